From an optimization exercise on the open Yosys and OpenROAD flow, aimed at small area, a short achievable clock period and few clock cycles; shortcuts taken in it are not production practice.
In this exercise RTL edits were held to simulation tests only and were not proved equivalent to the original.
Runs are listed by start time; runs that overlapped did not see each other's results, and the first one shown may already differ from the original design.
Not every run is shown, and edits may drop behaviour that the tests do not exercise.
Power is estimated from default activity; no workload was simulated.

**run.sh**
```bash
#!/bin/bash
# synth_recipe.tcl (not shown) runs the flow's synth.tcl, then flattens the netlist and writes it again
# the make line also repeats each setting of config.mk as NAME=value (left out here)
make -C /OpenROAD-flow-scripts/flow DESIGN_CONFIG=/design/flow/config.mk WORK_HOME=/design/flow/orfs CLKGATE_MAP_FILE= SYNTH_SCRIPT=/design/flow/synth_recipe.tcl finish
```
**config.mk**
```make
export PLATFORM = sky130hd
export DESIGN_NAME = prbs_corr_top
export DESIGN_NICKNAME = prbs_corr_top
export VERILOG_FILES = /design/flow/design.v
export SDC_FILE = /design/flow/constraint.sdc
export NUM_CORES = 4
export LEC_CHECK = 0
export CAP_MARGIN = 20
export CORE_MARGIN = 2
export CORE_UTILIZATION = 40
export SLEW_MARGIN = 20
```
**constraint.sdc**
```tcl
create_clock -name core_clock -period 8.0 [get_ports {clk}]
set_input_delay 1.6000 -clock core_clock [delete_from_list [all_inputs] [get_ports {clk}]]
set_output_delay 1.6000 -clock core_clock [all_outputs]
set_load 0.01 [all_outputs]
```
**design.v**
```verilog
`timescale 1ns/1ps
module sample_capture (
    input  logic       clk,
    input  logic       rst_n,
    input  logic signed [12-1:0] adc_i_i,
    input  logic signed [12-1:0] adc_q_i,
    input  logic       adc_valid_i,
    input  logic       cfg_enable_i,
    input  logic cfg_mode_i,
    output logic       adc_ready_o,
    output logic       wr_en_o,
    output logic [7-1:0] wr_addr_o,
    output logic signed [12-1:0] wr_i_o,
    output logic signed [12-1:0] wr_q_o,
    output logic       frame_req_o,
    output logic frame_mode_o,
    input  logic       frame_ack_i
);
    logic [7-1:0]       addr_q;
    logic mode_q;
    logic [7-1:0]       last_addr;
    logic       frame_req_q;
    logic       accept;
    assign adc_ready_o = cfg_enable_i & ~frame_req_q;
    assign accept      = adc_valid_i & adc_ready_o;
    assign last_addr = (mode_q == 1'b1) ? 7'(127 - 1) : 7'(30);
    assign wr_en_o   = accept;
    assign wr_addr_o = addr_q;
    assign wr_i_o    = adc_i_i;
    assign wr_q_o    = adc_q_i;
    assign frame_req_o  = frame_req_q;
    assign frame_mode_o = mode_q;
    always_ff @(posedge clk or negedge rst_n) begin
        if (!rst_n) begin
            addr_q      <= '0;
            mode_q      <= 1'b0;
            frame_req_q <= 1'b0;
        end else if (frame_req_q) begin
            if (frame_ack_i) begin
                frame_req_q <= 1'b0;
                addr_q      <= '0;
            end
        end else if (accept) begin
            if (addr_q == '0) begin
                mode_q <= cfg_mode_i;
            end
            if (addr_q == last_addr) begin
                frame_req_q <= 1'b1;
            end else begin
                addr_q <= addr_q + 1'b1;
            end
        end
    end
endmodule
`timescale 1ns/1ps
module sample_ram (
    input  logic    clk,
    input  logic    wr_en_i,
    input  logic [7-1:0] wr_addr_i,
    input  logic signed [12-1:0] wr_i_i,
    input  logic signed [12-1:0] wr_q_i,
    input  logic [7-1:0] rd_addr_i,
    output logic signed [12-1:0] rd_i_o,
    output logic signed [12-1:0] rd_q_o
);
    localparam int DEPTH  = 127;
    localparam int WORD_W = 2 * 12;
    logic [WORD_W-1:0] mem [DEPTH];
    logic [WORD_W-1:0] rd_word_q;
    always_ff @(posedge clk) begin
        if (wr_en_i) begin
            mem[wr_addr_i] <= {wr_q_i, wr_i_i};
        end
        rd_word_q <= mem[rd_addr_i];
    end
    assign rd_i_o = rd_word_q[12-1:0];
    assign rd_q_o = rd_word_q[WORD_W-1:12];
endmodule
`timescale 1ns/1ps
module prbs_gen (
    input  logic       clk,
    input  logic       rst_n,
    input  logic mode_i,
    input  logic       restart_i,
    input  logic       step_i,
    output logic       chip_o
);
    localparam int LFSR_W = 7;
    localparam logic [LFSR_W-1:0] SEED = '1;
    logic [LFSR_W-1:0] lfsr_q;
    logic [LFSR_W-1:0] lfsr_next;
    logic              feedback;
    always_comb begin
        if (mode_i == 1'b1) begin
            feedback  = lfsr_q[6] ^ lfsr_q[5];
            lfsr_next = {lfsr_q[5:0], feedback};
        end else begin
            feedback  = lfsr_q[4] ^ lfsr_q[2];
            lfsr_next = {lfsr_q[6:5], lfsr_q[3:0], feedback};
        end
    end
    assign chip_o = (mode_i == 1'b1) ? lfsr_q[6] : lfsr_q[4];
    always_ff @(posedge clk or negedge rst_n) begin
        if (!rst_n) begin
            lfsr_q <= SEED;
        end else if (restart_i) begin
            lfsr_q <= SEED;
        end else if (step_i) begin
            lfsr_q <= lfsr_next;
        end
    end
endmodule
`timescale 1ns/1ps
module corr_engine (
    input  logic       clk,
    input  logic       rst_n,
    input  logic cfg_mode_i,
    input  logic       frame_req_i,
    output logic       frame_ack_o,
    output logic [7-1:0] rd_addr_o,
    input  logic signed [12-1:0] rd_i_i,
    input  logic signed [12-1:0] rd_q_i,
    output logic       prbs_restart_o,
    output logic       prbs_step_o,
    output logic prbs_mode_o,
    input  logic       prbs_chip_i,
    output logic signed [24-1:0] corr_i_o,
    output logic signed [24-1:0] corr_q_o,
    output logic [7-1:0] corr_bin_o,
    output logic       corr_valid_o,
    output logic       corr_last_o
);
    typedef enum logic [2:0] {
        S_IDLE,
        S_RUN,
        S_DRAIN,
        S_OUTPUT,
        S_ACK
    } state_t;
    state_t     state_q;
    logic mode_q;
    logic [7-1:0]       last_idx;
    logic [7-1:0]       bin_q;
    logic [7-1:0]       addr_q;
    logic [7-1:0]       tap_q;
    logic       bin_last;
    logic       tap_last;
    logic       start_bin;
    logic       data_vld_q;
    logic       chip_q;
    logic signed [24-1:0]       acc_i_q;
    logic signed [24-1:0]       acc_q_q;
    assign last_idx = (mode_q == 1'b1) ? 7'(127 - 1) : 7'(30);
    assign bin_last = (bin_q == last_idx);
    assign tap_last = (tap_q == last_idx);
    assign start_bin = ((state_q == S_IDLE) && frame_req_i) ||
                       ((state_q == S_OUTPUT) && !bin_last);
    always_ff @(posedge clk or negedge rst_n) begin
        if (!rst_n) begin
            state_q <= S_IDLE;
            mode_q  <= 1'b0;
            bin_q   <= '0;
            addr_q  <= '0;
            tap_q   <= '0;
        end else begin
            case (state_q)
                S_IDLE: begin
                    if (frame_req_i) begin
                        mode_q  <= cfg_mode_i;
                        bin_q   <= '0;
                        addr_q  <= '0;
                        tap_q   <= '0;
                        state_q <= S_RUN;
                    end
                end
                S_RUN: begin
                    tap_q  <= tap_q + 1'b1;
                    addr_q <= (addr_q == last_idx) ? '0 : addr_q + 1'b1;
                    if (tap_last) begin
                        state_q <= S_DRAIN;
                    end
                end
                S_DRAIN: state_q <= S_OUTPUT;
                S_OUTPUT: begin
                    if (bin_last) begin
                        state_q <= S_ACK;
                    end else begin
                        bin_q   <= bin_q + 1'b1;
                        addr_q  <= bin_q + 1'b1;
                        tap_q   <= '0;
                        state_q <= S_RUN;
                    end
                end
                S_ACK: begin
                    if (!frame_req_i) begin
                        state_q <= S_IDLE;
                    end
                end
                default: state_q <= S_IDLE;
            endcase
        end
    end
    always_ff @(posedge clk or negedge rst_n) begin
        if (!rst_n) begin
            data_vld_q <= 1'b0;
        end else begin
            data_vld_q <= (state_q == S_RUN);
        end
    end
    always_ff @(posedge clk) begin
        chip_q <= prbs_chip_i;
        if (start_bin) begin
            acc_i_q <= '0;
            acc_q_q <= '0;
        end else if (data_vld_q) begin
            if (chip_q) begin
                acc_i_q <= acc_i_q + {{(24-12){rd_i_i[12-1]}}, rd_i_i};
                acc_q_q <= acc_q_q + {{(24-12){rd_q_i[12-1]}}, rd_q_i};
            end else begin
                acc_i_q <= acc_i_q - {{(24-12){rd_i_i[12-1]}}, rd_i_i};
                acc_q_q <= acc_q_q - {{(24-12){rd_q_i[12-1]}}, rd_q_i};
            end
        end
    end
    assign rd_addr_o      = addr_q;
    assign prbs_restart_o = start_bin;
    assign prbs_step_o    = (state_q == S_RUN);
    assign prbs_mode_o    = mode_q;
    assign frame_ack_o    = (state_q == S_ACK);
    assign corr_i_o     = acc_i_q;
    assign corr_q_o     = acc_q_q;
    assign corr_bin_o   = bin_q;
    assign corr_valid_o = (state_q == S_OUTPUT);
    assign corr_last_o  = corr_valid_o && bin_last;
endmodule
`timescale 1ns/1ps
module peak_detector (
    input  logic                       clk,
    input  logic                       rst_n,
    input  logic signed [24-1:0] corr_i_i,
    input  logic signed [24-1:0] corr_q_i,
    input  logic [7-1:0] corr_bin_i,
    input  logic                       corr_valid_i,
    input  logic [24-1:0] cfg_threshold_i,
    output logic [24-1:0] det_mag_o,
    output logic [7-1:0] det_bin_o,
    output logic                       det_valid_o,
    output logic [16-1:0] det_count_o
);
    logic [24-1:0] abs_i;
    logic [24-1:0] abs_q;
    logic [24-1:0] mag;
    logic hit;
    function automatic logic [24-1:0] abs_val(input logic signed [24-1:0] x);
        abs_val = (x < 0) ? -x : x;
    endfunction
    assign abs_i = abs_val(corr_i_i);
    assign abs_q = abs_val(corr_q_i);
    assign mag   = abs_i + abs_q;
    assign hit   = corr_valid_i && (mag > cfg_threshold_i);
    always_ff @(posedge clk or negedge rst_n) begin
        if (!rst_n) begin
            det_valid_o <= 1'b0;
            det_count_o <= '0;
        end else begin
            det_valid_o <= hit;
            if (hit) begin
                det_count_o <= det_count_o + 1'b1;
            end
        end
    end
    always_ff @(posedge clk) begin
        if (hit) begin
            det_mag_o <= mag;
            det_bin_o <= corr_bin_i;
        end
    end
endmodule
`timescale 1ns/1ps
module prbs_corr_top (
    input  logic                       clk,
    input  logic                       rst_n,
    input  logic signed [12-1:0] adc_i_i,
    input  logic signed [12-1:0] adc_q_i,
    input  logic                       adc_valid_i,
    output logic                       adc_ready_o,
    input  logic                       cfg_enable_i,
    input  logic                 cfg_mode_i,
    input  logic [24-1:0] cfg_threshold_i,
    output logic signed [24-1:0] corr_i_o,
    output logic signed [24-1:0] corr_q_o,
    output logic [7-1:0] corr_bin_o,
    output logic                       corr_valid_o,
    output logic                       corr_last_o,
    output logic [24-1:0] det_mag_o,
    output logic [7-1:0] det_bin_o,
    output logic                       det_valid_o,
    output logic [16-1:0] det_count_o
);
    logic       wr_en;
    logic [7-1:0]       wr_addr;
    logic signed [12-1:0]    wr_i;
    logic signed [12-1:0]    wr_q;
    logic       frame_req;
    logic       frame_ack;
    logic frame_mode;
    logic [7-1:0]       rd_addr;
    logic signed [12-1:0]    rd_i;
    logic signed [12-1:0]    rd_q;
    logic       prbs_restart;
    logic       prbs_step;
    logic prbs_mode;
    logic       prbs_chip;
    sample_capture u_sample_capture (
        .clk          (clk),
        .rst_n        (rst_n),
        .adc_i_i      (adc_i_i),
        .adc_q_i      (adc_q_i),
        .adc_valid_i  (adc_valid_i),
        .cfg_enable_i (cfg_enable_i),
        .cfg_mode_i   (cfg_mode_i),
        .adc_ready_o  (adc_ready_o),
        .wr_en_o      (wr_en),
        .wr_addr_o    (wr_addr),
        .wr_i_o       (wr_i),
        .wr_q_o       (wr_q),
        .frame_req_o  (frame_req),
        .frame_mode_o (frame_mode),
        .frame_ack_i  (frame_ack)
    );
    sample_ram u_sample_ram (
        .clk       (clk),
        .wr_en_i   (wr_en),
        .wr_addr_i (wr_addr),
        .wr_i_i    (wr_i),
        .wr_q_i    (wr_q),
        .rd_addr_i (rd_addr),
        .rd_i_o    (rd_i),
        .rd_q_o    (rd_q)
    );
    prbs_gen u_prbs_gen (
        .clk       (clk),
        .rst_n     (rst_n),
        .mode_i    (prbs_mode),
        .restart_i (prbs_restart),
        .step_i    (prbs_step),
        .chip_o    (prbs_chip)
    );
    corr_engine u_corr_engine (
        .clk            (clk),
        .rst_n          (rst_n),
        .cfg_mode_i     (frame_mode),
        .frame_req_i    (frame_req),
        .frame_ack_o    (frame_ack),
        .rd_addr_o      (rd_addr),
        .rd_i_i         (rd_i),
        .rd_q_i         (rd_q),
        .prbs_restart_o (prbs_restart),
        .prbs_step_o    (prbs_step),
        .prbs_mode_o    (prbs_mode),
        .prbs_chip_i    (prbs_chip),
        .corr_i_o       (corr_i_o),
        .corr_q_o       (corr_q_o),
        .corr_bin_o     (corr_bin_o),
        .corr_valid_o   (corr_valid_o),
        .corr_last_o    (corr_last_o)
    );
    peak_detector u_peak_detector (
        .clk             (clk),
        .rst_n           (rst_n),
        .corr_i_i        (corr_i_o),
        .corr_q_i        (corr_q_o),
        .corr_bin_i      (corr_bin_o),
        .corr_valid_i    (corr_valid_o),
        .cfg_threshold_i (cfg_threshold_i),
        .det_mag_o       (det_mag_o),
        .det_bin_o       (det_bin_o),
        .det_valid_o     (det_valid_o),
        .det_count_o     (det_count_o)
    );
endmodule
```
==> results.yml, run 1 <==
grt:
  grt_max_degree: 119
  gr-max-usage-layer: "met2"
  antenna_found_initial: 23
  grt_pass1_vias: 62031
  grt_usage_pct: 19.50
  grt_pass1_wl_mm: 457.0
  grt_util_met3_pct: 2.843
  gr-usage-met1_pct: 27.92
  overflow: 0
  grt_util_met2_pct: 31.63
timing:
  hold_viol: 0
  slew_headroom_pct: 25.10
  hold_slack_ps: 484.7
  finalClockSkew_ps: 62.98
  fin_crit_ps: 6807
  slew_viol_final: 0
  worst_slew_pin_slew_ps: 1122
  grt_setup_unrepaired: "no"
  fin_crit_sh_pct: 85.09
  setup_viol: 0
  clock.fmax_ghz: 0.1469
  tns_ps: 0
synthesis:
  syn_area_per_cell_um2: 21.80
  synth_top_flop_cell: "edfxtp_1"
  synthCells: 5850
  synth_top_area_share_pct: 72.50
  synth_commonest_cells: "edfxtp_1, mux4_2, nor2_1, clkbuf_1, nand2_1"
  yosysMostFrequentCell: "edfxtp_1"
  synth_top_area_cell: "edfxtp_1"
  synth_seq_cells: 3211
  syn-cell-area_um2: 127500
  synth-async-reset-ratio_pct: 1.837
  synth.distinct_cells: 69
  synth_edf_count: 3079
  synth_warnings: 5
  synth_seq_area_share_pct: 74.81
  synth.area.top_cells: "edfxtp_1, mux4_2, dfxtp_1"
critical_path:
  timing.rr.end: "u_peak_detector.det_mag_o[10]"
  crit_fanout: 20
  cp_top_family: "simple AND/OR/NAND/NOR gates"
  cp-start-kind: "flip-flop"
  cp.arrival_ps: 7370
  required_ps: 8570
  critPathKind: "flip-flop to flip-flop"
  critical_path_depth: 21
  startpoint: "u_corr_engine.acc_i_q[2]"
  crit_chain: "or3_1 > or3b_2 > or2_2 > o41ai_1 > xnor2_1 > ha_1 > nor3_1 > nor2_1 > a211o_1 > a31oi_1 > o31ai_1 > a31o_2 > a31oi_1 > xnor2_1 > ha_1 > nand4_1 > nor4_1 > o31ai_1 > a31o_2 > inv_1 > buf_4"
  r2r_cells: 21
  path_buf_inv: 2
  end_kind: "flip-flop"
  crit_slowest_cell: "inv_1"
  crit_end: "u_peak_detector.det_mag_o[10]"
  r2r_slack_ps: 1190
  cpPeakStageDelay_ps: 520
  regToRegStartpoint: "u_corr_engine.acc_i_q[2]"
clocking:
  cts_buffers: 330
  cts.root.buffer_cell: "clkbuf_16"
  cts_buffer_depth: 4
  cts_tree: "built"
  insertion_delay_ps: 940
  cts.sinks: 3211
  cts_resized: 0
  clkTransAtPathRegs_ps: 60
  h-tree-depth: 5
  postCtsSetupBuffers: 0
  cts_hold_buf: 0
floorplanning:
  die_x_um: 568.7
  dieArea_um2: 323400
  fp.dieH_um: 568.7
  initial_core_util_pct: 40.16
  placementRows: 207
  ioPinCount: 159
  core-area_um2: 317500
placed_design:
  dp_hpwl_mm: 183.6
  place_congestion: 0.8275
  portBuffers: 158
detailed_routing:
  wl_per_cell_um: 29.92
  dr_total_vias: 61211
  vias_per_cell: 5.753
  drtIter0Drc: 7311
  drtAntennaViolNets: 0
  routed_wl_mm: 318.4
  drc: 0
  drtPass1Iterations: 6
layout:
  layout.nets: 6354
  fillers: 26083
  drive_above_1_share_pct: 28.10
  area_growth_pct: 14.58
pwr:
  leakagePower_nw: 45.47
  p_total_w: 0.05029
  powerDensity_nw_per_um2: 344.2
  max-vdd-ir-drop_mv: 0.2717
worst_hold_path:
  holdPathStages: 2
  hp-class: "flip-flop to flip-flop"
run_status:
  status: "complete, no violations"
job:
  maxCapViolCount: 0
[per-stage QoR]
stage	std cells	worst slack, ps	instance area, um2	utilization, %
5_1_grt	10634	793.8	146100	46.02
3_3_place_gp	10019	1360	135000	42.51
3_5_place_dp	10030	1359	135300	42.60
4_1_cts	10624	1290	145900	45.95
2_1_floorplan	5850	1929	127500	-
6_report	10640	1193	146100	46.02
[worst min-delay path by stage]
stage                                      end                            start
3_3_place_gp   u_peak_detector.det_count_o[15]  u_peak_detector.det_count_o[15]
2_1_floorplan             u_prbs_gen.lfsr_q[1]             u_prbs_gen.lfsr_q[1]
3_5_place_dp              u_prbs_gen.lfsr_q[4]             u_prbs_gen.lfsr_q[3]
6_report                  u_prbs_gen.lfsr_q[4]             u_prbs_gen.lfsr_q[3]
5_1_grt                   u_prbs_gen.lfsr_q[4]             u_prbs_gen.lfsr_q[3]
4_1_cts                   u_prbs_gen.lfsr_q[2]             u_prbs_gen.lfsr_q[1]
[sequential cells by signal (all words and copies together) (netlist names), 3 cells and up]
signal / cells
u_peak_detector.det_count_o: 16
u_corr_engine.tap_q: 7
u_sample_ram.mem: 3048
u_corr_engine.bin_q: 7
u_sample_capture.addr_q: 7
u_peak_detector.det_bin_o: 7
u_prbs_gen.lfsr_q: 7
u_corr_engine.acc_i_q: 24
u_corr_engine.state_q: 3
u_sample_ram.rd_word_q: 24
u_corr_engine.acc_q_q: 24
u_corr_engine.addr_q: 7
u_peak_detector.det_mag_o: 24
[placed cells by master, fill, tap and decap left out, types with 20 or more instances in the layout]
master / count
dfxtp_1: 73
bufinv_16: 29
nor2_2: 45
clkinv_2: 56
a21o_1: 41
and3_1: 20
mux2i_1: 57
nor2_1: 124
o21ai_0: 98
clkdlybuf4s50_1: 133
inv_1: 55
mux4_2: 980
mux2_2: 36
nand3_1: 43
clkinv_1: 63
dfrtp_1: 44
ha_1: 107
nand2_1: 155
nor3_1: 26
buf_4: 126
clkbuf_1: 69
edfxtp_1: 3079
buf_12: 27
xnor2_1: 92
clkbuf_16: 335
o31ai_1: 23
xor2_1: 53
nor2_4: 83
a21oi_1: 78
nand4_1: 23
[tightest hold or removal path, delay by kind of cell, from the launching register on]
| family | cells | cell delay [ps] |
|---|---|---|
| flip-flops | 1 | 370 |
| AND/OR/NAND/NOR | 2 | 120 |
[per-layer routing]
layer | vias to the layer above | share of wire, %
li1 | 25309 | -
met1 | 33151 | 43
met2 | 2309 | 48
met3 | 436 | 6.6
met4 | 6 | 2.4
met5 | - | 0.012
[cell type report]
class | count | area (um2) | area share (%)
flip-flops and latches | 3211 | 95430 | 65.30
multi-input cells | 2295 | 31490 | 21.55
clock buffers | 414 | 8773 | 6.004
well taps | 4180 | 5230 | 3.579
repair buffers | 298 | 3126 | 2.139
clock inverters | 180 | 1867 | 1.277
inverters | 55 | 206.4 | 0.1413
diodes | 7 | 17.52 | 0.01199
[power by group]
| part | internal, W | total (W) | leakage (nW) | switching [W] |
|---|---|---|---|---|
| logic | 0.00719 | 0.0156 | 11.2 | 0.00841 |
| clock network | 0.00876 | 0.0152 | 5.19 | 0.00649 |
| registers | 0.0189 | 0.0194 | 29.0 | 0.000544 |
[kinds of logic (layout without fill, tap and decap cells)]
group	Yosys count	in the layout	synth area share (%)
AO/OA/AOI/OAI	340	340	1.682
XOR/XNOR	145	145	0.9958
adder cells (fa/ha/maj)	110	110	1.097
buffers and inverters	344	947	1.102
flip-flops	3211	3211	74.81
multiplexers	1073	1073	18.07
other	0	7	0
AND/OR/NAND/NOR	627	627	2.245
Testbench counts, summed over its fixed seeds: cycles 408,954.
==> run 2, diff against run 1 <==
==> design.v (replaced) <==
`timescale 1ns/1ps
module sample_capture (
    input  logic        clk,
    input  logic        rst_n,
    input  logic [11:0] adc_i_i,
    input  logic [11:0] adc_q_i,
    input  logic        adc_valid_i,
    input  logic        cfg_enable_i,
    input  logic        cfg_mode_i,
    output logic        adc_ready_o,
    output logic [11:0] ua_i_o,
    output logic [11:0] u7_i_o,
    output logic [11:0] u5_i_o,
    output logic [11:0] ua_q_o,
    output logic [11:0] u7_q_o,
    output logic [11:0] u5_q_o,
    output logic        m7_o,
    output logic        wrap_pass_o,
    output logic        flush_o,
    output logic        first_add_o,
    output logic        tap_valid_o,
    output logic [6:0]  tap_bin_o,
    output logic        tap_last_o
);
    logic [3:0] fl_cnt_q;
    logic       flush_q;
    logic       cap_q;
    logic       m7_q;
    logic [6:0] n_q;
    logic [6:0] cnt_q;
    logic       addlast_q;
    logic       first_add_q;
    logic       out_q;
    logic [6:0] obin_q;
    logic [6:0] lm1;
    logic       out_last;
    logic       first_ok;
    logic       mid_ok;
    logic       accept;
    logic       first;
    logic       last;
    logic       smode;
    assign lm1      = m7_q ? 7'd126 : 7'd30;
    assign out_last = out_q && (obin_q == lm1);
    assign first_ok = !cap_q && !addlast_q && (!out_q || out_last) &&
                      (!flush_q || fl_cnt_q == 4'd15);
    assign mid_ok   = cap_q && (cnt_q == 7'd0);
    assign adc_ready_o = cfg_enable_i && (first_ok || mid_ok);
    assign accept      = adc_valid_i && adc_ready_o;
    assign first       = accept && !cap_q;
    assign last        = accept && cap_q && (n_q == lm1);
    assign smode       = cap_q ? m7_q : cfg_mode_i;
    always_ff @(posedge clk or negedge rst_n) begin
        if (!rst_n) begin
            fl_cnt_q    <= '0;
            flush_q     <= 1'b1;
            cap_q       <= 1'b0;
            m7_q        <= 1'b0;
            n_q         <= '0;
            cnt_q       <= '0;
            addlast_q   <= 1'b0;
            first_add_q <= 1'b0;
            out_q       <= 1'b0;
            obin_q      <= '0;
        end else begin
            if (flush_q) begin
                fl_cnt_q <= fl_cnt_q + 1'b1;
                if (fl_cnt_q == 4'd15) flush_q <= 1'b0;
            end
            if (first) begin
                cap_q <= 1'b1;
                m7_q  <= cfg_mode_i;
                n_q   <= 7'd1;
            end else if (accept) begin
                n_q <= n_q + 1'b1;
                if (last) cap_q <= 1'b0;
            end
            if (accept || cnt_q == lm1) cnt_q <= '0;
            else                        cnt_q <= cnt_q + 1'b1;
            addlast_q   <= last;
            first_add_q <= first;
            if (addlast_q) begin
                out_q  <= 1'b1;
                obin_q <= '0;
            end else if (out_q) begin
                if (obin_q == lm1) out_q <= 1'b0;
                obin_q <= obin_q + 1'b1;
            end
        end
    end
    logic [11:0] ui, uq;
    assign ui = {~adc_i_i[11], adc_i_i[10:0]};
    assign uq = {~adc_q_i[11], adc_q_i[10:0]};
    always_ff @(posedge clk) begin
        ua_i_o <= accept ? ui : 12'd0;
        ua_q_o <= accept ? uq : 12'd0;
        u7_i_o <= (accept && smode) ? ui : 12'd0;
        u7_q_o <= (accept && smode) ? uq : 12'd0;
        u5_i_o <= (accept && !smode) ? ui : 12'd0;
        u5_q_o <= (accept && !smode) ? uq : 12'd0;
    end
    assign m7_o        = m7_q;
    assign wrap_pass_o = cap_q || addlast_q;
    assign flush_o     = flush_q;
    assign first_add_o = first_add_q;
    assign tap_valid_o = out_q;
    assign tap_bin_o   = obin_q;
    assign tap_last_o  = out_last;
endmodule
`timescale 1ns/1ps
`timescale 1ns/1ps
`timescale 1ns/1ps
module corr_engine #(
    parameter int W = 18
) (
    input  logic          clk,
    input  logic [11:0]   ua_i,
    input  logic [11:0]   u7_i,
    input  logic [11:0]   u5_i,
    input  logic [11:0]   ua_q,
    input  logic [11:0]   u7_q,
    input  logic [11:0]   u5_q,
    input  logic          m7_i,
    input  logic          wrap_pass_i,
    input  logic          flush_i,
    output logic [W-1:0]  tap_i_o,
    output logic [W-1:0]  tap_q_o
);
    localparam logic [126:0] MA = 127'h000000000000000000000000020019a2;
    localparam logic [126:0] M7 = 127'h01fbe7ae1ba62b05e3b64a4270d10008;
    localparam logic [126:0] M5 = 127'h0000000000000000000000000522a404;
    logic [127*W-1:0] ri;
    logic [127*W-1:0] rq;
    genvar d;
    generate
        for (d = 0; d < 127; d++) begin : g_pos
            localparam int J  = (d == 126) ? 0 : d + 1;
            localparam int J5 = 0;
            logic [11:0]  bi, bq;
            logic [W-1:0] si, sq;
            logic [W-1:0] ni, nq;
            assign bi = MA[J] ? ua_i : M7[J] ? u7_i : M5[J] ? u5_i : 12'd0;
            assign bq = MA[J] ? ua_q : M7[J] ? u7_q : M5[J] ? u5_q : 12'd0;
            assign si = ri[J*W +: W] + {{(W-12){1'b0}}, bi};
            assign sq = rq[J*W +: W] + {{(W-12){1'b0}}, bq};
            if (d == 126) begin : g_wrap7
                assign ni = (m7_i && wrap_pass_i) ? si : '0;
                assign nq = (m7_i && wrap_pass_i) ? sq : '0;
            end else if (d == 30) begin : g_wrap5
                assign ni = m7_i ? si : (wrap_pass_i ? ri[0 +: W] : '0);
                assign nq = m7_i ? sq : (wrap_pass_i ? rq[0 +: W] : '0);
            end else if (d == 110 || d == 94 || d == 78 || d == 62 || d == 46) begin : g_dead
                assign ni = m7_i ? si : '0;
                assign nq = m7_i ? sq : '0;
            end else if (d == 14) begin : g_flush
                assign ni = flush_i ? '0 : si;
                assign nq = flush_i ? '0 : sq;
            end else begin : g_plain
                assign ni = si;
                assign nq = sq;
            end
            always_ff @(posedge clk) begin
                ri[d*W +: W] <= ni;
                rq[d*W +: W] <= nq;
            end
        end
    endgenerate
    assign tap_i_o = ri[0 +: W];
    assign tap_q_o = rq[0 +: W];
endmodule
`timescale 1ns/1ps
module peak_detector (
    input  logic                        clk,
    input  logic                        rst_n,
    input  logic [19:0]                 c_i_i,
    input  logic [19:0]                 c_q_i,
    input  logic [7-1:0]     bin_i,
    input  logic                        valid_i,
    input  logic                        last_i,
    input  logic [24-1:0]      cfg_threshold_i,
    output logic signed [24-1:0] corr_i_o,
    output logic signed [24-1:0] corr_q_o,
    output logic [7-1:0]     corr_bin_o,
    output logic                        corr_valid_o,
    output logic                        corr_last_o,
    output logic [24-1:0]      det_mag_o,
    output logic [7-1:0]     det_bin_o,
    output logic                        det_valid_o,
    output logic [16-1:0]  det_count_o
);
    logic [18:0] ri_q, rq_q;
    logic [19:0]        mag_q;
    logic [19:0]        ai, aq;
    logic               hit;
    assign ai = c_i_i[19] ? -c_i_i : c_i_i;
    assign aq = c_q_i[19] ? -c_q_i : c_q_i;
    always_ff @(posedge clk) begin
        ri_q       <= c_i_i[18:0];
        rq_q       <= c_q_i[18:0];
        mag_q      <= ai + aq;
        corr_bin_o <= bin_i;
        corr_last_o <= last_i;
    end
    always_ff @(posedge clk or negedge rst_n) begin
        if (!rst_n) corr_valid_o <= 1'b0;
        else        corr_valid_o <= valid_i;
    end
    assign corr_i_o = {{5{ri_q[18]}}, ri_q};
    assign corr_q_o = {{5{rq_q[18]}}, rq_q};
    assign hit = corr_valid_o && ({4'd0, mag_q} > cfg_threshold_i);
    always_ff @(posedge clk or negedge rst_n) begin
        if (!rst_n) begin
            det_valid_o <= 1'b0;
            det_count_o <= '0;
        end else begin
            det_valid_o <= hit;
            if (hit) det_count_o <= det_count_o + 1'b1;
        end
    end
    always_ff @(posedge clk) begin
        det_mag_o <= {4'd0, mag_q};
        det_bin_o <= corr_bin_o;
    end
endmodule
`timescale 1ns/1ps
module prbs_corr_top (
    input  logic                       clk,
    input  logic                       rst_n,
    input  logic signed [12-1:0] adc_i_i,
    input  logic signed [12-1:0] adc_q_i,
    input  logic                       adc_valid_i,
    output logic                       adc_ready_o,
    input  logic                       cfg_enable_i,
    input  logic                       cfg_mode_i,
    input  logic [24-1:0]     cfg_threshold_i,
    output logic signed [24-1:0] corr_i_o,
    output logic signed [24-1:0] corr_q_o,
    output logic [7-1:0]    corr_bin_o,
    output logic                       corr_valid_o,
    output logic                       corr_last_o,
    output logic [24-1:0]     det_mag_o,
    output logic [7-1:0]    det_bin_o,
    output logic                       det_valid_o,
    output logic [16-1:0] det_count_o
);
    localparam int W = 18;
    logic [11:0] ua_i, u7_i, u5_i, ua_q, u7_q, u5_q;
    logic        m7, wrap_pass, flush, first_add;
    logic        tap_valid, tap_last;
    logic [6:0]  tap_bin;
    logic [W-1:0] tap_i, tap_q;
    sample_capture u_sample_capture (
        .clk          (clk),
        .rst_n        (rst_n),
        .adc_i_i      (adc_i_i),
        .adc_q_i      (adc_q_i),
        .adc_valid_i  (adc_valid_i),
        .cfg_enable_i (cfg_enable_i),
        .cfg_mode_i   (cfg_mode_i),
        .adc_ready_o  (adc_ready_o),
        .ua_i_o       (ua_i),
        .u7_i_o       (u7_i),
        .u5_i_o       (u5_i),
        .ua_q_o       (ua_q),
        .u7_q_o       (u7_q),
        .u5_q_o       (u5_q),
        .m7_o         (m7),
        .wrap_pass_o  (wrap_pass),
        .flush_o      (flush),
        .first_add_o  (first_add),
        .tap_valid_o  (tap_valid),
        .tap_bin_o    (tap_bin),
        .tap_last_o   (tap_last)
    );
    corr_engine #(.W(W)) u_corr_engine (
        .clk         (clk),
        .ua_i        (ua_i),
        .u7_i        (u7_i),
        .u5_i        (u5_i),
        .ua_q        (ua_q),
        .u7_q        (u7_q),
        .u5_q        (u5_q),
        .m7_i        (m7),
        .wrap_pass_i (wrap_pass),
        .flush_i     (flush),
        .tap_i_o     (tap_i),
        .tap_q_o     (tap_q)
    );
    logic [18:0] s_i_q, s_q_q;
    always_ff @(posedge clk) begin
        s_i_q <= (first_add ? 19'd0 : s_i_q) + {7'd0, ua_i};
        s_q_q <= (first_add ? 19'd0 : s_q_q) + {7'd0, ua_q};
    end
    logic [19:0] c_i_q, c_q_q;
    logic [6:0]         c_bin_q;
    logic               c_last_q;
    logic               c_valid_q;
    always_ff @(posedge clk) begin
        c_i_q    <= {1'b0, s_i_q} - {1'b0, tap_i, 1'b0} - 20'd2048;
        c_q_q    <= {1'b0, s_q_q} - {1'b0, tap_q, 1'b0} - 20'd2048;
        c_bin_q  <= tap_bin;
        c_last_q <= tap_last;
    end
    always_ff @(posedge clk or negedge rst_n) begin
        if (!rst_n) c_valid_q <= 1'b0;
        else        c_valid_q <= tap_valid;
    end
    peak_detector u_peak_detector (
        .clk             (clk),
        .rst_n           (rst_n),
        .c_i_i           (c_i_q),
        .c_q_i           (c_q_q),
        .bin_i           (c_bin_q),
        .valid_i         (c_valid_q),
        .last_i          (c_last_q),
        .cfg_threshold_i (cfg_threshold_i),
        .corr_i_o        (corr_i_o),
        .corr_q_o        (corr_q_o),
        .corr_bin_o      (corr_bin_o),
        .corr_valid_o    (corr_valid_o),
        .corr_last_o     (corr_last_o),
        .det_mag_o       (det_mag_o),
        .det_bin_o       (det_bin_o),
        .det_valid_o     (det_valid_o),
        .det_count_o     (det_count_o)
    );
endmodule
==> results.yml, run 2 <==
clocking:
  cts.sinks: 4873
  cts_resized: 0
  clkTransAtPathRegs_ps: 60
  cts_buffer_depth: 4
  insertion_delay_ps: 1050
  cts_hold_buf: 0
  postCtsSetupBuffers: 0
  h-tree-depth: 6
  cts.root.buffer_cell: "clkbuf_16"
  cts_tree: "built"
  cts_buffers: 530
detailed_routing:
  drtIter0Drc: 7622
  drc: 0
  wl_per_cell_um: 15.60
  routed_wl_mm: 435.7
  drtPass1Iterations: 6
  dr_total_vias: 140834
  drtAntennaViolNets: 0
  vias_per_cell: 5.042
grt:
  grt_max_degree: 72
  grt_usage_pct: 16.57
  overflow: 0
  grt_pass1_wl_mm: 703.9
  grt_pass1_vias: 135505
  antenna_found_initial: 18
synthesis:
  yosysMostFrequentCell: "dfxtp_1"
  synth_commonest_cells: "dfxtp_1, ha_1, nand2_1, o21ai_0, nor2_1"
  synth-async-reset-ratio_pct: 1.026
  synth_warnings: 4
  synth.distinct_cells: 83
  synth_seq_cells: 4873
  synthCells: 20296
  syn_area_per_cell_um2: 9.989
  synth_edf_count: 0
  synth_top_area_share_pct: 47.63
  syn-cell-area_um2: 202700
  synth_seq_area_share_pct: 48.24
  synth_top_area_cell: "dfxtp_1"
  synth.area.top_cells: "dfxtp_1, ha_1, xnor2_1"
  synth_top_flop_cell: "dfxtp_1"
floorplanning:
  initial_core_util_pct: 40.15
  ioPinCount: 159
  core-area_um2: 504900
  placementRows: 261
  die_x_um: 715.9
  dieArea_um2: 512500
  fp.dieH_um: 715.9
timing:
  setup_viol: 0
  grt_setup_unrepaired: "no"
  worst_slew_pin_slew_ps: 1212
  clock.fmax_ghz: 0.1853
  finalClockSkew_ps: 49.59
  fin_crit_ps: 5398
  slew_headroom_pct: 19.12
  fin_crit_sh_pct: 67.48
  hold_slack_ps: 295.8
  hold_viol: 0
  tns_ps: 0
  slew_viol_final: 0
critical_path:
  required_ps: 6400
  end_kind: "primary output"
  cpPeakStageDelay_ps: 830
  cp-start-kind: "flip-flop"
  r2r_cells: 11
  regToRegStartpoint: "u_sample_capture.u7_i_o[0]"
  cp.arrival_ps: 3800
  crit_chain: "and3_1 > o211ai_1 > a2111oi_2 > o21a_1 > clkdlybuf4s50_1"
  r2r_slack_ps: 4100
  critPathKind: "flip-flop to primary output"
  crit_fanout: 42
  path_buf_inv: 1
  timing.rr.end: "u_corr_engine.ri[1742]"
  crit_slowest_cell: "dfrtp_4"
  cp_top_family: "compound AO/OA/AOI/OAI gates"
pwr:
  p_int_w: 0.05598
  p_total_w: 0.07991
  max-vdd-ir-drop_mv: 0.2467
  powerDensity_nw_per_um2: 346.2
  power.switching_w: 0.02393
  swShare_pct: 29.94
  seqPwrFrac_pct: 44.7
  pwr-share-clk_pct: 31.8
  p_comb_share_pct: 23.6
  leakagePower_nw: 103.5
layout:
  drive_above_1_share_pct: 5.081
  mostFrequentLayoutCell: "dfxtp_1"
  fillers: 47273
  area_growth_pct: 13.85
  reg_top3: "u_corr_engine.ri (2286), u_corr_engine.rq (2286)"
  layout.nets: 22844
  mostFrequentLayoutCells: "dfxtp_1, ha_1, nand2_1"
worst_hold_path:
  holdPathStages: 0
  min-delay-start: "u_corr_engine.rq[1927]"
  hp-class: "flip-flop to flip-flop"
  whs_endpoint: "u_corr_engine.rq[1909]"
placed_design:
  dp_hpwl_mm: 298.6
  portBuffers: 154
  place_congestion: 0.8259
job:
  maxCapViolCount: 0
run_status:
  status: "complete, no violations"
## run 2: cell count changes after synthesis, sizes merged, moves of 446 or more
cell / delta
xor2: +646
edfxtp: -3079
a21oi: +977
nand2: +1460
nand2b: +472
nor2: +890
dfxtp: +4750
ha: +1741
mux4: -980
inv: +889
xnor2: +913
nand3: +446
o21ai: +1076
nor3b: +620
## run 2: layer usage
metal	part of all wire (%)	GRT usage [%]
met2	43	26.32
met1	50	23.55
met3	3.9	2.296
met4	2.4	4.376
met5	0.0062	0
## run 2: how the worst max path moves through the flow
stage / to / startpoint / cells after the start
after floorplan: u_corr_engine.ri[1994] / u_sample_capture.u7_i_o[1] / 9
after global placement: u_peak_detector.det_count_o[1] / cfg_threshold_i[9] / 10
after detailed placement: u_peak_detector.det_count_o[1] / cfg_threshold_i[9] / 10
after CTS: adc_ready_o / u_sample_capture.m7_q / 5
after global routing: adc_ready_o / u_sample_capture.m7_q / 5
final: adc_ready_o / u_sample_capture.m7_q / 5
## run 2: area by class of cell
cell class / count / area (um2) / area share, %
antenna: 10 / 25.02 / 0.01084
clock inverter: 237 / 3361 / 1.456
multi-input combinational: 14231 / 100400 / 43.51
timing repair buffer: 216 / 2027 / 0.8782
tap: 6706 / 8391 / 3.635
clock buffer: 714 / 15130 / 6.555
inverter: 944 / 3556 / 1.541
sequential: 4873 / 97900 / 42.42
## run 2: logic make-up (layout without fill, tap and decap cells)
logic type	Yosys count	count (layout)	share of synthesized area (%)
simple gates	6256	6256	15.96
fa+ha+maj	1995	1995	12.86
compound gates	4251	4251	13.23
xor+xnor	1704	1704	7.362
mux	21	21	0.1092
flops	4873	4873	48.24
buf+inv	1195	2111	2.239
other cells	1	14	0.001850
## run 2: metrics by stage
stage / setup WS, ps / cell area, um2 / instances / utilization, %
final: 2602 / 230800 / 27931 / 45.72
after global routing: 2302 / 230800 / 27926 / 45.71
after CTS: 2344 / 230800 / 27921 / 45.71
after detailed placement: 3350 / 212300 / 26970 / 42.05
after global placement: 3248 / 212300 / 26970 / 42.05
after floorplan: 2066 / 202700 / 20299 / -
## run 2: power by group through the flow
stage,Clock (W),Combinational (W),Sequential (W)
6_report,0.0254,0.0188,0.0357
5_1_grt,0.0272,0.0213,0.0365
4_1_cts,0.0262,0.0189,0.0358
3_5_place_dp,0,0.0187,0.0361
3_3_place_gp,0,0.0185,0.0361
2_1_floorplan,0,0.0147,0.0347
Testbench counts for the RTL of run 2, summed over its fixed seeds: cycles 6,942.
==> run 3, diff against run 2 <==
--- a/design.v
+++ b/design.v
@@ -129,44 +129,91 @@
     localparam logic [126:0] MA = 127'h000000000000000000000000020019a2;
     localparam logic [126:0] M7 = 127'h01fbe7ae1ba62b05e3b64a4270d10008;
     localparam logic [126:0] M5 = 127'h0000000000000000000000000522a404;
-    logic [127*W-1:0] ri;
-    logic [127*W-1:0] rq;
-    genvar d;
+    localparam int K = 7;
+    logic [127*W-1:0] ri, rq;
+    logic [126:0]     pi, pq;
+    genvar d, b;
     generate
         for (d = 0; d < 127; d++) begin : g_pos
             localparam int J  = (d == 126) ? 0 : d + 1;
-            localparam int J5 = 0;
             logic [11:0]  bi, bq;
+            logic [W-1:0] vi, vq;
+            logic         qi, qq;
             logic [W-1:0] si, sq;
+            logic         ci, cq;
             logic [W-1:0] ni, nq;
-            assign bi = MA[J] ? ua_i : M7[J] ? u7_i : M5[J] ? u5_i : 12'd0;
-            assign bq = MA[J] ? ua_q : M7[J] ? u7_q : M5[J] ? u5_q : 12'd0;
-            assign si = ri[J*W +: W] + {{(W-12){1'b0}}, bi};
-            assign sq = rq[J*W +: W] + {{(W-12){1'b0}}, bq};
+            logic         npi, npq;
+            assign vi = ri[J*W +: W];
+            assign vq = rq[J*W +: W];
+            assign qi = pi[J];
+            assign qq = pq[J];
+            if (MA[J] || M7[J] || M5[J]) begin : g_add
+                assign bi = MA[J] ? ua_i : M7[J] ? u7_i : u5_i;
+                assign bq = MA[J] ? ua_q : M7[J] ? u7_q : u5_q;
+                logic [W:0] kci, kcq;
+                assign kci[0] = 1'b0;
+                assign kcq[0] = 1'b0;
+                for (b = 0; b < W; b++) begin : g_bit
+                    logic xi, xq, cini, cinq;
+                    assign xi   = (b < 12) ? bi[b] : 1'b0;
+                    assign xq   = (b < 12) ? bq[b] : 1'b0;
+                    assign cini = (b == K) ? qi : kci[b];
+                    assign cinq = (b == K) ? qq : kcq[b];
+                    assign si[b]    = vi[b] ^ xi ^ cini;
+                    assign sq[b]    = vq[b] ^ xq ^ cinq;
+                    assign kci[b+1] = (vi[b] & xi) | (vi[b] & cini) | (xi & cini);
+                    assign kcq[b+1] = (vq[b] & xq) | (vq[b] & cinq) | (xq & cinq);
+                end
+                assign ci = kci[K];
+                assign cq = kcq[K];
+            end else begin : g_pass
+                assign si = vi;
+                assign sq = vq;
+                assign ci = qi;
+                assign cq = qq;
+            end
+            logic keep;
             if (d == 126) begin : g_wrap7
-                assign ni = (m7_i && wrap_pass_i) ? si : '0;
-                assign nq = (m7_i && wrap_pass_i) ? sq : '0;
+                assign keep = m7_i && wrap_pass_i;
+                assign ni  = keep ? si : '0;
+                assign nq  = keep ? sq : '0;
+                assign npi = keep & ci;
+                assign npq = keep & cq;
             end else if (d == 30) begin : g_wrap5
-                assign ni = m7_i ? si : (wrap_pass_i ? ri[0 +: W] : '0);
-                assign nq = m7_i ? sq : (wrap_pass_i ? rq[0 +: W] : '0);
+                assign keep = m7_i || wrap_pass_i;
+                assign ni  = m7_i ? si : (wrap_pass_i ? ri[0 +: W] : '0);
+                assign nq  = m7_i ? sq : (wrap_pass_i ? rq[0 +: W] : '0);
+                assign npi = m7_i ? ci : (wrap_pass_i & pi[0]);
+                assign npq = m7_i ? cq : (wrap_pass_i & pq[0]);
             end else if (d == 110 || d == 94 || d == 78 || d == 62 || d == 46) begin : g_dead
-                assign ni = m7_i ? si : '0;
-                assign nq = m7_i ? sq : '0;
+                assign keep = m7_i;
+                assign ni  = keep ? si : '0;
+                assign nq  = keep ? sq : '0;
+                assign npi = keep & ci;
+                assign npq = keep & cq;
             end else if (d == 14) begin : g_flush
-                assign ni = flush_i ? '0 : si;
-                assign nq = flush_i ? '0 : sq;
+                assign keep = !flush_i;
+                assign ni  = keep ? si : '0;
+                assign nq  = keep ? sq : '0;
+                assign npi = keep & ci;
+                assign npq = keep & cq;
             end else begin : g_plain
-                assign ni = si;
-                assign nq = sq;
+                assign keep = 1'b1;
+                assign ni  = si;
+                assign nq  = sq;
+                assign npi = ci;
+                assign npq = cq;
             end
             always_ff @(posedge clk) begin
                 ri[d*W +: W] <= ni;
                 rq[d*W +: W] <= nq;
+                pi[d]        <= npi;
+                pq[d]        <= npq;
             end
         end
     endgenerate
-    assign tap_i_o = ri[0 +: W];
-    assign tap_q_o = rq[0 +: W];
+    assign tap_i_o = ri[0 +: W] + {{(W-K-1){1'b0}}, pi[0], {K{1'b0}}};
+    assign tap_q_o = rq[0 +: W] + {{(W-K-1){1'b0}}, pq[0], {K{1'b0}}};
 endmodule
 `timescale 1ns/1ps
 module peak_detector (
==> results.yml, run 3 <==
run_status:
  status: "complete, no violations"
timing:
  slew_viol_final: 0
  slew_headroom_pct: 29.38
  setup_viol: 0
  hold_viol: 0
  worst_slack_ps: 2936
  clock.fmax_ghz: 0.1975
  grt_setup_unrepaired: "no"
  worst_slew_pin_slew_ps: 1055
  fin_crit_sh_pct: 63.30
  tns_ps: 0
  finalClockSkew_ps: 101.6
  fin_crit_ps: 5064
floorplanning:
  placementRows: 232
  ioPinCount: 159
  die_x_um: 636.9
  fp.dieH_um: 636.9
  dieArea_um2: 405700
  initial_core_util_pct: 40.15
  core-area_um2: 399100
detailed_routing:
  wl_met1_mm: 113.9
  drtPass1Iterations: 5
  drc: 0
  wl_per_cell_um: 14.45
  wl_met2_mm: 110.8
  dr_total_vias: 68767
  drtAntennaViolNets: 0
  drtIter0Drc: 2513
  top_layer_used: "met4"
  routed_wl_mm: 239.6
  wl_met3_mm: 8.870
  vias_per_cell: 4.149
critical_path:
  critPathKind: "flip-flop to primary output"
  crit_slowest_cell: "dfrtp_4"
  required_ps: 6400
  crit_chain: "nor3_1 > o211ai_1 > nand2_1 > a31o_2 > and2_1 > clkdlybuf4s50_1"
  critical_path_depth: 6
  cpPeakStageDelay_ps: 880
  end_kind: "primary output"
  cp-start-kind: "flip-flop"
  crit_fanout: 48
  cp_top_family: "flip-flops"
  r2r_cells: 14
  path_buf_inv: 1
  cp.arrival_ps: 3460
clocking:
  insertion_delay_ps: 980
  cts_buffers: 484
  h-tree-depth: 5
  cts.sinks: 5127
  cts_tree: "built"
  cts_buffer_depth: 4
  cts.root.buffer_cell: "clkbuf_16"
  clkTransAtPathRegs_ps: 60
  cts_hold_buf: 0
  postCtsSetupBuffers: 0
  cts_resized: 0
synthesis:
  synth_seq_cells: 5127
  syn-cell-area_um2: 160200
  synth-async-reset-ratio_pct: 0.9752
  syn_area_per_cell_um2: 15.58
  yosysMostFrequentCell: "dfxtp_1"
  synth_top_area_cell: "dfxtp_1"
  synth_commonest_cells: "dfxtp_1, fa_1, inv_1, ha_1, and2_1"
  synth.distinct_cells: 68
  synthCells: 10284
  synth_seq_area_share_pct: 64.21
  synth_top_flop_cell: "dfxtp_1"
  synth_edf_count: 0
  synth.area.top_cells: "dfxtp_1, fa_1, ha_1"
  synth_top_area_share_pct: 63.43
  synth_warnings: 4
layout:
  finalInstanceArea_um2: 185600
  reg_top3: "u_corr_engine.ri (2286), u_corr_engine.rq (2286)"
  area_growth_pct: 15.83
  mostFrequentLayoutCell: "dfxtp_1"
  drive_above_1_share_pct: 8.096
  layout.nets: 13503
  fin_cells: 16576
  mostFrequentLayoutCells: "dfxtp_1, fa_1, inv_1"
placed_design:
  placed_cells: 15662
  pre_cts_ws_ps: 2088
  place_congestion: 0.7741
  dp_hpwl_mm: 164.9
  post_dp_cell_area_um2: 168400
  portBuffers: 154
job:
  maxCapViolCount: 0
grt:
  grt_usage_pct: 12.55
  grt_pass1_wl_mm: 415.4
  grt_max_degree: 81
  antenna_found_initial: 21
  overflow: 0
  grt_pass1_vias: 79085
pwr:
  powerDensity_nw_per_um2: 309.0
  max-vdd-ir-drop_mv: 0.2061
  leakagePower_nw: 88.74
worst_hold_path:
  holdPathStages: 0
  hp-class: "flip-flop to flip-flop"
[run 3: worst paths after layout]
path / from / slack [ps] / endpoint
worst max register to register: u_sample_capture.u7_q_o[7] / 2970 / u_corr_engine.rq[1745]
min in group asynchronous: rst_n / 730 / u_sample_capture.obin_q[4]
worst min-delay path: u_corr_engine.rq[165] / 270 / u_corr_engine.rq[147]
max in group asynchronous: rst_n / 6730 / u_sample_capture.m7_q
worst min register to register: u_corr_engine.rq[165] / 270 / u_corr_engine.rq[147]
worst max-delay path: u_sample_capture.m7_q / 2940 / adc_ready_o
[run 3: per-layer routing]
layer | up-vias | track usage [%]
li1 | 32928 | -
met1 | 34559 | 17.47
met2 | 835 | 20.24
met3 | 445 | 2.149
met4 | 0 | 3.462
met5 | - | 0
[run 3: power by group]
| part | switching (W) | internal [W] | total, W |
|---|---|---|---|
| clock network | 0.00964 | 0.0142 | 0.0239 |
| registers | 0.00127 | 0.0278 | 0.0291 |
| logic | 0.00234 | 0.00209 | 0.00442 |
[run 3: logic make-up after synthesis]
family	share of synthesized area [%]
xor+xnor	1.639
fa+ha+maj	27.39
compound gates	1.093
mux	0.05310
buf+inv	3.159
simple gates	2.453
flops	64.21
other cells	0.002340
[run 3: worst reg2reg max path: stages, from the launching register on]
cell	delay [ps]
dfxtp_1	320
inv_4	600
buf_4	620
fa_1	300
inv_1	60
fa_1	440
fa_1	460
fa_1	460
fa_1	430
ha_1	210
ha_1	190
ha_1	200
ha_1	200
ha_1	200
xor2_1	160
[run 3: metrics by stage]
step	util (%)	power, W	hold slack [ps]
after floorplan	-	0.03223	309.6
after global placement	42.19	0.03380	309.6
after detailed placement	42.19	0.03408	312.1
after CTS	46.50	0.05817	268.1
after global routing	46.50	0.06006	273.4
final	46.50	0.05735	274.1
[run 3: layout make-up]
cell class	instances	area [um2]
Multi-Input combinational cell	3826	52320
Sequential cell	5127	103000
Clock inverter	205	2790
Fill cell	34206	213500
Clock buffer	700	14400
Timing Repair Buffer	190	1807
Inverter	1254	4715
Tap cell	5265	6588
Antenna cell	9	22.52
Testbench counts for the RTL of run 3, summed over its fixed seeds: cycles 6,942.
==> run 4, diff against run 3 <==
--- a/design.v
+++ b/design.v
@@ -22,34 +22,50 @@
     output logic [6:0]  tap_bin_o,
     output logic        tap_last_o
 );
-    logic [3:0] fl_cnt_q;
-    logic       flush_q;
-    logic       cap_q;
-    logic       m7_q;
-    logic [6:0] n_q;
-    logic [6:0] cnt_q;
-    logic       addlast_q;
+    logic [3:0] fl_cnt_q, fl_cnt_d;
+    logic       flush_q, flush_d;
+    logic       cap_q, cap_d;
+    logic       m7_q, m7_d;
+    logic [6:0] n_q, n_d;
+    logic [6:0] cnt_q, cnt_d;
+    logic       addlast_q, addlast_d;
     logic       first_add_q;
-    logic       out_q;
-    logic [6:0] obin_q;
-    logic [6:0] lm1;
+    logic       out_q, out_d;
+    logic [6:0] obin_q, obin_d;
+    logic       ready_q, ready_d;
+    logic [6:0] lm1, lm1_d;
     logic       out_last;
-    logic       first_ok;
-    logic       mid_ok;
     logic       accept;
     logic       first;
     logic       last;
     logic       smode;
-    assign lm1      = m7_q ? 7'd126 : 7'd30;
-    assign out_last = out_q && (obin_q == lm1);
-    assign first_ok = !cap_q && !addlast_q && (!out_q || out_last) &&
-                      (!flush_q || fl_cnt_q == 4'd15);
-    assign mid_ok   = cap_q && (cnt_q == 7'd0);
-    assign adc_ready_o = cfg_enable_i && (first_ok || mid_ok);
+    assign adc_ready_o = cfg_enable_i && ready_q;
     assign accept      = adc_valid_i && adc_ready_o;
     assign first       = accept && !cap_q;
+    assign lm1         = m7_q ? 7'd126 : 7'd30;
     assign last        = accept && cap_q && (n_q == lm1);
     assign smode       = cap_q ? m7_q : cfg_mode_i;
+    assign out_last    = out_q && (obin_q == lm1);
+    always_comb begin
+        flush_d  = flush_q && (fl_cnt_q != 4'd15);
+        fl_cnt_d = flush_q ? fl_cnt_q + 1'b1 : fl_cnt_q;
+        cap_d    = first ? 1'b1 : (last ? 1'b0 : cap_q);
+        m7_d     = first ? cfg_mode_i : m7_q;
+        n_d      = first ? 7'd1 : (accept ? n_q + 1'b1 : n_q);
+        cnt_d    = (accept || cnt_q == lm1) ? 7'd0 : cnt_q + 1'b1;
+        addlast_d = last;
+        if (addlast_q) begin
+            out_d  = 1'b1;
+            obin_d = 7'd0;
+        end else begin
+            out_d  = out_q && (obin_q != lm1);
+            obin_d = out_q ? obin_q + 1'b1 : obin_q;
+        end
+        lm1_d   = m7_d ? 7'd126 : 7'd30;
+        ready_d = (cap_d && cnt_d == 7'd0) ||
+                  (!cap_d && !addlast_d && (!out_d || obin_d == lm1_d) &&
+                   (!flush_d || fl_cnt_d == 4'd15));
+    end
     always_ff @(posedge clk or negedge rst_n) begin
         if (!rst_n) begin
             fl_cnt_q    <= '0;
@@ -62,30 +78,19 @@
             first_add_q <= 1'b0;
             out_q       <= 1'b0;
             obin_q      <= '0;
+            ready_q     <= 1'b0;
         end else begin
-            if (flush_q) begin
-                fl_cnt_q <= fl_cnt_q + 1'b1;
-                if (fl_cnt_q == 4'd15) flush_q <= 1'b0;
-            end
-            if (first) begin
-                cap_q <= 1'b1;
-                m7_q  <= cfg_mode_i;
-                n_q   <= 7'd1;
-            end else if (accept) begin
-                n_q <= n_q + 1'b1;
-                if (last) cap_q <= 1'b0;
-            end
-            if (accept || cnt_q == lm1) cnt_q <= '0;
-            else                        cnt_q <= cnt_q + 1'b1;
-            addlast_q   <= last;
+            fl_cnt_q    <= fl_cnt_d;
+            flush_q     <= flush_d;
+            cap_q       <= cap_d;
+            m7_q        <= m7_d;
+            n_q         <= n_d;
+            cnt_q       <= cnt_d;
+            addlast_q   <= addlast_d;
             first_add_q <= first;
-            if (addlast_q) begin
-                out_q  <= 1'b1;
-                obin_q <= '0;
-            end else if (out_q) begin
-                if (obin_q == lm1) out_q <= 1'b0;
-                obin_q <= obin_q + 1'b1;
-            end
+            out_q       <= out_d;
+            obin_q      <= obin_d;
+            ready_q     <= ready_d;
         end
     end
     logic [11:0] ui, uq;
@@ -129,91 +134,104 @@
     localparam logic [126:0] MA = 127'h000000000000000000000000020019a2;
     localparam logic [126:0] M7 = 127'h01fbe7ae1ba62b05e3b64a4270d10008;
     localparam logic [126:0] M5 = 127'h0000000000000000000000000522a404;
-    localparam int K = 7;
+    localparam int K1 = 6;
+    localparam int K2 = 12;
     logic [127*W-1:0] ri, rq;
-    logic [126:0]     pi, pq;
+    logic [126:0]     p1i, p1q, p2i, p2q;
     genvar d, b;
     generate
         for (d = 0; d < 127; d++) begin : g_pos
-            localparam int J  = (d == 126) ? 0 : d + 1;
+            localparam int J = (d == 126) ? 0 : d + 1;
             logic [11:0]  bi, bq;
             logic [W-1:0] vi, vq;
-            logic         qi, qq;
             logic [W-1:0] si, sq;
-            logic         ci, cq;
+            logic         c1i, c1q, c2i, c2q;
             logic [W-1:0] ni, nq;
-            logic         npi, npq;
+            logic         n1i, n1q, n2i, n2q;
             assign vi = ri[J*W +: W];
             assign vq = rq[J*W +: W];
-            assign qi = pi[J];
-            assign qq = pq[J];
             if (MA[J] || M7[J] || M5[J]) begin : g_add
                 assign bi = MA[J] ? ua_i : M7[J] ? u7_i : u5_i;
                 assign bq = MA[J] ? ua_q : M7[J] ? u7_q : u5_q;
                 logic [W:0] kci, kcq;
-                assign kci[0] = 1'b0;
-                assign kcq[0] = 1'b0;
                 for (b = 0; b < W; b++) begin : g_bit
-                    logic xi, xq, cini, cinq;
+                    logic xi, xq, cini, cinq, hi_, hq_;
                     assign xi   = (b < 12) ? bi[b] : 1'b0;
                     assign xq   = (b < 12) ? bq[b] : 1'b0;
-                    assign cini = (b == K) ? qi : kci[b];
-                    assign cinq = (b == K) ? qq : kcq[b];
-                    assign si[b]    = vi[b] ^ xi ^ cini;
-                    assign sq[b]    = vq[b] ^ xq ^ cinq;
-                    assign kci[b+1] = (vi[b] & xi) | (vi[b] & cini) | (xi & cini);
-                    assign kcq[b+1] = (vq[b] & xq) | (vq[b] & cinq) | (xq & cinq);
+                    assign cini = (b == 0) ? 1'b0 : (b == K1) ? p1i[J] : (b == K2) ? p2i[J] : kci[b];
+                    assign cinq = (b == 0) ? 1'b0 : (b == K1) ? p1q[J] : (b == K2) ? p2q[J] : kcq[b];
+                    assign hi_  = vi[b] ^ xi;
+                    assign hq_  = vq[b] ^ xq;
+                    assign si[b]    = hi_ ^ cini;
+                    assign sq[b]    = hq_ ^ cinq;
+                    assign kci[b+1] = (vi[b] & xi) | (cini & hi_);
+                    assign kcq[b+1] = (vq[b] & xq) | (cinq & hq_);
                 end
-                assign ci = kci[K];
-                assign cq = kcq[K];
+                assign kci[0] = 1'b0;
+                assign kcq[0] = 1'b0;
+                assign c1i = kci[K1];
+                assign c1q = kcq[K1];
+                assign c2i = kci[K2];
+                assign c2q = kcq[K2];
             end else begin : g_pass
-                assign si = vi;
-                assign sq = vq;
-                assign ci = qi;
-                assign cq = qq;
+                assign si  = vi;
+                assign sq  = vq;
+                assign c1i = p1i[J];
+                assign c1q = p1q[J];
+                assign c2i = p2i[J];
+                assign c2q = p2q[J];
             end
-            logic keep;
             if (d == 126) begin : g_wrap7
+                logic keep;
                 assign keep = m7_i && wrap_pass_i;
                 assign ni  = keep ? si : '0;
                 assign nq  = keep ? sq : '0;
-                assign npi = keep & ci;
-                assign npq = keep & cq;
+                assign n1i = keep & c1i;
+                assign n1q = keep & c1q;
+                assign n2i = keep & c2i;
+                assign n2q = keep & c2q;
             end else if (d == 30) begin : g_wrap5
-                assign keep = m7_i || wrap_pass_i;
-                assign ni  = m7_i ? si : (wrap_pass_i ? ri[0 +: W] : '0);
-                assign nq  = m7_i ? sq : (wrap_pass_i ? rq[0 +: W] : '0);
-                assign npi = m7_i ? ci : (wrap_pass_i & pi[0]);
-                assign npq = m7_i ? cq : (wrap_pass_i & pq[0]);
-            end else if (d == 110 || d == 94 || d == 78 || d == 62 || d == 46) begin : g_dead
-                assign keep = m7_i;
-                assign ni  = keep ? si : '0;
-                assign nq  = keep ? sq : '0;
-                assign npi = keep & ci;
-                assign npq = keep & cq;
-            end else if (d == 14) begin : g_flush
-                assign keep = !flush_i;
+                logic w5;
+                assign w5  = wrap_pass_i && !m7_i;
+                assign ni  = m7_i ? si : (w5 ? ri[0 +: W] : '0);
+                assign nq  = m7_i ? sq : (w5 ? rq[0 +: W] : '0);
+                assign n1i = m7_i ? c1i : (w5 & p1i[0]);
+                assign n1q = m7_i ? c1q : (w5 & p1q[0]);
+                assign n2i = m7_i ? c2i : (w5 & p2i[0]);
+                assign n2q = m7_i ? c2q : (w5 & p2q[0]);
+            end else if (d == 110 || d == 94 || d == 78 || d == 62 || d == 46 || d == 14) begin : g_clr
+                logic keep;
+                if (d == 14) begin : g_f
+                    assign keep = !flush_i;
+                end else begin : g_m
+                    assign keep = m7_i;
+                end
                 assign ni  = keep ? si : '0;
                 assign nq  = keep ? sq : '0;
-                assign npi = keep & ci;
-                assign npq = keep & cq;
+                assign n1i = keep & c1i;
+                assign n1q = keep & c1q;
+                assign n2i = keep & c2i;
+                assign n2q = keep & c2q;
             end else begin : g_plain
-                assign keep = 1'b1;
                 assign ni  = si;
                 assign nq  = sq;
-                assign npi = ci;
-                assign npq = cq;
+                assign n1i = c1i;
+                assign n1q = c1q;
+                assign n2i = c2i;
+                assign n2q = c2q;
             end
             always_ff @(posedge clk) begin
                 ri[d*W +: W] <= ni;
                 rq[d*W +: W] <= nq;
-                pi[d]        <= npi;
-                pq[d]        <= npq;
+                p1i[d]       <= n1i;
+                p1q[d]       <= n1q;
+                p2i[d]       <= n2i;
+                p2q[d]       <= n2q;
             end
         end
     endgenerate
-    assign tap_i_o = ri[0 +: W] + {{(W-K-1){1'b0}}, pi[0], {K{1'b0}}};
-    assign tap_q_o = rq[0 +: W] + {{(W-K-1){1'b0}}, pq[0], {K{1'b0}}};
+    assign tap_i_o = ri[0 +: W] + {{(W-K2-1){1'b0}}, p2i[0], {(K2-K1-1){1'b0}}, p1i[0], {K1{1'b0}}};
+    assign tap_q_o = rq[0 +: W] + {{(W-K2-1){1'b0}}, p2q[0], {(K2-K1-1){1'b0}}, p1q[0], {K1{1'b0}}};
 endmodule
 `timescale 1ns/1ps
 module peak_detector (
@@ -338,19 +356,34 @@
         s_i_q <= (first_add ? 19'd0 : s_i_q) + {7'd0, ua_i};
         s_q_q <= (first_add ? 19'd0 : s_q_q) + {7'd0, ua_q};
     end
+    logic [W-1:0] t_i_q, t_q_q;
+    logic [6:0]   t_bin_q;
+    logic         t_last_q;
+    logic         t_valid_q;
+    always_ff @(posedge clk) begin
+        t_i_q    <= tap_i;
+        t_q_q    <= tap_q;
+        t_bin_q  <= tap_bin;
+        t_last_q <= tap_last;
+    end
     logic [19:0] c_i_q, c_q_q;
-    logic [6:0]         c_bin_q;
-    logic               c_last_q;
-    logic               c_valid_q;
+    logic [6:0]  c_bin_q;
+    logic        c_last_q;
+    logic        c_valid_q;
     always_ff @(posedge clk) begin
-        c_i_q    <= {1'b0, s_i_q} - {1'b0, tap_i, 1'b0} - 20'd2048;
-        c_q_q    <= {1'b0, s_q_q} - {1'b0, tap_q, 1'b0} - 20'd2048;
-        c_bin_q  <= tap_bin;
-        c_last_q <= tap_last;
+        c_i_q    <= {1'b0, s_i_q} - {1'b0, t_i_q, 1'b0} - 20'd2048;
+        c_q_q    <= {1'b0, s_q_q} - {1'b0, t_q_q, 1'b0} - 20'd2048;
+        c_bin_q  <= t_bin_q;
+        c_last_q <= t_last_q;
     end
     always_ff @(posedge clk or negedge rst_n) begin
-        if (!rst_n) c_valid_q <= 1'b0;
-        else        c_valid_q <= tap_valid;
+        if (!rst_n) begin
+            t_valid_q <= 1'b0;
+            c_valid_q <= 1'b0;
+        end else begin
+            t_valid_q <= tap_valid;
+            c_valid_q <= t_valid_q;
+        end
     end
     peak_detector u_peak_detector (
         .clk             (clk),
--- a/config.mk
+++ b/config.mk
@@ -7,5 +7,6 @@
 export LEC_CHECK = 0
 export CAP_MARGIN = 20
 export CORE_MARGIN = 2
-export CORE_UTILIZATION = 40
+export CORE_UTILIZATION = 50
+export SETUP_SLACK_MARGIN = 4.3
 export SLEW_MARGIN = 20
==> results.yml, run 4 <==
run_status:
  status: "complete, no violations"
placed_design:
  place_congestion: 0.7939
  portBuffers: 154
  post_dp_cell_area_um2: 177100
  dp_hpwl_mm: 193.8
  pre_cts_ws_ps: 3288
layout:
  fillers: 26392
  reg_top3: "u_corr_engine.ri (2286), u_corr_engine.rq (2286)"
  finalInstanceArea_um2: 195400
  seqCellArea_um2: 109000
  area_growth_pct: 15.10
  mostFrequentLayoutCell: "dfxtp_1"
  layout.nets: 14793
  mostFrequentLayoutCells: "dfxtp_1, inv_1, fa_1"
  multi_input_area_um2: 52760
  drive_above_1_share_pct: 8.010
floorplanning:
  fp.dieH_um: 586.6
  initial_core_util_pct: 50.34
  placementRows: 213
  die_x_um: 586.6
  core-area_um2: 337100
  ioPinCount: 159
  dieArea_um2: 344100
detailed_routing:
  drtAntennaViolNets: 0
  wl_per_cell_um: 16.28
  drtPass1Iterations: 5
  vias_per_cell: 4.390
  routed_wl_mm: 278.6
  drtIter0Drc: 2606
  dr_total_vias: 75141
  drc: 0
critical_path:
  cp-start-kind: "primary input"
  cp.arrival_ps: 2080
  required_ps: 6400
  critPathKind: "primary input to primary output"
  regToRegStartpoint: "c_i_q[4]"
  end_kind: "primary output"
  startpoint: "cfg_enable_i"
  crit_fanout: 3
synthesis:
  synth_seq_area_share_pct: 64.17
  synth_commonest_cells: "dfxtp_1, inv_1, fa_1, ha_1, and2_1"
  synthCells: 11508
  synthAdderAreaFrac_pct: 25.86
  syn-cell-area_um2: 169700
  synth_top_flop_cell: "dfxtp_1"
  synth.area.top_cells: "dfxtp_1, fa_1, ha_1"
  synth_simple_gate_area_share_pct: 2.210
  synth_seq_cells: 5427
  synth-async-reset-ratio_pct: 0.9582
  synth_compound_area_share_pct: 1.362
  synth.distinct_cells: 67
  synth_edf_count: 0
  synthMuxAreaShare_pct: 0.03760
  synthXorXnorAreaFrac_pct: 1.491
  yosysMostFrequentCell: "dfxtp_1"
  synth_top_area_share_pct: 63.40
  synth_warnings: 4
  synth_top_area_cell: "dfxtp_1"
  synth_comb_area_leader: "adder cells"
  syn_area_per_cell_um2: 14.75
grt:
  grt_usage_pct: 17.07
  overflow: 0
  grt_pass1_vias: 85826
  antenna_found_initial: 9
  grt_pass1_wl_mm: 465.1
  grt_max_degree: 82
pwr:
  seqPwrFrac_pct: 51.8
  leakagePower_nw: 93.57
  p_total_w: 0.07171
  max-vdd-ir-drop_mv: 0.2719
  pwr-share-clk_pct: 34.9
  p_int_w: 0.05311
  p_comb_share_pct: 13.2
  power.switching_w: 0.01861
  swShare_pct: 25.94
  powerDensity_nw_per_um2: 367.1
clocking:
  cts.sinks: 5427
  insertion_delay_ps: 980
  cts_hold_buf: 0
  cts_buffer_depth: 4
  clkTransAtPathRegs_ps: 60
  cts.root.buffer_cell: "clkbuf_16"
  cts_tree: "built"
  cts_buffers: 535
  h-tree-depth: 6
timing:
  finalClockSkew_ps: 47.91
  fin_crit_ps: 3678
  slew_viol_final: 0
  tns_ps: 0
  fin_crit_sh_pct: 45.97
  worst_slack_ps: 4322
  slew_headroom_pct: 33.41
  worst_slew_pin_slew_ps: 996.1
  hold_viol: 0
  clock.fmax_ghz: 0.2719
  grt_setup_unrepaired: "yes"
  setup_viol: 0
job:
  maxCapViolCount: 0
worst_hold_path:
  min-delay-start: "u_corr_engine.rq[659]"
  hp-class: "flip-flop to flip-flop"
run 4: changes by cell type in the layout (fill, tap and decap cells not counted), moves of 39 or more:
cell	change
clkbuf_16	+60
fa_2	+44
dfxtp_1	+300
and3_1	-40
nor2_1	+39
inv_1	+851
fa_1	-44
run 4: logic make-up (layout without fill, tap and decap cells):
| kind of cell | count (synthesis) | count (layout) |
|---|---|---|
| DFF | 5427 | 5427 |
| adders and majority gates | 2568 | 2568 |
| buffers and inverters | 2188 | 3273 |
| and+or+nand+nor | 687 | 687 |
| AOI/OAI and AO/OA | 342 | 342 |
| xor gates and xnor gates | 289 | 289 |
| muxes | 6 | 6 |
| other | 1 | 9 |
run 4: path summary, 6_finish.rpt:
path | to | slack [ps] | cells past startpoint
setup / recovery | adc_ready_o | 4320 | 3
setup reg to reg | u_peak_detector.mag_q[18] | 4410 | 12
hold / removal | u_corr_engine.rq[641] | 300 | 0
hold reg to reg | u_corr_engine.rq[641] | 300 | 0
max in group asynchronous | u_sample_capture.m7_q | 6750 | 2
min in group asynchronous | u_sample_capture.cnt_q[3] | 740 | 2
run 4: worst max-delay path, stage by stage:
cell and delay, ps:
clkdlybuf4s15_1 190, and2_1 160, buf_2 130
run 4: timing repair:
item / in CTS / in global routing
gates resized for setup: 23 / 16
setup endpoints to repair: 309 / 24
hold endpoints to repair: 0 / 0
cloned: 2 / 0
setup buffers: 6 / 4
run 4: power by group through the flow:
stage | Combinational, W | Sequential (W) | Clock [W]
floorplan | 0.00651 | 0.0366 | 0
global placement | 0.00922 | 0.0377 | 0
detailed placement | 0.00949 | 0.0378 | 0
CTS | 0.00972 | 0.0373 | 0.0258
global route | 0.0112 | 0.0379 | 0.0269
finish | 0.00950 | 0.0372 | 0.0251
run 4: stage by stage:
step / cells / utilization [%] / hold WS [ps]
after floorplan: 11511 / - / 309.6
after global placement: 16138 / 52.52 / 309.5
after detailed placement: 16138 / 52.52 / 312.1
after CTS: 17107 / 57.92 / 299.9
after global routing: 17113 / 57.95 / 312.2
final: 17116 / 57.95 / 301.0
run 4: cell type report:
class                      count  share of cell area [%]
sequential                  5427                   55.78
multi-input combinational   3896                   27.00
clock buffer                 780                   8.133
inverter                    2109                   4.062
tap                         4515                   2.892
clock inverter               181                   1.085
timing repair buffer         202                   1.032
antenna                        5                0.006405
timing repair inverter         1                0.003843
run 4: layer usage:
metal / global-route usage (%) / routed length (um) / up-vias
met5: 0 / 0 / -
met4: 4.743 / 6848 / 0
met3: 2.615 / 9028 / 535
met2: 29.42 / 139200 / 968
met1: 22.38 / 123500 / 37594
li1: - / - / 36044
Testbench counts for the RTL of run 4, summed over its fixed seeds: cycles 6,948.
==> run 5, diff against run 4 <==
--- a/design.v
+++ b/design.v
@@ -22,7 +22,7 @@
     output logic [6:0]  tap_bin_o,
     output logic        tap_last_o
 );
-    logic [3:0] fl_cnt_q, fl_cnt_d;
+    logic [4:0] fl_cnt_q, fl_cnt_d;
     logic       flush_q, flush_d;
     logic       cap_q, cap_d;
     logic       m7_q, m7_d;
@@ -47,7 +47,7 @@
     assign smode       = cap_q ? m7_q : cfg_mode_i;
     assign out_last    = out_q && (obin_q == lm1);
     always_comb begin
-        flush_d  = flush_q && (fl_cnt_q != 4'd15);
+        flush_d  = flush_q && (fl_cnt_q != 5'd18);
         fl_cnt_d = flush_q ? fl_cnt_q + 1'b1 : fl_cnt_q;
         cap_d    = first ? 1'b1 : (last ? 1'b0 : cap_q);
         m7_d     = first ? cfg_mode_i : m7_q;
@@ -64,7 +64,7 @@
         lm1_d   = m7_d ? 7'd126 : 7'd30;
         ready_d = (cap_d && cnt_d == 7'd0) ||
                   (!cap_d && !addlast_d && (!out_d || obin_d == lm1_d) &&
-                   (!flush_d || fl_cnt_d == 4'd15));
+                   (!flush_d || fl_cnt_d == 5'd18));
     end
     always_ff @(posedge clk or negedge rst_n) begin
         if (!rst_n) begin
@@ -131,17 +131,34 @@
     output logic [W-1:0]  tap_i_o,
     output logic [W-1:0]  tap_q_o
 );
-    localparam logic [126:0] MA = 127'h000000000000000000000000020019a2;
-    localparam logic [126:0] M7 = 127'h01fbe7ae1ba62b05e3b64a4270d10008;
-    localparam logic [126:0] M5 = 127'h0000000000000000000000000522a404;
+    localparam logic [253:0] BUS = 254'h00000aaa2aa0aa2a8028a8828088a002aa02a28a082208022a37ae0ecd7144b4;
+    localparam logic [253:0] DLY = 254'h0000fffffffffffaaaaaaaaaaaaaaaaa55555555555555554000000000000000;
     localparam int K1 = 6;
     localparam int K2 = 12;
     logic [127*W-1:0] ri, rq;
     logic [126:0]     p1i, p1q, p2i, p2q;
+    logic [4*12-1:0] dua_i, du7_i, du5_i, dua_q, du7_q, du5_q;
+    logic [3*12-1:0] rua_i, ru7_i, ru5_i, rua_q, ru7_q, ru5_q;
+    always_ff @(posedge clk) begin
+        rua_i <= {rua_i[23:0], ua_i};
+        ru7_i <= {ru7_i[23:0], u7_i};
+        ru5_i <= {ru5_i[23:0], u5_i};
+        rua_q <= {rua_q[23:0], ua_q};
+        ru7_q <= {ru7_q[23:0], u7_q};
+        ru5_q <= {ru5_q[23:0], u5_q};
+    end
+    assign dua_i = {rua_i, ua_i};
+    assign du7_i = {ru7_i, u7_i};
+    assign du5_i = {ru5_i, u5_i};
+    assign dua_q = {rua_q, ua_q};
+    assign du7_q = {ru7_q, u7_q};
+    assign du5_q = {ru5_q, u5_q};
     genvar d, b;
     generate
         for (d = 0; d < 127; d++) begin : g_pos
-            localparam int J = (d == 126) ? 0 : d + 1;
+            localparam int J  = (d == 126) ? 0 : d + 1;
+            localparam int DL = DLY[2*J +: 2];
+            localparam int BS = BUS[2*J +: 2];
             logic [11:0]  bi, bq;
             logic [W-1:0] vi, vq;
             logic [W-1:0] si, sq;
@@ -150,9 +167,9 @@
             logic         n1i, n1q, n2i, n2q;
             assign vi = ri[J*W +: W];
             assign vq = rq[J*W +: W];
-            if (MA[J] || M7[J] || M5[J]) begin : g_add
-                assign bi = MA[J] ? ua_i : M7[J] ? u7_i : u5_i;
-                assign bq = MA[J] ? ua_q : M7[J] ? u7_q : u5_q;
+            if (BS != 0) begin : g_add
+                assign bi = (BS == 1) ? dua_i[DL*12 +: 12] : (BS == 2) ? du7_i[DL*12 +: 12] : du5_i[DL*12 +: 12];
+                assign bq = (BS == 1) ? dua_q[DL*12 +: 12] : (BS == 2) ? du7_q[DL*12 +: 12] : du5_q[DL*12 +: 12];
                 logic [W:0] kci, kcq;
                 for (b = 0; b < W; b++) begin : g_bit
                     logic xi, xq, cini, cinq, hi_, hq_;
--- a/config.mk
+++ b/config.mk
@@ -8,5 +8,7 @@
 export CAP_MARGIN = 20
 export CORE_MARGIN = 2
 export CORE_UTILIZATION = 50
+export CTS_BUF_LIST = sky130_fd_sc_hd__clkbuf_8
+export CTS_CLUSTER_SIZE = 30
 export SETUP_SLACK_MARGIN = 4.3
 export SLEW_MARGIN = 20
==> results.yml, run 5 <==
run_status:
  status: "complete, no violations"
detailed_routing:
  drtIter0Drc: 2641
  routed_wl_mm: 276.1
  drtAntennaViolNets: 0
  vias_per_cell: 4.290
  wl_per_cell_um: 15.58
  dr_total_vias: 76000
  drc: 0
  drtPass1Iterations: 5
clocking:
  cts_buffer_depth: 4
  h-tree-depth: 6
  insertion_delay_ps: 1200
  cts.root.buffer_cell: "clkbuf_8"
  cts.sinks: 5500
  cts_hold_buf: 0
  cts_buffers: 827
  clkTransAtPathRegs_ps: 60
  cts_tree: "built"
layout:
  drive_above_1_share_pct: 9.948
  multi_input_area_um2: 52710
  mostFrequentLayoutCells: "dfxtp_1, inv_1, fa_1"
  utilization_pct: 57.53
  layout.nets: 15147
  fillers: 27029
  reg_top3: "u_corr_engine.ri (2286), u_corr_engine.rq (2286)"
  area_growth_pct: 14.30
  mostFrequentLayoutCell: "dfxtp_1"
  seqCellArea_um2: 110400
pwr:
  power.switching_w: 0.01953
  seqPwrFrac_pct: 53.5
  max-vdd-ir-drop_mv: 0.3164
  p_int_w: 0.05107
  powerDensity_nw_per_um2: 360.6
  pwr-share-clk_pct: 32.8
  p_comb_share_pct: 13.7
  swShare_pct: 27.67
  leakagePower_nw: 95.20
timing:
  fin_crit_ps: 3766
  tns_ps: 0
  hold_viol: 0
  hold_slack_ps: 277.3
  slew_viol_final: 0
  setup_viol: 0
  finalClockSkew_ps: 76.15
  fin_crit_sh_pct: 47.07
  grt_setup_unrepaired: "yes"
  clock.fmax_ghz: 0.2656
  worst_slew_pin_slew_ps: 1087
  slew_headroom_pct: 27.46
critical_path:
  critPathKind: "primary input to primary output"
  cp.arrival_ps: 2170
  required_ps: 6400
  cp_top_family: "buffers and inverters"
  cp-start-kind: "primary input"
  crit_chain: "dlygate4sd2_1 > and2_4 > buf_2"
  cpPeakStageDelay_ps: 260
  crit_slowest_cell: "dlygate4sd2_1"
  crit_fanout: 3
  path_buf_inv: 2
  end_kind: "primary output"
floorplanning:
  dieArea_um2: 347300
  core-area_um2: 340300
  placementRows: 214
  initial_core_util_pct: 50.33
  fp.dieH_um: 589.3
  ioPinCount: 159
  die_x_um: 589.3
placed_design:
  dp_hpwl_mm: 185.6
  portBuffers: 154
  place_congestion: 0.8182
synthesis:
  synth_seq_cells: 5500
  syn_area_per_cell_um2: 14.77
  synthMuxAreaShare_pct: 0.06720
  yosysMostFrequentCell: "dfxtp_1"
  synth_top_flop_cell: "dfxtp_1"
  synth_simple_gate_area_share_pct: 2.223
  synth_comb_area_leader: "adder cells"
  syn-cell-area_um2: 171300
  synth_edf_count: 0
  synth_compound_area_share_pct: 1.332
  synth_commonest_cells: "dfxtp_1, inv_1, fa_1, ha_1, and2_1"
  synthCells: 11594
  synth_top_area_cell: "dfxtp_1"
  synthAdderAreaFrac_pct: 25.63
  synth-async-reset-ratio_pct: 0.9636
  synth.distinct_cells: 69
  synth_top_area_share_pct: 63.66
  synth.area.top_cells: "dfxtp_1, fa_1, ha_1"
  synth_seq_area_share_pct: 64.43
  synth_warnings: 4
  synthXorXnorAreaFrac_pct: 1.483
grt:
  grt_pass1_wl_mm: 473.7
  antenna_found_initial: 19
  grt_usage_pct: 16.96
  overflow: 0
  grt_max_degree: 162
  grt_pass1_vias: 87961
worst_hold_path:
  hp-class: "flip-flop to flip-flop"
job:
  maxCapViolCount: 0
==> run 5: stage by stage <==
step | std cells | instance area, um2 | worst slack [ps] | total power (W)
after global routing | 17706 | 195800 | 4225 | 0.07509
after global placement | 16226 | 178300 | 2797 | 0.04785
final | 17714 | 195800 | 4234 | 0.07060
after floorplan | 11597 | 171300 | 4398 | 0.04351
after CTS | 17702 | 195700 | 4147 | 0.07186
after detailed placement | 16226 | 178300 | 2794 | 0.04808
==> run 5: worst reg2reg max path, stage by stage (launching register included) <==
cell and delay [ps]:
dfxtp_1 340, nor4_1 450, nand3_1 300, or3_1 430, or2_2 310, o21ai_0 220
xnor2_1 100, ha_1 380, a21o_1 230, a21o_1 190, a221oi_1 330, xnor2_1 130
==> run 5: cell families (layout without fill, tap and decap cells) <==
kind of cell             count (synthesis)  after routing
adder cells (fa/ha/maj)               2569           2569
buffers and inverters                 2188           3759
XOR/XNOR                               290            290
AND/OR/NAND/NOR                        697            697
multiplexers                            11             11
other                                    1             14
flip-flops                            5500           5500
AO/OA/AOI/OAI                          338            338
==> run 5: area by class of cell <==
cell class / instances / area share, %
Multi-Input combinational cell: 3909 / 26.92
Sequential cell: 5500 / 56.39
Tap cell: 4536 / 2.899
Timing Repair Buffer: 178 / 0.8404
Clock inverter: 406 / 1.398
Antenna cell: 10 / 0.01278
Inverter: 2109 / 4.043
Clock buffer: 1066 / 7.494
==> run 5: repair_timing <==
item	CTS	global route
endpoints found under the setup margin	118	4
hold endpoints to repair	0	0
gates resized for setup	131	3
setup buffers	4	0
==> run 5: power by group through the flow <==
stage	Clock, W	Sequential [W]	Combinational, W
floorplan	0	0.0370	0.00652
global placement	0	0.0383	0.00958
detailed placement	0	0.0383	0.00979
CTS	0.0240	0.0379	0.00995
global route	0.0252	0.0385	0.0113
finish	0.0232	0.0377	0.00968
==> run 5: layer usage <==
metal	global-route usage [%]	up-vias	part of all wire [%]
met2	25.31	1189	44
met5	0	-	0.0058
met3	3.158	521	4.2
met1	25.18	37343	50
li1	-	36945	-
met4	5.060	2	2.3
==> run 5: final timing paths <==
| kind | depth (start not counted) | startpoint | to | slack, ps |
|---|---|---|---|---|
| worst min-delay path | 0 | u_corr_engine.ri[84] | u_corr_engine.ri[66] | 280 |
| max in group asynchronous | 2 | rst_n | u_sample_capture.m7_q | 6880 |
| worst max-delay path | 3 | cfg_enable_i | adc_ready_o | 4230 |
| worst max register to register | 11 | c_q_q[7] | u_peak_detector.mag_q[19] | 4480 |
| min in group asynchronous | 2 | rst_n | u_peak_detector.det_count_o[15] | 540 |
| worst min register to register | 0 | u_corr_engine.ri[84] | u_corr_engine.ri[66] | 280 |
Testbench counts for the RTL of run 5, summed over its fixed seeds: cycles 6,966.
==> run 6, diff against run 5 <==
--- a/design.v
+++ b/design.v
@@ -8,12 +8,8 @@
     input  logic        cfg_enable_i,
     input  logic        cfg_mode_i,
     output logic        adc_ready_o,
-    output logic [11:0] ua_i_o,
-    output logic [11:0] u7_i_o,
-    output logic [11:0] u5_i_o,
-    output logic [11:0] ua_q_o,
-    output logic [11:0] u7_q_o,
-    output logic [11:0] u5_q_o,
+    output logic [7*15-1:0]  bus_i_o,
+    output logic [7*15-1:0]  bus_q_o,
     output logic        m7_o,
     output logic        wrap_pass_o,
     output logic        flush_o,
@@ -33,6 +29,7 @@
     logic       out_q, out_d;
     logic [6:0] obin_q, obin_d;
     logic       ready_q, ready_d;
+    logic [2:0] vcnt_q;
     logic [6:0] lm1, lm1_d;
     logic       out_last;
     logic       accept;
@@ -47,7 +44,7 @@
     assign smode       = cap_q ? m7_q : cfg_mode_i;
     assign out_last    = out_q && (obin_q == lm1);
     always_comb begin
-        flush_d  = flush_q && (fl_cnt_q != 5'd18);
+        flush_d  = flush_q && (fl_cnt_q != 5'd15);
         fl_cnt_d = flush_q ? fl_cnt_q + 1'b1 : fl_cnt_q;
         cap_d    = first ? 1'b1 : (last ? 1'b0 : cap_q);
         m7_d     = first ? cfg_mode_i : m7_q;
@@ -64,7 +61,7 @@
         lm1_d   = m7_d ? 7'd126 : 7'd30;
         ready_d = (cap_d && cnt_d == 7'd0) ||
                   (!cap_d && !addlast_d && (!out_d || obin_d == lm1_d) &&
-                   (!flush_d || fl_cnt_d == 5'd18));
+                   (!flush_d || fl_cnt_d == 5'd15));
     end
     always_ff @(posedge clk or negedge rst_n) begin
         if (!rst_n) begin
@@ -79,6 +76,7 @@
             out_q       <= 1'b0;
             obin_q      <= '0;
             ready_q     <= 1'b0;
+            vcnt_q      <= '0;
         end else begin
             fl_cnt_q    <= fl_cnt_d;
             flush_q     <= flush_d;
@@ -91,19 +89,60 @@
             out_q       <= out_d;
             obin_q      <= obin_d;
             ready_q     <= ready_d;
+            vcnt_q      <= last ? 3'd5 : (vcnt_q != 3'd0 ? vcnt_q - 1'b1 : 3'd0);
         end
     end
     logic [11:0] ui, uq;
-    assign ui = {~adc_i_i[11], adc_i_i[10:0]};
-    assign uq = {~adc_q_i[11], adc_q_i[10:0]};
+    assign ui = accept ? {~adc_i_i[11], adc_i_i[10:0]} : 12'd0;
+    assign uq = accept ? {~adc_q_i[11], adc_q_i[10:0]} : 12'd0;
+    logic        step;
+    assign step  = accept || (vcnt_q != 3'd0);
+    logic [11:0] p1i_q, p1q_q;
+    logic [12:0] p2i_q, p2q_q;
+    logic [13:0] p3i_q, p3q_q, p4i_q, p4q_q;
+    logic [14:0] p5i_q, p5q_q;
+    logic [11:0] w1i, w1q;
+    logic [12:0] w2i, w2q;
+    logic [13:0] w3i, w3q, w4i, w4q;
+    logic [14:0] w5i, w5q, w6i, w6q;
+    assign w1i = ui;
+    assign w1q = uq;
+    assign w2i = {1'b0, ui} + {1'b0, p1i_q};
+    assign w2q = {1'b0, uq} + {1'b0, p1q_q};
+    assign w3i = {2'b0, ui} + {1'b0, p2i_q};
+    assign w3q = {2'b0, uq} + {1'b0, p2q_q};
+    assign w4i = {2'b0, ui} + p3i_q;
+    assign w4q = {2'b0, uq} + p3q_q;
+    assign w5i = {3'b0, ui} + {1'b0, p4i_q};
+    assign w5q = {3'b0, uq} + {1'b0, p4q_q};
+    assign w6i = {3'b0, ui} + p5i_q;
+    assign w6q = {3'b0, uq} + p5q_q;
     always_ff @(posedge clk) begin
-        ua_i_o <= accept ? ui : 12'd0;
-        ua_q_o <= accept ? uq : 12'd0;
-        u7_i_o <= (accept && smode) ? ui : 12'd0;
-        u7_q_o <= (accept && smode) ? uq : 12'd0;
-        u5_i_o <= (accept && !smode) ? ui : 12'd0;
-        u5_q_o <= (accept && !smode) ? uq : 12'd0;
+        if (step) begin
+            p1i_q <= w1i; p2i_q <= w2i; p3i_q <= w3i; p4i_q <= w4i; p5i_q <= w5i;
+            p1q_q <= w1q; p2q_q <= w2q; p3q_q <= w3q; p4q_q <= w4q; p5q_q <= w5q;
+        end else if (flush_q) begin
+            p1i_q <= '0; p2i_q <= '0; p3i_q <= '0; p4i_q <= '0; p5i_q <= '0;
+            p1q_q <= '0; p2q_q <= '0; p3q_q <= '0; p4q_q <= '0; p5q_q <= '0;
+        end
+    end
+    logic [14:0] wzi [7], wzq [7];
+    assign wzi[0] = '0;              assign wzq[0] = '0;
+    assign wzi[1] = {3'b0, w1i};     assign wzq[1] = {3'b0, w1q};
+    assign wzi[2] = {2'b0, w2i};     assign wzq[2] = {2'b0, w2q};
+    assign wzi[3] = {1'b0, w3i};     assign wzq[3] = {1'b0, w3q};
+    assign wzi[4] = {1'b0, w4i};     assign wzq[4] = {1'b0, w4q};
+    assign wzi[5] = w5i;             assign wzq[5] = w5q;
+    assign wzi[6] = w6i;             assign wzq[6] = w6q;
+    logic [7*15-1:0] bus_i_q, bus_q_q;
+    always_ff @(posedge clk) begin
+        for (int k = 1; k <= 6; k++) begin
+            bus_i_q[k*15 +: 15] <= step ? wzi[k] : 15'd0;
+            bus_q_q[k*15 +: 15] <= step ? wzq[k] : 15'd0;
+        end
     end
+    assign bus_i_o = {bus_i_q[7*15-1:15], 15'd0};
+    assign bus_q_o = {bus_q_q[7*15-1:15], 15'd0};
     assign m7_o        = m7_q;
     assign wrap_pass_o = cap_q || addlast_q;
     assign flush_o     = flush_q;
@@ -119,47 +158,26 @@
     parameter int W = 18
 ) (
     input  logic          clk,
-    input  logic [11:0]   ua_i,
-    input  logic [11:0]   u7_i,
-    input  logic [11:0]   u5_i,
-    input  logic [11:0]   ua_q,
-    input  logic [11:0]   u7_q,
-    input  logic [11:0]   u5_q,
+    input  logic [7*15-1:0]  bus_i,
+    input  logic [7*15-1:0]  bus_q,
     input  logic          m7_i,
     input  logic          wrap_pass_i,
     input  logic          flush_i,
     output logic [W-1:0]  tap_i_o,
     output logic [W-1:0]  tap_q_o
 );
-    localparam logic [253:0] BUS = 254'h00000aaa2aa0aa2a8028a8828088a002aa02a28a082208022a37ae0ecd7144b4;
-    localparam logic [253:0] DLY = 254'h0000fffffffffffaaaaaaaaaaaaaaaaa55555555555555554000000000000000;
+    localparam logic [1015:0] TAB = 1016'h00000000000000000000007600000000007500000000007400710000007300000000007200000073007100000072000000710071000072000000000071000000007400000000007300007200007200007100007100710000710000000071000000000300000130000210010000100110000000024000007200710001002100;
     localparam int K1 = 6;
     localparam int K2 = 12;
     logic [127*W-1:0] ri, rq;
     logic [126:0]     p1i, p1q, p2i, p2q;
-    logic [4*12-1:0] dua_i, du7_i, du5_i, dua_q, du7_q, du5_q;
-    logic [3*12-1:0] rua_i, ru7_i, ru5_i, rua_q, ru7_q, ru5_q;
-    always_ff @(posedge clk) begin
-        rua_i <= {rua_i[23:0], ua_i};
-        ru7_i <= {ru7_i[23:0], u7_i};
-        ru5_i <= {ru5_i[23:0], u5_i};
-        rua_q <= {rua_q[23:0], ua_q};
-        ru7_q <= {ru7_q[23:0], u7_q};
-        ru5_q <= {ru5_q[23:0], u5_q};
-    end
-    assign dua_i = {rua_i, ua_i};
-    assign du7_i = {ru7_i, u7_i};
-    assign du5_i = {ru5_i, u5_i};
-    assign dua_q = {rua_q, ua_q};
-    assign du7_q = {ru7_q, u7_q};
-    assign du5_q = {ru5_q, u5_q};
     genvar d, b;
     generate
         for (d = 0; d < 127; d++) begin : g_pos
             localparam int J  = (d == 126) ? 0 : d + 1;
-            localparam int DL = DLY[2*J +: 2];
-            localparam int BS = BUS[2*J +: 2];
-            logic [11:0]  bi, bq;
+            localparam int BA = TAB[8*J +: 4];
+            localparam int BB = TAB[8*J+4 +: 4];
+            logic [14:0]  bi, bq;
             logic [W-1:0] vi, vq;
             logic [W-1:0] si, sq;
             logic         c1i, c1q, c2i, c2q;
@@ -167,14 +185,19 @@
             logic         n1i, n1q, n2i, n2q;
             assign vi = ri[J*W +: W];
             assign vq = rq[J*W +: W];
-            if (BS != 0) begin : g_add
-                assign bi = (BS == 1) ? dua_i[DL*12 +: 12] : (BS == 2) ? du7_i[DL*12 +: 12] : du5_i[DL*12 +: 12];
-                assign bq = (BS == 1) ? dua_q[DL*12 +: 12] : (BS == 2) ? du7_q[DL*12 +: 12] : du5_q[DL*12 +: 12];
+            if (BA != 0 || BB != 0) begin : g_add
+                if (BB == 7) begin : g_both
+                    assign bi = bus_i[BA*15 +: 15];
+                    assign bq = bus_q[BA*15 +: 15];
+                end else begin : g_gated
+                    assign bi = (m7_i ? bus_i[BA*15 +: 15] : 15'd0) | (m7_i ? 15'd0 : bus_i[BB*15 +: 15]);
+                    assign bq = (m7_i ? bus_q[BA*15 +: 15] : 15'd0) | (m7_i ? 15'd0 : bus_q[BB*15 +: 15]);
+                end
                 logic [W:0] kci, kcq;
                 for (b = 0; b < W; b++) begin : g_bit
                     logic xi, xq, cini, cinq, hi_, hq_;
-                    assign xi   = (b < 12) ? bi[b] : 1'b0;
-                    assign xq   = (b < 12) ? bq[b] : 1'b0;
+                    assign xi   = (b < 15) ? bi[b] : 1'b0;
+                    assign xq   = (b < 15) ? bq[b] : 1'b0;
                     assign cini = (b == 0) ? 1'b0 : (b == K1) ? p1i[J] : (b == K2) ? p2i[J] : kci[b];
                     assign cinq = (b == 0) ? 1'b0 : (b == K1) ? p1q[J] : (b == K2) ? p2q[J] : kcq[b];
                     assign hi_  = vi[b] ^ xi;
@@ -326,7 +349,7 @@
     output logic [16-1:0] det_count_o
 );
     localparam int W = 18;
-    logic [11:0] ua_i, u7_i, u5_i, ua_q, u7_q, u5_q;
+    logic [7*15-1:0]  bus_i, bus_q;
     logic        m7, wrap_pass, flush, first_add;
     logic        tap_valid, tap_last;
     logic [6:0]  tap_bin;
@@ -340,12 +363,8 @@
         .cfg_enable_i (cfg_enable_i),
         .cfg_mode_i   (cfg_mode_i),
         .adc_ready_o  (adc_ready_o),
-        .ua_i_o       (ua_i),
-        .u7_i_o       (u7_i),
-        .u5_i_o       (u5_i),
-        .ua_q_o       (ua_q),
-        .u7_q_o       (u7_q),
-        .u5_q_o       (u5_q),
+        .bus_i_o      (bus_i),
+        .bus_q_o      (bus_q),
         .m7_o         (m7),
         .wrap_pass_o  (wrap_pass),
         .flush_o      (flush),
@@ -356,12 +375,8 @@
     );
     corr_engine #(.W(W)) u_corr_engine (
         .clk         (clk),
-        .ua_i        (ua_i),
-        .u7_i        (u7_i),
-        .u5_i        (u5_i),
-        .ua_q        (ua_q),
-        .u7_q        (u7_q),
-        .u5_q        (u5_q),
+        .bus_i       (bus_i),
+        .bus_q       (bus_q),
         .m7_i        (m7),
         .wrap_pass_i (wrap_pass),
         .flush_i     (flush),
@@ -370,8 +385,8 @@
     );
     logic [18:0] s_i_q, s_q_q;
     always_ff @(posedge clk) begin
-        s_i_q <= (first_add ? 19'd0 : s_i_q) + {7'd0, ua_i};
-        s_q_q <= (first_add ? 19'd0 : s_q_q) + {7'd0, ua_q};
+        s_i_q <= (first_add ? 19'd0 : s_i_q) + {7'd0, bus_i[15 +: 12]};
+        s_q_q <= (first_add ? 19'd0 : s_q_q) + {7'd0, bus_q[15 +: 12]};
     end
     logic [W-1:0] t_i_q, t_q_q;
     logic [6:0]   t_bin_q;
--- a/config.mk
+++ b/config.mk
@@ -8,7 +8,7 @@
 export CAP_MARGIN = 20
 export CORE_MARGIN = 2
 export CORE_UTILIZATION = 50
-export CTS_BUF_LIST = sky130_fd_sc_hd__clkbuf_8
-export CTS_CLUSTER_SIZE = 30
+export CTS_CLUSTER_DIAMETER = 150
+export CTS_CLUSTER_SIZE = 24
 export SETUP_SLACK_MARGIN = 4.3
 export SLEW_MARGIN = 20
==> results.yml, run 6 <==
clocking:
  cts_hold_buf: 0
  insertion_delay_ps: 930
  h-tree-depth: 5
  cts.root.buffer_cell: "clkbuf_16"
  cts.sinks: 5661
  cts_buffers: 274
  cts_tree: "built"
  cts_buffer_depth: 4
  clkTransAtPathRegs_ps: 100
job:
  maxCapViolCount: 0
synthesis:
  synth-async-reset-ratio_pct: 0.9892
  synth.distinct_cells: 68
  synth_warnings: 6
  yosysMostFrequentCell: "dfxtp_1"
  synth_edf_count: 136
  syn_area_per_cell_um2: 14.97
  synth_top_area_cell: "dfxtp_1"
  synth_seq_cells: 5661
  synth_commonest_cells: "dfxtp_1, inv_1, fa_1, ha_1, and2_1"
  synth_top_flop_cell: "dfxtp_1"
  synth_seq_area_share_pct: 72.43
  syn-cell-area_um2: 158700
  synth_top_area_share_pct: 68.97
  synthCells: 10601
  synth.area.top_cells: "dfxtp_1, fa_1, ha_1"
worst_hold_path:
  min-delay-start: "u_corr_engine.rq[1504]"
  hp-class: "flip-flop to flip-flop"
placed_design:
  dp_hpwl_mm: 197.4
  place_congestion: 0.8139
  portBuffers: 154
timing:
  clock.fmax_ghz: 0.2705
  hold_slack_ps: 312.6
  slew_viol_final: 0
  grt_setup_unrepaired: "yes"
  slew_headroom_pct: 34.82
  fin_crit_sh_pct: 46.21
  tns_ps: 0
  hold_viol: 0
  finalClockSkew_ps: 49.07
  setup_viol: 0
  worst_slew_pin_slew_ps: 975.4
  fin_crit_ps: 3697
pwr:
  swShare_pct: 26.34
  p_comb_share_pct: 15.0
  max-vdd-ir-drop_mv: 0.2234
  leakagePower_nw: 77.57
  seqPwrFrac_pct: 61.5
  power.switching_w: 0.01662
  pwr-share-clk_pct: 23.5
  powerDensity_nw_per_um2: 361.9
  p_int_w: 0.04649
floorplanning:
  placementRows: 206
  die_x_um: 567.5
  core-area_um2: 315500
  fp.dieH_um: 567.5
  initial_core_util_pct: 50.32
  dieArea_um2: 322000
  ioPinCount: 159
grt:
  grt_max_degree: 69
  grt_usage_pct: 18.06
  grt_pass1_wl_mm: 439.2
  overflow: 0
  antenna_found_initial: 21
  grt_pass1_vias: 73991
layout:
  reg_top3: "u_corr_engine.ri (2286), u_corr_engine.rq (2286)"
  seqCellArea_um2: 115000
  mostFrequentLayoutCells: "dfxtp_1, inv_1, fa_1"
  drive_above_1_share_pct: 5.728
  multi_input_area_um2: 39200
  mostFrequentLayoutCell: "dfxtp_1"
  layout.nets: 12607
  fillers: 25420
  area_growth_pct: 9.863
critical_path:
  end_kind: "flip-flop"
  critPathKind: "primary input to flip-flop"
  startpoint: "adc_q_i[1]"
  required_ps: 8660
  regToRegStartpoint: "u_sample_capture.m7_q"
  cp-start-kind: "primary input"
  crit_fanout: 5
  cp.arrival_ps: 4360
detailed_routing:
  vias_per_cell: 4.480
  drtIter0Drc: 2873
  wl_met3_mm: 7.538
  wl_met1_mm: 125.0
  wl_per_cell_um: 18.67
  drtPass1Iterations: 5
  drtAntennaViolNets: 0
  dr_total_vias: 68250
  drc: 0
  routed_wl_mm: 284.4
  wl_met2_mm: 142.2
  top_layer_used: "met5"
run_status:
  status: "complete, no violations"
[run 6: cell types whose count changed after synthesis, sizes merged, moves of 49 or more]
cell,delta
a21oi,+55
and2,+149
edfxtp,+136
fa,-676
ha,-348
inv,-786
nor2,+124
xnor2,+49
[run 6: cell families (layout without fill, tap and decap cells)]
| logic type | after synthesis | count (layout) | synth area share, % |
|---|---|---|---|
| xor+xnor | 327 | 327 | 1.804 |
| fa+ha+maj | 1545 | 1545 | 16.39 |
| compound gates | 493 | 493 | 2.016 |
| mux | 26 | 26 | 0.1773 |
| buf+inv | 1432 | 1892 | 3.419 |
| flops | 5661 | 5661 | 72.43 |
| simple gates | 1116 | 1120 | 3.762 |
| other cells | 1 | 9 | 0.002362 |
[run 6: cell type report]
| class | instances | area share (%) |
|---|---|---|
| Sequential cell | 5661 | 65.94 |
| Clock inverter | 23 | 0.2253 |
| Antenna cell | 5 | 0.007174 |
| Inverter | 1323 | 2.852 |
| Timing Repair Buffer | 234 | 1.454 |
| Multi-Input combinational cell | 3515 | 22.48 |
| Tap cell | 4160 | 2.985 |
| Clock buffer | 312 | 4.062 |
[run 6: power by group through the flow]
| stage | Combinational, W | Clock (W) | Sequential (W) |
|---|---|---|---|
| final | 0.00945 | 0.0148 | 0.0388 |
| after global placement | 0.00866 | 0 | 0.0394 |
| after detailed placement | 0.00884 | 0 | 0.0395 |
| after CTS | 0.00949 | 0.0154 | 0.0390 |
| after global routing | 0.0108 | 0.0163 | 0.0396 |
| after floorplan | 0.00599 | 0 | 0.0382 |
[run 6: stage by stage]
step	setup slack, ps	total power (W)	area [um2]	instances	util (%)
CTS	4302	0.06384	174000	15213	55.16
floorplan	3930	0.04420	159200	10604	-
finish	4303	0.06311	174400	15233	55.28
global placement	2643	0.04809	165700	14843	52.53
global route	4236	0.06672	174400	15230	55.28
detailed placement	2598	0.04835	165700	14843	52.54
[run 6: final timing paths]
path | cells after the start | to | slack [ps]
worst max register to register | 9 | u_corr_engine.ri[275] | 4380
worst max-delay path | 12 | u_sample_capture.p3q_q[10] | 4300
max in group asynchronous | 2 | u_sample_capture.m7_q | 6550
worst min register to register | 0 | u_corr_engine.rq[1486] | 310
worst min-delay path | 0 | u_corr_engine.rq[1486] | 310
min in group asynchronous | 2 | u_sample_capture.obin_q[2] | 850
[run 6: critical path, cell delays in order]
cell and delay (ps):
clkdlybuf4s50_1 580, and2_2 350, buf_4 160, fa_2 390
a21o_1 180, a21oi_2 190, o21ai_1 100, a21oi_2 200
o21ai_2 120, a31oi_1 190, xor2_1 210, nor2_1 80
[run 6: what timing repair did]
action                                 CTS  global route
setup buffers                           23            13
endpoints found under the hold margin    0             0
pin swaps                               13            26
setup endpoints to repair              336            78
gates resized for setup                102            81
gates cloned                            12             2
[run 6: routing by layer]
layer  GRT usage (%)  up-vias
met4           5.780        4
met3           2.004      428
met1           23.25    33877
met2           31.80      742
met5               0        -
li1                -    33199
Testbench counts for the RTL of run 6, summed over its fixed seeds: cycles 6,948.
==> run 7, diff against run 6 <==
--- a/design.v
+++ b/design.v
@@ -297,12 +297,12 @@
     logic [19:0]        mag_q;
     logic [19:0]        ai, aq;
     logic               hit;
-    assign ai = c_i_i[19] ? -c_i_i : c_i_i;
-    assign aq = c_q_i[19] ? -c_q_i : c_q_i;
+    assign ai = c_i_i ^ {20{c_i_i[19]}};
+    assign aq = c_q_i ^ {20{c_q_i[19]}};
     always_ff @(posedge clk) begin
         ri_q       <= c_i_i[18:0];
         rq_q       <= c_q_i[18:0];
-        mag_q      <= ai + aq;
+        mag_q      <= ai + aq + {19'd0, c_i_i[19]} + {19'd0, c_q_i[19]};
         corr_bin_o <= bin_i;
         corr_last_o <= last_i;
     end
--- a/config.mk
+++ b/config.mk
@@ -7,8 +7,9 @@
 export LEC_CHECK = 0
 export CAP_MARGIN = 20
 export CORE_MARGIN = 2
-export CORE_UTILIZATION = 50
+export CORE_UTILIZATION = 60
 export CTS_CLUSTER_DIAMETER = 150
 export CTS_CLUSTER_SIZE = 24
-export SETUP_SLACK_MARGIN = 4.3
+export PLACE_DENSITY = 0.72
+export SETUP_SLACK_MARGIN = 4.5
 export SLEW_MARGIN = 20
==> results.yml, run 7 <==
synthesis:
  synth_comb_area_leader: "adder cells"
  synth_top_area_share_pct: 68.93
  synth_top_area_cell: "dfxtp_1"
  synth_warnings: 6
  synth_edf_count: 136
  synthAdderAreaFrac_pct: 16.51
  synth.area.top_cells: "dfxtp_1, fa_1, ha_1"
  syn-cell-area_um2: 158800
  yosysMostFrequentCell: "dfxtp_1"
  synth_simple_gate_area_share_pct: 3.753
  synthXorXnorAreaFrac_pct: 1.825
  synth_seq_cells: 5661
  syn_area_per_cell_um2: 15.09
  synth_commonest_cells: "dfxtp_1, inv_1, fa_1, ha_1, and2_1"
  synth-async-reset-ratio_pct: 0.9892
  synth_seq_area_share_pct: 72.39
  synthCells: 10527
  synthMuxAreaShare_pct: 0.1709
  synth_compound_area_share_pct: 2.218
  synth_top_flop_cell: "dfxtp_1"
  synth.distinct_cells: 75
pwr:
  p_comb_share_pct: 16.1
  seqPwrFrac_pct: 61.0
  swShare_pct: 26.73
  pwr-share-clk_pct: 22.9
  p_int_w: 0.04755
  powerDensity_nw_per_um2: 373.1
  power.switching_w: 0.01735
  leakagePower_nw: 77.89
  max-vdd-ir-drop_mv: 0.2947
detailed_routing:
  drtPass1Iterations: 8
  drc: 0
  drtIter0Drc: 3268
  vias_per_cell: 4.738
  wl_per_cell_um: 18.91
  drtAntennaViolNets: 0
  dr_total_vias: 68838
  routed_wl_mm: 274.7
run_status:
  status: "complete, no violations"
timing:
  slew_headroom_pct: 35.04
  setup_viol: 0
  tns_ps: 0
  grt_setup_unrepaired: "yes"
  worst_slew_pin_slew_ps: 973.3
  hold_viol: 0
  clock.fmax_ghz: 0.2807
  slew_viol_final: 0
  finalClockSkew_ps: 58.38
  fin_crit_ps: 3562
  fin_crit_sh_pct: 44.53
worst_hold_path:
  holdPathStages: 0
  min-delay-start: "u_corr_engine.rq[1030]"
  hp-class: "flip-flop to flip-flop"
  whs_endpoint: "u_corr_engine.rq[1012]"
floorplanning:
  die_x_um: 518.5
  fp.dieH_um: 518.5
  ioPinCount: 159
  dieArea_um2: 268800
  placementRows: 188
  initial_core_util_pct: 60.45
  core-area_um2: 262700
placed_design:
  portBuffers: 154
  placed_cells: 14123
  dp_hpwl_mm: 188.0
  place_congestion: 0.8228
clocking:
  cts_buffers: 285
  cts_tree: "built"
  insertion_delay_ps: 930
  clkTransAtPathRegs_ps: 90
  cts.root.buffer_cell: "clkbuf_16"
  h-tree-depth: 5
  cts_buffer_depth: 4
  cts_hold_buf: 0
  cts.sinks: 5661
layout:
  mostFrequentLayoutCell: "dfxtp_1"
  area_growth_pct: 9.519
  utilization_pct: 66.20
  mostFrequentLayoutCells: "dfxtp_1, inv_1, fa_1"
  reg_top3: "u_corr_engine.ri (2286), u_corr_engine.rq (2286)"
  drive_above_1_share_pct: 6.380
  fin_cells: 14529
  layout.nets: 12564
job:
  maxCapViolCount: 0
critical_path:
  r2r_slack_ps: 4540
  cp-start-kind: "primary input"
  regToRegStartpoint: "u_sample_capture.m7_q"
  required_ps: 6400
  end_kind: "primary output"
  cpPeakStageDelay_ps: 140
  timing.rr.end: "u_corr_engine.rq[371]"
  crit_chain: "buf_12 > and2_4 > buf_6"
  crit_fanout: 4
  critPathKind: "primary input to primary output"
  r2r_cells: 14
  cp.arrival_ps: 1960
  crit_slowest_cell: "and2_4"
grt:
  grt_usage_pct: 20.91
  antenna_found_initial: 20
  grt_pass1_vias: 74990
  overflow: 0
  grt_pass1_wl_mm: 427.1
  grt_max_degree: 68
==> run 7: changes by cell type in the layout (fill, tap and decap cells not counted), sizes merged, moves of 15 or more <==
cell	previous run	this run
nand2b	53	72
xnor2	170	131
a211oi	8	39
dlygate4sd2	2	17
xor2	157	200
clkdlybuf4s50	148	122
ha	654	670
nand3	35	52
clkbuf	313	333
or3	33	16
inv	1334	1205
and2	377	353
a21oi	133	117
==> run 7: worst max path at each step <==
stage	to	cells after the start	from	slack, ps
2_1_floorplan	u_sample_capture.p3q_q[13]	12	adc_valid_i	3940
3_3_place_gp	u_sample_capture.p4q_q[12]	11	cfg_enable_i	2790
3_5_place_dp	u_sample_capture.p4q_q[11]	11	cfg_enable_i	2640
4_1_cts	adc_ready_o	3	cfg_enable_i	4340
5_1_grt	u_corr_engine.ri[437]	13	u_sample_capture.m7_q	4420
6_report	adc_ready_o	3	cfg_enable_i	4440
==> run 7: area by class of cell <==
type / count / area, um2
repair buffers: 242 / 2522
inverters: 1198 / 4497
flip-flops and latches: 5661 / 115000
clock inverters: 8 / 66.31
clock buffers: 332 / 7478
fillers: 18279 / 88800
multi-input cells: 3562 / 39960
diodes: 11 / 27.53
well taps: 3515 / 4398
==> run 7: through the flow <==
stage / hold slack (ps) / cell area [um2] / total power [W] / setup WS [ps]
CTS: 285.2 / 173400 / 0.06541 / 4337
detailed placement: 312.1 / 165000 / 0.05010 / 2635
global placement: 309.6 / 165000 / 0.04947 / 2788
floorplan: 309.6 / 159300 / 0.04562 / 3943
finish: 291.6 / 173900 / 0.06489 / 4438
global route: 298.6 / 173900 / 0.06846 / 4417
==> run 7: kinds of logic after synthesis <==
logic type,after synthesis
fa+ha+maj,1561
mux,25
flops,5661
simple gates,1113
compound gates,525
xor+xnor,331
buf+inv,1310
other cells,1
==> run 7: critical path, delay by kind of cell <==
family | cells | cell delay, ps
buf+inv | 2 | 210
simple gates | 1 | 140
==> run 7: power by group through the flow <==
| stage | Sequential [W] | Clock [W] | Combinational, W |
|---|---|---|---|
| after CTS | 0.0397 | 0.0152 | 0.0105 |
| after global routing | 0.0403 | 0.0162 | 0.0119 |
| after global placement | 0.0400 | 0 | 0.00949 |
| after floorplan | 0.0388 | 0 | 0.00687 |
| after detailed placement | 0.0402 | 0 | 0.00987 |
| final | 0.0396 | 0.0149 | 0.0104 |
==> run 7: what timing repair did <==
action / 4_1_cts / 5_1_grt
setup endpoints to repair: 436 / 162
resized for setup: 151 / 136
setup buffers: 30 / 16
cloned: 8 / 1
pin swaps: 29 / 62
==> run 7: layer usage <==
metal / track usage (%) / share of wire (%) / vias to the layer above
met1: 27.37 / 44 / 34274
met4: 6.634 / 3.5 / 0
met2: 36.46 / 50 / 885
li1: - / - / 33244
met3: 2.398 / 3.0 / 435
met5: 0 / 0 / -
Testbench counts for the RTL of run 7, summed over its fixed seeds: cycles 6,948.
==> run 8, diff against run 7 <==
--- a/design.v
+++ b/design.v
@@ -30,6 +30,9 @@
     logic [6:0] obin_q, obin_d;
     logic       ready_q, ready_d;
     logic [2:0] vcnt_q;
+    logic       accept_r, last_r, flush_r, m7_r, wrap_r, first_add_r;
+    logic       tap_valid_r, tap_last_r;
+    logic [6:0] tap_bin_r;
     logic [6:0] lm1, lm1_d;
     logic       out_last;
     logic       accept;
@@ -77,6 +80,15 @@
             obin_q      <= '0;
             ready_q     <= 1'b0;
             vcnt_q      <= '0;
+            accept_r    <= 1'b0;
+            last_r      <= 1'b0;
+            flush_r     <= 1'b1;
+            m7_r        <= 1'b0;
+            wrap_r      <= 1'b0;
+            first_add_r <= 1'b0;
+            tap_valid_r <= 1'b0;
+            tap_last_r  <= 1'b0;
+            tap_bin_r   <= '0;
         end else begin
             fl_cnt_q    <= fl_cnt_d;
             flush_q     <= flush_d;
@@ -89,14 +101,28 @@
             out_q       <= out_d;
             obin_q      <= obin_d;
             ready_q     <= ready_d;
-            vcnt_q      <= last ? 3'd5 : (vcnt_q != 3'd0 ? vcnt_q - 1'b1 : 3'd0);
+            vcnt_q      <= last_r ? 3'd5 : (vcnt_q != 3'd0 ? vcnt_q - 1'b1 : 3'd0);
+            accept_r    <= accept;
+            last_r      <= last;
+            flush_r     <= flush_q;
+            m7_r        <= m7_q;
+            wrap_r      <= cap_q || addlast_q;
+            first_add_r <= first_add_q;
+            tap_valid_r <= out_q;
+            tap_last_r  <= out_last;
+            tap_bin_r   <= obin_q;
         end
     end
+    logic [11:0] ui_r, uq_r;
+    always_ff @(posedge clk) begin
+        ui_r <= {~adc_i_i[11], adc_i_i[10:0]};
+        uq_r <= {~adc_q_i[11], adc_q_i[10:0]};
+    end
     logic [11:0] ui, uq;
-    assign ui = accept ? {~adc_i_i[11], adc_i_i[10:0]} : 12'd0;
-    assign uq = accept ? {~adc_q_i[11], adc_q_i[10:0]} : 12'd0;
+    assign ui = accept_r ? ui_r : 12'd0;
+    assign uq = accept_r ? uq_r : 12'd0;
     logic        step;
-    assign step  = accept || (vcnt_q != 3'd0);
+    assign step  = accept_r || (vcnt_q != 3'd0);
     logic [11:0] p1i_q, p1q_q;
     logic [12:0] p2i_q, p2q_q;
     logic [13:0] p3i_q, p3q_q, p4i_q, p4q_q;
@@ -121,7 +147,7 @@
         if (step) begin
             p1i_q <= w1i; p2i_q <= w2i; p3i_q <= w3i; p4i_q <= w4i; p5i_q <= w5i;
             p1q_q <= w1q; p2q_q <= w2q; p3q_q <= w3q; p4q_q <= w4q; p5q_q <= w5q;
-        end else if (flush_q) begin
+        end else if (flush_r) begin
             p1i_q <= '0; p2i_q <= '0; p3i_q <= '0; p4i_q <= '0; p5i_q <= '0;
             p1q_q <= '0; p2q_q <= '0; p3q_q <= '0; p4q_q <= '0; p5q_q <= '0;
         end
@@ -143,13 +169,13 @@
     end
     assign bus_i_o = {bus_i_q[7*15-1:15], 15'd0};
     assign bus_q_o = {bus_q_q[7*15-1:15], 15'd0};
-    assign m7_o        = m7_q;
-    assign wrap_pass_o = cap_q || addlast_q;
-    assign flush_o     = flush_q;
-    assign first_add_o = first_add_q;
-    assign tap_valid_o = out_q;
-    assign tap_bin_o   = obin_q;
-    assign tap_last_o  = out_last;
+    assign m7_o        = m7_r;
+    assign wrap_pass_o = wrap_r;
+    assign flush_o     = flush_r;
+    assign first_add_o = first_add_r;
+    assign tap_valid_o = tap_valid_r;
+    assign tap_bin_o   = tap_bin_r;
+    assign tap_last_o  = tap_last_r;
 endmodule
 `timescale 1ns/1ps
 `timescale 1ns/1ps
==> results.yml, run 8 <==
timing:
  finalClockSkew_ps: 48.24
  fin_crit_ps: 3532
  worst_slew_pin_slew_ps: 1033
  grt_setup_unrepaired: "yes"
  tns_ps: 0
  setup_viol: 0
  slew_viol_final: 0
  hold_viol: 0
  clock.fmax_ghz: 0.2831
  fin_crit_sh_pct: 44.15
  slew_headroom_pct: 31.15
run_status:
  status: "complete, no violations"
clocking:
  cts.sinks: 5699
  clkTransAtPathRegs_ps: 90
  h-tree-depth: 5
  cts.root.buffer_cell: "clkbuf_16"
  cts_buffer_depth: 4
  cts_buffers: 287
  cts_tree: "built"
  cts_hold_buf: 0
  insertion_delay_ps: 940
placed_design:
  portBuffers: 154
  dp_hpwl_mm: 182.0
  placed_cells: 14215
  place_congestion: 0.8518
pwr:
  swShare_pct: 26.30
  pwr-share-clk_pct: 23.2
  seqPwrFrac_pct: 61.1
  max-vdd-ir-drop_mv: 0.2770
  p_int_w: 0.04732
  p_total_w: 0.06420
  power.switching_w: 0.01689
  powerDensity_nw_per_um2: 367.8
  leakagePower_nw: 78.69
  p_comb_share_pct: 15.7
grt:
  grt_usage_pct: 20.44
  grt_max_degree: 79
  antenna_found_initial: 13
  grt_pass1_wl_mm: 421.3
  overflow: 0
  grt_pass1_vias: 75962
layout:
  mostFrequentLayoutCell: "dfxtp_1"
  area_growth_pct: 9.503
  fin_cells: 14645
  layout.nets: 12662
  fillers: 18372
  reg_top3: "u_corr_engine.ri (2286), u_corr_engine.rq (2286)"
  drive_above_1_share_pct: 6.114
  mostFrequentLayoutCells: "dfxtp_1, inv_1, fa_1"
job:
  maxCapViolCount: 0
detailed_routing:
  drc: 0
  vias_per_cell: 4.738
  dr_total_vias: 69387
  top_layer_used: "met5"
  wl_met1_mm: 118.5
  wl_met2_mm: 136.3
  drtPass1Iterations: 5
  routed_wl_mm: 270.5
  drtAntennaViolNets: 0
  wl_met3_mm: 8.496
  wl_per_cell_um: 18.47
  drtIter0Drc: 3512
critical_path:
  cp_top_family: "buffers and inverters"
  crit_top_cell: "buf_6"
  required_ps: 6400
  crit_fanout: 2
  end_kind: "primary output"
  crit_chain: "buf_6 > and2_4 > buf_6"
  cp.arrival_ps: 1930
  regToRegStartpoint: "u_sample_capture.m7_r"
  cp-start-kind: "primary input"
  cpPeakStageDelay_ps: 130
  startpoint: "cfg_enable_i"
  path_buf_inv: 2
  crit_slowest_cell: "and2_4"
  critPathKind: "primary input to primary output"
synthesis:
  synthCells: 10604
  synthMuxAreaShare_pct: 0.1672
  synth_commonest_cells: "dfxtp_1, inv_1, fa_1, ha_1, and2_1"
  synth_seq_area_share_pct: 72.64
  synth.area.top_cells: "dfxtp_1, fa_1, ha_1"
  synth_simple_gate_area_share_pct: 3.816
  synth.distinct_cells: 68
  synth_comb_area_leader: "adder cells"
  synthXorXnorAreaFrac_pct: 1.643
  syn_area_per_cell_um2: 15.03
  synth_top_area_share_pct: 68.98
  synth-async-reset-ratio_pct: 1.228
  synth_edf_count: 136
  syn-cell-area_um2: 159400
  synthAdderAreaFrac_pct: 16.45
  synth_top_area_cell: "dfxtp_1"
  yosysMostFrequentCell: "dfxtp_1"
  synth_compound_area_share_pct: 2.031
  synth_warnings: 6
  synth_seq_cells: 5699
  synth_top_flop_cell: "dfxtp_1"
floorplanning:
  initial_core_util_pct: 60.25
  placementRows: 189
  fp.dieH_um: 519.5
  ioPinCount: 159
  dieArea_um2: 269800
  die_x_um: 519.5
  core-area_um2: 264600
worst_hold_path:
  hp-class: "flip-flop to flip-flop"
  min-delay-start: "u_corr_engine.ri[2120]"
-- run 8: per-layer routing --
metal / vias to the layer above / track usage [%]
met5: - / 0
met4: 2 / 5.461
met3: 428 / 2.487
met2: 933 / 36.15
met1: 34595 / 26.66
li1: 33429 / -
-- run 8: per-stage QoR --
stage / hold slack [ps] / util (%) / setup slack [ps] / cell area, um2
finish: 302.9 / 65.97 / 4468 / 174600
CTS: 302.8 / 65.70 / 4418 / 173800
global route: 308.5 / 65.97 / 4371 / 174600
global placement: 309.6 / 62.45 / 3028 / 165300
floorplan: 309.6 / - / 4495 / 159500
detailed placement: 312.1 / 62.46 / 3250 / 165300
-- run 8: what timing repair did --
action / in CTS / in global routing
endpoints found under the setup margin: 422 / 148
gates cloned: 10 / 4
resized for setup: 184 / 168
setup buffers: 40 / 23
pin swaps: 13 / 58
-- run 8: kinds of logic after synthesis --
logic type               Yosys count
AO/OA/AOI/OAI                    506
XOR/XNOR                         299
adder cells (fa/ha/maj)         1561
buffers and inverters           1368
flip-flops                      5699
multiplexers                      25
other                              1
AND/OR/NAND/NOR                 1145
-- run 8: area by class of cell --
type                       count  area (um2)  share of cell area (%)
antenna                        6       15.01                0.008601
clock inverter                 6       75.07                 0.04300
inverter                    1249        4688                   2.686
timing repair buffer         271        3013                   1.726
multi-input combinational   3540       39020                   22.35
sequential                  5699      115900                   66.37
clock buffer                 341        7470                   4.279
tap                         3533        4420                   2.532
-- run 8: path summary, 6_finish.rpt --
kind	cells past startpoint	end	slack [ps]
worst max-delay path	3	adc_ready_o	4470
worst min register to register	0	u_corr_engine.ri[2102]	300
worst min-delay path	0	u_corr_engine.ri[2102]	300
min in group asynchronous	1	u_sample_capture.fl_cnt_q[3]	550
worst max register to register	15	u_corr_engine.rq[173]	4500
max in group asynchronous	2	u_peak_detector.det_count_o[2]	6230
-- run 8: power by group through the flow --
| stage | clock [W] | combinational [W] | sequential [W] |
|---|---|---|---|
| finish | 0.0149 | 0.0101 | 0.0393 |
| global route | 0.0163 | 0.0115 | 0.0399 |
| floorplan | 0 | 0.00641 | 0.0385 |
| detailed placement | 0 | 0.00922 | 0.0399 |
| CTS | 0.0153 | 0.00992 | 0.0393 |
| global placement | 0 | 0.00884 | 0.0396 |
Testbench counts for the RTL of run 8, summed over its fixed seeds: cycles 6,954.
==> run 9, diff against run 8 <==
--- a/design.v
+++ b/design.v
@@ -414,34 +414,19 @@
         s_i_q <= (first_add ? 19'd0 : s_i_q) + {7'd0, bus_i[15 +: 12]};
         s_q_q <= (first_add ? 19'd0 : s_q_q) + {7'd0, bus_q[15 +: 12]};
     end
-    logic [W-1:0] t_i_q, t_q_q;
-    logic [6:0]   t_bin_q;
-    logic         t_last_q;
-    logic         t_valid_q;
-    always_ff @(posedge clk) begin
-        t_i_q    <= tap_i;
-        t_q_q    <= tap_q;
-        t_bin_q  <= tap_bin;
-        t_last_q <= tap_last;
-    end
     logic [19:0] c_i_q, c_q_q;
     logic [6:0]  c_bin_q;
     logic        c_last_q;
     logic        c_valid_q;
     always_ff @(posedge clk) begin
-        c_i_q    <= {1'b0, s_i_q} - {1'b0, t_i_q, 1'b0} - 20'd2048;
-        c_q_q    <= {1'b0, s_q_q} - {1'b0, t_q_q, 1'b0} - 20'd2048;
-        c_bin_q  <= t_bin_q;
-        c_last_q <= t_last_q;
+        c_i_q    <= {1'b0, s_i_q} - {1'b0, tap_i, 1'b0} - 20'd2048;
+        c_q_q    <= {1'b0, s_q_q} - {1'b0, tap_q, 1'b0} - 20'd2048;
+        c_bin_q  <= tap_bin;
+        c_last_q <= tap_last;
     end
     always_ff @(posedge clk or negedge rst_n) begin
-        if (!rst_n) begin
-            t_valid_q <= 1'b0;
-            c_valid_q <= 1'b0;
-        end else begin
-            t_valid_q <= tap_valid;
-            c_valid_q <= t_valid_q;
-        end
+        if (!rst_n) c_valid_q <= 1'b0;
+        else        c_valid_q <= tap_valid;
     end
     peak_detector u_peak_detector (
         .clk             (clk),
--- a/config.mk
+++ b/config.mk
@@ -7,9 +7,9 @@
 export LEC_CHECK = 0
 export CAP_MARGIN = 20
 export CORE_MARGIN = 2
-export CORE_UTILIZATION = 60
+export CORE_UTILIZATION = 65
 export CTS_CLUSTER_DIAMETER = 150
-export CTS_CLUSTER_SIZE = 24
-export PLACE_DENSITY = 0.72
-export SETUP_SLACK_MARGIN = 4.5
+export CTS_CLUSTER_SIZE = 20
+export PLACE_DENSITY = 0.76
+export SETUP_SLACK_MARGIN = 4.45
 export SLEW_MARGIN = 20
==> results.yml, run 9 <==
floorplanning:
  die_x_um: 497.8
  ioPinCount: 159
  initial_core_util_pct: 65.28
  core-area_um2: 242800
  dieArea_um2: 247800
  placementRows: 181
  fp.dieH_um: 497.8
placed_design:
  place_congestion: 0.8704
  portBuffers: 154
  dp_hpwl_mm: 181.8
  post_dp_cell_area_um2: 163900
  pre_cts_ws_ps: 3615
synthesis:
  synth.area.top_cells: "dfxtp_1, fa_1, ha_1"
  synth_top_area_share_pct: 68.83
  synth_commonest_cells: "dfxtp_1, inv_1, fa_1, ha_1, and2_1"
  synthCells: 10483
  syn_area_per_cell_um2: 15.12
  synthAdderAreaFrac_pct: 16.54
  yosysMostFrequentCell: "dfxtp_1"
  synth_seq_area_share_pct: 72.50
  synthXorXnorAreaFrac_pct: 1.757
  synth_seq_cells: 5654
  synth_simple_gate_area_share_pct: 3.901
  syn-cell-area_um2: 158500
  synth_compound_area_share_pct: 2.011
  synth_comb_area_leader: "adder cells"
  synth_warnings: 6
  synth_top_area_cell: "dfxtp_1"
  synth.distinct_cells: 79
  synthMuxAreaShare_pct: 0.1784
  synth_top_flop_cell: "dfxtp_1"
  synth_edf_count: 136
  synth-async-reset-ratio_pct: 1.220
grt:
  grt_pass1_wl_mm: 428.7
  grt_usage_pct: 22.70
  grt_pass1_vias: 76332
  grt_max_degree: 70
  overflow: 0
  antenna_found_initial: 18
clocking:
  cts_tree: "built"
  clkTransAtPathRegs_ps: 80
  cts_buffers: 332
  h-tree-depth: 5
  insertion_delay_ps: 970
  cts.root.buffer_cell: "clkbuf_16"
  cts_buffer_depth: 4
  cts_hold_buf: 0
  cts.sinks: 5654
critical_path:
  crit_fanout: 2
  cp_top_family: "buffers and inverters"
  end_kind: "primary output"
  required_ps: 6400
  crit_chain: "clkbuf_2 > and2_4 > buf_6"
  cpPeakStageDelay_ps: 130
  cp-start-kind: "primary input"
  path_buf_inv: 2
  cp.arrival_ps: 1920
  critPathKind: "primary input to primary output"
  crit_slowest_cell: "and2_4"
run_status:
  status: "complete, no violations"
detailed_routing:
  drc: 0
  routed_wl_mm: 275.1
  dr_total_vias: 69268
  drtAntennaViolNets: 0
  vias_per_cell: 4.877
  drtIter0Drc: 3654
  wl_per_cell_um: 19.37
  drtPass1Iterations: 7
timing:
  fin_crit_sh_pct: 43.97
  setup_viol: 0
  worst_slew_pin_slew_ps: 1046
  slew_headroom_pct: 30.26
  finalClockSkew_ps: 86.02
  clock.fmax_ghz: 0.2843
  worst_slack_ps: 4483
  hold_viol: 0
  fin_crit_ps: 3517
  tns_ps: 0
  grt_setup_unrepaired: "yes"
  slew_viol_final: 0
layout:
  mostFrequentLayoutCells: "dfxtp_1, inv_1, fa_1"
  drive_above_1_share_pct: 5.623
  area_growth_pct: 9.579
  reg_top3: "u_corr_engine.ri (2286), u_corr_engine.rq (2286)"
  fillers: 15238
  finalInstanceArea_um2: 173700
  seqCellArea_um2: 115000
  multi_input_area_um2: 39100
  mostFrequentLayoutCell: "dfxtp_1"
  layout.nets: 12542
pwr:
  powerDensity_nw_per_um2: 383.5
  leakagePower_nw: 78.23
  max-vdd-ir-drop_mv: 0.2666
worst_hold_path:
  hp-class: "flip-flop to flip-flop"
job:
  maxCapViolCount: 0
run 9: changes by cell type in the layout (fill, tap and decap cells not counted), sizes merged, moves of 19 or more:
cell | previous run | this run
clkdlybuf4s50 | 111 | 130
inv | 1252 | 1191
nand2 | 183 | 112
nor2 | 199 | 233
buf | 105 | 62
nor2b | 116 | 139
clkbuf | 346 | 389
a31oi | 32 | 11
dfxtp | 5493 | 5449
run 9: what timing repair did:
action,4_1_cts,5_1_grt
gates cloned,6,2
setup endpoints to repair,315,113
setup buffers,14,8
pin swaps,4,15
gates resized for setup,114,95
run 9: worst paths after layout:
check | from | to | slack [ps] | depth (start not counted)
worst max-delay path | cfg_enable_i | adc_ready_o | 4480 | 3
max in group asynchronous | rst_n | u_sample_capture.m7_r | 6360 | 2
worst min register to register | u_corr_engine.ri[2055] | u_corr_engine.ri[2037] | 290 | 0
worst max register to register | u_sample_capture.m7_r | u_corr_engine.ri[5] | 4510 | 13
min in group asynchronous | rst_n | u_peak_detector.det_valid_o | 870 | 2
worst min-delay path | u_corr_engine.ri[2055] | u_corr_engine.ri[2037] | 290 | 0
run 9: worst register-to-register path, cell delays in order (launching register included):
cell and delay (ps):
dfrtp_4 450, buf_12 160, buf_16 160, mux2_2 370
ha_1 190, inv_1 70, fa_1 170, inv_1 60
fa_1 430, fa_2 390, fa_2 390, inv_1 90
fa_1 420, inv_1 80
run 9: area by class of cell:
cell class / count / area share, %
multi-input cells: 3533 / 22.52
inverters: 1185 / 2.563
repair buffers: 222 / 1.386
clock inverters: 10 / 0.05908
flip-flops and latches: 5654 / 66.19
diodes: 12 / 0.01729
clock buffers: 386 / 4.962
well taps: 3202 / 2.307
run 9: per-stage QoR:
stage               utilization [%]  hold slack [ps]  std cells  power [W]
floorplan                         -            309.6      10486    0.04590
global placement              67.52            309.5      13765    0.04989
detailed placement            67.52            312.1      13765    0.05048
CTS                           71.36            282.3      14181    0.06704
global route                  71.53            292.8      14196    0.07005
finish                        71.54            287.4      14204    0.06661
run 9: report_power, final:
| part | switching [W] | internal (W) |
|---|---|---|
| registers | 0.00319 | 0.0364 |
| clock network | 0.00842 | 0.00760 |
| logic | 0.00625 | 0.00473 |
| total | 0.0179 | 0.0487 |
run 9: routing by layer:
metal  vias to the layer above  share of wire, %  GRT usage, %
met5                         -            0.0069             0
met3                       476               3.0         2.647
li1                      33122                 -             -
met4                         4               3.5         7.605
met1                     34652                42         29.01
met2                      1014                51         40.26
run 9: kinds of logic after synthesis:
group | after synthesis
flops | 5654
fa+ha+maj | 1561
buf+inv | 1299
simple gates | 1141
compound gates | 483
xor+xnor | 318
mux | 26
other cells | 1
Testbench counts for the RTL of run 9, summed over its fixed seeds: cycles 6,948.
==> run 10, diff against run 9 <==
--- a/design.v
+++ b/design.v
@@ -101,7 +101,7 @@
             out_q       <= out_d;
             obin_q      <= obin_d;
             ready_q     <= ready_d;
-            vcnt_q      <= last_r ? 3'd5 : (vcnt_q != 3'd0 ? vcnt_q - 1'b1 : 3'd0);
+            vcnt_q      <= last_r ? 3'd3 : (vcnt_q != 3'd0 ? vcnt_q - 1'b1 : 3'd0);
             accept_r    <= accept;
             last_r      <= last;
             flush_r     <= flush_q;
@@ -125,12 +125,10 @@
     assign step  = accept_r || (vcnt_q != 3'd0);
     logic [11:0] p1i_q, p1q_q;
     logic [12:0] p2i_q, p2q_q;
-    logic [13:0] p3i_q, p3q_q, p4i_q, p4q_q;
-    logic [14:0] p5i_q, p5q_q;
+    logic [13:0] p3i_q, p3q_q;
     logic [11:0] w1i, w1q;
     logic [12:0] w2i, w2q;
     logic [13:0] w3i, w3q, w4i, w4q;
-    logic [14:0] w5i, w5q, w6i, w6q;
     assign w1i = ui;
     assign w1q = uq;
     assign w2i = {1'b0, ui} + {1'b0, p1i_q};
@@ -139,36 +137,30 @@
     assign w3q = {2'b0, uq} + {1'b0, p2q_q};
     assign w4i = {2'b0, ui} + p3i_q;
     assign w4q = {2'b0, uq} + p3q_q;
-    assign w5i = {3'b0, ui} + {1'b0, p4i_q};
-    assign w5q = {3'b0, uq} + {1'b0, p4q_q};
-    assign w6i = {3'b0, ui} + p5i_q;
-    assign w6q = {3'b0, uq} + p5q_q;
     always_ff @(posedge clk) begin
         if (step) begin
-            p1i_q <= w1i; p2i_q <= w2i; p3i_q <= w3i; p4i_q <= w4i; p5i_q <= w5i;
-            p1q_q <= w1q; p2q_q <= w2q; p3q_q <= w3q; p4q_q <= w4q; p5q_q <= w5q;
+            p1i_q <= w1i; p2i_q <= w2i; p3i_q <= w3i;
+            p1q_q <= w1q; p2q_q <= w2q; p3q_q <= w3q;
         end else if (flush_r) begin
-            p1i_q <= '0; p2i_q <= '0; p3i_q <= '0; p4i_q <= '0; p5i_q <= '0;
-            p1q_q <= '0; p2q_q <= '0; p3q_q <= '0; p4q_q <= '0; p5q_q <= '0;
+            p1i_q <= '0; p2i_q <= '0; p3i_q <= '0;
+            p1q_q <= '0; p2q_q <= '0; p3q_q <= '0;
         end
     end
-    logic [14:0] wzi [7], wzq [7];
+    logic [14:0] wzi [5], wzq [5];
     assign wzi[0] = '0;              assign wzq[0] = '0;
     assign wzi[1] = {3'b0, w1i};     assign wzq[1] = {3'b0, w1q};
     assign wzi[2] = {2'b0, w2i};     assign wzq[2] = {2'b0, w2q};
     assign wzi[3] = {1'b0, w3i};     assign wzq[3] = {1'b0, w3q};
     assign wzi[4] = {1'b0, w4i};     assign wzq[4] = {1'b0, w4q};
-    assign wzi[5] = w5i;             assign wzq[5] = w5q;
-    assign wzi[6] = w6i;             assign wzq[6] = w6q;
-    logic [7*15-1:0] bus_i_q, bus_q_q;
+    logic [5*15-1:0] bus_i_q, bus_q_q;
     always_ff @(posedge clk) begin
-        for (int k = 1; k <= 6; k++) begin
+        for (int k = 1; k <= 4; k++) begin
             bus_i_q[k*15 +: 15] <= step ? wzi[k] : 15'd0;
             bus_q_q[k*15 +: 15] <= step ? wzq[k] : 15'd0;
         end
     end
-    assign bus_i_o = {bus_i_q[7*15-1:15], 15'd0};
-    assign bus_q_o = {bus_q_q[7*15-1:15], 15'd0};
+    assign bus_i_o = {30'd0, bus_i_q[5*15-1:15], 15'd0};
+    assign bus_q_o = {30'd0, bus_q_q[5*15-1:15], 15'd0};
     assign m7_o        = m7_r;
     assign wrap_pass_o = wrap_r;
     assign flush_o     = flush_r;
@@ -192,7 +184,7 @@
     output logic [W-1:0]  tap_i_o,
     output logic [W-1:0]  tap_q_o
 );
-    localparam logic [1015:0] TAB = 1016'h00000000000000000000007600000000007500000000007400710000007300000000007200000073007100000072000000710071000072000000000071000000007400000000007300007200007200007100007100710000710000000071000000000300000130000210010000100110000000024000007200710001002100;
+    localparam logic [1015:0] TAB = 1016'h00000000000000720000007400710000007400000000007400710000007300000000007200000073007100000072000000710071000072000000000071000000007400000000007300007200007200007100007100710000710000000071000000000300000130000210010000100110000000024000007200710001002100;
     localparam int K1 = 6;
     localparam int K2 = 12;
     logic [127*W-1:0] ri, rq;
==> results.yml, run 10 <==
synthesis:
  synth_simple_gate_area_share_pct: 3.711
  synthAdderAreaFrac_pct: 17.26
  synth_commonest_cells: "dfxtp_1, inv_1, fa_1, ha_1, and2_1"
  syn-cell-area_um2: 154600
  synth_top_flop_cell: "dfxtp_1"
  synthXorXnorAreaFrac_pct: 1.580
  synth_seq_cells: 5536
  synth.distinct_cells: 78
  synthMuxAreaShare_pct: 0.1667
  synth_seq_area_share_pct: 72.40
  yosysMostFrequentCell: "dfxtp_1"
  synth_edf_count: 78
  synth_compound_area_share_pct: 1.677
  synth.area.top_cells: "dfxtp_1, fa_1, ha_1"
  synth_comb_area_leader: "adder cells"
  synth_top_area_share_pct: 69.77
  synth-async-reset-ratio_pct: 1.246
  syn_area_per_cell_um2: 15.20
  synth_warnings: 6
  synthCells: 10176
  synth_top_area_cell: "dfxtp_1"
worst_hold_path:
  hp-class: "flip-flop to flip-flop"
critical_path:
  cp_top_family: "buffers and inverters"
  required_ps: 6400
  crit_fanout: 2
  crit_chain: "buf_6 > and2_4 > buf_6"
  cpPeakStageDelay_ps: 120
  cp-start-kind: "primary input"
  crit_top_cell: "buf_6"
  end_kind: "primary output"
  critPathKind: "primary input to primary output"
  path_buf_inv: 2
  cp.arrival_ps: 1930
  crit_slowest_cell: "and2_4"
floorplanning:
  initial_core_util_pct: 65.19
  core-area_um2: 237200
  fp.dieH_um: 491.7
  placementRows: 179
  die_x_um: 491.7
  dieArea_um2: 241800
  ioPinCount: 159
grt:
  antenna_found_initial: 7
  grt_usage_pct: 22.51
  grt_pass1_wl_mm: 414.7
  grt_max_degree: 141
  grt_pass1_vias: 73115
  overflow: 0
detailed_routing:
  routed_wl_mm: 264.7
  drtPass1Iterations: 6
  dr_total_vias: 66279
  drc: 0
  wl_per_cell_um: 19.12
  drtAntennaViolNets: 0
  vias_per_cell: 4.787
  drtIter0Drc: 3300
clocking:
  cts_tree: "built"
  insertion_delay_ps: 940
  h-tree-depth: 5
  clkTransAtPathRegs_ps: 80
  cts.sinks: 5536
  cts_hold_buf: 0
  cts_buffers: 326
  cts_buffer_depth: 4
  cts.root.buffer_cell: "clkbuf_16"
timing:
  tns_ps: 0
  finalClockSkew_ps: 66.43
  setup_viol: 0
  grt_setup_unrepaired: "yes"
  slew_viol_final: 0
  slew_headroom_pct: 29.62
  clock.fmax_ghz: 0.2832
  fin_crit_sh_pct: 44.14
  hold_viol: 0
  worst_slew_pin_slew_ps: 1056
  fin_crit_ps: 3531
  worst_slack_ps: 4469
placed_design:
  placed_cells: 13421
  pre_cts_ws_ps: 3217
  portBuffers: 154
  dp_hpwl_mm: 176.3
  place_congestion: 0.8470
layout:
  reg_top3: "u_corr_engine.ri (2286), u_corr_engine.rq (2286)"
  mostFrequentLayoutCell: "dfxtp_1"
  area_growth_pct: 9.690
  mostFrequentLayoutCells: "dfxtp_1, inv_1, fa_1"
  drive_above_1_share_pct: 5.788
  utilization_pct: 71.51
  fin_cells: 13847
  layout.nets: 12258
pwr:
  swShare_pct: 25.85
  seqPwrFrac_pct: 60.3
  max-vdd-ir-drop_mv: 0.3329
  powerDensity_nw_per_um2: 370.6
  p_total_w: 0.06285
  power.switching_w: 0.01624
  p_int_w: 0.04661
  pwr-share-clk_pct: 25.0
  leakagePower_nw: 77.03
  p_comb_share_pct: 14.7
run_status:
  status: "complete, no violations"
job:
  maxCapViolCount: 0
==> run 10: power by group through the flow <==
stage	Clock [W]	Combinational [W]	Sequential [W]
after floorplan	0	0.00595	0.0372
after global placement	0	0.00826	0.0382
after detailed placement	0	0.00859	0.0384
after CTS	0.0161	0.00923	0.0380
after global routing	0.0171	0.0104	0.0385
final	0.0157	0.00924	0.0379
==> run 10: cell type report <==
| class | instances | area [um2] |
|---|---|---|
| timing repair buffer | 230 | 2514 |
| clock inverter | 11 | 167.7 |
| antenna | 3 | 7.507 |
| sequential | 5536 | 112000 |
| fill | 14799 | 67570 |
| inverter | 1195 | 4497 |
| tap | 3167 | 3963 |
| multi-input combinational | 3341 | 38060 |
| clock buffer | 364 | 8386 |
==> run 10: cell families (layout without fill, tap and decap cells) <==
group,count (synthesis),after routing
AND/OR/NAND/NOR,1069,1069
flip-flops,5536,5536
adder cells (fa/ha/maj),1575,1575
buffers and inverters,1302,1800
other,1,7
multiplexers,23,23
XOR/XNOR,279,279
AO/OA/AOI/OAI,391,391
==> run 10: layer usage <==
layer	part of all wire (%)	global-route usage, %	wire length (um)	vias up
li1	-	-	-	31923
met3	2.6	2.513	6918	443
met5	0	0	0	-
met4	2.9	6.448	7782	0
met2	51	40.09	135500	849
met1	43	29.13	114500	33064
==> run 10: what timing repair did <==
| action | CTS | global route |
|---|---|---|
| pin swaps | 1 | 3 |
| setup endpoints to repair | 385 | 79 |
| gates resized for setup | 125 | 98 |
| gates cloned | 7 | 2 |
| setup buffers | 25 | 14 |
| hold endpoints to repair | 0 | 0 |
==> run 10: path summary, 6_finish.rpt <==
check | from | endpoint | slack, ps | cells past startpoint
setup / recovery | cfg_enable_i | adc_ready_o | 4470 | 3
hold / removal | u_corr_engine.ri[2269] | u_corr_engine.ri[2251] | 300 | 0
setup reg to reg | u_sample_capture.m7_r | u_corr_engine.ri[11] | 4490 | 12
hold reg to reg | u_corr_engine.ri[2269] | u_corr_engine.ri[2251] | 300 | 0
max in group asynchronous | rst_n | u_sample_capture.m7_r | 6440 | 2
min in group asynchronous | rst_n | u_sample_capture.fl_cnt_q[2] | 890 | 2
==> run 10: stage by stage <==
step	hold slack (ps)	cell area [um2]
3_5_place_dp	312.1	159900
5_1_grt	300.0	169600
4_1_cts	300.2	169100
6_report	297.9	169600
2_1_floorplan	309.6	154600
3_3_place_gp	309.5	159900
Testbench counts for the RTL of run 10, summed over its fixed seeds: cycles 6,948.
==> run 11, diff against run 10 <==
--- a/config.mk
+++ b/config.mk
@@ -7,9 +7,9 @@
 export LEC_CHECK = 0
 export CAP_MARGIN = 20
 export CORE_MARGIN = 2
-export CORE_UTILIZATION = 65
+export CORE_UTILIZATION = 70
 export CTS_CLUSTER_DIAMETER = 150
 export CTS_CLUSTER_SIZE = 20
-export PLACE_DENSITY = 0.76
+export PLACE_DENSITY = 0.8
 export SETUP_SLACK_MARGIN = 4.45
 export SLEW_MARGIN = 20
==> results.yml, run 11 <==
timing:
  slew_viol_final: 0
  hold_slack_ps: 300.0
  setup_viol: 0
  grt_setup_unrepaired: "yes"
  clock.fmax_ghz: 0.2821
  worst_slew_pin_slew_ps: 1080
  fin_crit_sh_pct: 44.31
  hold_viol: 0
  tns_ps: 0
  slew_headroom_pct: 27.98
  finalClockSkew_ps: 62.73
  fin_crit_ps: 3544
synthesis:
  synth_seq_area_share_pct: 72.40
  synth-async-reset-ratio_pct: 1.246
  synth_edf_count: 78
  synth_commonest_cells: "dfxtp_1, inv_1, fa_1, ha_1, and2_1"
  syn_area_per_cell_um2: 15.20
  synth.area.top_cells: "dfxtp_1, fa_1, ha_1"
  synth_seq_cells: 5536
  yosysMostFrequentCell: "dfxtp_1"
  synth_top_flop_cell: "dfxtp_1"
  synth_top_area_share_pct: 69.77
  synthCells: 10176
  synth_warnings: 6
  synth_top_area_cell: "dfxtp_1"
  synth.distinct_cells: 78
  syn-cell-area_um2: 154600
worst_hold_path:
  whs_endpoint: "u_corr_engine.rq[400]"
  min-delay-start: "u_corr_engine.rq[418]"
  holdPathStages: 0
  hp-class: "flip-flop to flip-flop"
pwr:
  seqPwrFrac_pct: 59.8
  p_int_w: 0.04681
  swShare_pct: 26.55
  power.switching_w: 0.01692
  pwr-share-clk_pct: 25.0
  leakagePower_nw: 76.90
  max-vdd-ir-drop_mv: 0.3110
  powerDensity_nw_per_um2: 375.8
  p_comb_share_pct: 15.2
floorplanning:
  initial_core_util_pct: 70.37
  fp.dieH_um: 474.0
  core-area_um2: 219700
  placementRows: 172
  ioPinCount: 159
  dieArea_um2: 224700
  die_x_um: 474.0
grt:
  grt_pass1_wl_mm: 451.7
  grt_max_degree: 78
  grt_pass1_vias: 77517
  overflow: 0
  grt_usage_pct: 26.99
  antenna_found_initial: 14
detailed_routing:
  drc: 0
  routed_wl_mm: 294.4
  dr_total_vias: 68171
  wl_per_cell_um: 21.59
  drtIter0Drc: 3888
  drtAntennaViolNets: 0
  drtPass1Iterations: 5
  vias_per_cell: 4.998
clocking:
  cts_buffers: 326
  clkTransAtPathRegs_ps: 80
  cts.root.buffer_cell: "clkbuf_16"
  cts_buffer_depth: 4
  cts_hold_buf: 0
  insertion_delay_ps: 950
  cts_tree: "built"
  h-tree-depth: 5
  cts.sinks: 5536
layout:
  drive_above_1_share_pct: 6.602
  area_growth_pct: 9.659
  fin_cells: 13639
  mostFrequentLayoutCell: "dfxtp_1"
  reg_top3: "u_corr_engine.ri (2286), u_corr_engine.rq (2286)"
  mostFrequentLayoutCells: "dfxtp_1, inv_1, fa_1"
  layout.nets: 12255
  utilization_pct: 77.17
  fillers: 11762
critical_path:
  end_kind: "flip-flop"
  cp-start-kind: "flip-flop"
  required_ps: 8870
  regToRegStartpoint: "u_sample_capture.bus_i_q[21]"
  cp.arrival_ps: 4420
  r2r_cells: 7
  r2r_slack_ps: 4460
  critPathKind: "flip-flop to flip-flop"
  timing.rr.end: "u_corr_engine.ri[83]"
  crit_fanout: 15
placed_design:
  place_congestion: 0.8321
  placed_cells: 13213
  portBuffers: 154
  dp_hpwl_mm: 180.3
job:
  maxCapViolCount: 0
run_status:
  status: "complete, no violations"
run 11: stage by stage:
step / power, W / worst slack, ps / area [um2]
after global placement: 0.04643 / 3646 / 159700
final: 0.06373 / 4456 / 169600
after detailed placement: 0.04719 / 3596 / 159700
after floorplan: 0.04317 / 4412 / 154600
after CTS: 0.06387 / 4305 / 169100
after global routing: 0.06654 / 4381 / 169600
run 11: kinds of logic after synthesis:
family	synth area share, %
flops	72.40
fa+ha+maj	17.26
buf+inv	3.203
simple gates	3.711
compound gates	1.677
xor+xnor	1.580
mux	0.1667
other cells	0.002425
run 11: what timing repair did:
item,4_1_cts,5_1_grt
endpoints found under the setup margin,364,108
setup buffers,23,11
pin swaps,8,28
gates cloned,10,0
gates resized for setup,174,141
run 11: worst max-delay path, cell delays in order (launching register included):
cell and delay, ps:
dfxtp_1 330, buf_8 180, fa_2 440, fa_1 460
fa_1 510, fa_1 480, fa_1 490, fa_1 540
run 11: routing by layer:
metal	vias up	track usage, %	share of wire [%]
met5	-	0	0
met4	0	10.60	4.2
met3	602	3.421	3.1
met2	1258	49.49	53
met1	34413	32.22	39
li1	31898	-	-
run 11: final cells by class:
class	instances	area (um2)	area share [%]
repair buffers	227	2511	1.481
well taps	2958	3701	2.183
clock inverters	7	82.58	0.04870
diodes	3	7.507	0.004427
inverters	1195	4497	2.652
clock buffers	372	8479	5.001
multi-input cells	3341	38280	22.58
flip-flops and latches	5536	112000	66.05
run 11: worst max-delay path by stage:
stage	start	endpoint	slack, ps	cells after the start
2_1_floorplan	u_sample_capture.m7_r	u_corr_engine.ri[11]	4410	12
3_5_place_dp	u_sample_capture.m7_r	u_corr_engine.rq[257]	3600	10
5_1_grt	u_sample_capture.m7_r	u_corr_engine.rq[263]	4380	14
6_report	u_sample_capture.bus_i_q[21]	u_corr_engine.ri[83]	4460	7
3_3_place_gp	u_sample_capture.m7_r	u_corr_engine.rq[257]	3650	10
4_1_cts	u_sample_capture.m7_r	u_corr_engine.rq[263]	4300	14
run 11: power by group through the flow:
stage | Combinational, W | Clock, W | Sequential [W]
2_1_floorplan | 0.00595 | 0 | 0.0372
3_3_place_gp | 0.00835 | 0 | 0.0381
3_5_place_dp | 0.00879 | 0 | 0.0384
4_1_cts | 0.00965 | 0.0161 | 0.0381
5_1_grt | 0.0108 | 0.0171 | 0.0386
6_report | 0.00971 | 0.0159 | 0.0381
==> run 12, diff against run 11 <==
--- a/config.mk
+++ b/config.mk
@@ -7,9 +7,9 @@
 export LEC_CHECK = 0
 export CAP_MARGIN = 20
 export CORE_MARGIN = 2
-export CORE_UTILIZATION = 70
+export CORE_UTILIZATION = 65
 export CTS_CLUSTER_DIAMETER = 150
-export CTS_CLUSTER_SIZE = 20
-export PLACE_DENSITY = 0.8
+export CTS_CLUSTER_SIZE = 24
+export PLACE_DENSITY = 0.76
 export SETUP_SLACK_MARGIN = 4.45
 export SLEW_MARGIN = 20
==> results.yml, run 12 <==
clocking:
  cts.sinks: 5536
  cts_buffer_depth: 4
  cts_hold_buf: 0
  cts_tree: "built"
  h-tree-depth: 5
  clkTransAtPathRegs_ps: 100
  cts_buffers: 280
  cts.root.buffer_cell: "clkbuf_16"
  insertion_delay_ps: 960
critical_path:
  end_kind: "flip-flop"
  r2r_slack_ps: 4390
  cp-start-kind: "flip-flop"
  critPathKind: "flip-flop to flip-flop"
  timing.rr.end: "u_corr_engine.ri[1631]"
  crit_fanout: 9
  r2r_cells: 6
  regToRegStartpoint: "u_sample_capture.bus_i_q[36]"
  cp.arrival_ps: 4410
  required_ps: 8810
placed_design:
  pre_cts_ws_ps: 3217
  post_dp_cell_area_um2: 159900
  place_congestion: 0.8470
  dp_hpwl_mm: 176.3
  portBuffers: 154
synthesis:
  synth-async-reset-ratio_pct: 1.246
  synthCells: 10176
  synth_top_area_share_pct: 69.77
  yosysMostFrequentCell: "dfxtp_1"
  synth.distinct_cells: 78
  synth_seq_area_share_pct: 72.40
  synth_top_flop_cell: "dfxtp_1"
  synth_warnings: 6
  synth_commonest_cells: "dfxtp_1, inv_1, fa_1, ha_1, and2_1"
  synth_seq_cells: 5536
  synth_top_area_cell: "dfxtp_1"
  syn-cell-area_um2: 154600
  synth_edf_count: 78
  synth.area.top_cells: "dfxtp_1, fa_1, ha_1"
  syn_area_per_cell_um2: 15.20
detailed_routing:
  drc: 0
  wl_per_cell_um: 19.09
  dr_total_vias: 66059
  drtIter0Drc: 3254
  drtAntennaViolNets: 0
  vias_per_cell: 4.788
  routed_wl_mm: 263.4
  drtPass1Iterations: 5
floorplanning:
  ioPinCount: 159
  placementRows: 179
  dieArea_um2: 241800
  die_x_um: 491.7
  fp.dieH_um: 491.7
  core-area_um2: 237200
  initial_core_util_pct: 65.19
job:
  maxCapViolCount: 0
run_status:
  status: "complete, no violations"
timing:
  hold_slack_ps: 296.1
  clock.fmax_ghz: 0.2774
  grt_setup_unrepaired: "yes"
  fin_crit_ps: 3605
  worst_slack_ps: 4395
  fin_crit_sh_pct: 45.06
  hold_viol: 0
  slew_headroom_pct: 28.23
  tns_ps: 0
  worst_slew_pin_slew_ps: 1077
  finalClockSkew_ps: 77.18
  setup_viol: 0
  slew_viol_final: 0
pwr:
  powerDensity_nw_per_um2: 366.2
  leakagePower_nw: 76.51
  max-vdd-ir-drop_mv: 0.2968
grt:
  grt_max_degree: 141
  antenna_found_initial: 10
  overflow: 0
  grt_pass1_wl_mm: 411.4
  grt_pass1_vias: 72529
  grt_usage_pct: 22.33
worst_hold_path:
  min-delay-start: "u_corr_engine.ri[530]"
  holdPathStages: 0
  hp-class: "flip-flop to flip-flop"
  whs_endpoint: "u_corr_engine.ri[512]"
layout:
  layout.nets: 12211
  utilization_pct: 71.00
  mostFrequentLayoutCells: "dfxtp_1, inv_1, fa_1"
  drive_above_1_share_pct: 5.128
  finalInstanceArea_um2: 168400
  mostFrequentLayoutCell: "dfxtp_1"
  area_growth_pct: 8.908
  reg_top3: "u_corr_engine.ri (2286), u_corr_engine.rq (2286)"
## run 12: logic make-up after synthesis
family,count (synthesis),share of synthesized area (%)
other cells,1,0.002425
simple gates,1069,3.711
mux,23,0.1667
buf+inv,1302,3.203
xor+xnor,279,1.580
compound gates,391,1.677
fa+ha+maj,1575,17.26
flops,5536,72.40
## run 12: routing by layer
layer	up-vias	routed length [um]	global-route usage (%)
met5	-	0	0
met4	0	7586	6.352
met3	419	7347	2.500
met2	904	135000	39.62
met1	32894	113500	29.06
li1	31842	-	-
## run 12: cell type report
| cell class | count | area [um2] |
|---|---|---|
| fill | 14978 | 68780 |
| clock inverter | 8 | 77.57 |
| tap | 3167 | 3963 |
| timing repair buffer | 229 | 2522 |
| sequential | 5536 | 112000 |
| multi-input combinational | 3341 | 37990 |
| clock buffer | 318 | 7320 |
| inverter | 1195 | 4497 |
| antenna | 4 | 10.01 |
## run 12: report_power, final
| group | total [W] | internal, W | switching, W |
|---|---|---|---|
| Clock | 0.0146 | 0.00652 | 0.00805 |
| Combinational | 0.00924 | 0.00410 | 0.00515 |
| Sequential | 0.0379 | 0.0350 | 0.00282 |
## run 12: repair_timing
item	4_1_cts	5_1_grt
cloned	7	3
gates resized for setup	115	79
setup buffers	30	7
setup endpoints to repair	395	79
pin swaps	1	2
## run 12: how the worst max path moves through the flow
stage,slack (ps),to,from
2_1_floorplan,4410,u_corr_engine.ri[11],u_sample_capture.m7_r
4_1_cts,4420,u_corr_engine.ri[191],u_sample_capture.m7_r
3_5_place_dp,3220,u_corr_engine.ri[191],u_sample_capture.m7_r
3_3_place_gp,3260,u_corr_engine.ri[173],u_sample_capture.m7_r
6_report,4390,u_corr_engine.ri[1631],u_sample_capture.bus_i_q[36]
5_1_grt,4320,u_corr_engine.ri[1631],u_sample_capture.bus_i_q[36]
## run 12: per-stage QoR
stage | total power (W) | instances
after CTS | 0.06206 | 13784
after detailed placement | 0.04703 | 13421
after floorplan | 0.04317 | 10179
final | 0.06166 | 13798
after global placement | 0.04645 | 13421
after global routing | 0.06479 | 13796
## run 12: critical path, stage by stage (launching register included)
cell     delay (ps)
dfxtp_4         440
fa_1            510
fa_1            510
fa_1            510
fa_1            480
fa_1            500
fa_1            510
==> run 13, diff against run 12 <==
--- a/config.mk
+++ b/config.mk
@@ -9,7 +9,8 @@
 export CORE_MARGIN = 2
 export CORE_UTILIZATION = 65
 export CTS_CLUSTER_DIAMETER = 150
-export CTS_CLUSTER_SIZE = 24
+export CTS_CLUSTER_SIZE = 20
 export PLACE_DENSITY = 0.76
 export SETUP_SLACK_MARGIN = 4.45
 export SLEW_MARGIN = 20
+export TNS_END_PERCENT = 30
==> results.yml, run 13 <==
timing:
  grt_setup_unrepaired: "yes"
  fin_crit_ps: 3586
  slew_headroom_pct: 29.51
  hold_viol: 0
  slew_viol_final: 0
  finalClockSkew_ps: 66.27
  tns_ps: 0
  clock.fmax_ghz: 0.2788
  setup_viol: 0
  fin_crit_sh_pct: 44.83
  worst_slew_pin_slew_ps: 1057
grt:
  grt_pass1_vias: 72940
  grt_usage_pct: 22.45
  grt_max_degree: 141
  antenna_found_initial: 8
  overflow: 0
  grt_pass1_wl_mm: 413.6
floorplanning:
  ioPinCount: 159
  initial_core_util_pct: 65.19
  fp.dieH_um: 491.7
  die_x_um: 491.7
  placementRows: 179
  core-area_um2: 237200
  dieArea_um2: 241800
detailed_routing:
  dr_total_vias: 66341
  drtPass1Iterations: 5
  wl_per_cell_um: 19.10
  drc: 0
  routed_wl_mm: 264.6
  vias_per_cell: 4.789
  drtIter0Drc: 3224
  drtAntennaViolNets: 0
clocking:
  cts_buffer_depth: 4
  clkTransAtPathRegs_ps: 90
  cts_tree: "built"
  h-tree-depth: 5
  cts.sinks: 5536
  cts.root.buffer_cell: "clkbuf_16"
  cts_buffers: 326
  insertion_delay_ps: 940
synthesis:
  synth_seq_area_share_pct: 72.40
  yosysMostFrequentCell: "dfxtp_1"
  synthCells: 10176
  synth_seq_cells: 5536
  synth_top_flop_cell: "dfxtp_1"
  synth.area.top_cells: "dfxtp_1, fa_1, ha_1"
  synth_commonest_cells: "dfxtp_1, inv_1, fa_1, ha_1, and2_1"
  syn-cell-area_um2: 154600
  syn_area_per_cell_um2: 15.20
  synth_edf_count: 78
  synth.distinct_cells: 78
  synth_top_area_share_pct: 69.77
  synth_warnings: 6
  synth_top_area_cell: "dfxtp_1"
  synth-async-reset-ratio_pct: 1.246
layout:
  layout.nets: 12264
  drive_above_1_share_pct: 5.523
  seqCellArea_um2: 112000
  reg_top3: "u_corr_engine.ri (2286), u_corr_engine.rq (2286)"
  mostFrequentLayoutCells: "dfxtp_1, inv_1, fa_1"
  area_growth_pct: 9.655
  fillers: 14812
  mostFrequentLayoutCell: "dfxtp_1"
  multi_input_area_um2: 37980
pwr:
  max-vdd-ir-drop_mv: 0.3332
  powerDensity_nw_per_um2: 370.6
  leakagePower_nw: 77.15
  p_total_w: 0.06284
critical_path:
  end_kind: "flip-flop"
  critPathKind: "flip-flop to flip-flop"
  cp-start-kind: "flip-flop"
  cp.arrival_ps: 4460
  required_ps: 8880
  crit_fanout: 6
run_status:
  status: "complete, no violations"
job:
  maxCapViolCount: 0
placed_design:
  place_congestion: 0.8470
  portBuffers: 154
  dp_hpwl_mm: 176.3
worst_hold_path:
  hp-class: "flip-flop to flip-flop"
run 13: cells by family (layout without fill, tap and decap cells):
| group | Yosys count | count (layout) | share of synthesized area (%) |
|---|---|---|---|
| buffers and inverters | 1302 | 1806 | 3.203 |
| xor gates and xnor gates | 279 | 279 | 1.580 |
| other | 1 | 7 | 0.002425 |
| AOI/OAI and AO/OA | 391 | 391 | 1.677 |
| and+or+nand+nor | 1069 | 1069 | 3.711 |
| adders and majority gates | 1575 | 1575 | 17.26 |
| DFF | 5536 | 5536 | 72.40 |
| muxes | 23 | 23 | 0.1667 |
run 13: routing by layer:
metal,vias up,track usage [%],routed length [um]
met5,-,0,0
met4,0,6.281,7311
met3,421,2.513,7083
met2,900,40.06,135800
met1,33088,29.04,114400
li1,31932,-,-
run 13: final cells by class:
class | count | area share (%)
multi-input cells | 3341 | 22.40
well taps | 3167 | 2.337
diodes | 3 | 0.004428
clock buffers | 364 | 4.946
inverters | 1195 | 2.650
repair buffers | 236 | 1.505
clock inverters | 11 | 0.09888
flip-flops and latches | 5536 | 66.06
run 13: critical path: stages, from the launching register on:
cell	delay [ps]
dfxtp_4	430
buf_4	210
fa_1	460
fa_1	480
fa_1	480
fa_2	450
fa_1	470
fa_1	530
run 13: power by group:
| part | switching (W) | internal, W | total, W |
|---|---|---|---|
| clock network | 0.00828 | 0.00746 | 0.0157 |
| registers | 0.00283 | 0.0350 | 0.0379 |
| logic | 0.00512 | 0.00410 | 0.00923 |
| total | 0.0162 | 0.0466 | 0.0628 |
run 13: stage by stage:
step	setup WS (ps)	hold WS, ps	std cells	util [%]	instance area, um2
after floorplan	4412	309.6	10179	-	154600
after global placement	3257	309.5	13421	67.43	159900
after detailed placement	3217	312.1	13421	67.43	159900
after CTS	4278	300.2	13816	71.25	169000
after global routing	4337	300.0	13851	71.49	169500
final	4414	296.7	13853	71.49	169600
run 13: final timing paths:
kind | from | to | slack [ps] | cells past startpoint
min reg2reg | u_corr_engine.ri[2269] | u_corr_engine.ri[2251] | 300 | 0
max reg2reg | u_sample_capture.bus_i_q[36] | u_corr_engine.ri[929] | 4410 | 7
min in group asynchronous | rst_n | u_sample_capture.fl_cnt_q[2] | 880 | 2
max | u_sample_capture.bus_i_q[36] | u_corr_engine.ri[929] | 4410 | 7
min | u_corr_engine.ri[2269] | u_corr_engine.ri[2251] | 300 | 0
max in group asynchronous | rst_n | u_sample_capture.m7_r | 6450 | 2
run 13: what timing repair did:
action                     4_1_cts  5_1_grt
hold buffers                     0        0
gates resized for setup         64       95
gates cloned                     7        1
setup endpoints to repair      385      189
setup buffers                   13       33
pin swaps                        1        4
==> run 14, diff against run 13 <==
--- a/config.mk
+++ b/config.mk
@@ -11,6 +11,5 @@
 export CTS_CLUSTER_DIAMETER = 150
 export CTS_CLUSTER_SIZE = 20
 export PLACE_DENSITY = 0.76
-export SETUP_SLACK_MARGIN = 4.45
+export SETUP_SLACK_MARGIN = 4.5
 export SLEW_MARGIN = 20
-export TNS_END_PERCENT = 30
==> results.yml, run 14 <==
synthesis:
  synth_warnings: 6
  synth_comb_area_leader: "adder cells"
  synth.distinct_cells: 78
  syn-cell-area_um2: 154600
  synth_compound_area_share_pct: 1.677
  synth_seq_area_share_pct: 72.40
  synthCells: 10176
  synth_top_flop_cell: "dfxtp_1"
  yosysMostFrequentCell: "dfxtp_1"
  synth-async-reset-ratio_pct: 1.246
  synthXorXnorAreaFrac_pct: 1.580
  synth_edf_count: 78
  synth_commonest_cells: "dfxtp_1, inv_1, fa_1, ha_1, and2_1"
  synth_simple_gate_area_share_pct: 3.711
  synth_seq_cells: 5536
  synth_top_area_share_pct: 69.77
  synthAdderAreaFrac_pct: 17.26
  synth.area.top_cells: "dfxtp_1, fa_1, ha_1"
  synth_top_area_cell: "dfxtp_1"
  synthMuxAreaShare_pct: 0.1667
  syn_area_per_cell_um2: 15.20
timing:
  tns_ps: 0
  grt_setup_unrepaired: "yes"
  fin_crit_ps: 3535
  setup_viol: 0
  slew_headroom_pct: 27.26
  clock.fmax_ghz: 0.2829
  slew_viol_final: 0
  fin_crit_sh_pct: 44.18
  worst_slew_pin_slew_ps: 1090
  hold_viol: 0
  finalClockSkew_ps: 72.30
  worst_slack_ps: 4465
floorplanning:
  dieArea_um2: 241800
  fp.dieH_um: 491.7
  die_x_um: 491.7
  initial_core_util_pct: 65.19
  placementRows: 179
  ioPinCount: 159
  core-area_um2: 237200
grt:
  grt_max_degree: 88
  overflow: 0
  antenna_found_initial: 12
  grt_usage_pct: 22.26
  grt_pass1_wl_mm: 411.7
  grt_pass1_vias: 73708
detailed_routing:
  drc: 0
  vias_per_cell: 4.806
  drtAntennaViolNets: 0
  wl_per_cell_um: 19.03
  drtPass1Iterations: 6
  drtIter0Drc: 3222
  dr_total_vias: 66554
  routed_wl_mm: 263.5
critical_path:
  cp-start-kind: "flip-flop"
  required_ps: 8810
  cp.arrival_ps: 4340
  crit_fanout: 6
  end_kind: "flip-flop"
  critPathKind: "flip-flop to flip-flop"
placed_design:
  dp_hpwl_mm: 172.9
  pre_cts_ws_ps: 3567
  portBuffers: 154
  place_congestion: 0.8458
clocking:
  insertion_delay_ps: 950
  cts_buffers: 326
  clkTransAtPathRegs_ps: 80
  cts.sinks: 5536
  cts_hold_buf: 0
  cts_buffer_depth: 4
  cts.root.buffer_cell: "clkbuf_16"
  h-tree-depth: 5
  cts_tree: "built"
layout:
  area_growth_pct: 9.693
  drive_above_1_share_pct: 5.957
  layout.nets: 12260
  reg_top3: "u_corr_engine.ri (2286), u_corr_engine.rq (2286)"
  multi_input_area_um2: 38120
  fillers: 14771
  mostFrequentLayoutCells: "dfxtp_1, inv_1, fa_1"
  mostFrequentLayoutCell: "dfxtp_1"
  seqCellArea_um2: 112000
run_status:
  status: "complete, no violations"
job:
  maxCapViolCount: 0
pwr:
  powerDensity_nw_per_um2: 369.8
  max-vdd-ir-drop_mv: 0.2729
  leakagePower_nw: 77.05
worst_hold_path:
  hp-class: "flip-flop to flip-flop"
-- run 14: logic make-up after synthesis --
kind of cell,count (synthesis)
AO/OA/AOI/OAI,391
multiplexers,23
XOR/XNOR,279
flip-flops,5536
AND/OR/NAND/NOR,1069
buffers and inverters,1302
other,1
adder cells (fa/ha/maj),1575
-- run 14: per-layer routing --
layer  vias to the layer above  GRT usage, %  wire length (um)
li1                      31928             -                 -
met1                     33176         28.63            112300
met2                       951         39.52            135000
met3                       499         2.640              7750
met4                         0         6.857              8471
met5                         -             0                 0
-- run 14: area by class of cell --
cell class / instances / area share [%]
diodes: 4 / 0.005901
clock buffers: 366 / 4.973
clock inverters: 6 / 0.04795
inverters: 1195 / 2.653
multi-input cells: 3341 / 22.47
flip-flops and latches: 5536 / 66.04
well taps: 3167 / 2.336
repair buffers: 232 / 1.470
-- run 14: critical path, stage by stage (launching register included) --
cell,delay (ps)
dfxtp_4,410
buf_4,200
fa_1,470
fa_2,430
fa_1,460
fa_1,490
fa_1,480
fa_1,500
-- run 14: path summary, 6_finish.rpt --
kind	to	slack, ps	startpoint	depth (start not counted)
min	u_corr_engine.rq[779]	290	u_corr_engine.rq[797]	0
max	u_corr_engine.rq[875]	4470	u_sample_capture.bus_q_q[36]	7
min reg2reg	u_corr_engine.rq[779]	290	u_corr_engine.rq[797]	0
max in group asynchronous	u_sample_capture.m7_r	6420	rst_n	2
min in group asynchronous	u_sample_capture.n_q[2]	900	rst_n	2
max reg2reg	u_corr_engine.rq[875]	4470	u_sample_capture.bus_q_q[36]	7
-- run 14: per-stage QoR --
step | instance area (um2) | hold WS (ps) | power, W | utilization [%] | std cells
2_1_floorplan | 154700 | 309.6 | 0.04317 | - | 10179
3_3_place_gp | 159900 | 309.6 | 0.04640 | 67.43 | 13419
3_5_place_dp | 159900 | 312.1 | 0.04698 | 67.43 | 13419
4_1_cts | 169100 | 285.5 | 0.06305 | 71.29 | 13824
5_1_grt | 169600 | 286.6 | 0.06588 | 71.51 | 13846
6_report | 169600 | 291.0 | 0.06272 | 71.51 | 13847
-- run 14: what timing repair did --
item | 4_1_cts | 5_1_grt
pin swaps | 1 | 9
endpoints found under the hold margin | 0 | 0
setup buffers | 29 | 14
resized for setup | 159 | 99
endpoints found under the setup margin | 373 | 110
gates cloned | 4 | 5
-- run 14: power by group --
| part | internal (W) | switching [W] |
|---|---|---|
| Clock | 0.00748 | 0.00822 |
| Sequential | 0.0350 | 0.00282 |
| Combinational | 0.00402 | 0.00515 |

-- separate check: timing with driven ports --
The flow's constraints put no driver on any port. The routed layouts listed below were extracted and timed again, unchanged, in two steps.
Step 1, drivers: a clkbuf_16 drives clk and a buf_2 each remaining input, both assumed.
Step 2 also shifts input and output timing later by t, the mid clock arrival at the registers, as if the neighbouring blocks saw the same clock.
Three values: no drivers, after step 1, after step 2; two values: the first two.
| run | t (ns) | setup slack, ns | hold slack, ns | worst register clock-pin slew, ns | worst data-port slew with drivers (ns) |
|---|---|---|---|---|---|
| run 1 | 0.996 | 1.193 / 1.193 / 1.193 | 0.485 / 0.485 / 0.485 | 0.07 / 0.07 | 0.19 |
| run 2 | 1.148 | 2.602 / 2.481 / 3.607 | 0.296 / 0.296 / 0.296 | 0.07 / 0.07 | 0.15 |
| run 3 | 1.028 | 2.936 / 2.840 / 2.541 | 0.274 / 0.274 / 0.274 | 0.07 / 0.07 | 0.18 |
| run 4 | 1.062 | 4.322 / 4.298 / 3.670 | 0.301 / 0.301 / 0.301 | 0.07 / 0.07 | 0.27 |
| run 5 | 1.256 | 4.234 / 4.213 / 3.110 | 0.277 / 0.277 / 0.277 | 0.07 / 0.07 | 0.07 |
| run 6 | 1.004 | 4.303 / 4.307 / 3.367 | 0.313 / 0.313 / 0.313 | 0.10 / 0.10 | 0.11 |
| run 7 | 0.996 | 4.438 / 4.390 / 3.536 | 0.292 / 0.292 / 0.292 | 0.11 / 0.11 | 0.08 |
| run 8 | 1.002 | 4.468 / 4.430 / 3.711 | 0.303 / 0.303 / 0.303 | 0.10 / 0.10 | 0.05 |
| run 9 | 1.023 | 4.483 / 4.437 / 3.771 | 0.287 / 0.287 / 0.287 | 0.09 / 0.09 | 0.16 |
| run 10 | 1.002 | 4.469 / 4.427 / 3.842 | 0.298 / 0.298 / 0.298 | 0.09 / 0.09 | 0.07 |
| run 11 | 1.015 | 4.456 / 4.426 / 3.886 | 0.300 / 0.300 / 0.300 | 0.09 / 0.09 | 0.08 |
| run 12 | 1.012 | 4.395 / 4.395 / 3.861 | 0.296 / 0.296 / 0.296 | 0.10 / 0.10 | 0.07 |
| run 13 | 1.000 | 4.414 / 4.333 / 3.859 | 0.297 / 0.297 / 0.297 | 0.09 / 0.09 | 0.07 |
| run 14 | 1.002 | 4.465 / 4.419 / 3.943 | 0.291 / 0.291 / 0.291 | 0.09 / 0.09 | 0.12 |
After both steps every run listed still meets setup and hold. The setup slack of run 5, which loses most, moves by -0.021 ns with the drivers and by -1.124 ns with both steps.
